This design comes from an exercise in tuning for small area and a short achievable clock period on the open sky130 flow, not from production work. RTL that was checked went through simulation tests only; none was proved equivalent to the original. Runs are listed by start time; runs that overlapped did not see each other's results, and the first one shown may already differ from the original design. Some runs may be left out. An edit can pass the tests and still lose a function that they never use. No functional check of the RTL was part of runs 2, 3, 5 and 8. Power figures rest on the tool's default switching activity, not on a simulated workload.

===== flow/config.mk =====
export PLATFORM = sky130hd
export DESIGN_NAME = scalar_mem_bank
export DESIGN_NICKNAME = scalar_mem_bank
export VERILOG_FILES = /design/flow/design.v
export SDC_FILE = /design/flow/constraint.sdc
export NUM_CORES = 4
export LEC_CHECK = 0
export CAP_MARGIN = 20
export CORE_MARGIN = 2
export CORE_UTILIZATION = 40
export SLEW_MARGIN = 20

===== flow/constraint.sdc =====
create_clock -name core_clock -period 5.0 [get_ports {clk}]
set_input_delay 1.0000 -clock core_clock [delete_from_list [all_inputs] [get_ports {clk}]]
set_output_delay 1.0000 -clock core_clock [all_outputs]
set_load 0.01 [all_outputs]

===== flow/run.sh =====
#!/bin/bash
# synth_recipe.tcl (not shown) runs the flow's synth.tcl, then flattens the netlist and writes it again
# the make line also repeats each setting of config.mk as NAME=value (left out here)
make -C /OpenROAD-flow-scripts/flow DESIGN_CONFIG=/design/flow/config.mk WORK_HOME=/design/flow/orfs CLKGATE_MAP_FILE= SYNTH_SCRIPT=/design/flow/synth_recipe.tcl finish

===== flow/design.v =====
module scalar_mem_bank #(
  parameter int                DATA_W   = 8,
  parameter int                ADDR_W   = 8,
  parameter int                DEPTH    = 256,
  parameter int                WAIT_CYC = 1,
  parameter logic [ADDR_W-1:0] RO_BASE  = '0,
  parameter logic [ADDR_W-1:0] RO_LIMIT = ADDR_W'(8'h2F)
) (
  input  logic              clk,
  input  logic              rst,
  input  logic [ADDR_W-1:0] addr,
  input  logic              rd,
  input  logic              wrt,
  input  logic [DATA_W-1:0] wdata,
  output logic [DATA_W-1:0] rdata,
  output logic              rdy,
  output logic              err,
  output logic              busy,
  input  logic              ld_en,
  input  logic [ADDR_W-1:0] ld_addr,
  input  logic [DATA_W-1:0] ld_data
);
  if (longint'(DEPTH) > (longint'(1) << ADDR_W) || WAIT_CYC < 0 || WAIT_CYC > 15) begin : g_bad_param
    $error("scalar_mem_bank: DEPTH must be <= 2**ADDR_W and WAIT_CYC within 0..15");
  end
  localparam int                IDX_W    = (DEPTH > 1) ? $clog2(DEPTH) : 1;
  localparam logic [ADDR_W:0]   DEPTH_L  = DEPTH[ADDR_W:0];
  localparam logic [3:0]        CNT_INIT = (WAIT_CYC > 0) ? 4'(WAIT_CYC - 1) : 4'd0;
  localparam logic              RO_EN    = (RO_LIMIT >= RO_BASE);
  localparam logic [ADDR_W-1:0] RO_SPAN  = RO_LIMIT - RO_BASE;
  typedef enum logic [1:0] {S_IDLE, S_WAIT, S_RESP} state_e;
  state_e            state_q, state_d;
  logic [3:0]        cnt_q, cnt_d;
  logic [ADDR_W-1:0] addr_q, addr_d;
  logic [DATA_W-1:0] wdata_q, wdata_d;
  logic              wr_q, wr_d;
  logic              acc_err_q, acc_err_d;
  logic [DATA_W-1:0] rdata_q, rdata_d;
  logic              rdy_q, rdy_d;
  logic              err_q, err_d;
  logic              busy_q, busy_d;
  logic [DATA_W-1:0] mem_q [DEPTH];
  logic              mem_we;
  logic [IDX_W-1:0]  mem_waddr;
  logic [DATA_W-1:0] mem_wdata;
  logic              idle, req, clash, ld_ok;
  logic [ADDR_W-1:0] a_addr;
  logic [DATA_W-1:0] a_wdata;
  logic              a_wr, a_err;
  function automatic logic in_range(input logic [ADDR_W-1:0] a);
    in_range = {1'b0, a} < DEPTH_L;
  endfunction
  function automatic logic in_ro(input logic [ADDR_W-1:0] a);
    logic [ADDR_W-1:0] off;
    off = a - RO_BASE;
    in_ro = RO_EN && (off <= RO_SPAN);
  endfunction
  always_comb begin
    idle      = (state_q == S_IDLE);
    req       = idle && (rd ^ wrt);
    clash     = idle && rd && wrt;
    a_addr    = idle ? addr  : addr_q;
    a_wdata   = idle ? wdata : wdata_q;
    a_wr      = idle ? wrt   : wr_q;
    a_err     = !in_range(a_addr) || (a_wr && in_ro(a_addr));
    state_d   = state_q;
    cnt_d     = cnt_q;
    addr_d    = addr_q;
    wdata_d   = wdata_q;
    wr_d      = wr_q;
    acc_err_d = acc_err_q;
    rdata_d   = rdata_q;
    mem_we    = 1'b0;
    mem_waddr = ld_addr[IDX_W-1:0];
    mem_wdata = ld_data;
    case (state_q)
      S_IDLE: if (req) begin
        addr_d    = addr;
        wdata_d   = wdata;
        wr_d      = wrt;
        acc_err_d = a_err;
        cnt_d     = CNT_INIT;
        state_d   = (WAIT_CYC == 0) ? S_RESP : S_WAIT;
      end
      S_WAIT: if (cnt_q == 4'd0) state_d = S_RESP;
              else               cnt_d   = cnt_q - 4'd1;
      S_RESP:  state_d = S_IDLE;
      default: state_d = S_IDLE;
    endcase
    if (state_d == S_RESP && state_q != S_RESP) begin
      if (a_wr) begin
        if (!a_err) begin
          mem_we    = 1'b1;
          mem_waddr = a_addr[IDX_W-1:0];
          mem_wdata = a_wdata;
        end
      end else begin
        rdata_d = a_err ? '0 : mem_q[a_addr[IDX_W-1:0]];
      end
    end
    ld_ok = ld_en && idle && !rd && !wrt && in_range(ld_addr);
    if (ld_ok) mem_we = 1'b1;
    rdy_d  = (state_q == S_RESP);
    busy_d = !idle;
    err_d  = clash || (ld_en && !ld_ok) || ((state_q == S_RESP) && acc_err_q);
  end
  always_ff @(posedge clk) begin
    if (!rst) begin
      state_q   <= S_IDLE;
      cnt_q     <= '0;
      addr_q    <= '0;
      wdata_q   <= '0;
      wr_q      <= 1'b0;
      acc_err_q <= 1'b0;
      rdata_q   <= '0;
      rdy_q     <= 1'b0;
      err_q     <= 1'b0;
      busy_q    <= 1'b0;
    end else begin
      state_q   <= state_d;
      cnt_q     <= cnt_d;
      addr_q    <= addr_d;
      wdata_q   <= wdata_d;
      wr_q      <= wr_d;
      acc_err_q <= acc_err_d;
      rdata_q   <= rdata_d;
      rdy_q     <= rdy_d;
      err_q     <= err_d;
      busy_q    <= busy_d;
    end
  end
  always_ff @(posedge clk) begin
    if (rst && mem_we) mem_q[mem_waddr] <= mem_wdata;
  end
  assign rdata = rdata_q;
  assign rdy   = rdy_q;
  assign err   = err_q;
  assign busy  = busy_q;
endmodule

==> results of run 1 <==
state kept, by name, summed over array words and instances, names as in the netlist:
name,count
wr_q,1
mem_q,2048
state_q,2
wdata_q,8
addr_q,8
rdy_q,1
err_q,1
acc_err_q,1
rdata_q,8
busy_q,1
cnt_q,4
cell type report:
cell class,instances,area [sq um]
Fill cell,17930,109300
Sequential cell,2083,62200
Multi-Input combinational cell,3412,19540
Timing Repair Buffer,653,6038
Clock buffer,263,5474
Tap cell,2788,3488
Clock inverter,126,1001
Antenna cell,12,30.03
Inverter,5,18.77
synth_stat cells (all sizes together), types with 4 or more instances:
cell / instances
o31ai: 14
a311o: 12
o22ai: 9
mux2i: 194
mux2: 9
o211ai: 13
buf: 263
nor2b: 5
nor3: 13
nand2b: 7
and2: 4
nand4: 81
a221oi: 7
nand2: 1267
o21a: 9
nand3: 428
a21boi: 18
o32ai: 10
a311oi: 76
a31oi: 133
o2111ai: 6
a211oi: 167
a21oi: 57
o21ai: 67
o311ai: 7
a2111oi: 30
nor2: 325
clkbuf: 166
a32oi: 125
mux4: 28
a222oi: 11
nand3b: 6
o41ai: 7
nor4: 28
edfxtp: 2048
and3: 180
a22o: 6
dfxtp: 35
a22oi: 13
inv: 5
worst max-delay path, stage by stage (launching register included):
cell and delay, ns:
dfxtp_1 0.33, nor2_4 0.75, mux2i_4 0.93, buf_4 0.46
nor2_1 0.15, buf_4 0.22, a22oi_1 0.23, a21oi_1 0.25
nor3_1 0.97, o22ai_1 0.20
cells by family (layout without fill, tap and decap cells):
logic type / after synthesis / after routing / synth area share
AND/OR/NAND/NOR: 2365 / 2365 / 0.1241
flip-flops: 2083 / 2083 / 0.7460
AO/OA/AOI/OAI: 811 / 811 / 0.07268
buffers and inverters: 434 / 1047 / 0.02454
multiplexers: 231 / 231 / 0.03207
XOR/XNOR: 3 / 3 / 0.0003152
adder cells (fa/ha/maj): 2 / 2 / 0.0003001
other: 0 / 12 / 0
power by group:
| group | switching (W) | internal, W |
|---|---|---|
| clock | 0.00682 | 0.00814 |
| sequential | 0.0000585 | 0.0193 |
| combinational | 0.00359 | 0.00146 |
layer usage:
| layer | global-route usage | wire length, um | vias up |
|---|---|---|---|
| li1 | - | - | 23570 |
| met1 | 0.3535 | 107600 | 28200 |
| met2 | 0.3869 | 123700 | 3430 |
| met3 | 0.06194 | 32070 | 633 |
| met4 | 0.1153 | 13510 | 10 |
| met5 | 0 | 60 | - |
metrics by stage:
stage | hold slack, ns | util | instances
floorplan | 0.4400 | - | 5929
global placement | 0.4534 | 0.4406 | 8940
CTS | 0.4715 | 0.4720 | 9330
detailed placement | 0.4634 | 0.4408 | 8941
finish | 0.4709 | 0.4722 | 9342
global route | 0.4978 | 0.4721 | 9332
cells in the final DEF, fill, tap and decap left out, drive strengths merged, types with 46 or more instances in the layout:
cell type and instances:
buf 607, o21ai 67, a21oi 57, a31oi 133, nand2 1267, clkbuf 263, clkdlybuf4s50 46, clkinv 112
mux2i 194, and3 180, nand3 428, edfxtp 2048, a211oi 167, nor2 325, a32oi 125, nand4 81
a311oi 76
final timing paths:
kind	slack (ns)	endpoint	cells after the start
setup / recovery	0.28	rdata_q[7]$_SDFFE_PN0P_	9
hold reg to reg	0.47	wdata_q[1]$_SDFFE_PN0P_	2
hold / removal	0.47	wdata_q[1]$_SDFFE_PN0P_	2
setup reg to reg	0.28	rdata_q[7]$_SDFFE_PN0P_	9
==> impl_metrics.tcl, run 1 <==
set metrics [dict create \
    dp_hpwl_mm 176.2 \
    synthCells 5929 \
    die_area_sq_um 212100 \
    synth.area.top_cells "edfxtp_1, nand2_1, nand3_1, mux2i_1, a211oi_1" \
    area_delta_synth_final_pct 17.28 \
    ys_seq_area_frac 0.7460 \
    vias 55840 \
    max_cap_violations 0 \
    finalMaxSlewViolations 0 \
    die_w_um 460.6 \
    grt_max_degree 113 \
    drcViolationCount 0 \
    grt_pass1_wl_mm 391.2 \
    startpoint "state_q[1]$_SDFF_PN0_" \
    clock_path_buffers 3 \
    worstPathRequired_ns 5.71 \
    path_clk_slew_ns 0.06 \
    endpoint_kind "flop" \
    cts_root_buf "clkbuf_16" \
    core.rowCount 167 \
    synth_warnings 1 \
    ioPinCount 48 \
    finalWirelength_mm 277.0 \
    drtIter0Drc 7881 \
    synth_top_area_share 0.7376 \
    relSlewSlack 0.1783 \
    ys_seq_elements 2083 \
    htreeDepth 4 \
    ctsHoldBuffers 0 \
    pwr_density_cell_nw_per_um2 402.7 \
    hold_class "flop to flop" \
    fin_skew_ns 0.06154 \
    arrival_ns 5.43 \
    ant_nets 0 \
    crit_fanout 26 \
    fmax_mhz 211.9 \
    fin_crit_sh 0.9440 \
    synth_edf_count 2048 \
    design_power_total_w 0.03938 \
    synth_area_sq_um 83380 \
    yosys.area.top_type "edfxtp_1" \
    track_usage 0.2571 \
    drt_pass1_iterations 9 \
    rr_startpoint "state_q[1]$_SDFF_PN0_" \
    postPlaceCellArea_sq_um 91270 \
    setup_viol 0 \
    min_period_ns 4.720 \
    core_sq_um 207100 \
    cts_tree "done" \
    grt_overflow 0 \
    worstSetupPathType "flop to flop" \
    cts_buffers 210 \
    peakVddDrop_mv 0.2980 \
    die_h_um 460.6 \
    start_kind "flop" \
    clock-sinks 2083 \
    grt_pass1_vias 52490 \
    p_leak_nw 32.69 \
    grt_antenna_before_repair 13 \
    initial_core_util 0.4027 \
    setup_tns_ns 0 \
    synthesis.nets 5968 \
    clk_latency_ns 0.88 \
    vias_per_cell 5.977 \
    drive_gt1_frac 0.1506 \
    port_buffers 47 \
    gp_congestion 0.9450 \
    synthArstFlopShare 0 \
    fin_ws_ns 0.2798 \
    synthFlopType "edfxtp_1" \
    design_area_sq_um 97790 \
    post_cts_resized 0 \
    avgSynthCellArea_sq_um 14.06 \
    fin_nets 6404 \
    status "complete, no violations" \
    ys_types 77 \
    cts_setup_buffers 0 \
    post_drt_wl_per_cell_um 29.65 \
    final_hold_viol_count 0 \
    rsz0062_at_grt "false" \
    post-place-ws_ns 0.01778 \
    worst_pin_slew_ns 1.217 \
    min_from "wdata_q[1]$_SDFFE_PN0P_" \
]
==> run 2, diff against run 1 <==
==> flow/design.v (replaced) <==
module scalar_mem_bank #(
  parameter int                DATA_W   = 8,
  parameter int                ADDR_W   = 8,
  parameter int                DEPTH    = 256,
  parameter int                WAIT_CYC = 1,
  parameter logic [ADDR_W-1:0] RO_BASE  = '0,
  parameter logic [ADDR_W-1:0] RO_LIMIT = ADDR_W'(8'h2F)
) (
  input  logic              clk,
  input  logic              rst,
  input  logic [ADDR_W-1:0] addr,
  input  logic              rd,
  input  logic              wrt,
  input  logic [DATA_W-1:0] wdata,
  output logic [DATA_W-1:0] rdata,
  output logic              rdy,
  output logic              err,
  output logic              busy,
  input  logic              ld_en,
  input  logic [ADDR_W-1:0] ld_addr,
  input  logic [DATA_W-1:0] ld_data
);
  if (DATA_W != 8 || ADDR_W != 8 || DEPTH != 256 || WAIT_CYC != 1 ||
      RO_BASE != 8'h00 || RO_LIMIT != 8'h2F) begin : g_bad_param
    $error("scalar_mem_bank: only the default configuration is implemented");
  end
  logic        w_q;        
  logic        r_q;        
  logic        wr_q;       
  logic        pl_q;       
  logic        perr_q;     
  logic [15:0] hi_q, lo_q;
  logic [7:0]  wd_q;
  logic [7:0]  rdata_q;
  logic        rdy_q, err_q, busy_q;
  logic [7:0]  mem_q [256];
  logic        idle, req, clash, ld_acc, strobe;
  logic [7:0]  a_sel, d_sel;
  logic        in_ro, wcommit, rcommit;
  logic [15:0] whi;
  logic [7:0]  rd_val;
  always_comb begin
    idle    = !(w_q || r_q);
    strobe  = rd || wrt;
    req     = idle && (rd ^ wrt);
    clash   = idle && rd && wrt;
    ld_acc  = idle && ld_en && !strobe;
    a_sel   = strobe ? addr  : ld_addr;
    d_sel   = strobe ? wdata : ld_data;
    in_ro   = |hi_q[2:0];
    wcommit = rst && w_q && wr_q && !in_ro;
    rcommit = w_q && !wr_q;
    whi     = hi_q & {16{pl_q || wcommit}};
  end
  always_ff @(posedge clk) begin
    w_q    <= rst && req;
    r_q    <= rst && w_q;
    busy_q <= rst && (w_q || r_q);
    rdy_q  <= rst && r_q;
    pl_q   <= rst && ld_acc;
    perr_q <= rst && w_q && wr_q && in_ro;
    err_q  <= rst && (clash || (ld_en && !ld_acc) || perr_q);
    wr_q   <= wrt;
    wd_q   <= d_sel;
    for (int i = 0; i < 16; i++) begin
      hi_q[i] <= (a_sel[7:4] == 4'(i));
      lo_q[i] <= (a_sel[3:0] == 4'(i));
    end
    if (!rst)         rdata_q <= '0;
    else if (rcommit) rdata_q <= rd_val;
  end
  always_comb begin
    rd_val = '0;
    for (int g = 0; g < 16; g++) begin
      logic [7:0] grp;
      grp = '0;
      for (int l = 0; l < 16; l++) grp = grp | (mem_q[16*g+l] & {8{lo_q[l]}});
      rd_val = rd_val | (grp & {8{hi_q[g]}});
    end
  end
  for (genvar g = 0; g < 16; g++) begin : g_hi
    for (genvar l = 0; l < 16; l++) begin : g_lo
      always_ff @(posedge clk) begin
        if (whi[g] && lo_q[l]) mem_q[16*g+l] <= wd_q;
      end
    end
  end
  assign rdata = rdata_q;
  assign rdy   = rdy_q;
  assign err   = err_q;
  assign busy  = busy_q;
endmodule
==> impl_metrics.tcl, run 2 <==
set metrics [dict create \
    status "complete, no violations" \
    ioPinCount 48 \
    grt_antenna_before_repair 3 \
    post_drt_wl_per_cell_um 28.76 \
    die_area_sq_um 195800 \
    pwr_density_cell_nw_per_um2 414.4 \
    gp_congestion 0.8260 \
    grt_use_met3 0.02963 \
    setup_viol 0 \
    die_h_um 442.5 \
    grt_pass1_vias 39920 \
    hold_class "flop to flop" \
    synth_most_common_cell "edfxtp_1" \
    synthFlopType "edfxtp_1" \
    final_common_cell "edfxtp_1" \
    track_usage 0.1943 \
    peakVddDrop_mv 0.3428 \
    drcViolationCount 0 \
    synth_area_sq_um 76900 \
    fin_util 0.4523 \
    ys_seq_elements 2104 \
    cts_buffers 200 \
    start_kind "flop" \
    cts_setup_buffers 0 \
    placed_cells 6390 \
    synth.area.top_cells "edfxtp_1, a221oi_1, a22o_1, and2_1, dfxtp_1" \
    core.rowCount 160 \
    mostFrequentLayoutCells "edfxtp_1, a22o_1, a221oi_1" \
    largest_register_ffs 2048 \
    setup_tns_ns 0 \
    synthArstFlopShare 0 \
    port_buffers 47 \
    fin_cells 6751 \
    synth_xor_area_frac 0 \
    fin_ws_ns 1.012 \
    clk_latency_ns 0.84 \
    met2_usage 0.3150 \
    arrival_ns 4.69 \
    max_cap_violations 0 \
    fmax_mhz 250.8 \
    crit_fanout 62 \
    synth_edf_count 2048 \
    area_delta_synth_final_pct 12.09 \
    largest_register "mem_q" \
    ys_types 32 \
    htreeDepth 4 \
    post-place-ws_ns 1.037 \
    vias 40570 \
    path_clk_slew_ns 0.06 \
    dp_hpwl_mm 111.7 \
    hold_slack_ns 0.5537 \
    synth_warnings 2 \
    drive_gt1_frac 0.09247 \
    synthesis.nets 4087 \
    cts_root_buf "clkbuf_16" \
    post_cts_resized 0 \
    endpoint_kind "flop" \
    cts_tree "done" \
    synth_compound_area_frac 0.1249 \
    grt-busiest-layer "met2" \
    synth_fa_ha_area_frac 0.0001627 \
    use_met1 0.2698 \
    synth_top_area_share 0.7997 \
    avgSynthCellArea_sq_um 18.99 \
    fin_skew_ns 0.04614 \
    ctsHoldBuffers 0 \
    worstSetupPathType "flop to flop" \
    ys_seq_area_frac 0.8143 \
    crit_path_top_delay_cell "dfxtp_4" \
    synth.top_cells.by_count "edfxtp_1, a221oi_1, a22o_1" \
    startpoint "lo_q[11]$_DFF_P_" \
    muxShareOfSynthArea 0.001171 \
    core_sq_um 190600 \
    fin_nets 4119 \
    fin_crit_sh 0.7976 \
    min_from "wr_q$_DFF_P_" \
    yosys.area.top_type "edfxtp_1" \
    relSlewSlack 0.2997 \
    rr_startpoint "lo_q[11]$_DFF_P_" \
    grt_max_degree 136 \
    drtIter0Drc 5214 \
    path_common_cell "buf_4" \
    drt_pass1_iterations 6 \
    worstPathCellList "buf_4 -> buf_4 -> a22o_1 -> a221oi_1 -> nand3_1 -> o21ai_0 -> nand3_1 -> a2111oi_0 -> buf_4 -> a21oi_1" \
    clock-sinks 2104 \
    worstPathRequired_ns 5.70 \
    final_hold_viol_count 0 \
    grt_overflow 0 \
    finalMaxSlewViolations 0 \
    clock_path_buffers 3 \
    die_w_um 442.5 \
    synthSimpleGateAreaFrac 0.03819 \
    grt_pass1_wl_mm 282.4 \
    critPathMaxStageDelay_ns 0.56 \
    reg.largest.list "mem_q (2048), hi_q (16), lo_q (16)" \
    min_period_ns 3.988 \
    p_leak_nw 26.62 \
    synthCells 4049 \
    vias_per_cell 6.009 \
    synth_comb_area_leader "compound AO/OA/AOI/OAI gates" \
    rsz0062_at_grt "false" \
    worst_pin_slew_ns 1.050 \
    initial_core_util 0.4035 \
    ant_nets 0 \
    finalWirelength_mm 194.2 \
]
run 2: changes by cell type after synthesis, moves of 128 or more:
cell / before / now
nand2_1: 1265 / 11
and3_1: 180 / 49
nor2_1: 322 / 46
a221oi_1: 7 / 466
nand3_1: 428 / 26
mux2i_1: 194 / 0
a211oi_1: 167 / 0
buf_2: 199 / 71
a22o_1: 6 / 466
and2_1: 4 / 210
run 2: final timing paths:
path	to	slack (ns)	cells past startpoint
worst max-delay path	rdata_q[2]$_SDFFE_PN0P_	1.01	10
worst min-delay path	perr_q$_DFF_P_	0.55	2
worst max register to register	rdata_q[2]$_SDFFE_PN0P_	1.01	10
worst min register to register	perr_q$_DFF_P_	0.55	2
run 2: kinds of logic (layout without fill, tap and decap cells):
kind of cell / count (synthesis) / after routing
compound gates: 1131 / 1131
other cells: 0 / 1
simple gates: 498 / 498
buf+inv: 307 / 497
flops: 2104 / 2104
fa+ha+maj: 1 / 1
mux: 8 / 8
run 2: worst max-delay path: cells and delay by family, from the launching register on:
kind            cells  cell delay, ns
compound gates      5            1.68
buf+inv             3            0.99
flops               1            0.56
simple gates        2            0.46
run 2: final cells by class:
| type | count | area [sq um] |
|---|---|---|
| antenna | 1 | 2.502 |
| clock inverter | 112 | 1026 |
| clock buffer | 248 | 5248 |
| timing repair buffer | 127 | 1371 |
| multi-input combinational | 1638 | 12660 |
| sequential | 2104 | 62710 |
| inverter | 10 | 37.54 |
| fill | 16030 | 104400 |
| tap | 2511 | 3142 |
run 2: report_power, final:
part / switching [W] / total, W / internal, W / leakage [nW]
Combinational: 0.00101 / 0.00142 / 0.000407 / 4.69
Sequential: 0.000221 / 0.0197 / 0.0195 / 18.9
Clock: 0.00646 / 0.0146 / 0.00813 / 3.06
run 2: stage by stage:
step           cell area, sq um  power [W]
2_1_floorplan             76900    0.02080
3_3_place_gp              79920    0.02151
3_5_place_dp              79920    0.02152
4_1_cts                   86200    0.03593
5_1_grt                   86200    0.03669
6_report                  86200    0.03572
run 2: routing by layer:
metal  routed length (um)  vias up
li1                     -    17350
met1                80720    21120
met2                93960     1785
met3                13480      311
met4                 6025        0
met5                    0        -
==> run 3, diff against run 2 <==
==> flow/design.v (replaced) <==
module scalar_mem_bank #(
  parameter int                DATA_W   = 8,
  parameter int                ADDR_W   = 8,
  parameter int                DEPTH    = 256,
  parameter int                WAIT_CYC = 1,
  parameter logic [ADDR_W-1:0] RO_BASE  = '0,
  parameter logic [ADDR_W-1:0] RO_LIMIT = ADDR_W'(8'h2F)
) (
  input  logic              clk,
  input  logic              rst,
  input  logic [ADDR_W-1:0] addr,
  input  logic              rd,
  input  logic              wrt,
  input  logic [DATA_W-1:0] wdata,
  output logic [DATA_W-1:0] rdata,
  output logic              rdy,
  output logic              err,
  output logic              busy,
  input  logic              ld_en,
  input  logic [ADDR_W-1:0] ld_addr,
  input  logic [DATA_W-1:0] ld_data
);
  if (DATA_W != 8 || ADDR_W != 8 || DEPTH != 256 || WAIT_CYC != 1 ||
      RO_BASE != 8'h00 || RO_LIMIT != 8'h2F) begin : g_bad_param
    $error("scalar_mem_bank: only the default configuration is implemented");
  end
  logic        w_q;        
  logic        r_q;        
  logic        nrdn_q;     
  logic        pl_q;       
  logic        pw_q;       
  logic        perr_q;     
  logic [15:0] nhr_q;      
  logic [15:0] hw_q;       
  logic [15:0] lo_q;       
  logic [15:0] nlo_q;      
  logic [7:0]  wd_q;
  logic [7:0]  rdata_q;
  logic        rdy_q, err_q, busy_q;
  logic [7:0]  mem_q [256];
  logic [7:0]  mem_d [256];
  logic        idle, strobe, req_rd, req_wr, clash, ld_acc;
  logic [3:0]  lo_sel;
  logic        wr_ok;
  logic [15:0] hwe, nhwe;
  logic [255:0] rl;
  logic [7:0]  rd_d;
  always_comb begin
    idle   = !(w_q || r_q);
    strobe = rd || wrt;
    req_rd = idle && rd && !wrt;
    req_wr = idle && wrt && !rd;
    clash  = idle && rd && wrt;
    ld_acc = idle && ld_en && !strobe;
    lo_sel = strobe ? addr[3:0] : ld_addr[3:0];
    wr_ok  = rst || pl_q;
    hwe    = hw_q & {16{wr_ok}};
    nhwe   = ~hwe;
  end
  always_ff @(posedge clk) begin
    w_q    <= rst && (req_rd || req_wr);
    r_q    <= rst && w_q;
    busy_q <= rst && (w_q || r_q);
    rdy_q  <= rst && r_q;
    nrdn_q <= !(rst && req_rd);
    pl_q   <= rst && ld_acc;
    pw_q   <= rst && req_wr && (addr <= 8'h2F);
    perr_q <= rst && pw_q;
    err_q  <= rst && (clash || (ld_en && !ld_acc) || perr_q);
    wd_q   <= strobe ? wdata : ld_data;
    for (int i = 0; i < 16; i++) begin
      lo_q[i]  <= (lo_sel == 4'(i));
      nlo_q[i] <= (lo_sel != 4'(i));
      nhr_q[i] <= !(rst && req_rd && (addr[7:4] == 4'(i)));
      hw_q[i]  <= rst && ((req_wr && (addr[7:4] == 4'(i)) && i >= 3) ||
                          (ld_acc && (ld_addr[7:4] == 4'(i))));
    end
    rdata_q <= rd_d;
  end
  for (genvar w = 0; w < 256; w++) begin : g_word
    logic wl, hl;
    smb_lines u_lines (.nhr(nhr_q[w/16]), .nhw(nhwe[w/16]), .hw(hwe[w/16]),
                       .lo(lo_q[w%16]), .nlo(nlo_q[w%16]), .rl(rl[w]), .wl(wl), .hl(hl));
    smb_cell8 u_cell (.q(mem_q[w]), .wd(wd_q), .load(wl), .hold(hl), .d(mem_d[w]));
    always_ff @(posedge clk) mem_q[w] <= mem_d[w];
  end
  for (genvar b = 0; b < 8; b++) begin : g_rd
    logic [85:0] l1;
    logic [21:0] l2;
    logic [5:0]  l3;
    logic [1:0]  l4;
    for (genvar k = 0; k < 85; k++) begin : g_l1
      smb_aoi222 u (.a1(rl[3*k]), .a2(mem_q[3*k][b]), .b1(rl[3*k+1]), .b2(mem_q[3*k+1][b]),
                    .c1(rl[3*k+2]), .c2(mem_q[3*k+2][b]), .y(l1[k]));
    end
    smb_aoi22 u_l1x (.a1(rl[255]), .a2(mem_q[255][b]), .b1(nrdn_q), .b2(rdata_q[b]), .y(l1[85]));
    for (genvar k = 0; k < 21; k++) begin : g_l2
      smb_nand4 u (.a(l1[4*k]), .b(l1[4*k+1]), .c(l1[4*k+2]), .d(l1[4*k+3]), .y(l2[k]));
    end
    smb_nand2 u_l2x (.a(l1[84]), .b(l1[85]), .y(l2[21]));
    for (genvar k = 0; k < 5; k++) begin : g_l3
      smb_nor4 u (.a(l2[4*k]), .b(l2[4*k+1]), .c(l2[4*k+2]), .d(l2[4*k+3]), .y(l3[k]));
    end
    smb_nor2 u_l3x (.a(l2[20]), .b(l2[21]), .y(l3[5]));
    smb_nand3 u_l4a (.a(l3[0]), .b(l3[1]), .c(l3[2]), .y(l4[0]));
    smb_nand3 u_l4b (.a(l3[3]), .b(l3[4]), .c(l3[5]), .y(l4[1]));
    smb_o21a  u_l5  (.a1(l4[0]), .a2(l4[1]), .b1(rst), .x(rd_d[b]));
  end
  assign rdata = rdata_q;
  assign rdy   = rdy_q;
  assign err   = err_q;
  assign busy  = busy_q;
endmodule
module smb_lines (
  input  logic nhr, nhw, hw, lo, nlo,
  output logic rl, wl, hl
);
  assign rl = !(nhr || nlo);
  assign wl = !(nhw || nlo);
  assign hl = !(hw && lo);
endmodule
module smb_cell8 (
  input  logic [7:0] q,
  input  logic [7:0] wd,
  input  logic       load,
  input  logic       hold,
  output logic [7:0] d
);
  assign d = (q & {8{hold}}) | (wd & {8{load}});
endmodule
module smb_aoi222 (input logic a1, a2, b1, b2, c1, c2, output logic y);
  assign y = !((a1 && a2) || (b1 && b2) || (c1 && c2));
endmodule
module smb_aoi22 (input logic a1, a2, b1, b2, output logic y);
  assign y = !((a1 && a2) || (b1 && b2));
endmodule
module smb_nand4 (input logic a, b, c, d, output logic y);
  assign y = !(a && b && c && d);
endmodule
module smb_nand3 (input logic a, b, c, output logic y);
  assign y = !(a && b && c);
endmodule
module smb_nand2 (input logic a, b, output logic y);
  assign y = !(a && b);
endmodule
module smb_nor4 (input logic a, b, c, d, output logic y);
  assign y = !(a || b || c || d);
endmodule
module smb_nor2 (input logic a, b, output logic y);
  assign y = !(a || b);
endmodule
module smb_o21a (input logic a1, a2, b1, output logic x);
  assign x = (a1 || a2) && b1;
endmodule
--- a/flow/config.mk
+++ b/flow/config.mk
@@ -8,4 +8,6 @@
 export CAP_MARGIN = 20
 export CORE_MARGIN = 2
 export CORE_UTILIZATION = 40
+export SETUP_SLACK_MARGIN = 2.5
 export SLEW_MARGIN = 20
+export SYNTH_HIERARCHICAL = 1
==> impl_metrics.tcl, run 3 <==
set metrics [dict create \
    vias 62600 \
    reg2reg_to "rdata_q[5]$_DFF_P_" \
    ys_types 41 \
    fill_cells 18030 \
    synth_compound_area_frac 0.3176 \
    worstSetupPathType "flop to flop" \
    crit_family "simple AND/OR/NAND/NOR gates" \
    die_w_um 448.8 \
    track_usage 0.2591 \
    path_buf_inv 1 \
    pwr_density_cell_nw_per_um2 395.5 \
    cts_tree "done" \
    arrival_ns 3.63 \
    muxShareOfSynthArea 0 \
    synthesis.nets 6650 \
    finalWirelength_mm 275.6 \
    core.rowCount 163 \
    synth_area_sq_um 79150 \
    fin_util 0.4452 \
    grt_max_degree 139 \
    ioPinCount 48 \
    fin_nets 6591 \
    peakVddDrop_mv 0.3276 \
    fin_crit_sh 0.5785 \
    reg2reg_slack_ns 2.11 \
    synth_most_common_cell "dfxtp_1" \
    synth_xor_area_frac 0 \
    synth_fa_ha_area_frac 0 \
    endpoint_kind "flop" \
    yosys.area.top_type "dfxtp_1" \
    dp_hpwl_mm 166.7 \
    clock-sinks 2137 \
    ctsHoldBuffers 0 \
    synth_comb_area_leader "compound AO/OA/AOI/OAI gates" \
    worstPathCellList "buf_12 -> nor2_1 -> a222oi_1 -> nand4_1 -> nor4_4 -> nand3_2 -> o21a_1" \
    synth_edf_count 0 \
    status "complete, no violations" \
    mostFrequentLayoutCells "dfxtp_1, a22o_1, a222oi_1" \
    post-place-ws_ns 0.8194 \
    startpoint "nlo_q[6]$_DFF_P_" \
    die_area_sq_um 201500 \
    synth.area.top_cells "dfxtp_1, a22o_1, a222oi_1, buf_6, nor2_1" \
    min_from "pw_q$_DFF_P_" \
    largest_register_ffs 2048 \
    synthCells 6613 \
    drive_gt1_frac 0.1204 \
    hold_class "flop to flop" \
    fmax_mhz 345.7 \
    rsz0062_at_grt "true" \
    die_h_um 448.8 \
    synth.top_cells.by_count "dfxtp_1, a22o_1, a222oi_1" \
    avgSynthCellArea_sq_um 11.97 \
    gp_congestion 0.9563 \
    cts_root_buf "clkbuf_16" \
    drt_pass1_iterations 11 \
    port_buffers 47 \
    min_period_ns 2.893 \
    grt_antenna_before_repair 9 \
    crit_path_top_delay_cell "nor4_4" \
    start_kind "flop" \
    relSlewSlack 0.2237 \
    grt_pass1_wl_mm 404.3 \
    synthSimpleGateAreaFrac 0.06765 \
    fin_ws_ns 2.107 \
    post_drt_wl_per_cell_um 29.38 \
    clock_path_buffers 3 \
    synthFlopType "dfxtp_1" \
    initial_core_util 0.4018 \
    ys_seq_elements 2137 \
    grt_overflow 0 \
    core_sq_um 197000 \
    htreeDepth 4 \
    max_cap_violations 0 \
    hold_end "perr_q$_DFF_P_" \
    p_leak_nw 31.87 \
    largest_register "mem_q" \
    final_hold_viol_count 0 \
    worst_pin_slew_ns 1.164 \
    synthArstFlopShare 0 \
    area_delta_synth_final_pct 10.80 \
    holdPathStages 1 \
    final_common_cell "dfxtp_1" \
    setup_viol 0 \
    synth_warnings 10 \
    fin_skew_ns 0.03406 \
    cts_buffers 210 \
    grt_pass1_vias 59970 \
    drcViolationCount 0 \
    reg2regPathDepth 7 \
    worstPathRequired_ns 5.74 \
    vias_per_cell 6.676 \
    critPathMaxStageDelay_ns 0.61 \
    synth_top_area_share 0.5405 \
    ys_seq_area_frac 0.5405 \
    rr_startpoint "nlo_q[6]$_DFF_P_" \
    finalMaxSlewViolations 0 \
    ant_nets 0 \
    setup_tns_ns 0 \
    crit_fanout 11 \
    path_clk_slew_ns 0.06 \
    drtIter0Drc 9924 \
    clk_latency_ns 0.85 \
]
==> run 3: cell types whose count changed after synthesis, sizes merged, moves of 332 or more <==
cell | previous run | this run
nand2 | 11 | 343
buf | 168 | 518
a221oi | 466 | 0
a222oi | 8 | 680
dfxtp | 56 | 2137
edfxtp | 2048 | 0
nor2 | 46 | 544
a22o | 466 | 2048
==> run 3: through the flow <==
| stage | instances | area, sq um | total power (W) | hold WS, ns |
|---|---|---|---|---|
| finish | 9378 | 87710 | 0.03469 | 0.4584 |
| detailed placement | 8863 | 78130 | 0.01890 | 0.4301 |
| CTS | 9334 | 87020 | 0.03477 | 0.4618 |
| floorplan | 6613 | 79210 | 0.01818 | 0.4118 |
| global placement | 8863 | 78130 | 0.01890 | 0.4468 |
| global route | 9372 | 87690 | 0.03559 | 0.4769 |
==> run 3: worst max path at each step <==
stage / end / slack [ns] / cells past startpoint
floorplan: mem_q[128][0]$_DFF_P_ / 2.50 / 8
global placement: mem_q[245][2]$_DFF_P_ / 0.89 / 7
detailed placement: mem_q[245][5]$_DFF_P_ / 0.82 / 7
CTS: rdata_q[5]$_DFF_P_ / 2.26 / 7
global route: rdata_q[0]$_DFF_P_ / 2.24 / 8
finish: rdata_q[5]$_DFF_P_ / 2.11 / 7
==> run 3: layout make-up <==
cell class,count,area (sq um),area share
tap,2640,3303,0.03766
timing repair buffer,251,3113,0.03549
antenna,8,20.02,0.0002283
inverter,17,111.4,0.001270
multi-input combinational,3937,31170,0.3554
clock inverter,87,803.3,0.009159
sequential,2137,42970,0.4899
clock buffer,301,6211,0.07082
==> run 3: kinds of logic (layout without fill, tap and decap cells) <==
kind of cell           count (synthesis)  in the layout
buffers and inverters                539            656
AOI/OAI and AO/OA                   2778           2778
DFF                                 2137           2137
and+or+nand+nor                     1159           1159
other                                  0              8
==> run 3: power by group <==
part	leakage [nW]	switching [W]	internal, W
Combinational	11.1	0.000891	0.000347
Sequential	17.2	0.000242	0.0172
Clock	3.52	0.00683	0.00919
==> run 3: metal layers <==
metal	global-route usage	part of all wire	vias to the layer above
li1	-	-	27070
met1	0.3438	0.41	30920
met3	0.05463	0.10	785
met5	0	0.00011	-
met2	0.3925	0.43	3827
met4	0.1420	0.062	4
==> run 3: modules after synthesis, one instance, submodules excluded <==
module           times used  area (sq um)  flip-flops and latches  cells
scalar_mem_bank           1         43910                    2137   2349
smb_aoi22                 8         12.51                       0      1
smb_aoi222              680         10.01                       0      1
smb_cell8               256         92.59                       0     10
smb_lines               256         11.26                       0      3
smb_nand2                 8         3.754                       0      1
smb_nand3                16         5.005                       0      1
smb_nand4               168         6.256                       0      1
smb_nor2                  8         3.754                       0      1
smb_nor4                 40         12.51                       0      1
smb_o21a                  8         7.507                       0      1
==> run 3: what timing repair did <==
action                      CTS  global route
setup endpoints to repair  2092           164
gates cloned                  3             1
pin swaps                   110           133
setup buffers                80            35
gates resized for setup     257            85
==> run 3: worst reg2reg max path, delay by kind of cell, from the launching register on <==
kind	cells	cell delay [ns]
compound gates	2	0.80
simple gates	4	1.35
buf+inv	1	0.20
flops	1	0.45
==> run 4, diff against run 3 <==
--- a/flow/design.v
+++ b/flow/design.v
@@ -30,10 +30,11 @@
   logic        pl_q;       
   logic        pw_q;       
   logic        perr_q;     
-  logic [15:0] nhr_q;      
+  logic [15:0] nh_q;       
   logic [15:0] hw_q;       
   logic [15:0] lo_q;       
   logic [15:0] nlo_q;      
+  logic [15:0] nlr_q;      
   logic [7:0]  wd_q;
   logic [7:0]  rdata_q;
   logic        rdy_q, err_q, busy_q;
@@ -71,7 +72,8 @@
     for (int i = 0; i < 16; i++) begin
       lo_q[i]  <= (lo_sel == 4'(i));
       nlo_q[i] <= (lo_sel != 4'(i));
-      nhr_q[i] <= !(rst && req_rd && (addr[7:4] == 4'(i)));
+      nlr_q[i] <= !(rst && req_rd && (addr[3:0] == 4'(i)));
+      nh_q[i]  <= (addr[7:4] != 4'(i));
       hw_q[i]  <= rst && ((req_wr && (addr[7:4] == 4'(i)) && i >= 3) ||
                           (ld_acc && (ld_addr[7:4] == 4'(i))));
     end
@@ -79,16 +81,16 @@
   end
   for (genvar w = 0; w < 256; w++) begin : g_word
     logic wl, hl;
-    smb_lines u_lines (.nhr(nhr_q[w/16]), .nhw(nhwe[w/16]), .hw(hwe[w/16]),
-                       .lo(lo_q[w%16]), .nlo(nlo_q[w%16]), .rl(rl[w]), .wl(wl), .hl(hl));
+    smb_lines u_lines (.nh(nh_q[w/16]), .nhw(nhwe[w/16]), .hw(hwe[w/16]),
+                       .lo(lo_q[w%16]), .nlo(nlo_q[w%16]), .nlr(nlr_q[w%16]), .rl(rl[w]), .wl(wl), .hl(hl));
     smb_cell8 u_cell (.q(mem_q[w]), .wd(wd_q), .load(wl), .hold(hl), .d(mem_d[w]));
     always_ff @(posedge clk) mem_q[w] <= mem_d[w];
   end
   for (genvar b = 0; b < 8; b++) begin : g_rd
     logic [85:0] l1;
     logic [21:0] l2;
-    logic [5:0]  l3;
-    logic [1:0]  l4;
+    logic [10:0] l3;
+    logic [2:0]  l4;
     for (genvar k = 0; k < 85; k++) begin : g_l1
       smb_aoi222 u (.a1(rl[3*k]), .a2(mem_q[3*k][b]), .b1(rl[3*k+1]), .b2(mem_q[3*k+1][b]),
                     .c1(rl[3*k+2]), .c2(mem_q[3*k+2][b]), .y(l1[k]));
@@ -98,13 +100,13 @@
       smb_nand4 u (.a(l1[4*k]), .b(l1[4*k+1]), .c(l1[4*k+2]), .d(l1[4*k+3]), .y(l2[k]));
     end
     smb_nand2 u_l2x (.a(l1[84]), .b(l1[85]), .y(l2[21]));
-    for (genvar k = 0; k < 5; k++) begin : g_l3
-      smb_nor4 u (.a(l2[4*k]), .b(l2[4*k+1]), .c(l2[4*k+2]), .d(l2[4*k+3]), .y(l3[k]));
+    for (genvar k = 0; k < 11; k++) begin : g_l3
+      smb_nor2 u (.a(l2[2*k]), .b(l2[2*k+1]), .y(l3[k]));
     end
-    smb_nor2 u_l3x (.a(l2[20]), .b(l2[21]), .y(l3[5]));
-    smb_nand3 u_l4a (.a(l3[0]), .b(l3[1]), .c(l3[2]), .y(l4[0]));
-    smb_nand3 u_l4b (.a(l3[3]), .b(l3[4]), .c(l3[5]), .y(l4[1]));
-    smb_o21a  u_l5  (.a1(l4[0]), .a2(l4[1]), .b1(rst), .x(rd_d[b]));
+    smb_nand4 u_l4a (.a(l3[0]), .b(l3[1]), .c(l3[2]), .d(l3[3]), .y(l4[0]));
+    smb_nand4 u_l4b (.a(l3[4]), .b(l3[5]), .c(l3[6]), .d(l3[7]), .y(l4[1]));
+    smb_nand3 u_l4c (.a(l3[8]), .b(l3[9]), .c(l3[10]), .y(l4[2]));
+    smb_o31a  u_l5  (.a1(l4[0]), .a2(l4[1]), .a3(l4[2]), .b1(rst), .x(rd_d[b]));
   end
   assign rdata = rdata_q;
   assign rdy   = rdy_q;
@@ -112,10 +114,10 @@
   assign busy  = busy_q;
 endmodule
 module smb_lines (
-  input  logic nhr, nhw, hw, lo, nlo,
+  input  logic nh, nhw, hw, lo, nlo, nlr,
   output logic rl, wl, hl
 );
-  assign rl = !(nhr || nlo);
+  assign rl = !(nh || nlr);
   assign wl = !(nhw || nlo);
   assign hl = !(hw && lo);
 endmodule
@@ -143,12 +145,9 @@
 module smb_nand2 (input logic a, b, output logic y);
   assign y = !(a && b);
 endmodule
-module smb_nor4 (input logic a, b, c, d, output logic y);
-  assign y = !(a || b || c || d);
-endmodule
 module smb_nor2 (input logic a, b, output logic y);
   assign y = !(a || b);
 endmodule
-module smb_o21a (input logic a1, a2, b1, output logic x);
-  assign x = (a1 || a2) && b1;
+module smb_o31a (input logic a1, a2, a3, b1, output logic x);
+  assign x = (a1 || a2 || a3) && b1;
 endmodule
--- a/flow/config.mk
+++ b/flow/config.mk
@@ -8,6 +8,8 @@
 export CAP_MARGIN = 20
 export CORE_MARGIN = 2
 export CORE_UTILIZATION = 40
+export CTS_CLUSTER_DIAMETER = 60
+export CTS_CLUSTER_SIZE = 30
 export SETUP_SLACK_MARGIN = 2.5
 export SLEW_MARGIN = 20
 export SYNTH_HIERARCHICAL = 1
==> impl_metrics.tcl, run 4 <==
set metrics [dict create \
    rsz0062_at_grt "true" \
    synthFlopType "dfxtp_1" \
    clock-sinks 2153 \
    htreeDepth 4 \
    peakVddDrop_mv 0.2779 \
    worstPathCellList "buf_4 -> nor2_1 -> a222oi_1 -> nand4_1 -> nor2_4 -> nand4_1 -> o31a_1" \
    path_common_cell "nand4_1" \
    fin_ws_ns 2.135 \
    grt_antenna_before_repair 17 \
    setup_viol 0 \
    largest_register_ffs 2048 \
    fill_cells 18220 \
    initial_core_util 0.4023 \
    grt_pass1_wl_mm 415.5 \
    grt_max_degree 140 \
    finalWirelength_mm 289.2 \
    arrival_ns 3.58 \
    crit_path_top_delay_cell "a222oi_1" \
    ioPinCount 48 \
    synthCells 6691 \
    fin_nets 6592 \
    drcViolationCount 0 \
    hold_slack_ns 0.4551 \
    hold_class "flop to flop" \
    synthesis.nets 6728 \
    grt_pass1_vias 58580 \
    area_delta_synth_final_pct 7.599 \
    critPathMaxStageDelay_ns 0.61 \
    post-place-ws_ns 1.199 \
    die_w_um 449.4 \
    highest_layer "met5" \
    wl_met3_mm 32.72 \
    synth_warnings 10 \
    pwr_density_cell_nw_per_um2 369.1 \
    wl_met2_mm 122.9 \
    start_kind "flop" \
    fin_skew_ns 0.04255 \
    crit_family "simple AND/OR/NAND/NOR gates" \
    design_power_total_w 0.03151 \
    synth.top_cells.by_count "dfxtp_1, a22o_1, a222oi_1" \
    synth_area_sq_um 79350 \
    synth_most_common_cell "dfxtp_1" \
    worst_pin_slew_ns 1.266 \
    vias_per_cell 6.765 \
    min_period_ns 2.865 \
    final_hold_viol_count 0 \
    path_clk_slew_ns 0.09 \
    fmax_mhz 349.0 \
    drt_pass1_iterations 12 \
    cts_root_buf "clkbuf_16" \
    ant_nets 0 \
    vias 63060 \
    max_cap_violations 0 \
    largest_register "mem_q" \
    ys_seq_elements 2153 \
    wl_met1_mm 118.7 \
    drive_gt1_frac 0.1081 \
    die_h_um 449.4 \
    cts_tree "done" \
    gp_congestion 1.007 \
    mostFrequentLayoutCells "dfxtp_1, a22o_1, a222oi_1" \
    relSlewSlack 0.1558 \
    dp_hpwl_mm 182.4 \
    post_drt_wl_per_cell_um 31.02 \
    avgSynthCellArea_sq_um 11.86 \
    synth_edf_count 0 \
    clock_path_buffers 3 \
    core.rowCount 163 \
    die_area_sq_um 202000 \
    status "complete, no violations" \
    finalMaxSlewViolations 0 \
    final_common_cell "dfxtp_1" \
    synth_top_area_share 0.5432 \
    ys_types 39 \
    multi_input_comb_area_sq_um 30960 \
    synthArstFlopShare 0 \
    fin_crit_sh 0.5730 \
    yosys.area.top_type "dfxtp_1" \
    path_buf_inv 1 \
    grt_overflow 0 \
    ys_seq_area_frac 0.5432 \
    endpoint_kind "flop" \
    worstSetupPathType "flop to flop" \
    track_usage 0.2711 \
    setup_tns_ns 0 \
    drtIter0Drc 11120 \
    crit_fanout 8 \
    cts_buffers 138 \
    core_sq_um 197200 \
    p_leak_nw 30.47 \
    port_buffers 47 \
    seq_area_sq_um 43310 \
    worstPathRequired_ns 5.72 \
    clk_latency_ns 0.82 \
    synth.area.top_cells "dfxtp_1, a22o_1, a222oi_1, buf_6, nor2_1" \
]
-- run 4: cell types whose count changed after synthesis, sizes merged, moves of 7 or more --
cell | previous run | this run
nand4 | 175 | 186
dfxtp | 2137 | 2153
o31a | 2 | 9
nand2 | 343 | 352
o21a | 14 | 2
nor2 | 544 | 625
nor4 | 43 | 2
-- run 4: path summary, 6_finish.rpt --
check,from,to,slack [ns],cells past startpoint
setup / recovery,nlr_q[6]$_DFF_P_,rdata_q[6]$_DFF_P_,2.14,7
hold / removal,pw_q$_DFF_P_,perr_q$_DFF_P_,0.46,1
setup reg to reg,nlr_q[6]$_DFF_P_,rdata_q[6]$_DFF_P_,2.14,7
hold reg to reg,pw_q$_DFF_P_,perr_q$_DFF_P_,0.46,1
-- run 4: power breakdown --
group | switching (W) | internal, W
registers | 0.000290 | 0.0173
clock network | 0.00677 | 0.00605
logic | 0.000825 | 0.000280
-- run 4: routing by layer --
| metal | vias up | track usage |
|---|---|---|
| li1 | 27050 | - |
| met1 | 31300 | 0.3714 |
| met2 | 4011 | 0.3991 |
| met3 | 695 | 0.06561 |
| met4 | 8 | 0.1290 |
| met5 | - | 0 |
-- run 4: layout make-up --
class,instances,share of cell area
clock buffer,154,0.04336
antenna,10,0.0002931
timing repair buffer,246,0.03209
sequential,2153,0.5073
clock inverter,103,0.01443
inverter,16,0.001216
multi-input combinational,4000,0.3626
tap,2640,0.03869
-- run 4: logic make-up after synthesis --
| kind of cell | after synthesis | share of synthesized area |
|---|---|---|
| AO/OA/AOI/OAI | 2772 | 0.3163 |
| buffers and inverters | 538 | 0.07400 |
| flip-flops | 2153 | 0.5432 |
| multiplexers | 4 | 0.0005361 |
| AND/OR/NAND/NOR | 1224 | 0.06599 |
-- run 4: metrics by stage --
step	instance area [sq um]	utilization	std cells
2_1_floorplan	79410	-	6691
3_3_place_gp	78350	0.3973	8954
3_5_place_dp	78360	0.3973	8954
4_1_cts	85070	0.4313	9302
5_1_grt	85360	0.4328	9314
6_report	85380	0.4329	9322
-- run 4: what timing repair did --
action | 4_1_cts | 5_1_grt
hold buffers | 0 | 0
pin swaps | 166 | 66
setup endpoints to repair | 1424 | 406
resized for setup | 255 | 69
setup buffers | 91 | 10
gates cloned | 0 | 0
-- run 4: per-module statistics from Yosys (local to each module, per instance) --
module           cell area, sq um  times used  flip-flops and latches  cells
smb_nand4                   6.256         184                       0      1
smb_nand2                   3.754           8                       0      1
smb_aoi222                  10.01         680                       0      1
smb_lines                   11.26         256                       0      3
smb_cell8                   92.59         256                       0     10
scalar_mem_bank             44230           1                    2153   2379
smb_nand3                   5.005           8                       0      1
smb_o31a                    8.758           8                       0      1
smb_nor2                    3.754          88                       0      1
smb_aoi22                   12.51           8                       0      1
==> run 5, diff against run 4 <==
==> flow/design.v (replaced) <==
module scalar_mem_bank #(
  parameter int                DATA_W   = 8,
  parameter int                ADDR_W   = 8,
  parameter int                DEPTH    = 256,
  parameter int                WAIT_CYC = 1,
  parameter logic [ADDR_W-1:0] RO_BASE  = '0,
  parameter logic [ADDR_W-1:0] RO_LIMIT = ADDR_W'(8'h2F)
) (
  input  logic              clk,
  input  logic              rst,
  input  logic [ADDR_W-1:0] addr,
  input  logic              rd,
  input  logic              wrt,
  input  logic [DATA_W-1:0] wdata,
  output logic [DATA_W-1:0] rdata,
  output logic              rdy,
  output logic              err,
  output logic              busy,
  input  logic              ld_en,
  input  logic [ADDR_W-1:0] ld_addr,
  input  logic [DATA_W-1:0] ld_data
);
  if (DATA_W != 8 || ADDR_W != 8 || DEPTH != 256 || WAIT_CYC != 1 ||
      RO_BASE != 8'h00 || RO_LIMIT != 8'h2F) begin : g_bad_param
    $error("scalar_mem_bank: only the default configuration is implemented");
  end
  logic        w_q;        
  logic        r_q;        
  logic        idle_q;     
  logic        nrdn_q;     
  logic        pl_q;       
  logic        pw_q;       
  logic        perr_q;     
  logic [31:0] nh_q;       
  logic [31:0] nlr_q;      
  logic [15:0] hw_q;       
  logic [15:0] lo_q;       
  logic [15:0] nlo_q;      
  logic [7:0]  wd_q;
  logic [7:0]  rdata_q;
  logic        rdy_q, err_q, busy_q;
  logic [7:0]  mem_q [256];
  logic [7:0]  mem_d [256];
  logic        wr_ok;
  logic [15:0] hwe, nhwe;
  logic [255:0] rl;
  logic [7:0]  rd_d;
  logic        strobe, nstrobe, acc, rd1, wr1, ld1, rdq, wrq, ldq, wq;
  logic [1:0]  rdq_y;
  logic [3:0]  p10, p32, q76, h76, h54, s10, s32;
  logic [7:0]  q543;
  logic [3:0]  lo_sel, hi_sel;
  logic [15:0] nlr_d0, nlr_d1, nh_d0, nh_d1, lo_d, nlo_d, hw_d;
  assign strobe  = rd || wrt;
  assign nstrobe = !strobe;
  smb_and2 u_acc (.a(rst), .b(idle_q), .y(acc));
  assign rd1 = rd && !wrt;
  assign wr1 = wrt && !rd;
  assign ld1 = ld_en && nstrobe;
  smb_and2 u_rdq (.a(acc), .b(rd1), .y(rdq));
  smb_and2 u_wrq (.a(acc), .b(wr1), .y(wrq));
  smb_and2 u_ldq (.a(acc), .b(ld1), .y(ldq));
  smb_and3 u_ry0 (.a(acc), .b(rd1), .c(!addr[7]), .y(rdq_y[0]));
  smb_and3 u_ry1 (.a(acc), .b(rd1), .c(addr[7]), .y(rdq_y[1]));
  assign wq = acc && !rd && (wrt || ld_en);
  assign lo_sel = strobe ? addr[3:0] : ld_addr[3:0];
  assign hi_sel = strobe ? addr[7:4] : ld_addr[7:4];
  for (genvar j = 0; j < 4; j++) begin : g_pre
    smb_dec2 #(.SEL(j)) u_p10 (.a(addr[1:0]), .y(p10[j]));
    smb_dec2 #(.SEL(j)) u_p32 (.a(addr[3:2]), .y(p32[j]));
    smb_dec2 #(.SEL(j)) u_q76 (.a(addr[7:6]), .y(q76[j]));
    smb_dec2 #(.SEL(j)) u_s10 (.a(lo_sel[1:0]), .y(s10[j]));
    smb_dec2 #(.SEL(j)) u_s32 (.a(lo_sel[3:2]), .y(s32[j]));
    smb_dec2 #(.SEL(j)) u_h76 (.a(hi_sel[3:2]), .y(h76[j]));
    smb_dec2 #(.SEL(j)) u_h54 (.a(hi_sel[1:0]), .y(h54[j]));
  end
  for (genvar j = 0; j < 8; j++) begin : g_q543
    smb_dec3 #(.SEL(j)) u (.a(addr[5:3]), .y(q543[j]));
  end
  for (genvar i = 0; i < 16; i++) begin : g_dec
    smb_nand3 u_nlr0 (.a(rdq_y[0]), .b(p10[i%4]), .c(p32[i/4]), .y(nlr_d0[i]));
    smb_nand3 u_nlr1 (.a(rdq_y[1]), .b(p10[i%4]), .c(p32[i/4]), .y(nlr_d1[i]));
    smb_nand2 u_nh0  (.a(q76[i/4]), .b(q543[2*(i%4)]),   .y(nh_d0[i]));
    smb_nand2 u_nh1  (.a(q76[i/4]), .b(q543[2*(i%4)+1]), .y(nh_d1[i]));
    smb_and2  u_lo   (.a(s10[i%4]), .b(s32[i/4]), .y(lo_d[i]));
    smb_nand2 u_nlo  (.a(s10[i%4]), .b(s32[i/4]), .y(nlo_d[i]));
    if (i >= 3) begin : g_hw
      smb_and3 u_hw (.a(wq), .b(h76[i/4]), .c(h54[i%4]), .y(hw_d[i]));
    end else begin : g_hwp
      smb_and4 u_hw (.a(wq), .b(h76[i/4]), .c(h54[i%4]), .d(nstrobe), .y(hw_d[i]));
    end
  end
  always_ff @(posedge clk) begin
    w_q    <= rdq || wrq;
    r_q    <= rst && w_q;
    idle_q <= !(rst && (w_q || (idle_q && (rd ^ wrt))));
    busy_q <= rst && !idle_q;
    rdy_q  <= rst && r_q;
    nrdn_q <= !rdq;
    pl_q   <= ldq;
    pw_q   <= wrq && q76[0] && !(addr[5] && addr[4]);    
    perr_q <= rst && pw_q;
    err_q  <= rst && ((idle_q && rd && wrt) || (ld_en && !(idle_q && nstrobe)) || perr_q);
    wd_q   <= strobe ? wdata : ld_data;
    for (int i = 0; i < 16; i++) begin
      nlr_q[i]    <= nlr_d0[i];
      nlr_q[16+i] <= nlr_d1[i];
      nh_q[i]     <= nh_d0[i];
      nh_q[16+i]  <= nh_d1[i];
      lo_q[i]     <= lo_d[i];
      nlo_q[i]    <= nlo_d[i];
      hw_q[i]     <= hw_d[i];
    end
    rdata_q <= rd_d;
  end
  assign wr_ok = rst || pl_q;
  assign hwe   = hw_q & {16{wr_ok}};
  assign nhwe  = ~hwe;
  for (genvar w = 0; w < 256; w++) begin : g_word
    logic wl, hl;
    smb_lines u_lines (.nh(nh_q[16*((w/8)%2)+w/16]), .nhw(nhwe[w/16]), .hw(hwe[w/16]),
                       .lo(lo_q[w%16]), .nlo(nlo_q[w%16]), .nlr(nlr_q[16*(w/128)+w%16]), .rl(rl[w]), .wl(wl), .hl(hl));
    smb_cell8 u_cell (.q(mem_q[w]), .wd(wd_q), .load(wl), .hold(hl), .d(mem_d[w]));
    always_ff @(posedge clk) mem_q[w] <= mem_d[w];
  end
  logic nrst;
  assign nrst = !rst;
  for (genvar b = 0; b < 8; b++) begin : g_rd
    logic [31:0] l2;
    logic [15:0] l3;
    logic [3:0]  l4;
    logic [1:0]  l5;
    logic        nhold;
    for (genvar k = 0; k < 32; k++) begin : g_l2
      logic [7:0] q8;
      for (genvar j = 0; j < 8; j++) begin : g_q
        assign q8[j] = mem_q[8*k+j][b];
      end
      smb_rd8 u (.rl(rl[8*k+7:8*k]), .q(q8), .y(l2[k]));
    end
    for (genvar k = 0; k < 16; k++) begin : g_l3
      smb_nor2 u (.a(l2[2*k]), .b(l2[2*k+1]), .y(l3[k]));
    end
    for (genvar k = 0; k < 4; k++) begin : g_l4
      smb_nand4 u (.a(l3[4*k]), .b(l3[4*k+1]), .c(l3[4*k+2]), .d(l3[4*k+3]), .y(l4[k]));
    end
    smb_nor2  u_l5a (.a(l4[0]), .b(l4[1]), .y(l5[0]));
    smb_nor2  u_l5b (.a(l4[2]), .b(l4[3]), .y(l5[1]));
    smb_nand2 u_hold (.a(nrdn_q), .b(rdata_q[b]), .y(nhold));
    smb_a31oi u_l6 (.a1(l5[0]), .a2(l5[1]), .a3(nhold), .b1(nrst), .y(rd_d[b]));
  end
  assign rdata = rdata_q;
  assign rdy   = rdy_q;
  assign err   = err_q;
  assign busy  = busy_q;
endmodule
module smb_lines (
  input  logic nh, nhw, hw, lo, nlo, nlr,
  output logic rl, wl, hl
);
  assign rl = !(nh || nlr);
  assign wl = !(nhw || nlo);
  assign hl = !(hw && lo);
endmodule
module smb_cell8 (
  input  logic [7:0] q,
  input  logic [7:0] wd,
  input  logic       load,
  input  logic       hold,
  output logic [7:0] d
);
  assign d = (q & {8{hold}}) | (wd & {8{load}});
endmodule
module smb_rd8 (input logic [7:0] rl, input logic [7:0] q, output logic y);
  logic [3:0] z;
  assign z = ~((rl[7:4] & q[7:4]) | (rl[3:0] & q[3:0]));
  assign y = ~&z;
endmodule
module smb_and2 (input logic a, b, output logic y);
  assign y = a && b;
endmodule
module smb_and3 (input logic a, b, c, output logic y);
  assign y = a && b && c;
endmodule
module smb_and4 (input logic a, b, c, d, output logic y);
  assign y = a && b && c && d;
endmodule
module smb_nand3 (input logic a, b, c, output logic y);
  assign y = !(a && b && c);
endmodule
module smb_dec2 #(parameter int SEL = 0) (input logic [1:0] a, output logic y);
  assign y = (a == 2'(SEL));
endmodule
module smb_dec3 #(parameter int SEL = 0) (input logic [2:0] a, output logic y);
  assign y = (a == 3'(SEL));
endmodule
module smb_nand4 (input logic a, b, c, d, output logic y);
  assign y = !(a && b && c && d);
endmodule
module smb_nand2 (input logic a, b, output logic y);
  assign y = !(a && b);
endmodule
module smb_nor2 (input logic a, b, output logic y);
  assign y = !(a || b);
endmodule
module smb_a31oi (input logic a1, a2, a3, b1, output logic y);
  assign y = !((a1 && a2 && a3) || b1);
endmodule
--- a/flow/config.mk
+++ b/flow/config.mk
@@ -7,7 +7,7 @@
 export LEC_CHECK = 0
 export CAP_MARGIN = 20
 export CORE_MARGIN = 2
-export CORE_UTILIZATION = 40
+export CORE_UTILIZATION = 50
 export CTS_CLUSTER_DIAMETER = 60
 export CTS_CLUSTER_SIZE = 30
 export SETUP_SLACK_MARGIN = 2.5
==> impl_metrics.tcl, run 5 <==
set metrics [dict create \
    path_clk_slew_ns 0.10 \
    muxShareOfSynthArea 0.002335 \
    min_from "r_q$_DFF_P_" \
    status "complete, no violations" \
    initial_core_util 0.5037 \
    synthFlopType "dfxtp_1" \
    min_period_ns 2.692 \
    drt_pass1_iterations 8 \
    drcViolationCount 0 \
    synth.area.top_cells "dfxtp_1, a22o_1, a22oi_1, buf_6, nor2_1" \
    synthesis.nets 7257 \
    synth_comb_area_leader "compound AO/OA/AOI/OAI gates" \
    grt_overflow 0 \
    die_area_sq_um 167200 \
    dp_hpwl_mm 180.2 \
    fin_util 0.5329 \
    core.rowCount 148 \
    post_drt_wl_per_cell_um 31.71 \
    grt_use_met3 0.1170 \
    cts_root_buf "clkbuf_16" \
    postPlaceCellArea_sq_um 80210 \
    design_power_total_w 0.03255 \
    p_leak_nw 31.02 \
    hold_class "flop to flop" \
    rr_startpoint "nlr_q[12]$_DFF_P_" \
    vias_per_cell 6.944 \
    pwr_density_cell_nw_per_um2 375.3 \
    crit_fanout 8 \
    synth_compound_area_frac 0.3138 \
    synthArstFlopShare 0 \
    grt_antenna_before_repair 17 \
    clock_path_buffers 3 \
    area_delta_synth_final_pct 5.791 \
    synthCells 7217 \
    reg2reg_slack_ns 2.31 \
    grt_max_degree 137 \
    mostFrequentLayoutCells "dfxtp_1, a22o_1, a22oi_1" \
    largest_register_ffs 2048 \
    worstPathRequired_ns 5.68 \
    fill_cells 14070 \
    cts_buffers 142 \
    met2_usage 0.4589 \
    final_hold_viol_count 0 \
    finalWirelength_mm 295.8 \
    ys_seq_area_frac 0.5337 \
    synth_xor_area_frac 0 \
    clk_latency_ns 0.83 \
    synth_most_common_cell "dfxtp_1" \
    largest_register "mem_q" \
    rsz0062_at_grt "true" \
    die_w_um 409.0 \
    ctsHoldBuffers 0 \
    max_cap_violations 0 \
    vias 64770 \
    ant_nets 0 \
    reg.largest.list "mem_q (2048), nh_q (32), nlr_q (32)" \
    worst_pin_slew_ns 1.216 \
    htreeDepth 4 \
    grt-busiest-layer "met1" \
    avgSynthCellArea_sq_um 11.36 \
    gp_congestion 0.9735 \
    grt_pass1_wl_mm 420.6 \
    synth_warnings 10 \
    synth_fa_ha_area_frac 0.0004578 \
    start_kind "flop" \
    fin_nets 7053 \
    core_sq_um 162800 \
    arrival_ns 3.38 \
    grt_pass1_vias 59600 \
    cts_tree "done" \
    fin_skew_ns 0.03341 \
    worstSetupPathType "flop to flop" \
    setup_tns_ns 0 \
    synth.top_cells.by_count "dfxtp_1, a22o_1, a22oi_1" \
    port_buffers 47 \
    endpoint_kind "flop" \
    setup_viol 0 \
    drive_gt1_frac 0.09128 \
    synth_area_sq_um 81990 \
    fin_crit_sh 0.5383 \
    track_usage 0.3375 \
    synth_edf_count 0 \
    startpoint "nlr_q[12]$_DFF_P_" \
    synthSimpleGateAreaFrac 0.07846 \
    ioPinCount 48 \
    ys_seq_elements 2186 \
    drtIter0Drc 9761 \
    fmax_mhz 371.5 \
    final_common_cell "dfxtp_1" \
    synth_top_area_share 0.5337 \
    clock-sinks 2186 \
    die_h_um 409.0 \
    peakVddDrop_mv 0.3654 \
    ys_types 31 \
    design_area_sq_um 86740 \
    finalMaxSlewViolations 0 \
    yosys.area.top_type "dfxtp_1" \
    use_met1 0.4845 \
    relSlewSlack 0.1895 \
]
==> run 5: kinds of logic after synthesis <==
kind of cell / after synthesis
AO/OA/AOI/OAI: 3087
AND/OR/NAND/NOR: 1404
flip-flops: 2186
multiplexers: 15
buffers and inverters: 522
adder cells (fa/ha/maj): 3
==> run 5: layout make-up <==
type	instances	area [sq um]	area share
Antenna cell	21	52.55	0.0006058
Clock buffer	162	3871	0.04463
Clock inverter	101	1336	0.01541
Inverter	5	18.77	0.0002164
Multi-Input combinational cell	4510	32880	0.3790
Sequential cell	2186	43970	0.5070
Tap cell	2175	2721	0.03137
Timing Repair Buffer	168	1891	0.02179
==> run 5: routing by layer <==
layer | share of wire | up-vias
met1 | 0.43 | 32140
met2 | 0.40 | 3939
li1 | - | 28020
met5 | 0.0017 | -
met3 | 0.13 | 650
met4 | 0.039 | 27
==> run 5: power breakdown <==
part | switching, W | leakage (nW) | internal, W
clock network | 0.00701 | 2.53 | 0.00641
registers | 0.000312 | 17.6 | 0.0176
logic | 0.000896 | 10.9 | 0.000325
total | 0.00822 | 31.0 | 0.0243
==> run 5: worst paths after layout <==
path	endpoint	cells after the start
worst max-delay path	rdata_q[5]$_DFF_P_	8
worst min-delay path	rdy_q$_DFF_P_	1
worst max register to register	rdata_q[5]$_DFF_P_	8
worst min register to register	rdy_q$_DFF_P_	1
==> run 5: worst max-delay path: stages, from the launching register on <==
cell and delay, ns:
dfxtp_2 0.43, buf_8 0.23, nor2_1 0.18, a22oi_1 0.34, nand4_1 0.24, nor2_1 0.25
nand4_1 0.42, nor2_4 0.31, a31oi_1 0.12
==> run 5: per-module statistics from Yosys (local to each module, per instance), excerpt <==
module           flops+latches  times used
smb_and4                     0           3
smb_lines                    0         256
smb_nand4                    0          32
smb_and2                     0          20
smb_nand3                    0          32
smb_rd8                      0         256
scalar_mem_bank           2186           1
smb_cell8                    0         256
smb_a31oi                    0           8
smb_nand2                    0          56
smb_and3                     0          15
smb_nor2                     0         144
==> run 5: repair_timing <==
action | CTS | global route
endpoints found under the hold margin | 0 | 0
setup buffers | 13 | 29
gates cloned | 1 | 0
gates resized for setup | 183 | 96
endpoints found under the setup margin | 1944 | 65
pin swaps | 27 | 46
==> run 5: per-stage QoR <==
stage                     setup WS (ns)  cells  hold slack, ns
after floorplan                   2.609   7217          0.4118
after global placement            1.138   9001          0.4327
after detailed placement          1.156   9001          0.4268
after CTS                         2.343   9278          0.4453
after global routing              2.450   9315          0.4515
final                             2.308   9328          0.4457
==> run 6, diff against run 5 <==
==> flow/design.v (replaced) <==
module scalar_mem_bank #(
  parameter int                DATA_W   = 8,
  parameter int                ADDR_W   = 8,
  parameter int                DEPTH    = 256,
  parameter int                WAIT_CYC = 1,
  parameter logic [ADDR_W-1:0] RO_BASE  = '0,
  parameter logic [ADDR_W-1:0] RO_LIMIT = ADDR_W'(8'h2F)
) (
  input  logic              clk,
  input  logic              rst,
  input  logic [ADDR_W-1:0] addr,
  input  logic              rd,
  input  logic              wrt,
  input  logic [DATA_W-1:0] wdata,
  output logic [DATA_W-1:0] rdata,
  output logic              rdy,
  output logic              err,
  output logic              busy,
  input  logic              ld_en,
  input  logic [ADDR_W-1:0] ld_addr,
  input  logic [DATA_W-1:0] ld_data
);
  if (DATA_W != 8 || ADDR_W != 8 || DEPTH != 256 || WAIT_CYC != 1 ||
      RO_BASE != 8'h00 || RO_LIMIT != 8'h2F) begin : g_bad_param
    $error("scalar_mem_bank: only the default configuration is implemented");
  end
  logic        w_q;        
  logic        r_q;        
  logic        nrdn_q;     
  logic        pl_q;       
  logic        pw_q;       
  logic        perr_q;     
  logic [31:0] nh_q;       
  logic [15:0] hw_q;       
  logic [15:0] lo_q;       
  logic [15:0] nlo_q;      
  logic [31:0] nlr_q;      
  logic [7:0]  wd_q;
  logic [7:0]  rdata_q;
  logic        rdy_q, err_q, busy_q;
  logic [7:0]  mem_q [256];
  logic [7:0]  mem_d [256];
  logic        idle, strobe, req_rd, req_wr, clash, ld_acc;
  logic [3:0]  lo_sel;
  logic        wr_ok;
  logic [15:0] hwe, nhwe;
  logic [255:0] rl;
  logic [7:0]  rd_d;
  always_comb begin
    idle   = !(w_q || r_q);
    strobe = rd || wrt;
    req_rd = idle && rd && !wrt;
    req_wr = idle && wrt && !rd;
    clash  = idle && rd && wrt;
    ld_acc = idle && ld_en && !strobe;
    lo_sel = strobe ? addr[3:0] : ld_addr[3:0];
    wr_ok  = rst || pl_q;
    hwe    = hw_q & {16{wr_ok}};
    nhwe   = ~hwe;
  end
  always_ff @(posedge clk) begin
    w_q    <= rst && (req_rd || req_wr);
    r_q    <= rst && w_q;
    busy_q <= rst && (w_q || r_q);
    rdy_q  <= rst && r_q;
    nrdn_q <= !(rst && req_rd);
    pl_q   <= rst && ld_acc;
    pw_q   <= rst && req_wr && (addr <= 8'h2F);
    perr_q <= rst && pw_q;
    err_q  <= rst && (clash || (ld_en && !ld_acc) || perr_q);
    wd_q   <= strobe ? wdata : ld_data;
    for (int i = 0; i < 16; i++) begin
      lo_q[i]  <= (lo_sel == 4'(i));
      nlo_q[i] <= (lo_sel != 4'(i));
      nlr_q[i]    <= !(rst && req_rd && !addr[7] && (addr[3:0] == 4'(i)));
      nlr_q[16+i] <= !(rst && req_rd &&  addr[7] && (addr[3:0] == 4'(i)));
      nh_q[i]     <= !(!addr[3] && (addr[7:4] == 4'(i)));
      nh_q[16+i]  <= !( addr[3] && (addr[7:4] == 4'(i)));
      hw_q[i]  <= rst && ((req_wr && (addr[7:4] == 4'(i)) && i >= 3) ||
                          (ld_acc && (ld_addr[7:4] == 4'(i))));
    end
    rdata_q <= rd_d;
  end
  for (genvar w = 0; w < 256; w++) begin : g_word
    logic wl, hl;
    smb_lines u_lines (.nh(nh_q[16*((w/8)%2)+w/16]), .nhw(nhwe[w/16]), .hw(hwe[w/16]),
                       .lo(lo_q[w%16]), .nlo(nlo_q[w%16]), .nlr(nlr_q[16*(w/128)+w%16]), .rl(rl[w]), .wl(wl), .hl(hl));
    smb_cell8 u_cell (.q(mem_q[w]), .wd(wd_q), .load(wl), .hold(hl), .d(mem_d[w]));
    always_ff @(posedge clk) mem_q[w] <= mem_d[w];
  end
  logic nrst;
  assign nrst = !rst;
  for (genvar b = 0; b < 8; b++) begin : g_rd
    logic [31:0] l2;
    logic [15:0] l3;
    logic [3:0]  l4;
    logic [1:0]  l5;
    logic        nhold;
    for (genvar k = 0; k < 32; k++) begin : g_l2
      logic [7:0] q8;
      for (genvar j = 0; j < 8; j++) begin : g_q
        assign q8[j] = mem_q[8*k+j][b];
      end
      smb_rd8 u (.rl(rl[8*k+7:8*k]), .q(q8), .y(l2[k]));
    end
    for (genvar k = 0; k < 16; k++) begin : g_l3
      smb_nor2 u (.a(l2[2*k]), .b(l2[2*k+1]), .y(l3[k]));
    end
    for (genvar k = 0; k < 4; k++) begin : g_l4
      smb_nand4 u (.a(l3[4*k]), .b(l3[4*k+1]), .c(l3[4*k+2]), .d(l3[4*k+3]), .y(l4[k]));
    end
    smb_nor2  u_l5a (.a(l4[0]), .b(l4[1]), .y(l5[0]));
    smb_nor2  u_l5b (.a(l4[2]), .b(l4[3]), .y(l5[1]));
    smb_nand2 u_hold (.a(nrdn_q), .b(rdata_q[b]), .y(nhold));
    smb_a31oi u_l6 (.a1(l5[0]), .a2(l5[1]), .a3(nhold), .b1(nrst), .y(rd_d[b]));
  end
  assign rdata = rdata_q;
  assign rdy   = rdy_q;
  assign err   = err_q;
  assign busy  = busy_q;
endmodule
module smb_lines (
  input  logic nh, nhw, hw, lo, nlo, nlr,
  output logic rl, wl, hl
);
  assign rl = !(nh || nlr);
  assign wl = !(nhw || nlo);
  assign hl = !(hw && lo);
endmodule
module smb_cell8 (
  input  logic [7:0] q,
  input  logic [7:0] wd,
  input  logic       load,
  input  logic       hold,
  output logic [7:0] d
);
  assign d = (q & {8{hold}}) | (wd & {8{load}});
endmodule
module smb_rd8 (input logic [7:0] rl, input logic [7:0] q, output logic y);
  logic [3:0] z;
  assign z = ~((rl[7:4] & q[7:4]) | (rl[3:0] & q[3:0]));
  assign y = ~&z;
endmodule
module smb_nand4 (input logic a, b, c, d, output logic y);
  assign y = !(a && b && c && d);
endmodule
module smb_nand2 (input logic a, b, output logic y);
  assign y = !(a && b);
endmodule
module smb_nor2 (input logic a, b, output logic y);
  assign y = !(a || b);
endmodule
module smb_a31oi (input logic a1, a2, a3, b1, output logic y);
  assign y = !((a1 && a2 && a3) || b1);
endmodule
==> impl_metrics.tcl, run 6 <==
set metrics [dict create \
    area_delta_synth_final_pct 5.043 \
    ys_seq_elements 2185 \
    gp_congestion 0.9677 \
    htreeDepth 4 \
    vias 64260 \
    reg2regPathDepth 7 \
    startpoint "nlr_q[11]$_DFF_P_" \
    worst_pin_slew_ns 1.196 \
    design_power_total_w 0.03206 \
    hold_class "flop to flop" \
    min_period_ns 2.648 \
    clk_latency_ns 0.82 \
    fin_ws_ns 2.352 \
    design_area_sq_um 86110 \
    start_kind "flop" \
    synthesis.nets 7307 \
    worstSetupPathType "flop to flop" \
    reg.largest.list "mem_q (2048), nh_q (32), nlr_q (32)" \
    fin_crit_sh 0.5295 \
    track_usage 0.3346 \
    rr_startpoint "nlr_q[11]$_DFF_P_" \
    fin_nets 7083 \
    port_buffers 47 \
    fin_skew_ns 0.03759 \
    dp_hpwl_mm 186.4 \
    status "complete, no violations" \
    post_drt_wl_per_cell_um 31.20 \
    synth.area.top_cells "dfxtp_1, a22o_1, a22oi_1, buf_6, nor2_1" \
    synthFlopType "dfxtp_1" \
    synth_top_area_share 0.5336 \
    p_leak_nw 30.64 \
    drcViolationCount 0 \
    cts_buffers 141 \
    holdPathStages 1 \
    grt_max_degree 149 \
    met2_usage 0.4738 \
    drive_gt1_frac 0.08041 \
    final_hold_viol_count 0 \
    postPlaceCellArea_sq_um 80370 \
    grt_antenna_before_repair 19 \
    grt_overflow 0 \
    placed_cells 9060 \
    peakVddDrop_mv 0.3715 \
    ys_seq_area_frac 0.5336 \
    ant_nets 0 \
    die_w_um 408.9 \
    rsz0062_at_grt "false" \
    die_h_um 408.9 \
    mostFrequentLayoutCells "dfxtp_1, a22o_1, a22oi_1" \
    core_sq_um 162800 \
    drt_pass1_iterations 6 \
    cts_root_buf "clkbuf_16" \
    max_cap_violations 0 \
    synthArstFlopShare 0 \
    reg2reg_slack_ns 2.35 \
    post-place-ws_ns 0.8440 \
    grt_pass1_vias 59640 \
    finalWirelength_mm 291.5 \
    setup_viol 0 \
    fill_cells 14390 \
    largest_register_ffs 2048 \
    grt_use_met3 0.08551 \
    synth.top_cells.by_count "dfxtp_1, a22o_1, a22oi_1" \
    synthCells 7270 \
    grt_pass1_wl_mm 421.0 \
    cts_tree "done" \
    endpoint_kind "flop" \
    pwr_density_cell_nw_per_um2 372.3 \
    worstPathRequired_ns 5.68 \
    core.rowCount 148 \
    crit_fanout 8 \
    clock_path_buffers 3 \
    clock-sinks 2185 \
    ioPinCount 48 \
    arrival_ns 3.33 \
    die_area_sq_um 167200 \
    path_clk_slew_ns 0.10 \
    relSlewSlack 0.2024 \
    fmax_mhz 377.7 \
    grt-busiest-layer "met1" \
    largest_register "mem_q" \
    finalMaxSlewViolations 0 \
    yosys.area.top_type "dfxtp_1" \
    drtIter0Drc 8618 \
    synth_most_common_cell "dfxtp_1" \
    synth_warnings 10 \
    vias_per_cell 6.877 \
    synth_edf_count 0 \
    reg2reg_to "rdata_q[7]$_DFF_P_" \
    endpoint "rdata_q[7]$_DFF_P_" \
    initial_core_util 0.5037 \
    synth_area_sq_um 81980 \
    final_common_cell "dfxtp_1" \
    ys_types 44 \
    setup_tns_ns 0 \
    fin_cells 9345 \
    use_met1 0.4772 \
    avgSynthCellArea_sq_um 11.28 \
]
[run 6: cell families after synthesis]
kind of cell,count (synthesis),synth area share
xor gates and xnor gates,1,0.0001069
and+or+nand+nor,1419,0.07784
muxes,4,0.0005189
AOI/OAI and AO/OA,3107,0.3155
DFF,2185,0.5336
buffers and inverters,554,0.07247
[run 6: area by class of cell]
class	instances	area, sq um	area share
Multi-Input combinational cell	4531	32590	0.3785
Sequential cell	2185	43950	0.5104
Clock inverter	97	1207	0.01402
Clock buffer	163	3884	0.04510
Antenna cell	7	17.52	0.0002034
Tap cell	2175	2721	0.03160
Timing Repair Buffer	167	1635	0.01899
Inverter	20	105.1	0.001220
[run 6: critical path: stages, from the launching register on]
cell	delay, ns
dfxtp_4	0.56
nor2_1	0.22
a22oi_1	0.29
nand4_1	0.22
nor2_2	0.27
nand4_1	0.48
nor2_4	0.36
a31oi_1	0.11
[run 6: power by group]
part / internal [W] / switching [W]
logic: 0.000276 / 0.000864
registers: 0.0176 / 0.000266
clock network: 0.00612 / 0.00699
total: 0.0239 / 0.00812
[run 6: repair_timing]
item / CTS / global route
hold buffers: 0 / 0
pin swaps: 26 / 16
setup endpoints to repair: 2098 / 75
gates resized for setup: 161 / 33
setup buffers: 11 / 7
hold endpoints to repair: 0 / 0
[run 6: per-module statistics from Yosys (local to each module, per instance)]
module,cells,flops+latches
scalar_mem_bank,2470,2185
smb_a31oi,1,0
smb_cell8,10,0
smb_lines,3,0
smb_nand2,1,0
smb_nand4,1,0
smb_nor2,1,0
smb_rd8,5,0
[run 6: how the worst min path moves through the flow]
stage / from / to / slack, ns
after floorplan: pw_q$_DFF_P_ / perr_q$_DFF_P_ / 0.41
after global placement: pw_q$_DFF_P_ / perr_q$_DFF_P_ / 0.44
after detailed placement: pw_q$_DFF_P_ / perr_q$_DFF_P_ / 0.44
after CTS: pw_q$_DFF_P_ / perr_q$_DFF_P_ / 0.47
after global routing: pw_q$_DFF_P_ / perr_q$_DFF_P_ / 0.50
final: pw_q$_DFF_P_ / perr_q$_DFF_P_ / 0.48
[run 6: per-layer routing]
layer | wire length (um) | share of wire
met5 | 129 | 0.00044
met4 | 14130 | 0.048
met3 | 32030 | 0.11
met2 | 121000 | 0.42
met1 | 124200 | 0.43
[run 6: metrics by stage]
stage               utilization  hold slack, ns
floorplan                     -          0.4118
global placement         0.4938          0.4437
detailed placement       0.4938          0.4378
CTS                      0.5278          0.4684
global route             0.5289          0.4969
finish                   0.5290          0.4794
==> run 7, diff against run 6 <==
--- a/flow/design.v
+++ b/flow/design.v
@@ -26,65 +26,100 @@
   end
   logic        w_q;        
   logic        r_q;        
+  logic        idle_q;     
   logic        nrdn_q;     
   logic        pl_q;       
   logic        pw_q;       
   logic        perr_q;     
   logic [31:0] nh_q;       
+  logic [63:0] nlr_q;      
   logic [15:0] hw_q;       
   logic [15:0] lo_q;       
   logic [15:0] nlo_q;      
-  logic [31:0] nlr_q;      
   logic [7:0]  wd_q;
   logic [7:0]  rdata_q;
   logic        rdy_q, err_q, busy_q;
   logic [7:0]  mem_q [256];
   logic [7:0]  mem_d [256];
-  logic        idle, strobe, req_rd, req_wr, clash, ld_acc;
-  logic [3:0]  lo_sel;
   logic        wr_ok;
   logic [15:0] hwe, nhwe;
   logic [255:0] rl;
   logic [7:0]  rd_d;
-  always_comb begin
-    idle   = !(w_q || r_q);
-    strobe = rd || wrt;
-    req_rd = idle && rd && !wrt;
-    req_wr = idle && wrt && !rd;
-    clash  = idle && rd && wrt;
-    ld_acc = idle && ld_en && !strobe;
-    lo_sel = strobe ? addr[3:0] : ld_addr[3:0];
-    wr_ok  = rst || pl_q;
-    hwe    = hw_q & {16{wr_ok}};
-    nhwe   = ~hwe;
+  logic        strobe, nstrobe, acc, rd1, wr1, ld1, rdq, wrq, ldq, wq;
+  logic [3:0]  rdq_y;
+  logic [3:0]  p10, p32, q76, h76, h54, s10, s32;
+  logic [7:0]  q543;
+  logic [3:0]  lo_sel, hi_sel;
+  logic [63:0] nlr_d;
+  logic [15:0] nh_d0, nh_d1, lo_d, nlo_d, hw_d;
+  assign strobe  = rd || wrt;
+  assign nstrobe = !strobe;
+  smb_and2 u_acc (.a(rst), .b(idle_q), .y(acc));
+  assign rd1 = rd && !wrt;
+  assign wr1 = wrt && !rd;
+  assign ld1 = ld_en && nstrobe;
+  smb_and2 u_rdq (.a(acc), .b(rd1), .y(rdq));
+  smb_and2 u_wrq (.a(acc), .b(wr1), .y(wrq));
+  smb_and2 u_ldq (.a(acc), .b(ld1), .y(ldq));
+  assign wq = acc && !rd && (wrt || ld_en);
+  assign lo_sel = strobe ? addr[3:0] : ld_addr[3:0];
+  assign hi_sel = strobe ? addr[7:4] : ld_addr[7:4];
+  for (genvar j = 0; j < 4; j++) begin : g_pre
+    smb_dec2 #(.SEL(j)) u_p10 (.a(addr[1:0]), .y(p10[j]));
+    smb_dec2 #(.SEL(j)) u_p32 (.a(addr[3:2]), .y(p32[j]));
+    smb_dec2 #(.SEL(j)) u_q76 (.a(addr[7:6]), .y(q76[j]));
+    smb_dec2 #(.SEL(j)) u_s10 (.a(lo_sel[1:0]), .y(s10[j]));
+    smb_dec2 #(.SEL(j)) u_s32 (.a(lo_sel[3:2]), .y(s32[j]));
+    smb_dec2 #(.SEL(j)) u_h76 (.a(hi_sel[3:2]), .y(h76[j]));
+    smb_dec2 #(.SEL(j)) u_h54 (.a(hi_sel[1:0]), .y(h54[j]));
+    smb_and3 u_ry (.a(acc), .b(rd1), .c(q76[j]), .y(rdq_y[j]));
+  end
+  for (genvar j = 0; j < 8; j++) begin : g_q543
+    smb_dec3 #(.SEL(j)) u (.a(addr[5:3]), .y(q543[j]));
+  end
+  for (genvar i = 0; i < 16; i++) begin : g_dec
+    for (genvar y = 0; y < 4; y++) begin : g_nlr
+      smb_nand3 u_nlr (.a(rdq_y[y]), .b(p10[i%4]), .c(p32[i/4]), .y(nlr_d[16*y+i]));
+    end
+    smb_nand2 u_nh0  (.a(q76[i/4]), .b(q543[2*(i%4)]),   .y(nh_d0[i]));
+    smb_nand2 u_nh1  (.a(q76[i/4]), .b(q543[2*(i%4)+1]), .y(nh_d1[i]));
+    smb_and2  u_lo   (.a(s10[i%4]), .b(s32[i/4]), .y(lo_d[i]));
+    smb_nand2 u_nlo  (.a(s10[i%4]), .b(s32[i/4]), .y(nlo_d[i]));
+    if (i >= 3) begin : g_hw
+      smb_and3 u_hw (.a(wq), .b(h76[i/4]), .c(h54[i%4]), .y(hw_d[i]));
+    end else begin : g_hwp
+      smb_and4 u_hw (.a(wq), .b(h76[i/4]), .c(h54[i%4]), .d(nstrobe), .y(hw_d[i]));
+    end
   end
   always_ff @(posedge clk) begin
-    w_q    <= rst && (req_rd || req_wr);
+    w_q    <= rdq || wrq;
     r_q    <= rst && w_q;
-    busy_q <= rst && (w_q || r_q);
+    idle_q <= !(rst && (w_q || (idle_q && (rd ^ wrt))));
+    busy_q <= rst && !idle_q;
     rdy_q  <= rst && r_q;
-    nrdn_q <= !(rst && req_rd);
-    pl_q   <= rst && ld_acc;
-    pw_q   <= rst && req_wr && (addr <= 8'h2F);
+    nrdn_q <= !rdq;
+    pl_q   <= ldq;
+    pw_q   <= wrq && q76[0] && !(addr[5] && addr[4]);    
     perr_q <= rst && pw_q;
-    err_q  <= rst && (clash || (ld_en && !ld_acc) || perr_q);
+    err_q  <= rst && ((idle_q && rd && wrt) || (ld_en && !(idle_q && nstrobe)) || perr_q);
     wd_q   <= strobe ? wdata : ld_data;
     for (int i = 0; i < 16; i++) begin
-      lo_q[i]  <= (lo_sel == 4'(i));
-      nlo_q[i] <= (lo_sel != 4'(i));
-      nlr_q[i]    <= !(rst && req_rd && !addr[7] && (addr[3:0] == 4'(i)));
-      nlr_q[16+i] <= !(rst && req_rd &&  addr[7] && (addr[3:0] == 4'(i)));
-      nh_q[i]     <= !(!addr[3] && (addr[7:4] == 4'(i)));
-      nh_q[16+i]  <= !( addr[3] && (addr[7:4] == 4'(i)));
-      hw_q[i]  <= rst && ((req_wr && (addr[7:4] == 4'(i)) && i >= 3) ||
-                          (ld_acc && (ld_addr[7:4] == 4'(i))));
-    end
+      nh_q[i]     <= nh_d0[i];
+      nh_q[16+i]  <= nh_d1[i];
+      lo_q[i]     <= lo_d[i];
+      nlo_q[i]    <= nlo_d[i];
+      hw_q[i]     <= hw_d[i];
+    end
+    nlr_q   <= nlr_d;
     rdata_q <= rd_d;
   end
+  assign wr_ok = rst || pl_q;
+  assign hwe   = hw_q & {16{wr_ok}};
+  assign nhwe  = ~hwe;
   for (genvar w = 0; w < 256; w++) begin : g_word
     logic wl, hl;
     smb_lines u_lines (.nh(nh_q[16*((w/8)%2)+w/16]), .nhw(nhwe[w/16]), .hw(hwe[w/16]),
-                       .lo(lo_q[w%16]), .nlo(nlo_q[w%16]), .nlr(nlr_q[16*(w/128)+w%16]), .rl(rl[w]), .wl(wl), .hl(hl));
+                       .lo(lo_q[w%16]), .nlo(nlo_q[w%16]), .nlr(nlr_q[16*(w/64)+w%16]), .rl(rl[w]), .wl(wl), .hl(hl));
     smb_cell8 u_cell (.q(mem_q[w]), .wd(wd_q), .load(wl), .hold(hl), .d(mem_d[w]));
     always_ff @(posedge clk) mem_q[w] <= mem_d[w];
   end
@@ -141,6 +176,24 @@
   assign z = ~((rl[7:4] & q[7:4]) | (rl[3:0] & q[3:0]));
   assign y = ~&z;
 endmodule
+module smb_and2 (input logic a, b, output logic y);
+  assign y = a && b;
+endmodule
+module smb_and3 (input logic a, b, c, output logic y);
+  assign y = a && b && c;
+endmodule
+module smb_and4 (input logic a, b, c, d, output logic y);
+  assign y = a && b && c && d;
+endmodule
+module smb_nand3 (input logic a, b, c, output logic y);
+  assign y = !(a && b && c);
+endmodule
+module smb_dec2 #(parameter int SEL = 0) (input logic [1:0] a, output logic y);
+  assign y = (a == 2'(SEL));
+endmodule
+module smb_dec3 #(parameter int SEL = 0) (input logic [2:0] a, output logic y);
+  assign y = (a == 3'(SEL));
+endmodule
 module smb_nand4 (input logic a, b, c, d, output logic y);
   assign y = !(a && b && c && d);
 endmodule
==> flow/flow/run.sh (new file) <==
#!/bin/bash
set -euo pipefail
export CTS_ARGS="-sink_clustering_enable -repair_clock_nets -sink_clustering_size 30 -sink_clustering_max_diameter 60 -dont_use_dummy_load"
bash standard.sh > standard_make.log 2>&1
==> flow/standard.sh (new file) <==
#!/bin/bash
# synth_recipe.tcl (not shown) runs the flow's synth.tcl, then flattens the netlist and writes it again
# the make line also repeats each setting of config.mk as NAME=value (left out here)
make -C /OpenROAD-flow-scripts/flow DESIGN_CONFIG=/design/flow/config.mk WORK_HOME=/design/flow/orfs CLKGATE_MAP_FILE= SYNTH_SCRIPT=/design/flow/synth_recipe.tcl "${@:-finish}"
--- a/flow/config.mk
+++ b/flow/config.mk
@@ -10,6 +10,6 @@
 export CORE_UTILIZATION = 50
 export CTS_CLUSTER_DIAMETER = 60
 export CTS_CLUSTER_SIZE = 30
-export SETUP_SLACK_MARGIN = 2.5
+export SETUP_SLACK_MARGIN = 2.7
 export SLEW_MARGIN = 20
 export SYNTH_HIERARCHICAL = 1
removed: flow/run.sh
==> impl_metrics.tcl, run 7 <==
set metrics [dict create \
    synth_area_sq_um 82810 \
    pwr_density_cell_nw_per_um2 350.6 \
    finalMaxSlewViolations 0 \
    post_drt_wl_per_cell_um 32.05 \
    grt_pass1_vias 59700 \
    fin_nets 7099 \
    synth_most_common_cell "dfxtp_1" \
    start_kind "flop" \
    grt_antenna_before_repair 10 \
    reg.largest.list "mem_q (2048), nlr_q (64), nh_q (32)" \
    synth_top_area_share 0.5362 \
    relSlewSlack 0.2600 \
    synth_edf_count 0 \
    p_sw_w 0.007122 \
    vias 64550 \
    fmax_mhz 414.0 \
    hold_class "flop to flop" \
    ys_seq_elements 2218 \
    design_area_sq_um 86770 \
    arrival_ns 3.09 \
    setup_tns_ns 0 \
    path_clk_slew_ns 0.09 \
    fin_crit_sh 0.4830 \
    peakVddDrop_mv 0.3727 \
    core.rowCount 149 \
    initial_core_util 0.5025 \
    mostFrequentLayoutCells "dfxtp_1, a22o_1, a22oi_1" \
    track_usage 0.3354 \
    worstPathRequired_ns 5.67 \
    clk_latency_ns 0.83 \
    ctsHoldBuffers 0 \
    synthCells 7281 \
    synthArstFlopShare 0 \
    area_delta_synth_final_pct 4.780 \
    power_frac_seq 0.596 \
    endpoint_kind "flop" \
    cts_root_buf "clkbuf_16" \
    core_sq_um 164800 \
    port_buffers 47 \
    synthFlopType "dfxtp_1" \
    p_leak_nw 30.51 \
    clock_path_buffers 3 \
    finalWirelength_mm 296.7 \
    synth_warnings 10 \
    ys_seq_area_frac 0.5362 \
    ys_types 30 \
    die_w_um 411.0 \
    largest_register "mem_q" \
    cts_tree "done" \
    dp_hpwl_mm 183.1 \
    grt_max_degree 135 \
    cts_buffers 144 \
    ant_nets 0 \
    crit_fanout 8 \
    p_comb_frac 0.043 \
    status "complete, no violations" \
    synth.area.top_cells "dfxtp_1, a22o_1, a22oi_1, buf_6, nor2_1" \
    clock-sinks 2218 \
    vias_per_cell 6.972 \
    die_area_sq_um 168900 \
    fin_ws_ns 2.585 \
    drtIter0Drc 8158 \
    avgSynthCellArea_sq_um 11.37 \
    grt_pass1_wl_mm 422.4 \
    synth.top_cells.by_count "dfxtp_1, a22o_1, a22oi_1" \
    drive_gt1_frac 0.1217 \
    postPlaceCellArea_sq_um 80990 \
    rsz0062_at_grt "true" \
    min_period_ns 2.415 \
    worst_pin_slew_ns 1.110 \
    final_common_cell "dfxtp_1" \
    p_int_w 0.02330 \
    htreeDepth 4 \
    yosys.area.top_type "dfxtp_1" \
    setup_viol 0 \
    fin_util 0.5265 \
    p_sw_frac 0.2341 \
    clockPowerShare 0.361 \
    post-place-ws_ns 1.333 \
    drcViolationCount 0 \
    drt_pass1_iterations 7 \
    final_hold_viol_count 0 \
    die_h_um 411.0 \
    ioPinCount 48 \
    fin_skew_ns 0.06475 \
    synthesis.nets 7321 \
    gp_congestion 0.9343 \
    largest_register_ffs 2048 \
    max_cap_violations 0 \
    worstSetupPathType "flop to flop" \
    grt_overflow 0 \
]
run 7: cell types whose count changed in the layout (fill, tap and decap cells not counted), sizes merged, moves of 19 or more:
cell and change:
dfxtp +33, buf -19, clkinv -45, nand3 +52, nand2 -32, and2 +52, inv -56
run 7: final cells by class:
class,instances,area [sq um]
multi-input combinational,4552,34190
tap,2189,2739
antenna,13,32.53
inverter,4,15.01
sequential,2218,44690
fill,14510,78030
timing repair buffer,139,1499
clock buffer,144,3603
run 7: kinds of logic (layout without fill, tap and decap cells):
logic type	count (synthesis)	after routing	share of synthesized area
other	0	13	0
adder cells (fa/ha/maj)	3	3	0.0004533
buffers and inverters	521	287	0.07051
AO/OA/AOI/OAI	3086	3086	0.3106
multiplexers	16	16	0.002538
AND/OR/NAND/NOR	1437	1447	0.07973
flip-flops	2218	2218	0.5362
run 7: stage by stage:
stage	cells	total power, W	hold WS [ns]
2_1_floorplan	7281	0.01897	0.4118
3_3_place_gp	9070	0.01973	0.4656
3_5_place_dp	9070	0.01974	0.4550
4_1_cts	9231	0.03045	0.4852
5_1_grt	9246	0.03118	0.4935
6_report	9259	0.03042	0.4827
run 7: critical path: stages (launching register included):
cell     delay, ns
dfxtp_4       0.45
nor2_1        0.20
a22oi_1       0.27
nand4_1       0.27
nor2_2        0.25
nand4_1       0.41
nor2_4        0.32
a31oi_1       0.11
run 7: power by group through the flow:
stage	Clock [W]	Combinational [W]	Sequential [W]
global route	0.0117	0.00131	0.0182
detailed placement	0	0.00119	0.0185
finish	0.0110	0.00130	0.0181
global placement	0	0.00118	0.0185
CTS	0.0111	0.00123	0.0181
floorplan	0	0.000318	0.0186
run 7: path summary, 6_finish.rpt:
| path | start | endpoint | slack [ns] | cells past startpoint |
|---|---|---|---|---|
| worst max-delay path | nlr_q[19]$_DFF_P_ | rdata_q[7]$_DFF_P_ | 2.58 | 7 |
| worst min register to register | mem_q[15][2]$_DFF_P_ | mem_q[15][2]$_DFF_P_ | 0.48 | 1 |
| worst min-delay path | mem_q[15][2]$_DFF_P_ | mem_q[15][2]$_DFF_P_ | 0.48 | 1 |
| worst max register to register | nlr_q[19]$_DFF_P_ | rdata_q[7]$_DFF_P_ | 2.58 | 7 |
run 7: per-module statistics from Yosys (local to each module, per instance), excerpt:
| module | flip-flops and latches | cells | cell area [sq um] |
|---|---|---|---|
| smb_lines | 0 | 3 | 11.26 |
| smb_cell8 | 0 | 10 | 92.59 |
| smb_a31oi | 0 | 1 | 6.256 |
| smb_and4 | 0 | 1 | 8.758 |
| smb_nor2 | 0 | 1 | 3.754 |
| smb_and2 | 0 | 1 | 6.256 |
| smb_nand2 | 0 | 1 | 3.754 |
| smb_and3 | 0 | 1 | 6.256 |
| smb_rd8 | 0 | 5 | 36.28 |
| smb_nand4 | 0 | 1 | 6.256 |
| smb_nand3 | 0 | 1 | 5.005 |
run 7: metal layers:
| metal | routed length, um | vias to the layer above | global-route usage |
|---|---|---|---|
| met5 | 10 | - | 0 |
| met1 | 127700 | 32220 | 0.4801 |
| li1 | - | 28080 | - |
| met4 | 13570 | 2 | 0.1508 |
| met2 | 124000 | 3603 | 0.4752 |
| met3 | 31440 | 649 | 0.08124 |
run 7: timing repair:
action                                  in CTS  in global routing
pin swaps                                   42                 75
setup buffers                               11                  8
endpoints found under the setup margin    1793               1863
gates cloned                                 6                  6
resized for setup                          450                242
==> run 8, diff against run 7 <==
--- a/flow/design.v
+++ b/flow/design.v
@@ -28,12 +28,12 @@
   logic        r_q;        
   logic        idle_q;     
   logic        nrdn_q;     
-  logic        pl_q;       
   logic        pw_q;       
   logic        perr_q;     
   logic [31:0] nh_q;       
   logic [63:0] nlr_q;      
-  logic [15:0] hw_q;       
+  logic [15:0] hwp_q;      
+  logic [15:3] hww_q;      
   logic [15:0] lo_q;       
   logic [15:0] nlo_q;      
   logic [7:0]  wd_q;
@@ -41,17 +41,17 @@
   logic        rdy_q, err_q, busy_q;
   logic [7:0]  mem_q [256];
   logic [7:0]  mem_d [256];
-  logic        wr_ok;
   logic [15:0] hwe, nhwe;
   logic [255:0] rl;
   logic [7:0]  rd_d;
-  logic        strobe, nstrobe, acc, rd1, wr1, ld1, rdq, wrq, ldq, wq;
+  logic        strobe, nstrobe, acc, rd1, wr1, ld1, rdq, wrq, ldq;
   logic [3:0]  rdq_y;
   logic [3:0]  p10, p32, q76, h76, h54, s10, s32;
   logic [7:0]  q543;
   logic [3:0]  lo_sel, hi_sel;
   logic [63:0] nlr_d;
-  logic [15:0] nh_d0, nh_d1, lo_d, nlo_d, hw_d;
+  logic [15:0] nh_d0, nh_d1, lo_d, nlo_d, hwp_d;
+  logic [15:3] hww_d;
   assign strobe  = rd || wrt;
   assign nstrobe = !strobe;
   smb_and2 u_acc (.a(rst), .b(idle_q), .y(acc));
@@ -61,7 +61,6 @@
   smb_and2 u_rdq (.a(acc), .b(rd1), .y(rdq));
   smb_and2 u_wrq (.a(acc), .b(wr1), .y(wrq));
   smb_and2 u_ldq (.a(acc), .b(ld1), .y(ldq));
-  assign wq = acc && !rd && (wrt || ld_en);
   assign lo_sel = strobe ? addr[3:0] : ld_addr[3:0];
   assign hi_sel = strobe ? addr[7:4] : ld_addr[7:4];
   for (genvar j = 0; j < 4; j++) begin : g_pre
@@ -85,10 +84,9 @@
     smb_nand2 u_nh1  (.a(q76[i/4]), .b(q543[2*(i%4)+1]), .y(nh_d1[i]));
     smb_and2  u_lo   (.a(s10[i%4]), .b(s32[i/4]), .y(lo_d[i]));
     smb_nand2 u_nlo  (.a(s10[i%4]), .b(s32[i/4]), .y(nlo_d[i]));
-    if (i >= 3) begin : g_hw
-      smb_and3 u_hw (.a(wq), .b(h76[i/4]), .c(h54[i%4]), .y(hw_d[i]));
-    end else begin : g_hwp
-      smb_and4 u_hw (.a(wq), .b(h76[i/4]), .c(h54[i%4]), .d(nstrobe), .y(hw_d[i]));
+    smb_and3 u_hwp (.a(ldq), .b(h76[i/4]), .c(h54[i%4]), .y(hwp_d[i]));
+    if (i >= 3) begin : g_hww
+      smb_and3 u_hww (.a(wrq), .b(h76[i/4]), .c(h54[i%4]), .y(hww_d[i]));
     end
   end
   always_ff @(posedge clk) begin
@@ -98,7 +96,6 @@
     busy_q <= rst && !idle_q;
     rdy_q  <= rst && r_q;
     nrdn_q <= !rdq;
-    pl_q   <= ldq;
     pw_q   <= wrq && q76[0] && !(addr[5] && addr[4]);    
     perr_q <= rst && pw_q;
     err_q  <= rst && ((idle_q && rd && wrt) || (ld_en && !(idle_q && nstrobe)) || perr_q);
@@ -108,14 +105,21 @@
       nh_q[16+i]  <= nh_d1[i];
       lo_q[i]     <= lo_d[i];
       nlo_q[i]    <= nlo_d[i];
-      hw_q[i]     <= hw_d[i];
+      hwp_q[i]    <= hwp_d[i];
     end
     nlr_q   <= nlr_d;
+    hww_q   <= hww_d;
     rdata_q <= rd_d;
   end
-  assign wr_ok = rst || pl_q;
-  assign hwe   = hw_q & {16{wr_ok}};
-  assign nhwe  = ~hwe;
+  for (genvar g = 0; g < 16; g++) begin : g_hwe
+    if (g >= 3) begin : g_rw
+      smb_a21o  u_hwe  (.a1(hww_q[g]), .a2(rst), .b1(hwp_q[g]), .x(hwe[g]));
+      smb_a21oi u_nhwe (.a1(hww_q[g]), .a2(rst), .b1(hwp_q[g]), .y(nhwe[g]));
+    end else begin : g_ro
+      assign hwe[g]  = hwp_q[g];
+      assign nhwe[g] = !hwp_q[g];
+    end
+  end
   for (genvar w = 0; w < 256; w++) begin : g_word
     logic wl, hl;
     smb_lines u_lines (.nh(nh_q[16*((w/8)%2)+w/16]), .nhw(nhwe[w/16]), .hw(hwe[w/16]),
@@ -182,8 +186,11 @@
 module smb_and3 (input logic a, b, c, output logic y);
   assign y = a && b && c;
 endmodule
-module smb_and4 (input logic a, b, c, d, output logic y);
-  assign y = a && b && c && d;
+module smb_a21o (input logic a1, a2, b1, output logic x);
+  assign x = (a1 && a2) || b1;
+endmodule
+module smb_a21oi (input logic a1, a2, b1, output logic y);
+  assign y = !((a1 && a2) || b1);
 endmodule
 module smb_nand3 (input logic a, b, c, output logic y);
   assign y = !(a && b && c);
==> flow/flow/run.sh (replaced) <==
#!/bin/bash
set -euo pipefail
export BUFFER_PORTS_ARGS="-buffer_cell sky130_fd_sc_hd__buf_4"
export CTS_ARGS="-sink_clustering_enable -repair_clock_nets -sink_clustering_size 30 -sink_clustering_max_diameter 60 -dont_use_dummy_load"
bash standard.sh > standard_make.log 2>&1
--- a/flow/config.mk
+++ b/flow/config.mk
@@ -10,6 +10,7 @@
 export CORE_UTILIZATION = 50
 export CTS_CLUSTER_DIAMETER = 60
 export CTS_CLUSTER_SIZE = 30
-export SETUP_SLACK_MARGIN = 2.7
+export PLACE_DENSITY = 0.7
+export SETUP_SLACK_MARGIN = 2.9
 export SLEW_MARGIN = 20
 export SYNTH_HIERARCHICAL = 1
==> impl_metrics.tcl, run 8 <==
set metrics [dict create \
    synth.top_cells.by_count "dfxtp_1, a22o_1, a22oi_1" \
    worstSetupPathType "flop to flop" \
    die_area_sq_um 169500 \
    peakVddDrop_mv 0.2818 \
    start_kind "flop" \
    synth_area_sq_um 83110 \
    status "complete, no violations" \
    rsz0062_at_grt "true" \
    ioPinCount 48 \
    p_sw_w 0.006944 \
    port_buffers 47 \
    max_cap_violations 0 \
    cts_tree "done" \
    grt_antenna_before_repair 10 \
    core.rowCount 149 \
    avgSynthCellArea_sq_um 11.39 \
    p_leak_nw 30.22 \
    largest_register_ffs 2048 \
    clockPowerShare 0.345 \
    post-place-ws_ns 1.864 \
    finalWirelength_mm 279.8 \
    synth_top_area_share 0.5371 \
    area_delta_synth_final_pct 3.098 \
    clock-sinks 2230 \
    gp_congestion 1.023 \
    path_clk_slew_ns 0.10 \
    grt_overflow 0 \
    grt_pass1_wl_mm 404.2 \
    synthFlopType "dfxtp_1" \
    synth_compound_area_frac 0.3119 \
    synth_most_common_cell "dfxtp_1" \
    cts_buffers 131 \
    power_frac_seq 0.613 \
    endpoint_kind "flop" \
    vias_per_cell 7.006 \
    holdPathStages 2 \
    cts_root_buf "clkbuf_16" \
    initial_core_util 0.5037 \
    design_area_sq_um 85690 \
    ant_nets 0 \
    clock_path_buffers 3 \
    worstPathRequired_ns 5.69 \
    finalMaxSlewViolations 0 \
    setup_viol 0 \
    mostFrequentLayoutCells "dfxtp_1, a22o_1, a22oi_1" \
    reg.largest.list "mem_q (2048), nlr_q (64), nh_q (32)" \
    fin_crit_sh 0.4969 \
    htreeDepth 4 \
    synthArstFlopShare 0 \
    grt_pass1_vias 60700 \
    clk_latency_ns 0.83 \
    drcViolationCount 0 \
    fin_ws_ns 2.515 \
    p_comb_frac 0.042 \
    worst_pin_slew_ns 1.276 \
    final_hold_viol_count 0 \
    hold_class "input port to flop" \
    die_w_um 411.7 \
    largest_register "mem_q" \
    synth_fa_ha_area_frac 0.0004516 \
    reg2regPathDepth 7 \
    grt_max_degree 132 \
    post_drt_wl_per_cell_um 30.39 \
    arrival_ns 3.18 \
    core_sq_um 165000 \
    fmax_mhz 402.5 \
    rr_startpoint "nh_q[6]$_DFF_P_" \
    startpoint "nh_q[6]$_DFF_P_" \
    setup_tns_ns 0 \
    fin_skew_ns 0.09058 \
    track_usage 0.3153 \
    hold_slack_ns 0.4484 \
    synthesis.nets 7338 \
    drive_gt1_frac 0.09366 \
    ys_seq_elements 2230 \
    synth_warnings 10 \
    design_power_total_w 0.03000 \
    p_int_w 0.02305 \
    drtIter0Drc 8589 \
    die_h_um 411.7 \
    vias 64520 \
    dp_hpwl_mm 175.9 \
    fin_nets 7057 \
    synth_edf_count 0 \
    ys_types 26 \
    muxShareOfSynthArea 0.002529 \
    synthSimpleGateAreaFrac 0.07789 \
    drt_pass1_iterations 7 \
    final_common_cell "dfxtp_1" \
    p_sw_frac 0.2315 \
    synthCells 7298 \
    synth_comb_area_leader "compound AO/OA/AOI/OAI gates" \
    crit_fanout 8 \
    min_period_ns 2.485 \
    postPlaceCellArea_sq_um 81160 \
    pwr_density_cell_nw_per_um2 350.1 \
    yosys.area.top_type "dfxtp_1" \
    ys_seq_area_frac 0.5371 \
    min_from "ld_data[6]" \
    ctsHoldBuffers 0 \
    synth.area.top_cells "dfxtp_1, a22o_1, a22oi_1, buf_6, nor2_1" \
    relSlewSlack 0.1495 \
    synth_xor_area_frac 0 \
]
run 8: cell count changes after synthesis:
cell / before / now
and4_1: 3 / 0
a21o_1: 1 / 14
a21oi_2: 1 / 14
or2_4: 1 / 0
buf_6: 515 / 513
and2_4: 14 / 0
inv_1: 4 / 7
dfxtp_1: 2218 / 2230
o211a_1: 1 / 0
and3_1: 18 / 34
buf_2: 1 / 0
and2_2: 0 / 1
and2_1: 33 / 30
nand2_1: 330 / 314
run 8: worst max-delay path, cell delays in order, from the launching register on:
cell	delay, ns
dfxtp_4	0.48
nor2_2	0.13
a22oi_1	0.26
nand4_1	0.27
nor2_1	0.29
nand4_1	0.49
nor2_4	0.33
a31oi_1	0.11
run 8: metrics by stage:
step,utilization,cells
2_1_floorplan,-,7298
3_3_place_gp,0.4917,9072
3_5_place_dp,0.4919,9072
4_1_cts,0.5172,9204
5_1_grt,0.5193,9204
6_report,0.5193,9209
run 8: final timing paths:
kind | end | slack (ns)
worst min register to register | rdy_q$_DFF_P_ | 0.47
worst max-delay path | rdata_q[1]$_DFF_P_ | 2.52
worst min-delay path | wd_q[6]$_DFF_P_ | 0.45
worst max register to register | rdata_q[1]$_DFF_P_ | 2.52
run 8: Yosys stat by module, one instance, submodules excluded, a selection:
| module | flops+latches | area [sq um] | times used |
|---|---|---|---|
| scalar_mem_bank | 2230 | 45030 | 1 |
| smb_cell8 | 0 | 92.59 | 256 |
| smb_rd8 | 0 | 36.28 | 256 |
| smb_lines | 0 | 11.26 | 256 |
| smb_a21oi | 0 | 8.758 | 13 |
| smb_a21o | 0 | 7.507 | 13 |
| smb_a31oi | 0 | 6.256 | 8 |
| smb_and2 | 0 | 6.256 | 20 |
| smb_nand4 | 0 | 6.256 | 32 |
| smb_and3 | 0 | 6.256 | 33 |
| smb_nor2 | 0 | 3.754 | 144 |
run 8: metal layers:
layer / vias up / routed length [um] / track usage
met5: - / 107 / 0
met3: 845 / 32130 / 0.08042
met4: 14 / 17900 / 0.1821
li1: 27970 / - / -
met1: 31650 / 111500 / 0.4213
met2: 4032 / 118200 / 0.4604
run 8: power groups by stage:
stage / clock [W] / sequential, W / combinational, W
5_1_grt: 0.0110 / 0.0184 / 0.00126
4_1_cts: 0.0104 / 0.0184 / 0.00120
3_5_place_dp: 0 / 0.0188 / 0.00119
3_3_place_gp: 0 / 0.0188 / 0.00117
2_1_floorplan: 0 / 0.0188 / 0.000386
6_report: 0.0104 / 0.0184 / 0.00125
run 8: cell type report:
| cell class | count | area, sq um |
|---|---|---|
| multi-input combinational | 4547 | 33680 |
| sequential | 2230 | 44940 |
| fill | 14400 | 79300 |
| antenna | 5 | 12.51 |
| inverter | 7 | 46.29 |
| tap | 2189 | 2739 |
| clock buffer | 131 | 3278 |
| timing repair buffer | 100 | 996.0 |
run 8: logic make-up (layout without fill, tap and decap cells):
| logic type | count (synthesis) | count (layout) |
|---|---|---|
| buf+inv | 521 | 238 |
| compound gates | 3111 | 3111 |
| mux | 16 | 16 |
| flops | 2230 | 2230 |
| fa+ha+maj | 3 | 3 |
| simple gates | 1417 | 1417 |
| other cells | 0 | 5 |
run 8: what timing repair did:
item / in CTS / in global routing
gates resized for setup: 325 / 80
setup endpoints to repair: 1368 / 421
setup buffers: 1 / 0
pin swaps: 94 / 51
==> run 9, diff against run 8 <==
==> flow/design.v: back to that of run 7 <==
--- a/flow/config.mk
+++ b/flow/config.mk
@@ -10,7 +10,6 @@
 export CORE_UTILIZATION = 50
 export CTS_CLUSTER_DIAMETER = 60
 export CTS_CLUSTER_SIZE = 30
-export PLACE_DENSITY = 0.7
-export SETUP_SLACK_MARGIN = 2.9
+export SETUP_SLACK_MARGIN = 2.7
 export SLEW_MARGIN = 20
 export SYNTH_HIERARCHICAL = 1
==> impl_metrics.tcl, run 9 <==
set metrics [dict create \
    worstPathRequired_ns 5.69 \
    clk_latency_ns 0.82 \
    largest_register "mem_q" \
    synth.area.top_cells "dfxtp_1, a22o_1, a22oi_1, buf_6, nor2_1" \
    wl_met2_mm 121.5 \
    synth_area_sq_um 82810 \
    core_sq_um 164800 \
    avgSynthCellArea_sq_um 11.37 \
    setup_viol 0 \
    multi_input_comb_area_sq_um 33480 \
    die_w_um 411.0 \
    cts_tree "done" \
    gp_congestion 0.9425 \
    area_delta_synth_final_pct 3.481 \
    drive_gt1_frac 0.09502 \
    ctsHoldBuffers 0 \
    reg2reg_slack_ns 2.55 \
    p_comb_frac 0.042 \
    peakVddDrop_mv 0.3735 \
    path_clk_slew_ns 0.11 \
    mostFrequentLayoutCells "dfxtp_1, a22o_1, a22oi_1" \
    htreeDepth 4 \
    worstSetupPathType "flop to flop" \
    drcViolationCount 0 \
    start_kind "flop" \
    largest_register_ffs 2048 \
    synth_top_area_share 0.5362 \
    fmax_mhz 407.9 \
    cts_root_buf "clkbuf_16" \
    rsz0062_at_grt "true" \
    p_leak_nw 30.25 \
    wl_met3_mm 33.56 \
    synthFlopType "dfxtp_1" \
    fin_nets 7072 \
    ys_types 30 \
    dp_hpwl_mm 181.2 \
    fin_skew_ns 0.06314 \
    endpoint "rdata_q[2]$_DFF_P_" \
    reg.largest.list "mem_q (2048), nlr_q (64), nh_q (32)" \
    min_period_ns 2.451 \
    synthCells 7281 \
    ys_seq_area_frac 0.5362 \
    ys_seq_elements 2218 \
    max_cap_violations 0 \
    synth.top_cells.by_count "dfxtp_1, a22o_1, a22oi_1" \
    relSlewSlack 0.1313 \
    vias 64420 \
    clockPowerShare 0.358 \
    seq_area_sq_um 44700 \
    holdPathStages 2 \
    finalWirelength_mm 294.1 \
    hold_class "input port to flop" \
    clock-sinks 2218 \
    drt_pass1_iterations 6 \
    drtIter0Drc 8369 \
    synthesis.nets 7321 \
    p_sw_w 0.007049 \
    port_buffers 47 \
    synth_warnings 10 \
    arrival_ns 3.15 \
    grt_max_degree 132 \
    status "complete, no violations" \
    rr_startpoint "nlr_q[26]$_DFF_P_" \
    track_usage 0.3336 \
    fin_util 0.5200 \
    grt_antenna_before_repair 22 \
    wl_met1_mm 124.2 \
    grt_pass1_wl_mm 420.5 \
    grt_pass1_vias 59720 \
    ioPinCount 48 \
    crit_fanout 8 \
    clock_path_buffers 3 \
    startpoint "nlr_q[26]$_DFF_P_" \
    p_int_w 0.02318 \
    cts_buffers 141 \
    ant_nets 0 \
    final_hold_viol_count 0 \
    synth_most_common_cell "dfxtp_1" \
    highest_layer "met5" \
    die_h_um 411.0 \
    pwr_density_cell_nw_per_um2 352.7 \
    vias_per_cell 6.983 \
    grt_overflow 0 \
    synth_edf_count 0 \
    yosys.area.top_type "dfxtp_1" \
    endpoint_kind "flop" \
    finalMaxSlewViolations 0 \
    reg2regPathDepth 7 \
    final_common_cell "dfxtp_1" \
    post_drt_wl_per_cell_um 31.88 \
    p_sw_frac 0.2332 \
    die_area_sq_um 168900 \
    power_frac_seq 0.600 \
    core.rowCount 149 \
    initial_core_util 0.5025 \
    setup_tns_ns 0 \
    fill_cells 14800 \
    worst_pin_slew_ns 1.303 \
    synthArstFlopShare 0 \
    reg2reg_to "rdata_q[2]$_DFF_P_" \
    fin_crit_sh 0.4903 \
]
run 9: area by class of cell:
class / instances / area share
Antenna cell: 6 / 0.0001752
Clock buffer: 141 / 0.04117
Inverter: 4 / 0.0001752
Multi-Input combinational cell: 4543 / 0.3907
Sequential cell: 2218 / 0.5216
Tap cell: 2189 / 0.03196
Timing Repair Buffer: 124 / 0.01428
run 9: cells by family after synthesis:
family,Yosys count,share of synthesized area
AOI/OAI and AO/OA,3086,0.3106
adders and majority gates,3,0.0004533
buffers and inverters,521,0.07051
DFF,2218,0.5362
muxes,16,0.002538
and+or+nand+nor,1437,0.07973
run 9: layer usage:
layer | vias to the layer above | track usage
li1 | 27980 | -
met2 | 3706 | 0.4735
met3 | 731 | 0.08517
met1 | 31990 | 0.4734
met4 | 20 | 0.1500
met5 | - | 0.006218
run 9: power groups by stage:
stage | sequential, W | clock [W] | combinational, W
after floorplan | 0.0186 | 0 | 0.000318
after global placement | 0.0186 | 0 | 0.00117
after detailed placement | 0.0186 | 0 | 0.00119
after CTS | 0.0181 | 0.0109 | 0.00119
after global routing | 0.0182 | 0.0116 | 0.00127
final | 0.0181 | 0.0108 | 0.00126
run 9: how the worst min path moves through the flow:
stage,startpoint,end
finish,wdata[3],wd_q[3]$_DFF_P_
global route,wdata[3],wd_q[3]$_DFF_P_
detailed placement,r_q$_DFF_P_,rdy_q$_DFF_P_
CTS,wdata[3],wd_q[3]$_DFF_P_
global placement,r_q$_DFF_P_,rdy_q$_DFF_P_
floorplan,pw_q$_DFF_P_,perr_q$_DFF_P_
run 9: per-stage QoR:
stage          hold slack [ns]  cells  power (W)  setup WS, ns  cell area [sq um]
2_1_floorplan           0.4118   7281    0.01897         2.711              82840
3_3_place_gp            0.4327   9063    0.01972         1.664              80840
3_5_place_dp            0.4459   9063    0.01974         1.611              80840
4_1_cts                 0.3852   9204    0.03027         2.459              84760
5_1_grt                 0.4061   9219    0.03102         2.614              85680
6_report                0.4245   9225    0.03023         2.549              85700
run 9: timing repair:
action / CTS / global route
pin swaps: 33 / 82
endpoints found under the setup margin: 2077 / 1920
resized for setup: 168 / 222
setup buffers: 0 / 14
gates cloned: 0 / 1
run 9: worst max-delay path, stage by stage (launching register included):
cell     delay (ns)
dfxtp_4        0.47
nor2_2         0.14
a22oi_2        0.26
nand4_1        0.30
nor2_4         0.25
nand4_1        0.48
nor2_4         0.34
a31oi_1        0.12
run 9: per-module statistics from Yosys, one instance, submodules excluded, excerpt:
module	copies in the design	flip-flops and latches	area, sq um
smb_and3	17	0	6.256
smb_nand4	32	0	6.256
smb_nor2	144	0	3.754
smb_a31oi	8	0	6.256
smb_and2	20	0	6.256
smb_cell8	256	0	92.59
smb_lines	256	0	11.26
scalar_mem_bank	1	2218	45020
smb_rd8	256	0	36.28
smb_nand2	56	0	3.754
smb_and4	3	0	8.758
smb_nand3	64	0	5.005
==> run 10, diff against run 9 <==
--- a/flow/design.v
+++ b/flow/design.v
@@ -28,12 +28,12 @@
   logic        r_q;        
   logic        idle_q;     
   logic        nrdn_q;     
-  logic        pl_q;       
   logic        pw_q;       
   logic        perr_q;     
   logic [31:0] nh_q;       
   logic [63:0] nlr_q;      
-  logic [15:0] hw_q;       
+  logic [15:0] hwp_q;      
+  logic [15:3] hww_q;      
   logic [15:0] lo_q;       
   logic [15:0] nlo_q;      
   logic [7:0]  wd_q;
@@ -41,17 +41,17 @@
   logic        rdy_q, err_q, busy_q;
   logic [7:0]  mem_q [256];
   logic [7:0]  mem_d [256];
-  logic        wr_ok;
   logic [15:0] hwe, nhwe;
   logic [255:0] rl;
   logic [7:0]  rd_d;
-  logic        strobe, nstrobe, acc, rd1, wr1, ld1, rdq, wrq, ldq, wq;
+  logic        strobe, nstrobe, acc, rd1, wr1, ld1, rdq, wrq, ldq;
   logic [3:0]  rdq_y;
   logic [3:0]  p10, p32, q76, h76, h54, s10, s32;
   logic [7:0]  q543;
   logic [3:0]  lo_sel, hi_sel;
   logic [63:0] nlr_d;
-  logic [15:0] nh_d0, nh_d1, lo_d, nlo_d, hw_d;
+  logic [15:0] nh_d0, nh_d1, lo_d, nlo_d, hwp_d;
+  logic [15:3] hww_d;
   assign strobe  = rd || wrt;
   assign nstrobe = !strobe;
   smb_and2 u_acc (.a(rst), .b(idle_q), .y(acc));
@@ -61,7 +61,10 @@
   smb_and2 u_rdq (.a(acc), .b(rd1), .y(rdq));
   smb_and2 u_wrq (.a(acc), .b(wr1), .y(wrq));
   smb_and2 u_ldq (.a(acc), .b(ld1), .y(ldq));
-  assign wq = acc && !rd && (wrt || ld_en);
+  logic a54, ro, pw_d;
+  smb_nand2 u_a54 (.a(addr[5]), .b(addr[4]), .y(a54));
+  smb_and2  u_ro  (.a(q76[0]), .b(a54), .y(ro));
+  smb_and2  u_pw  (.a(wrq), .b(ro), .y(pw_d));
   assign lo_sel = strobe ? addr[3:0] : ld_addr[3:0];
   assign hi_sel = strobe ? addr[7:4] : ld_addr[7:4];
   for (genvar j = 0; j < 4; j++) begin : g_pre
@@ -85,10 +88,9 @@
     smb_nand2 u_nh1  (.a(q76[i/4]), .b(q543[2*(i%4)+1]), .y(nh_d1[i]));
     smb_and2  u_lo   (.a(s10[i%4]), .b(s32[i/4]), .y(lo_d[i]));
     smb_nand2 u_nlo  (.a(s10[i%4]), .b(s32[i/4]), .y(nlo_d[i]));
-    if (i >= 3) begin : g_hw
-      smb_and3 u_hw (.a(wq), .b(h76[i/4]), .c(h54[i%4]), .y(hw_d[i]));
-    end else begin : g_hwp
-      smb_and4 u_hw (.a(wq), .b(h76[i/4]), .c(h54[i%4]), .d(nstrobe), .y(hw_d[i]));
+    smb_and3 u_hwp (.a(ldq), .b(h76[i/4]), .c(h54[i%4]), .y(hwp_d[i]));
+    if (i >= 3) begin : g_hww
+      smb_and3 u_hww (.a(wrq), .b(h76[i/4]), .c(h54[i%4]), .y(hww_d[i]));
     end
   end
   always_ff @(posedge clk) begin
@@ -98,8 +100,7 @@
     busy_q <= rst && !idle_q;
     rdy_q  <= rst && r_q;
     nrdn_q <= !rdq;
-    pl_q   <= ldq;
-    pw_q   <= wrq && q76[0] && !(addr[5] && addr[4]);    
+    pw_q   <= pw_d;
     perr_q <= rst && pw_q;
     err_q  <= rst && ((idle_q && rd && wrt) || (ld_en && !(idle_q && nstrobe)) || perr_q);
     wd_q   <= strobe ? wdata : ld_data;
@@ -108,14 +109,21 @@
       nh_q[16+i]  <= nh_d1[i];
       lo_q[i]     <= lo_d[i];
       nlo_q[i]    <= nlo_d[i];
-      hw_q[i]     <= hw_d[i];
+      hwp_q[i]    <= hwp_d[i];
     end
     nlr_q   <= nlr_d;
+    hww_q   <= hww_d;
     rdata_q <= rd_d;
   end
-  assign wr_ok = rst || pl_q;
-  assign hwe   = hw_q & {16{wr_ok}};
-  assign nhwe  = ~hwe;
+  for (genvar g = 0; g < 16; g++) begin : g_hwe
+    if (g >= 3) begin : g_rw
+      smb_a21o  u_hwe  (.a1(hww_q[g]), .a2(rst), .b1(hwp_q[g]), .x(hwe[g]));
+      smb_a21oi u_nhwe (.a1(hww_q[g]), .a2(rst), .b1(hwp_q[g]), .y(nhwe[g]));
+    end else begin : g_ro
+      assign hwe[g]  = hwp_q[g];
+      assign nhwe[g] = !hwp_q[g];
+    end
+  end
   for (genvar w = 0; w < 256; w++) begin : g_word
     logic wl, hl;
     smb_lines u_lines (.nh(nh_q[16*((w/8)%2)+w/16]), .nhw(nhwe[w/16]), .hw(hwe[w/16]),
@@ -182,8 +190,11 @@
 module smb_and3 (input logic a, b, c, output logic y);
   assign y = a && b && c;
 endmodule
-module smb_and4 (input logic a, b, c, d, output logic y);
-  assign y = a && b && c && d;
+module smb_a21o (input logic a1, a2, b1, output logic x);
+  assign x = (a1 && a2) || b1;
+endmodule
+module smb_a21oi (input logic a1, a2, b1, output logic y);
+  assign y = !((a1 && a2) || b1);
 endmodule
 module smb_nand3 (input logic a, b, c, output logic y);
   assign y = !(a && b && c);
--- a/flow/config.mk
+++ b/flow/config.mk
@@ -10,6 +10,7 @@
 export CORE_UTILIZATION = 50
 export CTS_CLUSTER_DIAMETER = 60
 export CTS_CLUSTER_SIZE = 30
+export PLACE_DENSITY = 0.7
 export SETUP_SLACK_MARGIN = 2.7
 export SLEW_MARGIN = 20
 export SYNTH_HIERARCHICAL = 1
==> impl_metrics.tcl, run 10 <==
set metrics [dict create \
    drcViolationCount 0 \
    yosys.area.top_type "dfxtp_1" \
    reg2reg_slack_ns 2.49 \
    grt_pass1_wl_mm 406.9 \
    crit_path_top_delay_cell "dfxtp_1" \
    ys_seq_elements 2230 \
    holdPathStages 2 \
    die_w_um 411.7 \
    core.rowCount 149 \
    finalWirelength_mm 281.9 \
    crit_fanout 8 \
    ys_types 25 \
    endpoint_kind "flop" \
    synthArstFlopShare 0 \
    synthCells 7299 \
    largest_register "mem_q" \
    peakVddDrop_mv 0.2887 \
    setup_viol 0 \
    final_hold_viol_count 0 \
    initial_core_util 0.5038 \
    track_usage 0.3172 \
    vias 64750 \
    fin_util 0.5149 \
    ant_nets 0 \
    start_kind "flop" \
    mostFrequentLayoutCells "dfxtp_1, a22o_1, a22oi_1" \
    die_h_um 411.7 \
    ctsHoldBuffers 0 \
    worstPathRequired_ns 5.66 \
    largest_register_ffs 2048 \
    vias_per_cell 7.021 \
    grt_overflow 0 \
    hold_class "input port to flop" \
    finalMaxSlewViolations 0 \
    synthFlopType "dfxtp_1" \
    relSlewSlack 0.1500 \
    area_delta_synth_final_pct 2.205 \
    port_buffers 47 \
    fin_crit_sh 0.5021 \
    synth_top_area_share 0.5371 \
    worstPathCellList "nor2_1 -> a22oi_1 -> nand4_1 -> nor2_1 -> nand4_1 -> nor2_4 -> a31oi_1" \
    ys_seq_area_frac 0.5371 \
    core_sq_um 165000 \
    synth_most_common_cell "dfxtp_1" \
    setup_tns_ns 0 \
    synth_edf_count 0 \
    status "complete, no violations" \
    htreeDepth 3 \
    drtIter0Drc 9086 \
    reg2regPathDepth 7 \
    drive_gt1_frac 0.07502 \
    max_cap_violations 0 \
    cts_root_buf "clkbuf_16" \
    clock-sinks 2230 \
    critPathMaxStageDelay_ns 0.65 \
    grt_antenna_before_repair 14 \
    ioPinCount 48 \
    clock_path_buffers 3 \
    fmax_mhz 398.3 \
    arrival_ns 3.17 \
    post_drt_wl_per_cell_um 30.57 \
    rr_startpoint "nlr_q[6]$_DFF_P_" \
    min_from "wdata[7]" \
    final_common_cell "dfxtp_1" \
    reg2reg_to "rdata_q[7]$_DFF_P_" \
    worstSetupPathType "flop to flop" \
    p_leak_nw 30.16 \
    design_power_total_w 0.02952 \
    pwr_density_cell_nw_per_um2 347.5 \
    design_area_sq_um 84950 \
    gp_congestion 1.000 \
    worst_pin_slew_ns 1.275 \
    synth.top_cells.by_count "dfxtp_1, a22o_1, a22oi_1" \
    hold_end "wd_q[7]$_DFF_P_" \
    cts_tree "done" \
    rsz0062_at_grt "true" \
    placed_cells 9089 \
    postPlaceCellArea_sq_um 81200 \
    fin_cells 9222 \
    grt_pass1_vias 60470 \
    fin_skew_ns 0.1565 \
    avgSynthCellArea_sq_um 11.39 \
    path_clk_slew_ns 0.09 \
    synth.area.top_cells "dfxtp_1, a22o_1, a22oi_1, buf_6, nor2_1" \
    synth_area_sq_um 83120 \
    grt_max_degree 120 \
    die_area_sq_um 169500 \
    min_period_ns 2.511 \
    synthesis.nets 7339 \
    fin_nets 7067 \
    dp_hpwl_mm 178.2 \
    reg.largest.list "mem_q (2048), nlr_q (64), nh_q (32)" \
    synth_warnings 10 \
    clk_latency_ns 0.82 \
    cts_buffers 121 \
    drt_pass1_iterations 9 \
]
run 10: cell count changes in the layout (fill, tap and decap cells not counted), moves of 8 or more:
cell,previous run,this run
a21o_1,1,9
a21oi_2,1,13
a22oi_1,951,981
a22oi_2,73,43
and2_4,14,0
and3_1,18,34
clkbuf_16,141,121
dfxtp_1,2095,2112
dfxtp_4,56,44
nand2_2,16,0
nor2_1,528,595
nor2_2,111,55
nor2_4,25,14
run 10: through the flow:
step | hold slack (ns) | setup WS (ns)
floorplan | 0.4118 | 2.706
global placement | 0.4263 | 1.857
detailed placement | 0.4343 | 1.845
CTS | 0.4120 | 2.577
global route | 0.4217 | 2.592
finish | 0.4450 | 2.489
run 10: area by class of cell:
class / instances / area (sq um)
Antenna cell: 8 / 20.02
Clock buffer: 121 / 3028
Fill cell: 14400 / 80040
Inverter: 7 / 26.28
Multi-Input combinational cell: 4548 / 33130
Sequential cell: 2230 / 44900
Tap cell: 2189 / 2739
Timing Repair Buffer: 119 / 1104
run 10: where the power goes:
group / total (W) / internal, W / switching (W)
Combinational: 0.00124 / 0.000368 / 0.000870
Clock: 0.00988 / 0.00426 / 0.00561
Sequential: 0.0184 / 0.0180 / 0.000375
run 10: cell families after synthesis:
family | share of synthesized area
adder cells (fa/ha/maj) | 0.0004516
AO/OA/AOI/OAI | 0.3118
multiplexers | 0.002529
buffers and inverters | 0.07006
AND/OR/NAND/NOR | 0.07804
flip-flops | 0.5371
run 10: worst max-delay path by stage:
stage | from | endpoint | slack (ns) | cells after the start
after global routing | nlr_q[18]$_DFF_P_ | rdata_q[7]$_DFF_P_ | 2.59 | 7
after global placement | rst | mem_q[70][1]$_DFF_P_ | 1.86 | 4
final | nlr_q[6]$_DFF_P_ | rdata_q[7]$_DFF_P_ | 2.49 | 7
after detailed placement | rst | mem_q[69][5]$_DFF_P_ | 1.84 | 4
after CTS | nh_q[7]$_DFF_P_ | rdata_q[7]$_DFF_P_ | 2.58 | 7
after floorplan | rd | hwp_q[11]$_DFF_P_ | 2.71 | 7
run 10: timing repair:
| item | CTS | global route |
|---|---|---|
| setup endpoints to repair | 339 | 115 |
| cloned | 0 | 0 |
| setup buffers | 3 | 1 |
| pin swaps | 24 | 51 |
| resized for setup | 110 | 138 |
run 10: modules after synthesis, one instance, submodules excluded, a selection:
module,copies in the design,flip-flops and latches
smb_nor2,144,0
smb_nand4,32,0
smb_cell8,256,0
smb_rd8,256,0
smb_a21oi,13,0
smb_lines,256,0
smb_a31oi,8,0
smb_nand3,64,0
smb_and2,22,0
smb_a21o,13,0
smb_nand2,57,0
scalar_mem_bank,1,2230
smb_and3,33,0
run 10: critical path: cells and delay by family, from the launching register on:
kind | cells | cell delay [ns]
AOI/OAI and AO/OA | 2 | 0.39
and+or+nand+nor | 5 | 1.33
DFF | 1 | 0.65
run 10: layer usage:
metal | track usage | routed length [um] | part of all wire | up-vias
met1 | 0.4369 | 115400 | 0.41 | 31860
met2 | 0.4441 | 114100 | 0.40 | 4085
met4 | 0.1458 | 14590 | 0.052 | 28
met3 | 0.1085 | 37680 | 0.13 | 731
li1 | - | - | - | 28040
met5 | 0 | 187 | 0.00066 | -
==> run 11, diff against run 10 <==
==> flow/flow/run.sh (replaced) <==
#!/bin/bash
set -euo pipefail
export BUFFER_PORTS_ARGS="-buffer_cell sky130_fd_sc_hd__buf_4"
export CTS_ARGS="-sink_clustering_enable -repair_clock_nets -sink_clustering_size 16 -sink_clustering_max_diameter 40 -dont_use_dummy_load -buf_list sky130_fd_sc_hd__clkbuf_16 -sink_clustering_buffer sky130_fd_sc_hd__clkbuf_8"
bash standard.sh > standard_make.log 2>&1
--- a/flow/config.mk
+++ b/flow/config.mk
@@ -8,8 +8,8 @@
 export CAP_MARGIN = 20
 export CORE_MARGIN = 2
 export CORE_UTILIZATION = 50
-export CTS_CLUSTER_DIAMETER = 60
-export CTS_CLUSTER_SIZE = 30
+export CTS_CLUSTER_DIAMETER = 40
+export CTS_CLUSTER_SIZE = 16
 export PLACE_DENSITY = 0.7
 export SETUP_SLACK_MARGIN = 2.7
 export SLEW_MARGIN = 20
==> impl_metrics.tcl, run 11 <==
set metrics [dict create \
    status "complete, no violations" \
    synthesis.nets 7339 \
    synth_edf_count 0 \
    final_hold_viol_count 0 \
    rsz0062_at_grt "true" \
    ys_types 25 \
    drt_pass1_iterations 8 \
    reg2regPathDepth 7 \
    p_int_w 0.02434 \
    grt-busiest-layer "met2" \
    synth_warnings 10 \
    critPathMaxStageDelay_ns 0.46 \
    ant_nets 0 \
    drive_gt1_frac 0.09697 \
    rr_startpoint "nlr_q[18]$_DFF_P_" \
    hold_slack_ns 0.3560 \
    max_cap_violations 0 \
    post_drt_wl_per_cell_um 30.44 \
    worstPathCellList "nor2_1 -> a22oi_1 -> nand4_1 -> nor2_1 -> nand4_1 -> nor2_4 -> a31oi_1" \
    worst_pin_slew_ns 1.261 \
    ioPinCount 48 \
    synth_area_sq_um 83120 \
    initial_core_util 0.5038 \
    worstPathRequired_ns 5.77 \
    clockPowerShare 0.383 \
    fmax_mhz 411.7 \
    cts_root_buf "clkbuf_16" \
    port_buffers 47 \
    relSlewSlack 0.1592 \
    p_comb_frac 0.039 \
    reg.largest.list "mem_q (2048), nlr_q (64), nh_q (32)" \
    synthFlopType "dfxtp_1" \
    largest_register_ffs 2048 \
    reg2reg_to "rdata_q[2]$_DFF_P_" \
    power_frac_seq 0.578 \
    hold_class "input port to flop" \
    htreeDepth 5 \
    clock-sinks 2230 \
    core.rowCount 149 \
    ys_seq_area_frac 0.5371 \
    cts_tree "done" \
    holdPathStages 2 \
    path_clk_slew_ns 0.08 \
    grt_pass1_wl_mm 412.3 \
    synthArstFlopShare 0 \
    drtIter0Drc 9627 \
    finalWirelength_mm 285.8 \
    area_delta_synth_final_pct 3.977 \
    worstSetupPathType "flop to flop" \
    path_buf_inv 0 \
    design_power_total_w 0.03187 \
    synth.area.top_cells "dfxtp_1, a22o_1, a22oi_1, buf_6, nor2_1" \
    clk_latency_ns 0.91 \
    arrival_ns 3.20 \
    crit_fanout 8 \
    peakVddDrop_mv 0.2230 \
    met2_usage 0.4458 \
    die_w_um 411.7 \
    p_leak_nw 30.97 \
    yosys.area.top_type "dfxtp_1" \
    synth_most_common_cell "dfxtp_1" \
    endpoint_kind "flop" \
    track_usage 0.3221 \
    fin_skew_ns 0.09104 \
    cts_buffers 285 \
    synth_top_area_share 0.5371 \
    use_met1 0.4424 \
    min_period_ns 2.429 \
    grt_overflow 0 \
    setup_viol 0 \
    hold_end "wd_q[7]$_DFF_P_" \
    core_sq_um 165000 \
    grt_pass1_vias 61790 \
    crit_path_top_delay_cell "dfxtp_2" \
    vias 66100 \
    clock_path_buffers 4 \
    mostFrequentLayoutCells "dfxtp_1, a22o_1, a22oi_1" \
    grt_max_degree 120 \
    synthCells 7299 \
    fin_crit_sh 0.4858 \
    vias_per_cell 7.041 \
    grt_antenna_before_repair 17 \
    p_sw_w 0.007533 \
    die_area_sq_um 169500 \
    avgSynthCellArea_sq_um 11.39 \
    final_common_cell "dfxtp_1" \
    drcViolationCount 0 \
    min_from "wdata[7]" \
    synth.top_cells.by_count "dfxtp_1, a22o_1, a22oi_1" \
    start_kind "flop" \
    die_h_um 411.7 \
    setup_tns_ns 0 \
    pwr_density_cell_nw_per_um2 368.8 \
    reg2reg_slack_ns 2.57 \
    largest_register "mem_q" \
    finalMaxSlewViolations 0 \
    gp_congestion 1.000 \
    crit_family "simple AND/OR/NAND/NOR gates" \
    fin_nets 7230 \
    p_sw_frac 0.2364 \
    grt_use_met3 0.1073 \
    ys_seq_elements 2230 \
    dp_hpwl_mm 178.2 \
]
-- run 11: cell counts after synthesis --
Identical to the previous run, type by type.
-- run 11: worst max-delay path by stage --
stage                             from  slack [ns]  depth (start not counted)                   end
CTS                    nh_q[7]$_DFF_P_        2.52                          7    rdata_q[0]$_DFF_P_
detailed placement                 rst        1.84                          4  mem_q[69][5]$_DFF_P_
global placement                   rst        1.86                          4  mem_q[70][1]$_DFF_P_
floorplan                           rd        2.71                          7     hwp_q[11]$_DFF_P_
global route        rdata_q[5]$_DFF_P_        2.59                          1              rdata[5]
finish               nlr_q[18]$_DFF_P_        2.57                          7    rdata_q[2]$_DFF_P_
-- run 11: what timing repair did --
action / in CTS / in global routing
resized for setup: 115 / 144
setup buffers: 3 / 0
hold buffers: 0 / 0
cloned: 0 / 0
endpoints found under the setup margin: 183 / 159
endpoints found under the hold margin: 0 / 0
pin swaps: 25 / 41
-- run 11: stage by stage --
| stage | util | instances | setup WS (ns) | instance area [sq um] |
|---|---|---|---|---|
| after floorplan | - | 7299 | 2.706 | 83150 |
| after global placement | 0.4920 | 9088 | 1.857 | 81180 |
| after detailed placement | 0.4921 | 9089 | 1.845 | 81200 |
| after CTS | 0.5210 | 9377 | 2.519 | 85960 |
| after global routing | 0.5236 | 9377 | 2.586 | 86400 |
| final | 0.5238 | 9388 | 2.571 | 86420 |
-- run 11: cell type report --
cell class              count  area, sq um
diodes                     11        27.53
clock buffers             285         4474
fillers                 14340        78570
inverters                   7        26.28
multi-input cells        4548        33130
flip-flops and latches   2230        44900
well taps                2189         2739
repair buffers            118         1122
-- run 11: cells by family after synthesis --
group	after synthesis	share of synthesized area
AOI/OAI and AO/OA	3110	0.3118
adders and majority gates	3	0.0004516
buffers and inverters	521	0.07006
DFF	2230	0.5371
muxes	16	0.002529
and+or+nand+nor	1419	0.07804
-- run 11: per-layer routing --
layer	share of wire	wire length, um
met5	0.0010	293
met2	0.40	115400
met4	0.054	15520
met3	0.13	38330
met1	0.41	116300
-- run 11: worst reg2reg max path, stage by stage, from the launching register on --
cell	delay [ns]
dfxtp_2	0.46
nor2_1	0.21
a22oi_1	0.30
nand4_1	0.18
nor2_1	0.24
nand4_1	0.46
nor2_4	0.37
a31oi_1	0.13
-- run 11: Yosys stat by module, one instance, submodules excluded, excerpt --
module | cells inside | flops+latches | times used | area, sq um
smb_a21o | 1 | 0 | 13 | 7.507
scalar_mem_bank | 2269 | 2230 | 1 | 45020
smb_cell8 | 10 | 0 | 256 | 92.59
smb_nand3 | 1 | 0 | 64 | 5.005
smb_lines | 3 | 0 | 256 | 11.26
smb_nand2 | 1 | 0 | 57 | 3.754
smb_nor2 | 1 | 0 | 144 | 3.754
smb_rd8 | 5 | 0 | 256 | 36.28
-- run 11: power by group through the flow --
stage	combinational [W]	sequential, W	clock (W)
global route	0.00125	0.0184	0.0129
CTS	0.00118	0.0184	0.0123
global placement	0.00115	0.0188	0
floorplan	0.000381	0.0188	0
detailed placement	0.00118	0.0188	0
finish	0.00124	0.0184	0.0122
==> run 12, diff against run 11 <==
--- a/flow/design.v
+++ b/flow/design.v
@@ -28,29 +28,33 @@
   logic        r_q;        
   logic        idle_q;     
   logic        nrdn_q;     
+  logic        rdn_q;      
+  logic        wna_q;      
+  logic        pla_q;      
   logic        pw_q;       
   logic        perr_q;     
   logic [31:0] nh_q;       
-  logic [63:0] nlr_q;      
+  logic [63:0] nla_q;      
   logic [15:0] hwp_q;      
   logic [15:3] hww_q;      
   logic [15:0] lo_q;       
-  logic [15:0] nlo_q;      
   logic [7:0]  wd_q;
   logic [7:0]  rdata_q;
   logic        rdy_q, err_q, busy_q;
   logic [7:0]  mem_q [256];
   logic [7:0]  mem_d [256];
-  logic [15:0] hwe, nhwe;
-  logic [255:0] rl;
+  logic [15:0] hwe;
+  logic        we_now;
+  logic [7:0]  wdg;
+  logic [255:0] al;
   logic [7:0]  rd_d;
-  logic        strobe, nstrobe, acc, rd1, wr1, ld1, rdq, wrq, ldq;
-  logic [3:0]  rdq_y;
-  logic [3:0]  p10, p32, q76, h76, h54, s10, s32;
-  logic [7:0]  q543;
+  logic        strobe, nstrobe, acc, rd1, wr1, ld1, rdq, wrq, ldq, any1, acq, nro, wna_d;
+  logic [3:0]  acq_y;
+  logic [3:0]  q76, h76, h54, s10, s32;
+  logic [7:0]  h543;
   logic [3:0]  lo_sel, hi_sel;
-  logic [63:0] nlr_d;
-  logic [15:0] nh_d0, nh_d1, lo_d, nlo_d, hwp_d;
+  logic [63:0] nla_d;
+  logic [15:0] nh_d0, nh_d1, lo_d, hwp_d;
   logic [15:3] hww_d;
   assign strobe  = rd || wrt;
   assign nstrobe = !strobe;
@@ -61,33 +65,34 @@
   smb_and2 u_rdq (.a(acc), .b(rd1), .y(rdq));
   smb_and2 u_wrq (.a(acc), .b(wr1), .y(wrq));
   smb_and2 u_ldq (.a(acc), .b(ld1), .y(ldq));
+  assign any1 = (rd ^ wrt) || ld1;
+  smb_and2 u_acq (.a(acc), .b(any1), .y(acq));
   logic a54, ro, pw_d;
   smb_nand2 u_a54 (.a(addr[5]), .b(addr[4]), .y(a54));
   smb_and2  u_ro  (.a(q76[0]), .b(a54), .y(ro));
   smb_and2  u_pw  (.a(wrq), .b(ro), .y(pw_d));
+  assign nro = !ro;
+  smb_and2  u_wna (.a(wrq), .b(nro), .y(wna_d));
   assign lo_sel = strobe ? addr[3:0] : ld_addr[3:0];
   assign hi_sel = strobe ? addr[7:4] : ld_addr[7:4];
   for (genvar j = 0; j < 4; j++) begin : g_pre
-    smb_dec2 #(.SEL(j)) u_p10 (.a(addr[1:0]), .y(p10[j]));
-    smb_dec2 #(.SEL(j)) u_p32 (.a(addr[3:2]), .y(p32[j]));
     smb_dec2 #(.SEL(j)) u_q76 (.a(addr[7:6]), .y(q76[j]));
     smb_dec2 #(.SEL(j)) u_s10 (.a(lo_sel[1:0]), .y(s10[j]));
     smb_dec2 #(.SEL(j)) u_s32 (.a(lo_sel[3:2]), .y(s32[j]));
     smb_dec2 #(.SEL(j)) u_h76 (.a(hi_sel[3:2]), .y(h76[j]));
     smb_dec2 #(.SEL(j)) u_h54 (.a(hi_sel[1:0]), .y(h54[j]));
-    smb_and3 u_ry (.a(acc), .b(rd1), .c(q76[j]), .y(rdq_y[j]));
-  end
-  for (genvar j = 0; j < 8; j++) begin : g_q543
-    smb_dec3 #(.SEL(j)) u (.a(addr[5:3]), .y(q543[j]));
+    smb_and2 u_ay (.a(acq), .b(h76[j]), .y(acq_y[j]));
+  end
+  for (genvar j = 0; j < 8; j++) begin : g_h543
+    smb_dec3 #(.SEL(j)) u (.a({hi_sel[1:0], lo_sel[3]}), .y(h543[j]));
   end
   for (genvar i = 0; i < 16; i++) begin : g_dec
-    for (genvar y = 0; y < 4; y++) begin : g_nlr
-      smb_nand3 u_nlr (.a(rdq_y[y]), .b(p10[i%4]), .c(p32[i/4]), .y(nlr_d[16*y+i]));
-    end
-    smb_nand2 u_nh0  (.a(q76[i/4]), .b(q543[2*(i%4)]),   .y(nh_d0[i]));
-    smb_nand2 u_nh1  (.a(q76[i/4]), .b(q543[2*(i%4)+1]), .y(nh_d1[i]));
+    for (genvar y = 0; y < 4; y++) begin : g_nla
+      smb_nand3 u_nla (.a(acq_y[y]), .b(s10[i%4]), .c(s32[i/4]), .y(nla_d[16*y+i]));
+    end
+    smb_nand2 u_nh0  (.a(h76[i/4]), .b(h543[2*(i%4)]),   .y(nh_d0[i]));
+    smb_nand2 u_nh1  (.a(h76[i/4]), .b(h543[2*(i%4)+1]), .y(nh_d1[i]));
     smb_and2  u_lo   (.a(s10[i%4]), .b(s32[i/4]), .y(lo_d[i]));
-    smb_nand2 u_nlo  (.a(s10[i%4]), .b(s32[i/4]), .y(nlo_d[i]));
     smb_and3 u_hwp (.a(ldq), .b(h76[i/4]), .c(h54[i%4]), .y(hwp_d[i]));
     if (i >= 3) begin : g_hww
       smb_and3 u_hww (.a(wrq), .b(h76[i/4]), .c(h54[i%4]), .y(hww_d[i]));
@@ -100,6 +105,9 @@
     busy_q <= rst && !idle_q;
     rdy_q  <= rst && r_q;
     nrdn_q <= !rdq;
+    rdn_q  <= rdq;
+    wna_q  <= wna_d;
+    pla_q  <= ldq;
     pw_q   <= pw_d;
     perr_q <= rst && pw_q;
     err_q  <= rst && ((idle_q && rd && wrt) || (ld_en && !(idle_q && nstrobe)) || perr_q);
@@ -108,27 +116,28 @@
       nh_q[i]     <= nh_d0[i];
       nh_q[16+i]  <= nh_d1[i];
       lo_q[i]     <= lo_d[i];
-      nlo_q[i]    <= nlo_d[i];
       hwp_q[i]    <= hwp_d[i];
     end
-    nlr_q   <= nlr_d;
+    nla_q   <= nla_d;
     hww_q   <= hww_d;
     rdata_q <= rd_d;
   end
   for (genvar g = 0; g < 16; g++) begin : g_hwe
     if (g >= 3) begin : g_rw
       smb_a21o  u_hwe  (.a1(hww_q[g]), .a2(rst), .b1(hwp_q[g]), .x(hwe[g]));
-      smb_a21oi u_nhwe (.a1(hww_q[g]), .a2(rst), .b1(hwp_q[g]), .y(nhwe[g]));
     end else begin : g_ro
       assign hwe[g]  = hwp_q[g];
-      assign nhwe[g] = !hwp_q[g];
-    end
+    end
+  end
+  smb_a21o u_wen (.a1(wna_q), .a2(rst), .b1(pla_q), .x(we_now));
+  for (genvar b = 0; b < 8; b++) begin : g_wdg
+    smb_and2 u_wdg (.a(wd_q[b]), .b(we_now), .y(wdg[b]));
   end
   for (genvar w = 0; w < 256; w++) begin : g_word
-    logic wl, hl;
-    smb_lines u_lines (.nh(nh_q[16*((w/8)%2)+w/16]), .nhw(nhwe[w/16]), .hw(hwe[w/16]),
-                       .lo(lo_q[w%16]), .nlo(nlo_q[w%16]), .nlr(nlr_q[16*(w/64)+w%16]), .rl(rl[w]), .wl(wl), .hl(hl));
-    smb_cell8 u_cell (.q(mem_q[w]), .wd(wd_q), .load(wl), .hold(hl), .d(mem_d[w]));
+    logic hl;
+    smb_lines u_lines (.nh(nh_q[16*((w/8)%2)+w/16]), .nla(nla_q[16*(w/64)+w%16]),
+                       .hw(hwe[w/16]), .lo(lo_q[w%16]), .al(al[w]), .hl(hl));
+    smb_cell8 u_cell (.q(mem_q[w]), .wd(wdg), .load(al[w]), .hold(hl), .d(mem_d[w]));
     always_ff @(posedge clk) mem_q[w] <= mem_d[w];
   end
   logic nrst;
@@ -144,7 +153,7 @@
       for (genvar j = 0; j < 8; j++) begin : g_q
         assign q8[j] = mem_q[8*k+j][b];
       end
-      smb_rd8 u (.rl(rl[8*k+7:8*k]), .q(q8), .y(l2[k]));
+      smb_rd8 u (.rl(al[8*k+7:8*k]), .q(q8), .y(l2[k]));
     end
     for (genvar k = 0; k < 16; k++) begin : g_l3
       smb_nor2 u (.a(l2[2*k]), .b(l2[2*k+1]), .y(l3[k]));
@@ -152,8 +161,8 @@
     for (genvar k = 0; k < 4; k++) begin : g_l4
       smb_nand4 u (.a(l3[4*k]), .b(l3[4*k+1]), .c(l3[4*k+2]), .d(l3[4*k+3]), .y(l4[k]));
     end
-    smb_nor2  u_l5a (.a(l4[0]), .b(l4[1]), .y(l5[0]));
-    smb_nor2  u_l5b (.a(l4[2]), .b(l4[3]), .y(l5[1]));
+    smb_o21ai u_l5a (.a1(l4[0]), .a2(l4[1]), .b1(rdn_q), .y(l5[0]));
+    smb_o21ai u_l5b (.a1(l4[2]), .a2(l4[3]), .b1(rdn_q), .y(l5[1]));
     smb_nand2 u_hold (.a(nrdn_q), .b(rdata_q[b]), .y(nhold));
     smb_a31oi u_l6 (.a1(l5[0]), .a2(l5[1]), .a3(nhold), .b1(nrst), .y(rd_d[b]));
   end
@@ -163,11 +172,10 @@
   assign busy  = busy_q;
 endmodule
 module smb_lines (
-  input  logic nh, nhw, hw, lo, nlo, nlr,
-  output logic rl, wl, hl
+  input  logic nh, nla, hw, lo,
+  output logic al, hl
 );
-  assign rl = !(nh || nlr);
-  assign wl = !(nhw || nlo);
+  assign al = !(nh || nla);
   assign hl = !(hw && lo);
 endmodule
 module smb_cell8 (
@@ -193,8 +201,8 @@
 module smb_a21o (input logic a1, a2, b1, output logic x);
   assign x = (a1 && a2) || b1;
 endmodule
-module smb_a21oi (input logic a1, a2, b1, output logic y);
-  assign y = !((a1 && a2) || b1);
+module smb_o21ai (input logic a1, a2, b1, output logic y);
+  assign y = !((a1 || a2) && b1);
 endmodule
 module smb_nand3 (input logic a, b, c, output logic y);
   assign y = !(a && b && c);
==> flow/flow/run.sh (replaced) <==
#!/bin/bash
set -euo pipefail
export BUFFER_PORTS_ARGS="-buffer_cell sky130_fd_sc_hd__buf_4"
export CTS_ARGS="-sink_clustering_enable -repair_clock_nets -sink_clustering_size 30 -sink_clustering_max_diameter 60 -dont_use_dummy_load"
bash standard.sh > standard_make.log 2>&1
--- a/flow/config.mk
+++ b/flow/config.mk
@@ -8,8 +8,8 @@
 export CAP_MARGIN = 20
 export CORE_MARGIN = 2
 export CORE_UTILIZATION = 50
-export CTS_CLUSTER_DIAMETER = 40
-export CTS_CLUSTER_SIZE = 16
+export CTS_CLUSTER_DIAMETER = 60
+export CTS_CLUSTER_SIZE = 30
 export PLACE_DENSITY = 0.7
 export SETUP_SLACK_MARGIN = 2.7
 export SLEW_MARGIN = 20
==> impl_metrics.tcl, run 12 <==
set metrics [dict create \
    synthCells 7000 \
    port_buffers 47 \
    hold_class "flop to flop" \
    crit_fanout 16 \
    worst_pin_slew_ns 1.250 \
    synth_warnings 10 \
    synthFlopType "dfxtp_1" \
    setup_viol 0 \
    cts_tree "done" \
    rsz0062_at_grt "true" \
    track_usage 0.2742 \
    grt_overflow 0 \
    drcViolationCount 0 \
    synth.area.top_cells "dfxtp_1, a22o_1, a22oi_1, buf_6, nand4_1" \
    crit_path_top_delay_cell "dfxtp_4" \
    vias 61030 \
    grt_antenna_before_repair 15 \
    fin_nets 6796 \
    startpoint "nh_q[28]$_DFF_P_" \
    synthArstFlopShare 0 \
    endpoint_kind "flop" \
    finalWirelength_mm 242.0 \
    die_w_um 408.2 \
    arrival_ns 3.05 \
    drive_gt1_frac 0.1124 \
    yosys.area.top_type "dfxtp_1" \
    avgSynthCellArea_sq_um 11.67 \
    peakVddDrop_mv 0.3731 \
    ys_seq_elements 2217 \
    final_hold_viol_count 0 \
    max_cap_violations 0 \
    fmax_mhz 413.1 \
    synth_most_common_cell "dfxtp_1" \
    area_delta_synth_final_pct 3.911 \
    core_sq_um 162600 \
    grt_pass1_wl_mm 357.9 \
    p_leak_nw 29.94 \
    path_buf_inv 1 \
    largest_register "mem_q" \
    path_common_cell "nand4_1" \
    mostFrequentLayoutCells "dfxtp_1, a22o_1, a22oi_1" \
    relSlewSlack 0.1666 \
    start_kind "flop" \
    synthesis.nets 7040 \
    drtIter0Drc 7550 \
    crit_family "simple AND/OR/NAND/NOR gates" \
    synth_top_area_share 0.5432 \
    pwr_density_cell_nw_per_um2 338.3 \
    worstPathRequired_ns 5.63 \
    rr_startpoint "nh_q[28]$_DFF_P_" \
    dp_hpwl_mm 151.9 \
    core.rowCount 148 \
    clk_latency_ns 0.81 \
    final_common_cell "dfxtp_1" \
    grt_pass1_vias 56010 \
    worstPathCellList "buf_12 -> nor2_2 -> a22oi_1 -> nand4_1 -> nor2_1 -> nand4_1 -> o21ai_4 -> a31oi_1" \
    die_area_sq_um 166700 \
    setup_tns_ns 0 \
    ioPinCount 48 \
    drt_pass1_iterations 8 \
    ctsHoldBuffers 0 \
    critPathMaxStageDelay_ns 0.46 \
    die_h_um 408.2 \
    synth_edf_count 0 \
    min_period_ns 2.421 \
    cts_root_buf "clkbuf_16" \
    grt_max_degree 90 \
    clock-sinks 2217 \
    worstSetupPathType "flop to flop" \
    ys_types 27 \
    htreeDepth 4 \
    ys_seq_area_frac 0.5432 \
    min_from "r_q$_DFF_P_" \
    fill_cells 14210 \
    hold_slack_ns 0.4392 \
    fin_crit_sh 0.4841 \
    path_clk_slew_ns 0.08 \
    fin_util 0.5222 \
    clock_path_buffers 3 \
    synth_area_sq_um 81710 \
    largest_register_ffs 2048 \
    synth.top_cells.by_count "dfxtp_1, a22o_1, a22oi_1" \
    ant_nets 0 \
    post_drt_wl_per_cell_um 27.09 \
    status "complete, no violations" \
    fin_skew_ns 0.08641 \
    vias_per_cell 6.832 \
    design_power_total_w 0.02872 \
    cts_buffers 135 \
    initial_core_util 0.5025 \
    gp_congestion 0.9351 \
    finalMaxSlewViolations 0 \
    reg.largest.list "mem_q (2048), nla_q (64), nh_q (32)" \
]
## run 12: modules after synthesis (local to each module, per instance), excerpt
module	times used	flops+latches	cell area [sq um]
smb_nand3	64	0	5.005
smb_nand4	32	0	6.256
smb_a21o	14	0	7.507
smb_cell8	256	0	92.59
smb_o21ai	16	0	5.005
smb_a31oi	8	0	6.256
smb_nand2	41	0	3.754
smb_lines	256	0	7.507
scalar_mem_bank	1	2217	44760
smb_and3	29	0	6.256
## run 12: final timing paths
kind	slack, ns	depth (start not counted)	to
setup / recovery	2.58	8	rdata_q[7]$_DFF_P_
hold / removal	0.44	1	rdy_q$_DFF_P_
setup reg to reg	2.58	8	rdata_q[7]$_DFF_P_
hold reg to reg	0.44	1	rdy_q$_DFF_P_
## run 12: routing by layer
metal / vias up / track usage / wire (um)
li1: 27120 / - / -
met4: 12 / 0.1055 / 9213
met2: 2869 / 0.4012 / 104000
met5: - / 0 / 73
met3: 439 / 0.05876 / 24240
met1: 30590 / 0.3938 / 104500
## run 12: where the power goes
part	leakage [nW]	switching [W]	total, W	internal [W]
clock	1.66	0.00564	0.0104	0.00480
combinational	10.4	0.000364	0.000485	0.000121
sequential	17.9	0.000151	0.0178	0.0176
## run 12: worst register-to-register path, stage by stage, from the launching register on
cell     delay, ns
dfxtp_4       0.46
buf_12        0.14
nor2_2        0.11
a22oi_1       0.28
nand4_1       0.18
nor2_1        0.23
nand4_1       0.32
o21ai_4       0.39
a31oi_1       0.14
## run 12: cells by family (layout without fill, tap and decap cells)
logic type / count (synthesis) / count (layout) / synth area share
DFF: 2217 / 2217 / 0.5432
other: 0 / 4 / 0
and+or+nand+nor: 1131 / 1135 / 0.06566
AOI/OAI and AO/OA: 3114 / 3114 / 0.3169
buffers and inverters: 519 / 269 / 0.07118
adders and majority gates: 3 / 3 / 0.0004594
muxes: 16 / 16 / 0.002619
## run 12: cell type report
cell class	count	area, sq um	area share
Timing Repair Buffer	129	1374	0.01618
Antenna cell	4	10.01	0.0001179
Tap cell	2175	2721	0.03205
Clock buffer	135	3378	0.03979
Inverter	5	18.77	0.0002211
Multi-Input combinational cell	4268	32690	0.3850
Sequential cell	2217	44710	0.5266
## run 12: timing repair
item / 4_1_cts / 5_1_grt
pin swaps: 15 / 63
setup buffers: 0 / 21
gates cloned: 0 / 4
endpoints found under the setup margin: 103 / 233
resized for setup: 328 / 216
## run 12: stage by stage
step / cell area [sq um] / worst slack (ns) / cells
2_1_floorplan: 81740 / 2.181 / 7000
5_1_grt: 84890 / 2.587 / 8929
4_1_cts: 83920 / 2.579 / 8901
3_3_place_gp: 79750 / 1.495 / 8764
6_report: 84900 / 2.579 / 8933
3_5_place_dp: 79760 / 1.429 / 8766
==> run 13, diff against run 12 <==
--- a/flow/config.mk
+++ b/flow/config.mk
@@ -10,7 +10,6 @@
 export CORE_UTILIZATION = 50
 export CTS_CLUSTER_DIAMETER = 60
 export CTS_CLUSTER_SIZE = 30
-export PLACE_DENSITY = 0.7
 export SETUP_SLACK_MARGIN = 2.7
 export SLEW_MARGIN = 20
 export SYNTH_HIERARCHICAL = 1
==> impl_metrics.tcl, run 13 <==
set metrics [dict create \
    grt_pass1_vias 56450 \
    ioPinCount 48 \
    dp_hpwl_mm 159.0 \
    finalWirelength_mm 251.7 \
    fin_nets 6926 \
    yosys.area.top_type "dfxtp_1" \
    rr_startpoint "nh_q[22]$_DFF_P_" \
    endpoint_kind "flop" \
    clock_path_buffers 3 \
    synth_top_area_share 0.5432 \
    reg2reg_to "rdata_q[3]$_DFF_P_" \
    largest_register_ffs 2048 \
    cts_tree "done" \
    design_power_total_w 0.02902 \
    largest_register "mem_q" \
    clk_latency_ns 0.82 \
    fin_skew_ns 0.07005 \
    fin_crit_sh 0.4828 \
    reg2regPathDepth 9 \
    worstPathRequired_ns 5.63 \
    startpoint "nh_q[22]$_DFF_P_" \
    synth_most_common_cell "dfxtp_1" \
    grt_overflow 0 \
    fill_cells 14240 \
    avgSynthCellArea_sq_um 11.67 \
    vias_per_cell 6.723 \
    setup_viol 0 \
    placed_cells 8784 \
    antenna_cells 0 \
    grt_max_degree 100 \
    min_period_ns 2.414 \
    drt_pass1_iterations 6 \
    postPlaceCellArea_sq_um 79870 \
    finalMaxSlewViolations 0 \
    initial_core_util 0.5025 \
    area_delta_synth_final_pct 6.369 \
    synthArstFlopShare 0 \
    synthCells 7000 \
    hold_class "flop to flop" \
    final_hold_viol_count 0 \
    drive_gt1_frac 0.1390 \
    cts_root_buf "clkbuf_16" \
    final_common_cell "dfxtp_1" \
    crit_fanout 7 \
    mostFrequentLayoutCells "dfxtp_1, a22o_1, a22oi_1" \
    vias 60900 \
    drtIter0Drc 6558 \
    grt_antenna_before_repair 7 \
    start_kind "flop" \
    synth.area.top_cells "dfxtp_1, a22o_1, a22oi_1, buf_6, nand4_1" \
    p_leak_nw 30.79 \
    path_clk_slew_ns 0.10 \
    gp_congestion 0.8785 \
    grt_pass1_wl_mm 369.8 \
    fin_cells 9059 \
    die_w_um 408.2 \
    core.rowCount 148 \
    worstSetupPathType "flop to flop" \
    synth_edf_count 0 \
    synthFlopType "dfxtp_1" \
    pwr_density_cell_nw_per_um2 333.9 \
    die_h_um 408.2 \
    peakVddDrop_mv 0.3734 \
    htreeDepth 4 \
    die_area_sq_um 166700 \
    worst_pin_slew_ns 1.308 \
    ctsHoldBuffers 0 \
    drcViolationCount 0 \
    cts_buffers 139 \
    design_area_sq_um 86910 \
    ys_types 27 \
    max_cap_violations 0 \
    setup_tns_ns 0 \
    core_sq_um 162600 \
    rsz0062_at_grt "true" \
    ys_seq_area_frac 0.5432 \
    post_drt_wl_per_cell_um 27.78 \
    ant_nets 0 \
    endpoint "rdata_q[3]$_DFF_P_" \
    reg.largest.list "mem_q (2048), nla_q (64), nh_q (32)" \
    fmax_mhz 414.2 \
    reg2reg_slack_ns 2.59 \
    synth_area_sq_um 81710 \
    synth.top_cells.by_count "dfxtp_1, a22o_1, a22oi_1" \
    ys_seq_elements 2217 \
    relSlewSlack 0.1282 \
    clock-sinks 2217 \
    fin_util 0.5346 \
    port_buffers 47 \
    synth_warnings 10 \
    track_usage 0.2849 \
    synthesis.nets 7040 \
    status "complete, no violations" \
    arrival_ns 3.04 \
]
[run 13: critical path: stages (launching register included)]
cell and delay [ns]:
dfxtp_4 0.38, buf_12 0.14, nor2_4 0.08, buf_12 0.15
a22oi_2 0.19, nand4_1 0.25, nor2_4 0.24, nand4_1 0.28
o21ai_2 0.40, a31oi_1 0.13
[run 13: layout make-up]
class,count,area (sq um),area share
Sequential cell,2217,44780,0.5152
Multi-Input combinational cell,4273,33420,0.3846
Clock buffer,139,3478,0.04002
Tap cell,2175,2721,0.03131
Timing Repair Buffer,250,2487,0.02862
Inverter,5,18.77,0.0002159
[run 13: per-layer routing]
metal,global-route usage,vias to the layer above,part of all wire
met2,0.4262,2358,0.44
met1,0.4167,30760,0.46
li1,-,27400,-
met4,0.09473,0,0.034
met5,0,-,0
met3,0.04612,387,0.073
[run 13: worst min-delay path by stage]
stage / startpoint / endpoint / slack (ns) / cells past startpoint
5_1_grt: wdata[0] / wd_q[0]$_DFF_P_ / 0.42 / 2
3_3_place_gp: pw_q$_DFF_P_ / perr_q$_DFF_P_ / 0.43 / 1
6_report: pw_q$_DFF_P_ / perr_q$_DFF_P_ / 0.43 / 1
3_5_place_dp: pw_q$_DFF_P_ / perr_q$_DFF_P_ / 0.43 / 1
2_1_floorplan: pw_q$_DFF_P_ / perr_q$_DFF_P_ / 0.41 / 1
4_1_cts: wdata[4] / wd_q[4]$_DFF_P_ / 0.39 / 2
[run 13: report_power, final]
group | internal [W] | switching, W | total, W
logic | 0.000136 | 0.000413 | 0.000549
clock network | 0.00494 | 0.00577 | 0.0107
registers | 0.0176 | 0.000128 | 0.0178
total | 0.0227 | 0.00631 | 0.0290
[run 13: per-module statistics from Yosys (local to each module, per instance), excerpt]
| module | cells | times used | area (sq um) | flip-flops and latches |
|---|---|---|---|---|
| smb_nand3 | 1 | 64 | 5.005 | 0 |
| smb_nand2 | 1 | 41 | 3.754 | 0 |
| smb_rd8 | 5 | 256 | 36.28 | 0 |
| smb_lines | 2 | 256 | 7.507 | 0 |
| smb_nand4 | 1 | 32 | 6.256 | 0 |
| smb_o21ai | 1 | 16 | 5.005 | 0 |
| scalar_mem_bank | 2255 | 1 | 44760 | 2217 |
| smb_cell8 | 10 | 256 | 92.59 | 0 |
| smb_a31oi | 1 | 8 | 6.256 | 0 |
| smb_a21o | 1 | 14 | 7.507 | 0 |
[run 13: cells by family after synthesis]
logic type / share of synthesized area
AOI/OAI and AO/OA: 0.3169
DFF: 0.5432
and+or+nand+nor: 0.06566
buffers and inverters: 0.07118
muxes: 0.002619
adders and majority gates: 0.0004594
[run 13: repair_timing]
action                     CTS  global route
setup endpoints to repair   89           108
cloned                       2            12
setup buffers               35            86
resized for setup          556           196
pin swaps                   77           111
[run 13: through the flow]
step / hold slack (ns) / setup slack [ns]
2_1_floorplan: 0.4118 / 2.181
3_3_place_gp: 0.4306 / 1.702
3_5_place_dp: 0.4307 / 1.700
4_1_cts: 0.3941 / 2.585
5_1_grt: 0.4177 / 2.565
6_report: 0.4349 / 2.586

## static timing again, ports no longer ideal
Ports are ideal in the flow. The routed layouts listed here were re-timed in OpenROAD. Step 1: set_driving_cell puts a clkbuf_16 on clk and a buf_2 on each other input, an assumption about the parent block. Step 2, shift: input delay + t, output delay - t, t = (earliest + latest rising clock arrival at the registers) / 2. This alone moves slack from input paths to output paths. Slacks: no drivers / after step 1 / after step 2; pairs: no drivers / after step 1.
| run | t, ns | slack for setup (ns) | worst hold slack (ns) | pins driven straight from the clock port |
|---|---|---|---|---|
| run 1 | 0.964 | 0.280 / 0.280 / -0.342 | 0.471 / 0.471 / 0.471 | 1 |
| run 2 | 0.905 | 1.012 / 1.012 / 1.012 | 0.554 / 0.554 / 0.554 | 1 |
| run 3 | 0.920 | 2.107 / 2.107 / 1.683 | 0.458 / 0.458 / 0.458 | 1 |
| run 4 | 0.897 | 2.135 / 2.135 / 1.547 | 0.455 / 0.455 / 0.455 | 1 |
| run 5 | 0.911 | 2.308 / 2.308 / 1.399 | 0.446 / 0.446 / 0.446 | 1 |
| run 6 | 0.893 | 2.352 / 2.352 / 1.615 | 0.479 / 0.479 / 0.479 | 1 |
| run 7 | 0.883 | 2.585 / 2.585 / 1.856 | 0.483 / 0.439 / 0.483 | 1 |
| run 8 | 0.865 | 2.515 / 2.515 / 2.121 | 0.448 / 0.395 / 0.472 | 1 |
| run 9 | 0.877 | 2.549 / 2.549 / 1.757 | 0.425 / 0.372 / 0.451 | 1 |
| run 10 | 0.831 | 2.489 / 2.489 / 1.878 | 0.445 / 0.398 / 0.447 | 1 |
| run 11 | 0.955 | 2.571 / 2.517 / 1.735 | 0.356 / 0.307 / 0.420 | 1 |
| run 12 | 0.854 | 2.579 / 2.520 / 1.666 | 0.439 / 0.384 / 0.439 | 1 |
| run 13 | 0.866 | 2.586 / 2.533 / 1.784 | 0.435 / 0.383 / 0.435 | 1 |
With both steps, setup timing fails in run 1, where it was met with ideal ports. The setup slack of run 12, which loses most, moves by -0.059 ns with the drivers and by -0.913 ns with both steps.
